Background: an optimization exercise with open tools, aiming at small area and a short achievable clock period. Do not read the settings as production practice.
Where RTL was checked, it was by simulation tests only, not by an equivalence proof against the original.
The runs stand in the order in which they began. Some may have run side by side, so a run need not build on the results above it, and the first need not be the original design.
Not every run is shown, and edits may drop behaviour that the tests do not exercise.
For run 2, only the layout was checked, not whether the RTL still works.
Power and IR drop assume default switching activity. No driver is modelled on the clock port, so clocking that relies on it looks cheaper here than on a real chip.

### config.mk
export PLATFORM = sky130hd
export DESIGN_NAME = mem_wb_stage
export DESIGN_NICKNAME = mem_wb_stage
export VERILOG_FILES = /design/flow/design.v
export SDC_FILE = /design/flow/constraint.sdc
export NUM_CORES = 4
export LEC_CHECK = 0
export CAP_MARGIN = 20
export CORE_MARGIN = 2
export CORE_UTILIZATION = 40
export SLEW_MARGIN = 20
### constraint.sdc
create_clock -name core_clock -period 4.0 [get_ports {clk}]
set_input_delay 0.8000 -clock core_clock [delete_from_list [all_inputs] [get_ports {clk}]]
set_output_delay 0.8000 -clock core_clock [all_outputs]
set_load 0.01 [all_outputs]
### design.v
module mem_wb_stage #(
    parameter int ADDR_W = 6,
    parameter int DATA_W = 32
) (
    input  logic              clk,
    input  logic              reset,
    input  logic              stall,
    input  logic [DATA_W-1:0] alu_result_in,
    input  logic [DATA_W-1:0] write_data_in,
    input  logic [4:0]        write_reg_in,
    input  logic              mem_read_in,
    input  logic              mem_write_in,
    input  logic              mem_to_reg_in,
    input  logic              reg_write_in,
    output logic [DATA_W-1:0] wb_data_out,
    output logic [4:0]        wb_reg_out,
    output logic              wb_regwrite_out,
    output logic              mem_fault_out,
    output logic              init_busy_out
);
    localparam int DEPTH = 1 << ADDR_W;
    typedef enum logic {ST_INIT, ST_RUN} state_t;
    state_t              state_q, state_d;
    logic [ADDR_W-1:0]   clr_ptr_q, clr_ptr_d;
    logic [DATA_W-1:0]   ram_q [DEPTH];
    logic [DATA_W-1:0]   wb_data_q, wb_data_d;
    logic [4:0]          wb_reg_q, wb_reg_d;
    logic                wb_regwrite_q, wb_regwrite_d;
    logic                mem_fault_q, mem_fault_d;
    logic [ADDR_W-1:0]   word_idx;
    logic                access;
    logic                fault;
    logic                store_ok;
    logic [DATA_W-1:0]   load_data;
    logic                ram_we;
    logic [ADDR_W-1:0]   ram_waddr;
    logic [DATA_W-1:0]   ram_wdata;
    assign word_idx = alu_result_in[ADDR_W+1:2];
    assign access   = mem_read_in | mem_write_in;
    assign fault    = access && ((alu_result_in[1:0] != 2'b00) ||
                                 (alu_result_in[DATA_W-1:ADDR_W+2] != '0));
    always_comb begin
        state_d       = state_q;
        clr_ptr_d     = clr_ptr_q;
        wb_data_d     = wb_data_q;
        wb_reg_d      = wb_reg_q;
        wb_regwrite_d = wb_regwrite_q;
        mem_fault_d   = mem_fault_q;
        store_ok      = 1'b0;
        load_data     = '0;
        ram_we        = 1'b0;
        ram_waddr     = clr_ptr_q;
        ram_wdata     = '0;
        case (state_q)
            ST_INIT: begin
                ram_we        = 1'b1;
                clr_ptr_d     = clr_ptr_q + ADDR_W'(1);
                wb_data_d     = '0;
                wb_reg_d      = '0;
                wb_regwrite_d = 1'b0;
                mem_fault_d   = 1'b0;
                if (&clr_ptr_q) begin
                    state_d = ST_RUN;
                end
            end
            default: begin
                store_ok  = mem_write_in && !fault && !stall;
                ram_we    = store_ok;
                ram_waddr = word_idx;
                ram_wdata = write_data_in;
                if (!fault) begin
                    load_data = store_ok ? write_data_in : ram_q[word_idx];
                end
                if (!stall) begin
                    wb_data_d     = mem_to_reg_in ? load_data : alu_result_in;
                    wb_reg_d      = write_reg_in;
                    wb_regwrite_d = reg_write_in && !(fault && mem_read_in);
                    mem_fault_d   = fault;
                end
            end
        endcase
    end
    always_ff @(posedge clk) begin
        if (reset) begin
            state_q       <= ST_INIT;
            clr_ptr_q     <= '0;
            wb_data_q     <= '0;
            wb_reg_q      <= '0;
            wb_regwrite_q <= 1'b0;
            mem_fault_q   <= 1'b0;
        end else begin
            state_q       <= state_d;
            clr_ptr_q     <= clr_ptr_d;
            wb_data_q     <= wb_data_d;
            wb_reg_q      <= wb_reg_d;
            wb_regwrite_q <= wb_regwrite_d;
            mem_fault_q   <= mem_fault_d;
        end
    end
    always_ff @(posedge clk) begin
        if (ram_we && !reset) begin
            ram_q[ram_waddr] <= ram_wdata;
        end
    end
    assign wb_data_out     = wb_data_q;
    assign wb_reg_out      = wb_reg_q;
    assign wb_regwrite_out = wb_regwrite_q;
    assign mem_fault_out   = mem_fault_q;
    assign init_busy_out   = (state_q == ST_INIT);
endmodule
### run.sh
#!/bin/bash
# synth_recipe.tcl (not shown) runs the flow's synth.tcl, then flattens the netlist and writes it again
# the make line also repeats each setting of config.mk as NAME=value (left out here)
make -C /OpenROAD-flow-scripts/flow DESIGN_CONFIG=/design/flow/config.mk WORK_HOME=/design/flow/orfs CLKGATE_MAP_FILE= SYNTH_SCRIPT=/design/flow/synth_recipe.tcl finish
==> metrics.log, run 1 <==
[metrics] result of the run: no timing/DRC/antenna violations
[metrics] tightest hold margin: 0.464 ns
[metrics] global routing usage summed across all routing layers: 24.3%
[metrics] maximum number of buffers from clock root to sink: 3
[metrics] total global routing overflow: 0
[metrics] clock sink total: 2094
[metrics] FFs w/ async S/R, synth: 0%
[metrics] most instantiated flip-flop cell in the synthesis netlist: edfxtp_1
[metrics] sequential fraction of the synthesis area: 75.8%
[metrics] final number of setup-violating endpoints: 0
[metrics] Cells after Synth: 4076
[metrics] clock group share of total power: 43.4%
[metrics] Net Switching: 9.81 mW
[metrics] vias in the first global route: 43600
[metrics] CTS root buf: clkbuf_16
[metrics] leak pwr: 36.2 nW
[metrics] fraction of synthesized cell area in xor and xnor cells: 0.0319%
[metrics] share of synthesized cell area in full adder, half adder and majority cells: 0.0152%
[metrics] clock period minus worst slack: 3.62 ns
[metrics] Slew @ Worst Pin: 1.17 ns
[metrics] number of synthesized flops with an enable pin: 2048
[metrics] dominant combinational cell family by area after synthesis: multiplexers
[metrics] number of nets in the layout: 4734
[metrics] flip-flop and latch count after synthesis: 2094
[metrics] routability-driven placement congestion ratio: 0.936
[metrics] critical path's most frequent cell: buf_12
[metrics] Sum Neg Setup Slack: 0 ns
[metrics] Switching Share: 21.4%
[metrics] setup slack after placement: -0.370 ns
[metrics] number of detailed-routing iterations run before antenna repair: 5
[metrics] DIE AREA: 209000 µm²
[metrics] startpoint type of the worst setup path: input port
[metrics] number of primary I/O pins: 116
[metrics] count of final max-slew check failures: 0
[metrics] worst hold path type: register to register
[metrics] final worst-path cycle share: 90.5%
[metrics] f_max: 276 MHz
[metrics] Reg power frac: 51.9%
[metrics] number of endpoints with negative hold slack in the final report: 0
[metrics] DRC violations left: 0
[metrics] number of nets with antenna violations after routing: 0
[metrics] share of cells above drive strength 1: 26.2%
[metrics] max capacitance violation total: 0
[metrics] via density per instance: 5.98
[metrics] count of buffers from port buffering: 115
[metrics] number of core rows: 166
[metrics] antenna violations before repair: 17
[metrics] number of distinct library cell variants in the gate-level netlist after synthesis: 69
[metrics] Logic pwr share: 4.7%
[metrics] clock tree from TritonCTS: done
[metrics] Slew headroom: 20.2%
[metrics] cell internal power dissipation: 36.0 mW
[metrics] wire length of the first global-routing pass: 355000 µm
[metrics] count of vias placed by the detailed router: 45100
[metrics] Data required, critical path: 4.70 ns
[metrics] fraction of the mapped netlist area in compound gates: 5.06%
[metrics] post-layout util: 48.0%
[metrics] detail-routed net length per standard cell: 34.2 µm
[metrics] hold bufs inserted after CTS: 0
[metrics] sequence of cells on the critical path: buf_8 -> buf_12 -> buf_12 -> buf_12 -> mux4_2 -> mux4_2 -> and2_1 -> nor4_1 -> nor3_1
[metrics] P&R area growth vs syn: 19.3%
[metrics] Post-CTS Setup Repair Bufs: 0
[metrics] core region area: 205000 µm²
[metrics] maximum resistive drop on vdd: 0.000493 V
[metrics] maximum level of the CTS H-tree: 4
[metrics] RSZ-0062 raised after global routing: no
[metrics] mean instance size in the synthesized netlist: 20.2 µm²
[metrics] power density cells: 467 nW/µm²
[metrics] critical path start-end classification: input port to register
[metrics] width of the die: 458 µm
[metrics] number of DRC markers after the initial detailed-route iteration: 6799
[metrics] clk slew on worst S/H paths: 0.06 ns
[metrics] number of clock buffers inserted by TritonCTS: 209
[metrics] effective utilization at floorplan: 40.2%
[metrics] largest fanout on the critical path: 19
[metrics] DP Wirelength: 170000 µm
[metrics] cell area after synthesis: 82300 µm²
[metrics] data arrival at the endpoint of the critical path: 4.32 ns
[metrics] highest-delay cell along the critical path: nor4_1
[metrics] Yosys Warn Count: 1
[metrics] worst setup slack after layout: 0.381 ns
[metrics] sort of element at the end of the critical path: register
[metrics] latest clock arrival within the worst-skew pair: 0.87 ns
[metrics] highest cell delay on the worst timing path: 1.05 ns
[metrics] Worst Skew: 0.0452 ns
[metrics] maximum number of pins on one net before global-route repair: 65
[metrics] basic-gate share of the synthesized area counting and, or, nand and nor cells: 2.25%
[metrics] mux cell area share after synthesis: 14.4%
[metrics] final wirelength: 257000 µm
[metrics] Post-CTS Resized: 0
[metrics] Chip Height: 458 µm
==> layout make-up <==
cell class              count  area, µm²
flip-flops and latches   2094      62400
multi-input cells        1727      18500
clock buffers             259       5450
well taps                2688       3360
clock inverters           125       1440
diodes                     19       47.5
repair buffers            614       6840
inverters                  11       48.8
fillers                 16600     106000
==> worst max-delay path: cells and delay by family <==
kind | cells | cell delay (ns)
multiplexers | 2 | 1.10
AND/OR/NAND/NOR | 3 | 1.50
buffers and inverters | 4 | 0.87
==> kinds of logic (layout without fill, tap and decap cells) <==
| group | Yosys count | after routing |
|---|---|---|
| AOI/OAI and AO/OA | 579 | 579 |
| xor gates and xnor gates | 3 | 3 |
| adders and majority gates | 1 | 1 |
| buffers and inverters | 255 | 1009 |
| DFF | 2094 | 2094 |
| muxes | 733 | 733 |
| other | 0 | 19 |
| and+or+nand+nor | 411 | 411 |
==> per-layer routing <==
| metal | share of wire, % | GRT usage (%) |
|---|---|---|
| met5 | 0.022 | 0 |
| met2 | 48 | 38.7 |
| met1 | 38 | 32.4 |
| met3 | 8.6 | 4.30 |
| met4 | 5.4 | 11.7 |
==> cells in the mapped netlist (22+ instances only) <==
library cell / instances / area share [%]
nand2_1: 124 / 0.57
a22oi_1: 44 / 0.40
mux2i_1: 371 / 4.5
a21oi_1: 80 / 0.49
nand3_1: 39 / 0.24
dfxtp_1: 46 / 1.1
a211oi_1: 44 / 0.40
nor2_1: 131 / 0.60
mux4_1: 28 / 0.89
and2_1: 33 / 0.25
buf_2: 46 / 0.28
buf_8: 22 / 0.40
buf_6: 37 / 0.51
nor3_1: 30 / 0.18
a221o_1: 34 / 0.41
clkbuf_1: 81 / 0.37
a221oi_1: 110 / 1.2
o21ai_0: 122 / 0.74
mux4_2: 325 / 8.9
edfxtp_1: 2048 / 75
==> sequential cells by signal, indices dropped and copies added (netlist names) <==
register and flops:
wb_regwrite_q 1, wb_reg_q 5, wb_data_q 32, mem_fault_q 1
ram_q 2048, clr_ptr_q 6, state_q 1
==> final timing paths <==
check | cells after the start | start | endpoint | slack, ns
hold / removal | 2 | wb_regwrite_q | wb_regwrite_q | 0.46
setup reg to reg | 5 | ram_q[38][21] | wb_data_q[21] | 0.90
setup / recovery | 9 | alu_result_in[2] | wb_data_q[21] | 0.38
hold reg to reg | 2 | wb_regwrite_q | wb_regwrite_q | 0.46
==> power groups by stage <==
stage,sequential (mW),combinational (mW),clock [mW]
after floorplan,24.3,1.09,0
after global placement,24.3,2.12,0
after detailed placement,24.3,2.12,0
after CTS,23.8,2.13,20.1
after global routing,23.8,2.20,20.9
final,23.8,2.14,19.9
==> through the flow <==
stage,area (µm²),power [mW],cells
2_1_floorplan,82300,25.3,4076
3_3_place_gp,91200,26.4,7134
3_5_place_dp,91200,26.4,7134
4_1_cts,98100,46.0,7518
5_1_grt,98200,46.9,7533
6_report,98200,45.8,7537
==> placed cells by master (no fill, tap or decap), drive strengths merged, types with 9 or more instances in the layout <==
cell type      netlist  layout
o211ai              15      15
mux4               353     353
nor2               131     131
clkbuf             100     260
buf                144     504
edfxtp            2048    2048
a22oi               44      44
nor4                12      12
bufinv               0      26
a31oi               12      12
dfxtp               46      46
a311oi              13      13
clkdlybuf4s50        0     109
a2111oi             13      13
o22ai               10      10
and2                33      33
nor2b               13      13
a221o               34      34
a211oi              44      44
a21oi               80      80
nand2              125     125
nand2b              12      12
mux2i              371     371
a221oi             115     115
inv                  9      22
nor3                30      30
clkinv               2      81
a21o                 9       9
mux2                 9       9
o31ai               19      19
nand3               39      39
diode                0      19
o21ai              131     131
==> run 2: changes to the inputs <==
==> design.v (replaced) <==
module mem_wb_stage #(
    parameter int ADDR_W = 6,
    parameter int DATA_W = 32
) (
    input  logic              clk,
    input  logic              reset,
    input  logic              stall,
    input  logic [DATA_W-1:0] alu_result_in,
    input  logic [DATA_W-1:0] write_data_in,
    input  logic [4:0]        write_reg_in,
    input  logic              mem_read_in,
    input  logic              mem_write_in,
    input  logic              mem_to_reg_in,
    input  logic              reg_write_in,
    output logic [DATA_W-1:0] wb_data_out,
    output logic [4:0]        wb_reg_out,
    output logic              wb_regwrite_out,
    output logic              mem_fault_out,
    output logic              init_busy_out
);
    localparam int DEPTH = 1 << ADDR_W;
    logic                init_q;
    logic [ADDR_W-1:0]   clr_ptr_q;
    logic [DATA_W-1:0]   ram_q [DEPTH];
    logic [DATA_W-1:0]   wb_data_q;
    logic [4:0]          wb_reg_q;
    logic                wb_regwrite_q;
    logic                mem_fault_q;
    logic [ADDR_W-1:0]   word_idx;
    logic                addr_ok;
    logic                fault;
    logic                store_ok;
    logic                store_go;
    logic                fill_go;
    logic [7:0]          idx_lo, idx_hi, ptr_lo, ptr_hi;
    logic [7:0]          wsel_lo, wsel_hi;
    logic [DEPTH-1:0]    wsel;
    logic [DEPTH-1:0]    rsel;
    logic [DATA_W-1:0]   wdata;
    logic [DATA_W-1:0]   rd;
    logic                sel_rd, sel_wd, sel_alu;
    assign word_idx = alu_result_in[ADDR_W+1:2];
    assign addr_ok  = (alu_result_in[1:0] == 2'b00) && (alu_result_in[DATA_W-1:ADDR_W+2] == '0);
    assign fault    = (mem_read_in | mem_write_in) && !addr_ok;
    assign store_ok = mem_write_in && addr_ok && !stall;
    assign store_go = store_ok && !init_q && !reset;
    assign fill_go  = init_q && !reset;
    for (genvar i = 0; i < 8; i++) begin : g_pre
        assign idx_lo[i] = (word_idx[2:0] == 3'(i));
        assign idx_hi[i] = (word_idx[5:3] == 3'(i));
        assign ptr_lo[i] = (clr_ptr_q[2:0] == 3'(i));
        assign ptr_hi[i] = (clr_ptr_q[5:3] == 3'(i));
    end
    assign wsel_lo = init_q ? ptr_lo : idx_lo;
    assign wsel_hi = ({8{fill_go}} & ptr_hi) | ({8{store_go}} & idx_hi);
    assign wdata   = init_q ? '0 : write_data_in;
    for (genvar w = 0; w < DEPTH; w++) begin : g_word
        assign wsel[w] = wsel_hi[w / 8] && wsel_lo[w % 8];
        assign rsel[w] = idx_hi[w / 8] && idx_lo[w % 8];
        always_ff @(posedge clk) begin
            if (wsel[w]) ram_q[w] <= wdata;
        end
    end
    always_comb begin
        rd = '1;
        for (int w = 0; w < DEPTH; w++) begin
            rd = rd & (ram_q[w] | {DATA_W{!rsel[w]}});
        end
    end
    assign sel_alu = !mem_to_reg_in;
    assign sel_wd  = mem_to_reg_in && !fault && store_ok;
    assign sel_rd  = mem_to_reg_in && !fault && !store_ok;
    always_ff @(posedge clk) begin
        if (reset) begin
            init_q    <= 1'b1;
            clr_ptr_q <= '0;
        end else if (init_q) begin
            clr_ptr_q <= clr_ptr_q + ADDR_W'(1);
            if (&clr_ptr_q) init_q <= 1'b0;
        end
    end
    always_ff @(posedge clk) begin
        if (reset || init_q) begin
            wb_data_q     <= '0;
            wb_reg_q      <= '0;
            wb_regwrite_q <= 1'b0;
            mem_fault_q   <= 1'b0;
        end else if (!stall) begin
            wb_data_q     <= ({DATA_W{sel_rd}}  & rd) |
                             ({DATA_W{sel_wd}}  & write_data_in) |
                             ({DATA_W{sel_alu}} & alu_result_in);
            wb_reg_q      <= write_reg_in;
            wb_regwrite_q <= reg_write_in && !(fault && mem_read_in);
            mem_fault_q   <= fault;
        end
    end
    assign wb_data_out     = wb_data_q;
    assign wb_reg_out      = wb_reg_q;
    assign wb_regwrite_out = wb_regwrite_q;
    assign mem_fault_out   = mem_fault_q;
    assign init_busy_out   = init_q;
endmodule
--- a/config.mk
+++ b/config.mk
@@ -7,5 +7,7 @@
 export LEC_CHECK = 0
 export CAP_MARGIN = 20
 export CORE_MARGIN = 2
-export CORE_UTILIZATION = 40
+export CORE_UTILIZATION = 60
+export PLACE_DENSITY = 0.7
+export SETUP_SLACK_MARGIN = 1.5
 export SLEW_MARGIN = 20
==> metrics.log, run 2 <==
[metrics] result of the run: did not finish
[metrics] last stage the flow got to: 5_1_grt
[metrics] stop err: [ERROR GRT-0232] Routing congestion too high. Check the congestion heatmap in the GUI.
[metrics] FFs w/ async S/R, synth: 0% (unchanged)
[metrics] total global routing overflow: 13
[metrics] width of the die: 362 µm (-21%)
[metrics] number of clock buffers inserted by TritonCTS: 201 (-3.8%)
[metrics] maximum number of buffers from clock root to sink: 3 (unchanged)
[metrics] leading cell type by number of instances after synthesis: edfxtp_1
[metrics] Yosys Warn Count: 2 (+1)
[metrics] routability-driven placement congestion ratio: 1.04 (+12%)
[metrics] area leader, netlist: edfxtp_1
[metrics] maximum level of the CTS H-tree: 4 (unchanged)
[metrics] most numerous cell types in the synthesized netlist: 2048 x edfxtp_1, 749 x o22ai_1, 216 x nor2_1
[metrics] maximum number of pins on one net before global-route repair: 65
[metrics] area share of the leading cell type in the synthesized netlist: 80.0% (+5.3 points)
[metrics] mean instance size in the synthesized netlist: 17.3 µm² (-15%)
[metrics] number of synthesized flops with an enable pin: 2048 (unchanged)
[metrics] area post-placement: 88100 µm² (-3.4%)
[metrics] count of buffers from port buffering: 115 (unchanged)
[metrics] most instantiated flip-flop cell in the synthesis netlist: edfxtp_1
[metrics] cell area after synthesis: 76900 µm² (-6.6%)
[metrics] number of primary I/O pins: 116 (unchanged)
[metrics] DP Wirelength: 235000 µm (+39%)
[metrics] global routing usage summed across all routing layers: 77.7%
[metrics] Chip Height: 362 µm (-21%)
[metrics] effective utilization at floorplan: 60.4% (+20 points)
[metrics] number of core rows: 131 (-21%)
[metrics] flip-flop and latch count after synthesis: 2094 (unchanged)
[metrics] hold bufs inserted after CTS: 0 (unchanged)
[metrics] CTS root buf: clkbuf_16
[metrics] top cells by area in the synthesized netlist: edfxtp_1 80%, o22ai_1 6.1%, nor4_1 1.2%
[metrics] last worst endpoint in the global-route repair_timing: ram_q[5][19]$_DFFE_PP_/DE
[metrics] clock sink total: 2094 (unchanged)
[metrics] sequential fraction of the synthesis area: 81.2% (+5.4 points)
[metrics] Cells after Synth: 4455 (+9.3%)
[metrics] number of distinct library cell variants in the gate-level netlist after synthesis: 77 (+12%)
[metrics] worst endpoint kind after the last repair: sequential cell input
run 2: changes by cell type after synthesis, moves of 84 or more:
cell,previous run,this run
a221oi_1,110,26
clkbuf_1,81,187
mux2i_1,371,84
mux4_2,325,1
nor2_1,131,216
nor4_1,12,149
o22ai_1,10,749
run 2: cells by family after synthesis:
logic type / Yosys count / share of synthesized area, %
compound gates: 1064 / 9.22
xor+xnor: 3 / 0.0342
fa+ha+maj: 6 / 0.0977
buf+inv: 275 / 1.47
flops: 2094 / 81.2
mux: 131 / 1.80
simple gates: 882 / 6.17
run 2: power groups by stage:
| stage | clock network (mW) | logic, mW | registers (mW) |
|---|---|---|---|
| after CTS | 18.3 | 1.89 | 23.8 |
| after detailed placement | 0 | 1.56 | 24.3 |
| after global placement | 0 | 1.56 | 24.3 |
| after floorplan | 0 | 0.585 | 24.3 |
run 2: what timing repair did:
item,CTS
setup buffers,335
gates resized for setup,727
gates cloned,102
setup endpoints to repair,2120
pin swaps,135
run 2: metrics by stage:
| step | hold slack (ns) | std cells | utilization (%) | worst slack (ns) |
|---|---|---|---|---|
| detailed placement | 0.463 | 6646 | 69.2 | -0.240 |
| global placement | 0.458 | 6645 | 69.1 | -0.654 |
| CTS | 0.247 | 7456 | 81.3 | 1.31 |
| floorplan | 0.486 | 4455 | - | 0.780 |
run 2: worst max-delay path by stage:
stage | from | end | slack, ns | cells past startpoint
floorplan | init_q | ram_q[0][10] | 0.78 | 4
global placement | alu_result_in[2] | wb_data_q[6] | -0.65 | 10
detailed placement | alu_result_in[7] | wb_data_q[9] | -0.24 | 12
CTS | alu_result_in[21] | ram_q[18][11] | 1.31 | 13
run 2: per-layer routing:
metal,overflow,track usage (%)
met3,0,67.9
met5,1,49.0
met4,5,73.2
met2,6,88.4
met1,1,79.4
==> run 3: changes to the inputs <==
==> design.v (replaced) <==
module mwb_nor2  (input logic a, b, output logic y);          assign y = ~(a | b);              endmodule
module mwb_nor4  (input logic a, b, c, d, output logic y);    assign y = ~(a | b | c | d);      endmodule
module mwb_nand2 (input logic a, b, output logic y);          assign y = ~(a & b);              endmodule
module mwb_nand3 (input logic a, b, c, output logic y);       assign y = ~(a & b & c);          endmodule
module mwb_nand4 (input logic a, b, c, d, output logic y);    assign y = ~(a & b & c & d);      endmodule
module mwb_and2  (input logic a, b, output logic y);          assign y = a & b;                 endmodule
module mwb_o22ai (input logic a1, a2, b1, b2, output logic y); assign y = ~((a1 | a2) & (b1 | b2)); endmodule
module mwb_o31ai (input logic a1, a2, a3, b1, output logic y); assign y = ~((a1 | a2 | a3) & b1); endmodule
module mwb_a222oi (input logic a1, a2, b1, b2, c1, c2, output logic y);
    assign y = ~((a1 & a2) | (b1 & b2) | (c1 & c2));
endmodule
module mwb_mux2  (input logic s, a0, a1, output logic y);     assign y = s ? a1 : a0;           endmodule
module mwb_dec3 (input logic [2:0] a, output logic [7:0] y);
    for (genvar i = 0; i < 8; i++) begin : g_y
        assign y[i] = (a == 3'(i));
    end
endmodule
module mwb_ctl (
    input  logic zlo_n, zhi_n,         
    input  logic mem_read_in, mem_write_in, mem_to_reg_in, reg_write_in,
    input  logic stall, reset, init,
    input  logic rw_q, fault_q,
    output logic sel_rd_n, sel_wd, sel_alu, hold,
    output logic rw_d, fault_d
);
    logic run, upd, fault, store_ok;
    assign run      = !reset && !init;
    assign upd      = run && !stall;
    assign hold     = run && stall;
    assign fault    = (mem_read_in | mem_write_in) && (zlo_n | zhi_n);
    assign store_ok = mem_write_in && !(zlo_n | zhi_n);
    assign sel_rd_n = !(upd && mem_to_reg_in && !fault && !store_ok);
    assign sel_wd   = upd && mem_to_reg_in && !fault && store_ok;
    assign sel_alu  = upd && !mem_to_reg_in;
    assign rw_d     = hold ? rw_q : (upd && reg_write_in && !(fault && mem_read_in));
    assign fault_d  = hold ? fault_q : (upd && fault);
endmodule
module mem_wb_stage #(
    parameter int ADDR_W = 6,
    parameter int DATA_W = 32
) (
    input  logic              clk,
    input  logic              reset,
    input  logic              stall,
    input  logic [DATA_W-1:0] alu_result_in,
    input  logic [DATA_W-1:0] write_data_in,
    input  logic [4:0]        write_reg_in,
    input  logic              mem_read_in,
    input  logic              mem_write_in,
    input  logic              mem_to_reg_in,
    input  logic              reg_write_in,
    output logic [DATA_W-1:0] wb_data_out,
    output logic [4:0]        wb_reg_out,
    output logic              wb_regwrite_out,
    output logic              mem_fault_out,
    output logic              init_busy_out
);
    localparam int DEPTH = 1 << ADDR_W;
    logic                init_q;
    logic [ADDR_W-1:0]   clr_ptr_q;
    logic [DATA_W-1:0]   ram_q [DEPTH];
    logic [DATA_W-1:0]   wb_data_q;
    logic [4:0]          wb_reg_q;
    logic                wb_regwrite_q;
    logic                mem_fault_q;
    logic [6:0] nz;
    logic       zlo_n, zhi_n;
    for (genvar k = 0; k < 6; k++) begin : g_nz
        mwb_nor4 u_nor (.a(alu_result_in[8+4*k]), .b(alu_result_in[9+4*k]),
                        .c(alu_result_in[10+4*k]), .d(alu_result_in[11+4*k]), .y(nz[k]));
    end
    mwb_nor2  u_nz6  (.a(alu_result_in[0]), .b(alu_result_in[1]), .y(nz[6]));
    mwb_nand4 u_zlo  (.a(nz[0]), .b(nz[1]), .c(nz[2]), .d(nz[3]), .y(zlo_n));
    mwb_nand3 u_zhi  (.a(nz[4]), .b(nz[5]), .c(nz[6]), .y(zhi_n));
    logic [7:0] lo, hi, plo, phi;
    mwb_dec3 u_dlo (.a(alu_result_in[4:2]), .y(lo));
    mwb_dec3 u_dhi (.a(alu_result_in[7:5]), .y(hi));
    mwb_dec3 u_plo (.a(clr_ptr_q[2:0]),     .y(plo));
    mwb_dec3 u_phi (.a(clr_ptr_q[5:3]),     .y(phi));
    logic       st, fill;
    logic [7:0] sthi_n, fill_n, hi_w, lo_w;
    logic [DEPTH-1:0] wsel;
    logic [DATA_W-1:0] wdata;
    assign st   = mem_write_in && !stall && !reset && !init_q;
    assign fill = init_q && !reset;
    for (genvar j = 0; j < 8; j++) begin : g_wdec
        mwb_nand2 u_sthi (.a(st),   .b(hi[j]),  .y(sthi_n[j]));
        mwb_nand2 u_fill (.a(fill), .b(phi[j]), .y(fill_n[j]));
        mwb_o31ai u_hiw  (.a1(sthi_n[j]), .a2(zlo_n), .a3(zhi_n), .b1(fill_n[j]), .y(hi_w[j]));
        mwb_mux2  u_low  (.s(init_q), .a0(lo[j]), .a1(plo[j]), .y(lo_w[j]));
    end
    assign wdata = init_q ? '0 : write_data_in;
    logic [DEPTH-1:0] rsel_n;
    for (genvar w = 0; w < DEPTH; w++) begin : g_word
        mwb_and2  u_wsel (.a(hi_w[w / 8]), .b(lo_w[w % 8]), .y(wsel[w]));
        mwb_nand2 u_rsel (.a(hi[w / 8]),   .b(lo[w % 8]),   .y(rsel_n[w]));
        always_ff @(posedge clk) begin
            if (wsel[w]) ram_q[w] <= wdata;
        end
    end
    logic sel_rd_n, sel_wd, sel_alu, hold, rw_d, fault_d;
    mwb_ctl u_ctl (
        .zlo_n(zlo_n), .zhi_n(zhi_n),
        .mem_read_in(mem_read_in), .mem_write_in(mem_write_in),
        .mem_to_reg_in(mem_to_reg_in), .reg_write_in(reg_write_in),
        .stall(stall), .reset(reset), .init(init_q),
        .rw_q(wb_regwrite_q), .fault_q(mem_fault_q),
        .sel_rd_n(sel_rd_n), .sel_wd(sel_wd), .sel_alu(sel_alu), .hold(hold),
        .rw_d(rw_d), .fault_d(fault_d)
    );
    logic [DATA_W-1:0] wb_data_d;
    for (genvar b = 0; b < DATA_W; b++) begin : g_bit
        logic [31:0] y;    
        logic [7:0]  u;    
        logic [1:0]  v;    
        logic        other_n;
        for (genvar p = 0; p < 32; p++) begin : g_p
            mwb_o22ai u_o (.a1(ram_q[2*p][b]), .a2(rsel_n[2*p]),
                           .b1(ram_q[2*p+1][b]), .b2(rsel_n[2*p+1]), .y(y[p]));
        end
        for (genvar q = 0; q < 8; q++) begin : g_q
            mwb_nor4 u_n (.a(y[4*q]), .b(y[4*q+1]), .c(y[4*q+2]), .d(y[4*q+3]), .y(u[q]));
        end
        mwb_nand4 u_v0 (.a(u[0]), .b(u[1]), .c(u[2]), .d(u[3]), .y(v[0]));
        mwb_nand4 u_v1 (.a(u[4]), .b(u[5]), .c(u[6]), .d(u[7]), .y(v[1]));
        mwb_a222oi u_oth (.a1(sel_wd), .a2(write_data_in[b]), .b1(sel_alu), .b2(alu_result_in[b]),
                          .c1(hold), .c2(wb_data_q[b]), .y(other_n));
        mwb_o31ai u_wb (.a1(v[0]), .a2(v[1]), .a3(sel_rd_n), .b1(other_n), .y(wb_data_d[b]));
    end
    always_ff @(posedge clk) begin
        if (reset) begin
            init_q    <= 1'b1;
            clr_ptr_q <= '0;
        end else if (init_q) begin
            clr_ptr_q <= clr_ptr_q + ADDR_W'(1);
            if (&clr_ptr_q) init_q <= 1'b0;
        end
    end
    always_ff @(posedge clk) begin
        wb_data_q     <= wb_data_d;
        wb_regwrite_q <= rw_d;
        mem_fault_q   <= fault_d;
        if (reset || init_q) begin
            wb_reg_q <= '0;
        end else if (!stall) begin
            wb_reg_q <= write_reg_in;
        end
    end
    assign wb_data_out     = wb_data_q;
    assign wb_reg_out      = wb_reg_q;
    assign wb_regwrite_out = wb_regwrite_q;
    assign mem_fault_out   = mem_fault_q;
    assign init_busy_out   = init_q;
endmodule
==> flow/run.sh (new file) <==
#!/bin/bash
# Standard layout with a few ORFS knobs changed:
#  - ports are buffered with plain buffers (not delay cells), and timing repair may resize
#    across cell footprints, so input/output buffers on critical paths can be upsized;
#  - the floorplan-stage repair loop is skipped (the netlist has no ABC buffers to remove);
#  - CTS does not add dummy loads.
# The make output goes to std_flow.log here; each ORFS step logs under orfs/logs/.
set -euo pipefail
bash standard.sh \
  REMOVE_ABC_BUFFERS=1 \
  MATCH_CELL_FOOTPRINT=0 \
  "BUFFER_PORTS_ARGS=-buffer_cell sky130_fd_sc_hd__buf_2" \
  "CTS_ARGS=-sink_clustering_enable -repair_clock_nets -dont_use_dummy_load" \
  finish > std_flow.log 2>&1
==> standard.sh (new file) <==
#!/bin/bash
# synth_recipe.tcl (not shown) runs the flow's synth.tcl, then flattens the netlist and writes it again
# the make line also repeats each setting of config.mk as NAME=value (left out here)
make -C /OpenROAD-flow-scripts/flow DESIGN_CONFIG=/design/flow/config.mk WORK_HOME=/design/flow/orfs CLKGATE_MAP_FILE= SYNTH_SCRIPT=/design/flow/synth_recipe.tcl "${@:-finish}"
--- a/config.mk
+++ b/config.mk
@@ -7,7 +7,8 @@
 export LEC_CHECK = 0
 export CAP_MARGIN = 20
 export CORE_MARGIN = 2
-export CORE_UTILIZATION = 60
-export PLACE_DENSITY = 0.7
-export SETUP_SLACK_MARGIN = 1.5
+export CORE_UTILIZATION = 40
+export PLACE_DENSITY = 0.6
+export SETUP_SLACK_MARGIN = 1.2
 export SLEW_MARGIN = 20
+export SYNTH_HIERARCHICAL = 1
removed: run.sh
==> metrics.log, run 3 <==
[metrics] result of the run: no timing/DRC/antenna violations
[metrics] Slew @ Worst Pin: 1.11 ns
[metrics] Largest register FFs: 2048
[metrics] number of endpoints with negative hold slack in the final report: 0
[metrics] routability-driven placement congestion ratio: 0.851 (-18%)
[metrics] share of cells above drive strength 1: 24.0%
[metrics] DRC violations left: 0
[metrics] sort of element at the end of the critical path: output pin
[metrics] clock sink total: 2094 (unchanged)
[metrics] Cells after Synth: 3786 (-15%)
[metrics] CTS root buf: clkbuf_16
[metrics] data arrival at the endpoint of the critical path: 1.83 ns
[metrics] number of nets with antenna violations after routing: 0
[metrics] highest-delay cell along the critical path: dfxtp_4
[metrics] global routing usage summed across all routing layers: 23.3%
[metrics] leading cell type by number of instances after synthesis: edfxtp_1
[metrics] hold bufs inserted after CTS: 0 (unchanged)
[metrics] count of vias placed by the detailed router: 42500
[metrics] area share of the leading cell type in the synthesized netlist: 82.0% (+2.0 points)
[metrics] commonest non-fill, non-tap cell in the layout: edfxtp_1
[metrics] highest cell delay on the worst timing path: 0.42 ns
[metrics] antenna violations before repair: 12
[metrics] core region area: 186000 µm²
[metrics] DIE AREA: 191000 µm²
[metrics] number of detailed-routing iterations run before antenna repair: 7
[metrics] number of nets in the layout: 4483
[metrics] mux cell area share after synthesis: 0.240% (-1.6 points)
[metrics] detail-routed net length per standard cell: 32.9 µm
[metrics] number of synthesized flops with an enable pin: 2048 (unchanged)
[metrics] effective utilization at floorplan: 40.3% (-20 points)
[metrics] cell depth of the worst min-delay path: 3
[metrics] clk slew on worst S/H paths: 0.06 ns
[metrics] tightest hold margin: 0.231 ns
[metrics] count of buffers from port buffering: 115 (unchanged)
[metrics] critical path start-end classification: register to output pin
[metrics] Chip Height: 437 µm (+21%)
[metrics] number of DRC markers after the initial detailed-route iteration: 5775
[metrics] f_max: 380 MHz
[metrics] maximum resistive drop on vdd: 0.000335 V
[metrics] beginning of the worst register-to-register path: init_q
[metrics] final wirelength: 227000 µm
[metrics] worst setup slack after layout: 1.37 ns
[metrics] mean instance size in the synthesized netlist: 19.8 µm² (+15%)
[metrics] number of clock buffers inserted by TritonCTS: 205 (+2.0%)
[metrics] final number of setup-violating endpoints: 0
[metrics] via density per instance: 6.17
[metrics] sequential fraction of the synthesis area: 83.3% (+2.1 points)
[metrics] dominant combinational cell family by area after synthesis: compound AO/OA/AOI/OAI gates
[metrics] maximum number of pins on one net before global-route repair: 65
[metrics] count of filler cells inserted in the layout: 15400
[metrics] Yosys Warn Count: 9 (+7)
[metrics] Data required, critical path: 3.20 ns
[metrics] maximum number of buffers from clock root to sink: 3 (unchanged)
[metrics] family with the most delay on the worst path: buffers and inverters
[metrics] flip-flop and latch count after synthesis: 2094 (unchanged)
[metrics] top cells by area in the synthesized netlist: edfxtp_1 82%, o22ai_1 8.5%, nor4_2 4.4%
[metrics] worst hold path type: input port to register
[metrics] power density cells: 465 nW/µm²
[metrics] post-layout util: 47.4%
[metrics] max capacitance violation total: 0
[metrics] Sum Neg Setup Slack: 0 ns
[metrics] number of distinct library cell variants in the gate-level netlist after synthesis: 37 (-52%)
[metrics] most instantiated flip-flop cell in the synthesis netlist: edfxtp_1
[metrics] sequence of cells on the critical path: buf_16 -> buf_2
[metrics] multi-input gate area in the final layout: 12900 µm²
[metrics] worst hold path endpoint: wb_data_q[21]
[metrics] leak pwr: 28.4 nW
[metrics] Most flops, register: ram_q
[metrics] area leader, netlist: edfxtp_1
[metrics] largest fanout on the critical path: 34
[metrics] DP Wirelength: 134000 µm (-43%)
[metrics] number of primary I/O pins: 116 (unchanged)
[metrics] basic-gate share of the synthesized area counting and, or, nand and nor cells: 6.68% (+0.50 points)
[metrics] sequential cell area in the final layout: 62400 µm²
[metrics] leading cell types in the layout, fill and taps excluded: 2048 x edfxtp_1, 1024 x o22ai_1, 263 x nor4_2
[metrics] maximum level of the CTS H-tree: 4 (unchanged)
[metrics] setup slack after placement: 0.666 ns (+0.906 ns)
[metrics] startpoint type of the worst setup path: register
[metrics] width of the die: 437 µm (+21%)
[metrics] total global routing overflow: 0
[metrics] most numerous cell types in the synthesized netlist: 2048 x edfxtp_1, 1024 x o22ai_1, 262 x nor4_2
[metrics] FFs w/ async S/R, synth: 0% (unchanged)
[metrics] post-route total power: 40.9 mW
[metrics] final worst-path cycle share: 65.8%
[metrics] wire length of the first global-routing pass: 315000 µm
[metrics] count of final max-slew check failures: 0
[metrics] vias in the first global route: 41100
[metrics] registers with the most flip-flops: ram_q: 2048 flops, wb_data_q: 32 flops, clr_ptr_q: 6 flops
[metrics] P&R area growth vs syn: 17.4%
[metrics] Reg2Reg Capture Point: ram_q[24][6]
[metrics] fraction of the mapped netlist area in compound gates: 9.70% (+0.48 points)
[metrics] fraction of synthesized cell area in xor and xnor cells: 0.0467% (+0.013 points)
[metrics] source of the worst hold timing path: alu_result_in[21]
[metrics] number of core rows: 158 (+21%)
[metrics] combined buffer and inverter count along the critical path: 2
[metrics] clock period minus worst slack: 2.63 ns
[metrics] Worst Skew: 0.131 ns
[metrics] Slew headroom: 26.0%
[metrics] clock tree from TritonCTS: done
[metrics] RSZ-0062 raised after global routing: no
[metrics] worst setup slack for register-to-register paths: 1.38 ns
[metrics] cell area after synthesis: 75000 µm² (-2.5%)
[metrics] latest clock arrival within the worst-skew pair: 0.86 ns
[metrics] share of synthesized cell area in full adder, half adder and majority cells: 0.0167% (-0.081 points)
[metrics] R2R cell count: 7
run 3: power breakdown:
| group | internal, mW | total [mW] | switching [mW] | leakage, nW |
|---|---|---|---|---|
| Combinational | 0.309 | 0.903 | 0.595 | 6.44 |
| Clock | 8.90 | 16.2 | 7.32 | 2.53 |
| Sequential | 23.8 | 23.8 | 0.0229 | 19.4 |
run 3: worst min-delay path, stage by stage:
cell and delay, ns:
buf_2 0.10, a222oi_1 0.09, o31ai_2 0.07
run 3: worst max-delay path by stage:
stage | depth (start not counted) | to | start
finish | 2 | init_busy_out | init_q
global route | 7 | ram_q[24][6] | init_q
CTS | 7 | ram_q[24][27] | init_q
detailed placement | 9 | wb_data_q[14] | alu_result_in[2]
global placement | 8 | wb_data_q[23] | alu_result_in[7]
floorplan | 3 | wb_data_q[0] | init_q
run 3: Yosys stat by module (local to each module, per instance), a selection:
module / area [µm²] / cells / flops+latches
mem_wb_stage: 62900 / 2167 / 2094
mwb_and2: 6.26 / 1 / 0
mwb_ctl: 82.6 / 10 / 0
mwb_dec3: 65.1 / 8 / 0
mwb_mux2: 15.0 / 1 / 0
mwb_nand2: 3.75 / 1 / 0
mwb_nand4: 6.26 / 1 / 0
mwb_nor2: 3.75 / 1 / 0
mwb_nor4: 12.5 / 1 / 0
mwb_o22ai: 6.26 / 1 / 0
run 3: cell type report:
cell class | count | share of cell area [%]
antenna | 4 | 0.0114
clock buffer | 205 | 5.83
multi-input combinational | 1685 | 14.6
sequential | 2094 | 70.9
tap | 2480 | 3.53
timing repair buffer | 420 | 5.08
run 3: cells by family after synthesis:
family	after synthesis
flops	2094
compound gates	1103
simple gates	563
mux	14
buf+inv	7
xor+xnor	4
fa+ha+maj	1
run 3: metrics by stage:
stage	instances	instance area, µm²
floorplan	3779	74900
global placement	6676	82800
detailed placement	6676	82800
CTS	6884	88000
global route	6886	88000
finish	6888	88000
run 3: metal layers:
layer	share of wire, %	routed length, µm	GRT usage, %
met4	5.7	12900	11.9
met2	47	107000	37.0
met3	8.3	18900	3.88
met5	0.012	27	0
met1	39	87500	30.9
run 3: repair_timing:
action,in CTS,in global routing
setup buffers,3,0
gates resized for setup,1,3
endpoints found under the setup margin,79,85
==> run 4: changes to the inputs <==
--- a/config.mk
+++ b/config.mk
@@ -9,6 +9,6 @@
 export CORE_MARGIN = 2
 export CORE_UTILIZATION = 40
 export PLACE_DENSITY = 0.6
-export SETUP_SLACK_MARGIN = 1.2
+export SETUP_SLACK_MARGIN = 1.8
 export SLEW_MARGIN = 20
 export SYNTH_HIERARCHICAL = 1
==> metrics.log, run 4 <==
[metrics] result of the run: no timing/DRC/antenna violations
[metrics] mean instance size in the synthesized netlist: 19.8 µm² (unchanged)
[metrics] critical path start-end classification: input port to register
[metrics] Largest register FFs: 2048 (unchanged)
[metrics] sort of element at the end of the critical path: register
[metrics] setup slack after placement: 0.666 ns (unchanged)
[metrics] flip-flop and latch count after synthesis: 2094 (unchanged)
[metrics] effective utilization at floorplan: 40.3% (unchanged)
[metrics] startpoint type of the worst setup path: input port
[metrics] vias in the first global route: 43700 (+6.4%)
[metrics] clock tree from TritonCTS: done
[metrics] wire length of the first global-routing pass: 359000 µm (+14%)
[metrics] Yosys Warn Count: 9 (unchanged)
[metrics] Data required, critical path: 4.60 ns (+1.40 ns)
[metrics] number of synthesized flops with an enable pin: 2048 (unchanged)
[metrics] area of all placed cells without fillers: 96400 µm² (+9.5%)
[metrics] area share of the leading cell type in the synthesized netlist: 82.0% (unchanged)
[metrics] cell area after synthesis: 75000 µm² (unchanged)
[metrics] number of core rows: 158 (unchanged)
[metrics] highest-delay cell along the critical path: a222oi_1
[metrics] antenna violations before repair: 14 (+2)
[metrics] Chip Height: 437 µm (unchanged)
[metrics] count of filler cells inserted in the layout: 14500 (-6.2%)
[metrics] count of final max-slew check failures: 0 (unchanged)
[metrics] post-layout util: 51.9% (+4.5 points)
[metrics] final worst-path cycle share: 63.3% (-2.6 points)
[metrics] P&R area growth vs syn: 28.6%
[metrics] number of nets in the layout: 4879 (+8.8%)
[metrics] FFs w/ async S/R, synth: 0% (unchanged)
[metrics] registers with the most flip-flops: ram_q: 2048 flops, wb_data_q: 32 flops, clr_ptr_q: 6 flops
[metrics] number of nets with antenna violations after routing: 0 (unchanged)
[metrics] clock period minus worst slack: 2.53 ns (-0.103 ns)
[metrics] most numerous cell types in the synthesized netlist: 2048 x edfxtp_1, 1024 x o22ai_1, 262 x nor4_2
[metrics] area post-placement: 82800 µm² (unchanged)
[metrics] DP Wirelength: 134000 µm (unchanged)
[metrics] maximum number of buffers from clock root to sink: 3 (unchanged)
[metrics] combined buffer and inverter count along the critical path: 3 (+1)
[metrics] maximum level of the CTS H-tree: 4 (unchanged)
[metrics] number of endpoints with negative hold slack in the final report: 0 (unchanged)
[metrics] Worst Skew: 0.131 ns (+0.000207 ns)
[metrics] count of vias placed by the detailed router: 48100 (+13%)
[metrics] CTS root buf: clkbuf_16
[metrics] count of buffers from port buffering: 115 (unchanged)
[metrics] DIE AREA: 191000 µm² (unchanged)
[metrics] largest fanout on the critical path: 32 (-5.9%)
[metrics] area leader, netlist: edfxtp_1
[metrics] leading cell types in the layout, fill and taps excluded: 2048 x edfxtp_1, 1018 x o22ai_1, 369 x clkbuf_16
[metrics] worst hold path type: input port to register
[metrics] maximum resistive drop on vdd: 0.000354 V (+5.8%)
[metrics] maximum number of pins on one net before global-route repair: 65 (unchanged)
[metrics] routability-driven placement congestion ratio: 0.851 (unchanged)
[metrics] leading cell type by number of instances after synthesis: edfxtp_1
[metrics] number of DRC markers after the initial detailed-route iteration: 8714 (+51%)
[metrics] sequential fraction of the synthesis area: 83.3% (unchanged)
[metrics] number of distinct library cell variants in the gate-level netlist after synthesis: 37 (unchanged)
[metrics] f_max: 395 MHz (+4.1%)
[metrics] width of the die: 437 µm (unchanged)
[metrics] Sum Neg Setup Slack: 0 ns (unchanged)
[metrics] family with the most delay on the worst path: compound AO/OA/AOI/OAI gates
[metrics] global routing usage summed across all routing layers: 27.1% (+3.9 points)
[metrics] number of detailed-routing iterations run before antenna repair: 9 (+2)
[metrics] detail-routed net length per standard cell: 39.3 µm (+19%)
[metrics] DRC violations left: 0 (unchanged)
[metrics] Most flops, register: ram_q
[metrics] total global routing overflow: 0 (unchanged)
[metrics] Slew @ Worst Pin: 1.02 ns (-0.0929 ns)
[metrics] most instantiated flip-flop cell in the synthesis netlist: edfxtp_1
[metrics] final number of setup-violating endpoints: 0 (unchanged)
[metrics] number of primary I/O pins: 116 (unchanged)
[metrics] clk slew on worst S/H paths: 0.06 ns (about the same)
[metrics] via density per instance: 6.60 (+7.0%)
[metrics] clock sink total: 2094 (unchanged)
[metrics] latest clock arrival within the worst-skew pair: 0.87 ns (about the same)
[metrics] number of clock buffers inserted by TritonCTS: 205 (unchanged)
[metrics] sequence of cells on the critical path: buf_2 -> nor4_2 -> nand3_1 -> buf_6 -> nor2_1 -> and4_1 -> buf_12 -> a222oi_1 -> o31ai_4
[metrics] leak pwr: 32.4 nW (+14%)
[metrics] highest cell delay on the worst timing path: 0.86 ns (+0.44 ns)
[metrics] max capacitance violation total: 0 (unchanged)
[metrics] top cells by area in the synthesized netlist: edfxtp_1 82%, o22ai_1 8.5%, nor4_2 4.4%
[metrics] Slew headroom: 32.3% (+6.4 points)
[metrics] RSZ-0062 raised after global routing: yes
[metrics] commonest non-fill, non-tap cell in the layout: edfxtp_1
[metrics] core region area: 186000 µm² (unchanged)
[metrics] share of cells above drive strength 1: 32.1% (+8.2 points)
[metrics] Cells after Synth: 3786 (unchanged)
[metrics] power density cells: 429 nW/µm² (-7.7%)
[metrics] worst setup slack after layout: 1.47 ns (+0.103 ns)
[metrics] final wirelength: 286000 µm (+26%)
[metrics] data arrival at the endpoint of the critical path: 3.13 ns (+1.30 ns)
[run 4: worst register-to-register path, cell delays in order, from the launching register on]
cell and delay [ns]:
dfxtp_4 0.44, buf_6 0.23, nor3_2 0.10, and4_1 0.23, buf_12 0.17, a222oi_1 0.87
o31ai_4 0.23
[run 4: cell families (layout without fill, tap and decap cells)]
kind of cell	after synthesis	after routing	share of synthesized area, %
xor gates and xnor gates	4	4	0.0467
DFF	2094	2094	83.3
muxes	14	14	0.240
and+or+nand+nor	563	583	6.68
adders and majority gates	1	1	0.0167
buffers and inverters	7	1001	0.0417
other	0	3	0
AOI/OAI and AO/OA	1103	1103	9.70
[run 4: modules after synthesis (local to each module, per instance), excerpt]
module	area, µm²	cells	times used	flip-flops and latches
mwb_nand3	5.00	1	1	0
mwb_and2	6.26	1	64	0
mwb_o31ai	12.5	1	40	0
mwb_a222oi	10.0	1	32	0
mwb_nor2	3.75	1	1	0
mwb_mux2	15.0	1	8	0
mwb_dec3	65.1	8	4	0
mwb_o22ai	6.26	1	1024	0
[run 4: metrics by stage]
stage / power [mW] / hold slack (ns) / instances
6_report: 41.4 / 0.226 / 7283
5_1_grt: 42.2 / 0.190 / 7281
4_1_cts: 41.2 / 0.165 / 7127
3_5_place_dp: 25.2 / 0.450 / 6676
3_3_place_gp: 25.2 / 0.454 / 6676
2_1_floorplan: 24.6 / 0.511 / 3779
[run 4: layout make-up]
class                      instances  area (µm²)  share of cell area (%)
antenna                            3        7.51                 0.00779
sequential                      2094       62500                    64.9
multi-input combinational       1705       14200                    14.7
clock buffer                     205        5130                    5.32
tap                             2480        3100                    3.22
timing repair buffer             796       11400                    11.9
[run 4: power breakdown]
part	total [mW]	internal [mW]	switching [mW]
Clock	16.4	8.90	7.49
Sequential	23.8	23.8	0.0237
Combinational	1.17	0.422	0.744
[run 4: worst paths after layout]
kind,end,depth (start not counted),startpoint,slack [ns]
worst max-delay path,wb_data_q[2],9,alu_result_in[30],1.47
worst min-delay path,wb_data_q[21],3,alu_result_in[21],0.23
worst max register to register,wb_data_q[2],6,init_q,1.54
worst min register to register,wb_regwrite_q,1,wb_regwrite_q,0.46
[run 4: routing by layer]
metal / GRT usage, % / share of wire [%] / vias to the layer above
li1: - / - / 18700
met1: 34.6 / 33 / 24600
met2: 42.4 / 46 / 3885
met3: 5.25 / 13 / 835
met4: 17.8 / 8.4 / 8
met5: 0 / 0.017 / -
[run 4: what timing repair did]
item                                    4_1_cts  5_1_grt
setup buffers                                68       91
hold buffers                                  0        0
pin swaps                                    40       53
endpoints found under the setup margin     2545     2135
resized for setup                           350      181
cloned                                      178       62
==> run 5: changes to the inputs <==
--- a/design.v
+++ b/design.v
@@ -9,7 +9,7 @@
 module mwb_a222oi (input logic a1, a2, b1, b2, c1, c2, output logic y);
     assign y = ~((a1 & a2) | (b1 & b2) | (c1 & c2));
 endmodule
-module mwb_mux2  (input logic s, a0, a1, output logic y);     assign y = s ? a1 : a0;           endmodule
+module mwb_a32o  (input logic a1, a2, a3, b1, b2, output logic y); assign y = (a1 & a2 & a3) | (b1 & b2); endmodule
 module mwb_dec3 (input logic [2:0] a, output logic [7:0] y);
     for (genvar i = 0; i < 8; i++) begin : g_y
         assign y[i] = (a == 3'(i));
@@ -57,6 +57,7 @@
 );
     localparam int DEPTH = 1 << ADDR_W;
     logic                init_q;
+    logic                busy_q;       
     logic [ADDR_W-1:0]   clr_ptr_q;
     logic [DATA_W-1:0]   ram_q [DEPTH];
     logic [DATA_W-1:0]   wb_data_q;
@@ -77,22 +78,22 @@
     mwb_dec3 u_dhi (.a(alu_result_in[7:5]), .y(hi));
     mwb_dec3 u_plo (.a(clr_ptr_q[2:0]),     .y(plo));
     mwb_dec3 u_phi (.a(clr_ptr_q[5:3]),     .y(phi));
-    logic       st, fill;
-    logic [7:0] sthi_n, fill_n, hi_w, lo_w;
+    logic       st, fill, addr_ok;
+    logic [7:0] sthi, fillhi;
     logic [DEPTH-1:0] wsel;
     logic [DATA_W-1:0] wdata;
     assign st   = mem_write_in && !stall && !reset && !init_q;
     assign fill = init_q && !reset;
     for (genvar j = 0; j < 8; j++) begin : g_wdec
-        mwb_nand2 u_sthi (.a(st),   .b(hi[j]),  .y(sthi_n[j]));
-        mwb_nand2 u_fill (.a(fill), .b(phi[j]), .y(fill_n[j]));
-        mwb_o31ai u_hiw  (.a1(sthi_n[j]), .a2(zlo_n), .a3(zhi_n), .b1(fill_n[j]), .y(hi_w[j]));
-        mwb_mux2  u_low  (.s(init_q), .a0(lo[j]), .a1(plo[j]), .y(lo_w[j]));
+        mwb_and2 u_sthi (.a(st),   .b(hi[j]),  .y(sthi[j]));
+        mwb_and2 u_fill (.a(fill), .b(phi[j]), .y(fillhi[j]));
     end
+    mwb_nor2 u_ok (.a(zlo_n), .b(zhi_n), .y(addr_ok));
     assign wdata = init_q ? '0 : write_data_in;
     logic [DEPTH-1:0] rsel_n;
     for (genvar w = 0; w < DEPTH; w++) begin : g_word
-        mwb_and2  u_wsel (.a(hi_w[w / 8]), .b(lo_w[w % 8]), .y(wsel[w]));
+        mwb_a32o  u_wsel (.a1(addr_ok), .a2(sthi[w / 8]), .a3(lo[w % 8]),
+                          .b1(fillhi[w / 8]), .b2(plo[w % 8]), .y(wsel[w]));
         mwb_nand2 u_rsel (.a(hi[w / 8]),   .b(lo[w % 8]),   .y(rsel_n[w]));
         always_ff @(posedge clk) begin
             if (wsel[w]) ram_q[w] <= wdata;
@@ -111,18 +112,27 @@
     logic [DATA_W-1:0] wb_data_d;
     for (genvar b = 0; b < DATA_W; b++) begin : g_bit
         logic [31:0] y;    
-        logic [7:0]  u;    
+        logic [15:0] u;    
+        logic [7:0]  t;    
+        logic [3:0]  s;    
         logic [1:0]  v;    
         logic        other_n;
         for (genvar p = 0; p < 32; p++) begin : g_p
             mwb_o22ai u_o (.a1(ram_q[2*p][b]), .a2(rsel_n[2*p]),
                            .b1(ram_q[2*p+1][b]), .b2(rsel_n[2*p+1]), .y(y[p]));
         end
-        for (genvar q = 0; q < 8; q++) begin : g_q
-            mwb_nor4 u_n (.a(y[4*q]), .b(y[4*q+1]), .c(y[4*q+2]), .d(y[4*q+3]), .y(u[q]));
+        for (genvar q = 0; q < 16; q++) begin : g_u
+            mwb_nor2 u_n (.a(y[2*q]), .b(y[2*q+1]), .y(u[q]));
         end
-        mwb_nand4 u_v0 (.a(u[0]), .b(u[1]), .c(u[2]), .d(u[3]), .y(v[0]));
-        mwb_nand4 u_v1 (.a(u[4]), .b(u[5]), .c(u[6]), .d(u[7]), .y(v[1]));
+        for (genvar q = 0; q < 8; q++) begin : g_t
+            mwb_nand2 u_n (.a(u[2*q]), .b(u[2*q+1]), .y(t[q]));
+        end
+        for (genvar q = 0; q < 4; q++) begin : g_s
+            mwb_nor2 u_n (.a(t[2*q]), .b(t[2*q+1]), .y(s[q]));
+        end
+        for (genvar q = 0; q < 2; q++) begin : g_v
+            mwb_nand2 u_n (.a(s[2*q]), .b(s[2*q+1]), .y(v[q]));
+        end
         mwb_a222oi u_oth (.a1(sel_wd), .a2(write_data_in[b]), .b1(sel_alu), .b2(alu_result_in[b]),
                           .c1(hold), .c2(wb_data_q[b]), .y(other_n));
         mwb_o31ai u_wb (.a1(v[0]), .a2(v[1]), .a3(sel_rd_n), .b1(other_n), .y(wb_data_d[b]));
@@ -134,6 +144,13 @@
         end else if (init_q) begin
             clr_ptr_q <= clr_ptr_q + ADDR_W'(1);
             if (&clr_ptr_q) init_q <= 1'b0;
+        end
+    end
+    always_ff @(posedge clk) begin
+        if (reset) begin
+            busy_q <= 1'b1;
+        end else if (busy_q && (&clr_ptr_q)) begin
+            busy_q <= 1'b0;
         end
     end
     always_ff @(posedge clk) begin
@@ -150,5 +167,5 @@
     assign wb_reg_out      = wb_reg_q;
     assign wb_regwrite_out = wb_regwrite_q;
     assign mem_fault_out   = mem_fault_q;
-    assign init_busy_out   = init_q;
+    assign init_busy_out   = busy_q;
 endmodule
==> flow/run.sh (replaced) <==
#!/bin/bash
# Standard layout with a few ORFS knobs changed:
#  - ports are buffered with plain buffers (not delay cells), and timing repair may resize
#    across cell footprints, so input/output buffers on critical paths can be upsized;
#  - the floorplan-stage repair loop is skipped (the netlist has no ABC buffers to remove);
#  - CTS does not add dummy loads and clusters up to 30 sinks within 80 um per leaf buffer.
# The make output goes to std_flow.log here; each ORFS step logs under orfs/logs/.
set -euo pipefail
bash standard.sh \
  REMOVE_ABC_BUFFERS=1 \
  MATCH_CELL_FOOTPRINT=0 \
  "BUFFER_PORTS_ARGS=-buffer_cell sky130_fd_sc_hd__buf_2" \
  "CTS_ARGS=-sink_clustering_enable -repair_clock_nets -dont_use_dummy_load -sink_clustering_size 30 -sink_clustering_max_diameter 80" \
  finish > std_flow.log 2>&1
--- a/config.mk
+++ b/config.mk
@@ -9,6 +9,7 @@
 export CORE_MARGIN = 2
 export CORE_UTILIZATION = 40
 export PLACE_DENSITY = 0.6
-export SETUP_SLACK_MARGIN = 1.8
+export SETUP_SLACK_MARGIN = 2.0
 export SLEW_MARGIN = 20
 export SYNTH_HIERARCHICAL = 1
+export TNS_END_PERCENT = 0
==> metrics.log, run 5 <==
[metrics] routability-driven placement congestion ratio: 0.874 (+2.6%)
[metrics] clock sink total: 2095 (+0.048%)
[metrics] number of primary I/O pins: 116 (unchanged)
[metrics] clk slew on worst S/H paths: 0.08 ns (+0.02 ns)
[metrics] most numerous cell types in the synthesized netlist: 2048 x edfxtp_1, 1024 x o22ai_1, 658 x nor2_1
[metrics] RSZ-0062 raised after global routing: yes
[metrics] number of nets with antenna violations after routing: 0 (unchanged)
[metrics] detail-routed net length per standard cell: 30.8 µm (-22%)
[metrics] count of buffers from port buffering: 115 (unchanged)
[metrics] max capacitance violation total: 0 (unchanged)
[metrics] Cells after Synth: 4415 (+17%)
[metrics] Sum Neg Setup Slack: 0 ns (unchanged)
[metrics] power density cells: 412 nW/µm² (-3.9%)
[metrics] vias in the first global route: 42200 (-3.5%)
[metrics] mean instance size in the synthesized netlist: 17.0 µm² (-14%)
[metrics] number of DRC markers after the initial detailed-route iteration: 5779 (-34%)
[metrics] final wirelength: 228000 µm (-20%)
[metrics] area share of the leading cell type in the synthesized netlist: 81.9% (-0.10 points)
[metrics] maximum resistive drop on vdd: 0.000299 V (-16%)
[metrics] Worst Skew: 0.130 ns (-0.00137 ns)
[metrics] DRC violations left: 0 (unchanged)
[metrics] commonest non-fill, non-tap cell in the layout: edfxtp_1
[metrics] count of final max-slew check failures: 0 (unchanged)
[metrics] startpoint type of the worst setup path: input port
[metrics] final worst-path cycle share: 66.9% (+3.6 points)
[metrics] flip-flop and latch count after synthesis: 2095 (+0.048%)
[metrics] registers with the most flip-flops: ram_q: 2048 flops, wb_data_q: 32 flops, clr_ptr_q: 6 flops
[metrics] leading cell type by number of instances after synthesis: edfxtp_1
[metrics] met3 usage in global routing: 3.10% (-2.2 points)
[metrics] number of synthesized flops with an enable pin: 2048 (unchanged)
[metrics] Most flops, register: ram_q
[metrics] Slew headroom: 22.8% (-9.5 points)
[metrics] P&R area growth vs syn: 14.3%
[metrics] width of the die: 437 µm (about the same)
[metrics] via density per instance: 5.95 (-9.8%)
[metrics] Yosys Warn Count: 9 (unchanged)
[metrics] final number of setup-violating endpoints: 0 (unchanged)
[metrics] number of nets in the layout: 4995 (+2.4%)
[metrics] number of clock buffers inserted by TritonCTS: 97 (-53%)
[metrics] DP Wirelength: 140000 µm (+4.4%)
[metrics] global routing usage summed across all routing layers: 23.2% (-4.0 points)
[metrics] top cells by area in the synthesized netlist: edfxtp_1 82%, o22ai_1 8.5%, nor2_1 3.3%
[metrics] share of cells above drive strength 1: 13.9% (-18 points)
[metrics] maximum level of the CTS H-tree: 3 (-1)
[metrics] Data required, critical path: 4.39 ns (-0.21 ns)
[metrics] Chip Height: 437 µm (about the same)
[metrics] f_max: 374 MHz (-5.4%)
[metrics] area post-placement: 82600 µm² (-0.24%)
[metrics] worst hold path type: input port to register
[metrics] leak pwr: 28.9 nW (-11%)
[metrics] clock period minus worst slack: 2.68 ns (+0.145 ns)
[metrics] antenna violations before repair: 15 (+1)
[metrics] leading cell types in the layout, fill and taps excluded: 2048 x edfxtp_1, 1024 x o22ai_1, 651 x nor2_1
[metrics] critical path start-end classification: input port to register
[metrics] latest clock arrival within the worst-skew pair: 0.77 ns (-0.10 ns)
[metrics] most instantiated flip-flop cell in the synthesis netlist: edfxtp_1
[metrics] number of distinct library cell variants in the gate-level netlist after synthesis: 36 (-2.7%)
[metrics] result of the run: no timing/DRC/antenna violations
[metrics] core region area: 186000 µm² (+0.11%)
[metrics] count of filler cells inserted in the layout: 15800 (+9.5%)
[metrics] met2 global-route usage: 38.0% (-4.4 points)
[metrics] CTS root buf: clkbuf_16
[metrics] area leader, netlist: edfxtp_1
[metrics] maximum number of buffers from clock root to sink: 3 (unchanged)
[metrics] count of vias placed by the detailed router: 44100 (-8.3%)
[metrics] number of core rows: 158 (unchanged)
[metrics] number of detailed-routing iterations run before antenna repair: 7 (-2)
[metrics] Top Usage Layer GRT: met2
[metrics] total global routing overflow: 0 (unchanged)
[metrics] effective utilization at floorplan: 40.3% (about the same)
[metrics] global routing usage on met1: 29.8% (-4.9 points)
[metrics] cell area after synthesis: 75100 µm² (+0.12%)
[metrics] sort of element at the end of the critical path: register
[metrics] Largest register FFs: 2048 (unchanged)
[metrics] number of endpoints with negative hold slack in the final report: 0 (unchanged)
[metrics] sequential fraction of the synthesis area: 83.2% (about the same)
[metrics] Slew @ Worst Pin: 1.16 ns (+0.143 ns)
[metrics] data arrival at the endpoint of the critical path: 3.07 ns (-0.06 ns)
[metrics] FFs w/ async S/R, synth: 0% (unchanged)
[metrics] largest fanout on the critical path: 11 (-66%)
[metrics] DIE AREA: 191000 µm² (+0.12%)
[metrics] area of all placed cells without fillers: 85800 µm² (-11%)
[metrics] maximum number of pins on one net before global-route repair: 65 (unchanged)
[metrics] wire length of the first global-routing pass: 316000 µm (-12%)
[metrics] clock tree from TritonCTS: done
-- run 5: layout make-up --
type                    instances  area, µm²  share of cell area, %
well taps                    2480       3100                   3.62
multi-input cells            2313      13000                   15.2
flip-flops and latches       2095      62400                   72.8
repair buffers                411       4770                   5.56
diodes                          5       12.5                 0.0146
clock buffers                  97       2430                   2.83
-- run 5: critical path: stages --
cell and delay (ns):
buf_2 0.14, nor4_4 0.74, nand4_1 0.23, buf_6 0.22, nor2_4 0.10, buf_12 0.16
buf_4 0.17, a32o_2 0.20, buf_12 0.14, buf_12 0.14
-- run 5: path summary, 6_finish.rpt --
path | startpoint | to | slack (ns) | depth (start not counted)
max | alu_result_in[13] | ram_q[1][2] | 1.32 | 10
min | reg_write_in | wb_regwrite_q | 0.28 | 2
max reg2reg | clr_ptr_q[2] | ram_q[48][24] | 1.45 | 4
min reg2reg | wb_reg_q[4] | wb_reg_q[4] | 0.50 | 2
-- run 5: Yosys stat by module, one instance, submodules excluded, a selection --
| module | copies in the design | flip-flops and latches | area (µm²) | cells inside |
|---|---|---|---|---|
| mem_wb_stage | 1 | 2095 | 62900 | 2171 |
| mwb_dec3 | 4 | 0 | 65.1 | 8 |
| mwb_o31ai | 32 | 0 | 12.5 | 1 |
| mwb_a222oi | 32 | 0 | 10.0 | 1 |
| mwb_nand4 | 1 | 0 | 6.26 | 1 |
| mwb_and2 | 16 | 0 | 6.26 | 1 |
| mwb_o22ai | 1024 | 0 | 6.26 | 1 |
| mwb_nand3 | 1 | 0 | 5.00 | 1 |
| mwb_nor2 | 642 | 0 | 3.75 | 1 |
-- run 5: kinds of logic after synthesis --
kind of cell / after synthesis / synth area share [%]
multiplexers: 6 / 0.0800
AND/OR/NAND/NOR: 1144 / 6.22
AO/OA/AOI/OAI: 1158 / 10.4
adder cells (fa/ha/maj): 1 / 0.0167
XOR/XNOR: 4 / 0.0467
flip-flops: 2095 / 83.2
buffers and inverters: 7 / 0.0383
-- run 5: through the flow --
step / setup WS, ns / cells / power (mW) / utilization [%] / hold WS (ns)
2_1_floorplan: -0.710 / 4408 / 24.6 / - / 0.504
5_1_grt: 1.38 / 7400 / 36.2 / 46.1 / 0.259
6_report: 1.32 / 7401 / 35.4 / 46.1 / 0.279
3_3_place_gp: -0.202 / 7267 / 25.2 / 44.4 / 0.467
3_5_place_dp: 0.260 / 7270 / 25.2 / 44.4 / 0.479
4_1_cts: 1.46 / 7387 / 35.5 / 46.0 / 0.230
-- run 5: layer usage --
metal / routed length, µm / up-vias
met3: 17700 / 370
met1: 85700 / 22800
met5: 0 / -
met4: 14300 / 0
li1: - / 19000
met2: 110000 / 1962
-- run 5: timing repair --
item	CTS	global route
setup buffers	9	2
endpoints found under the setup margin	3547	3310
hold buffers	0	0
pin swaps	7	4
gates resized for setup	32	8
cloned	11	4
-- run 5: report_power, final --
part	total [mW]	switching [mW]	internal (mW)
logic	0.950	0.693	0.257
clock network	10.7	6.33	4.33
registers	23.8	0.0233	23.8
==> run 6: changes to the inputs <==
--- a/design.v
+++ b/design.v
@@ -1,8 +1,7 @@
 module mwb_nor2  (input logic a, b, output logic y);          assign y = ~(a | b);              endmodule
-module mwb_nor4  (input logic a, b, c, d, output logic y);    assign y = ~(a | b | c | d);      endmodule
+module mwb_nor3  (input logic a, b, c, output logic y);       assign y = ~(a | b | c);          endmodule
 module mwb_nand2 (input logic a, b, output logic y);          assign y = ~(a & b);              endmodule
 module mwb_nand3 (input logic a, b, c, output logic y);       assign y = ~(a & b & c);          endmodule
-module mwb_nand4 (input logic a, b, c, d, output logic y);    assign y = ~(a & b & c & d);      endmodule
 module mwb_and2  (input logic a, b, output logic y);          assign y = a & b;                 endmodule
 module mwb_o22ai (input logic a1, a2, b1, b2, output logic y); assign y = ~((a1 | a2) & (b1 | b2)); endmodule
 module mwb_o31ai (input logic a1, a2, a3, b1, output logic y); assign y = ~((a1 | a2 | a3) & b1); endmodule
@@ -16,7 +15,7 @@
     end
 endmodule
 module mwb_ctl (
-    input  logic zlo_n, zhi_n,         
+    input  logic addr_ok,              
     input  logic mem_read_in, mem_write_in, mem_to_reg_in, reg_write_in,
     input  logic stall, reset, init,
     input  logic rw_q, fault_q,
@@ -27,8 +26,8 @@
     assign run      = !reset && !init;
     assign upd      = run && !stall;
     assign hold     = run && stall;
-    assign fault    = (mem_read_in | mem_write_in) && (zlo_n | zhi_n);
-    assign store_ok = mem_write_in && !(zlo_n | zhi_n);
+    assign fault    = (mem_read_in | mem_write_in) && !addr_ok;
+    assign store_ok = mem_write_in && addr_ok;
     assign sel_rd_n = !(upd && mem_to_reg_in && !fault && !store_ok);
     assign sel_wd   = upd && mem_to_reg_in && !fault && store_ok;
     assign sel_alu  = upd && !mem_to_reg_in;
@@ -58,27 +57,31 @@
     localparam int DEPTH = 1 << ADDR_W;
     logic                init_q;
     logic                busy_q;       
+    logic [3:0]          wen_q;        
     logic [ADDR_W-1:0]   clr_ptr_q;
     logic [DATA_W-1:0]   ram_q [DEPTH];
     logic [DATA_W-1:0]   wb_data_q;
     logic [4:0]          wb_reg_q;
     logic                wb_regwrite_q;
     logic                mem_fault_q;
-    logic [6:0] nz;
-    logic       zlo_n, zhi_n;
-    for (genvar k = 0; k < 6; k++) begin : g_nz
-        mwb_nor4 u_nor (.a(alu_result_in[8+4*k]), .b(alu_result_in[9+4*k]),
-                        .c(alu_result_in[10+4*k]), .d(alu_result_in[11+4*k]), .y(nz[k]));
+    logic [26:0] zbits;
+    logic [8:0]  nz;       
+    logic [2:0]  nzg_n;    
+    logic        addr_ok;
+    assign zbits = {1'b0, alu_result_in[31:8], alu_result_in[1:0]};
+    for (genvar k = 0; k < 9; k++) begin : g_nz
+        mwb_nor3 u_nor (.a(zbits[3*k]), .b(zbits[3*k+1]), .c(zbits[3*k+2]), .y(nz[k]));
     end
-    mwb_nor2  u_nz6  (.a(alu_result_in[0]), .b(alu_result_in[1]), .y(nz[6]));
-    mwb_nand4 u_zlo  (.a(nz[0]), .b(nz[1]), .c(nz[2]), .d(nz[3]), .y(zlo_n));
-    mwb_nand3 u_zhi  (.a(nz[4]), .b(nz[5]), .c(nz[6]), .y(zhi_n));
+    for (genvar k = 0; k < 3; k++) begin : g_nzg
+        mwb_nand3 u_nand (.a(nz[3*k]), .b(nz[3*k+1]), .c(nz[3*k+2]), .y(nzg_n[k]));
+    end
+    mwb_nor3 u_ok (.a(nzg_n[0]), .b(nzg_n[1]), .c(nzg_n[2]), .y(addr_ok));
     logic [7:0] lo, hi, plo, phi;
     mwb_dec3 u_dlo (.a(alu_result_in[4:2]), .y(lo));
     mwb_dec3 u_dhi (.a(alu_result_in[7:5]), .y(hi));
     mwb_dec3 u_plo (.a(clr_ptr_q[2:0]),     .y(plo));
     mwb_dec3 u_phi (.a(clr_ptr_q[5:3]),     .y(phi));
-    logic       st, fill, addr_ok;
+    logic       st, fill;
     logic [7:0] sthi, fillhi;
     logic [DEPTH-1:0] wsel;
     logic [DATA_W-1:0] wdata;
@@ -88,8 +91,9 @@
         mwb_and2 u_sthi (.a(st),   .b(hi[j]),  .y(sthi[j]));
         mwb_and2 u_fill (.a(fill), .b(phi[j]), .y(fillhi[j]));
     end
-    mwb_nor2 u_ok (.a(zlo_n), .b(zhi_n), .y(addr_ok));
-    assign wdata = init_q ? '0 : write_data_in;
+    for (genvar b = 0; b < DATA_W; b++) begin : g_wdata
+        assign wdata[b] = write_data_in[b] & wen_q[b / 8];
+    end
     logic [DEPTH-1:0] rsel_n;
     for (genvar w = 0; w < DEPTH; w++) begin : g_word
         mwb_a32o  u_wsel (.a1(addr_ok), .a2(sthi[w / 8]), .a3(lo[w % 8]),
@@ -101,7 +105,7 @@
     end
     logic sel_rd_n, sel_wd, sel_alu, hold, rw_d, fault_d;
     mwb_ctl u_ctl (
-        .zlo_n(zlo_n), .zhi_n(zhi_n),
+        .addr_ok(addr_ok),
         .mem_read_in(mem_read_in), .mem_write_in(mem_write_in),
         .mem_to_reg_in(mem_to_reg_in), .reg_write_in(reg_write_in),
         .stall(stall), .reset(reset), .init(init_q),
@@ -146,6 +150,15 @@
             if (&clr_ptr_q) init_q <= 1'b0;
         end
     end
+    for (genvar k = 0; k < 4; k++) begin : g_wen
+        always_ff @(posedge clk) begin
+            if (reset) begin
+                wen_q[k] <= 1'b0;
+            end else begin
+                wen_q[k] <= wen_q[k] | (init_q & (&clr_ptr_q));
+            end
+        end
+    end
     always_ff @(posedge clk) begin
         if (reset) begin
             busy_q <= 1'b1;
--- a/config.mk
+++ b/config.mk
@@ -7,8 +7,8 @@
 export LEC_CHECK = 0
 export CAP_MARGIN = 20
 export CORE_MARGIN = 2
-export CORE_UTILIZATION = 40
-export PLACE_DENSITY = 0.6
+export CORE_UTILIZATION = 50
+export PLACE_DENSITY = 0.7
 export SETUP_SLACK_MARGIN = 2.0
 export SLEW_MARGIN = 20
 export SYNTH_HIERARCHICAL = 1
==> metrics.log, run 6 <==
[metrics] result of the run: no timing/DRC/antenna violations
[metrics] registers with the most flip-flops: ram_q: 2048 flops, wb_data_q: 32 flops, clr_ptr_q: 6 flops
[metrics] area share of the leading cell type in the synthesized netlist: 81.8% (-0.16 points)
[metrics] Slew headroom: 22.2% (-0.59 points)
[metrics] sequence of cells on the critical path: and2_2 -> buf_4
[metrics] mean instance size in the synthesized netlist: 17.0 µm² (-0.19%)
[metrics] final wirelength: 229000 µm (+0.42%)
[metrics] number of clock buffers inserted by TritonCTS: 88 (-9.3%)
[metrics] final worst-path cycle share: 62.4% (-4.5 points)
[metrics] number of detailed-routing iterations run before antenna repair: 6 (-1)
[metrics] width of the die: 392 µm (-10%)
[metrics] combined buffer and inverter count along the critical path: 1 (-5)
[metrics] count of vias placed by the detailed router: 46300 (+5.1%)
[metrics] highest cell delay on the worst timing path: 0.91 ns (+0.17 ns)
[metrics] clock group share of total power: 29.0% (-1.1 points)
[metrics] max capacitance violation total: 0 (unchanged)
[metrics] number of primary I/O pins: 116 (unchanged)
[metrics] f_max: 401 MHz (+7.3%)
[metrics] DP Wirelength: 132000 µm (-5.5%)
[metrics] routability-driven placement congestion ratio: 0.936 (+7.2%)
[metrics] number of nets with antenna violations after routing: 0 (unchanged)
[metrics] family with the most delay on the worst path: flip-flops
[metrics] leak pwr: 30.9 nW (+7.1%)
[metrics] Placed Cells incl. Taps: 6824 (-6.1%)
[metrics] number of synthesized flops with an enable pin: 2048 (unchanged)
[metrics] final number of setup-violating endpoints: 0 (unchanged)
[metrics] Switching Share: 19.9% (+0.034 points)
[metrics] area leader, netlist: edfxtp_1
[metrics] highest-delay cell along the critical path: dfxtp_1
[metrics] count of final max-slew check failures: 0 (unchanged)
[metrics] data arrival at the endpoint of the critical path: 3.03 ns (-0.04 ns)
[metrics] via density per instance: 6.62 (+11%)
[metrics] worst setup slack for register-to-register paths: 1.51 ns (+0.06 ns)
[metrics] number of core rows: 142 (-10%)
[metrics] global routing usage summed across all routing layers: 29.6% (+6.4 points)
[metrics] P&R area growth vs syn: 14.6%
[metrics] cell internal power dissipation: 28.0 mW (-1.1%)
[metrics] count of buffers from port buffering: 115 (unchanged)
[metrics] Largest register FFs: 2048 (unchanged)
[metrics] source of the worst hold timing path: alu_result_in[11]
[metrics] Worst Skew: 0.0987 ns (-0.0313 ns)
[metrics] post-layout util: 57.6% (+12 points)
[metrics] maximum resistive drop on vdd: 0.000337 V (+13%)
[metrics] wire length of the first global-routing pass: 320000 µm (+1.4%)
[metrics] Most flops, register: ram_q
[metrics] count of filler cells inserted in the layout: 11100 (-30%)
[metrics] Cells after Synth: 4432 (+0.39%)
[metrics] vias in the first global route: 43600 (+3.3%)
[metrics] most numerous cell types in the synthesized netlist: 2048 x edfxtp_1, 1024 x o22ai_1, 655 x nor2_1
[metrics] tightest hold margin: 0.297 ns (+0.0184 ns)
[metrics] latest clock arrival within the worst-skew pair: 0.78 ns (about the same)
[metrics] beginning of the worst register-to-register path: wen_q[2]
[metrics] DRC violations left: 0 (unchanged)
[metrics] top cells by area in the synthesized netlist: edfxtp_1 82%, o22ai_1 8.5%, nor2_1 3.3%
[metrics] maximum level of the CTS H-tree: 3 (unchanged)
[metrics] share of cells above drive strength 1: 16.2% (+2.3 points)
[metrics] setup slack after placement: -0.145 ns (-0.405 ns)
[metrics] Reg power frac: 68.0% (+0.8 points)
[metrics] clock period minus worst slack: 2.49 ns (-0.182 ns)
[metrics] number of nets in the layout: 5062 (+1.3%)
[metrics] maximum number of buffers from clock root to sink: 3 (unchanged)
[metrics] clk slew on worst S/H paths: 0.11 ns (+0.03 ns)
[metrics] flip-flop and latch count after synthesis: 2099 (+0.19%)
[metrics] clock tree from TritonCTS: done
[metrics] number of distinct library cell variants in the gate-level netlist after synthesis: 39 (+8.3%)
[metrics] cell area after synthesis: 75200 µm² (+0.20%)
[metrics] Chip Height: 392 µm (-10%)
[metrics] leading cell type by number of instances after synthesis: edfxtp_1
[metrics] core region area: 150000 µm² (-20%)
[metrics] crit path from: wen_q[2]
[metrics] effective utilization at floorplan: 50.3% (+9.9 points)
[metrics] power density cells: 406 nW/µm² (-1.5%)
[metrics] Yosys Warn Count: 9 (unchanged)
[metrics] largest fanout on the critical path: 30 (+19)
[metrics] number of endpoints with negative hold slack in the final report: 0 (unchanged)
[metrics] Sum Neg Setup Slack: 0 ns (unchanged)
[metrics] filler-free cell count of the finished design: 7001 (-5.4%)
[metrics] DIE AREA: 154000 µm² (-20%)
[metrics] commonest non-fill, non-tap cell in the layout: edfxtp_1
[metrics] Slew @ Worst Pin: 1.16 ns (+0.00249 ns)
[metrics] maximum number of pins on one net before global-route repair: 65 (unchanged)
[metrics] leading cell types in the layout, fill and taps excluded: 2048 x edfxtp_1, 1024 x o22ai_1, 602 x nor2_1
[metrics] antenna violations before repair: 18 (+3)
[metrics] CTS root buf: clkbuf_16
[metrics] Logic pwr share: 3.0% (+0.3 points)
[metrics] sort of element at the end of the critical path: register
[metrics] RSZ-0062 raised after global routing: yes
[metrics] worst setup slack after layout: 1.51 ns (+0.182 ns)
[metrics] detail-routed net length per standard cell: 32.7 µm (+6.2%)
[metrics] worst hold path type: input port to register
[metrics] sequential fraction of the synthesis area: 83.1% (about the same)
[metrics] most instantiated flip-flop cell in the synthesis netlist: edfxtp_1
[metrics] Data required, critical path: 4.53 ns (+0.14 ns)
[metrics] total global routing overflow: 0 (unchanged)
[metrics] number of DRC markers after the initial detailed-route iteration: 8147 (+41%)
[metrics] FFs w/ async S/R, synth: 0% (unchanged)
[metrics] critical path start-end classification: register to register
[metrics] clock sink total: 2099 (+0.19%)
[metrics] Net Switching: 6.98 mW (-0.87%)
[metrics] startpoint type of the worst setup path: register
-- run 6: cell types whose count changed in the layout (fill, tap and decap cells not counted), sizes merged, moves of 4 or more --
cell,delta
clkbuf,+24
nor2b,-31
a21oi,+4
inv,+4
dfxtp,+4
buf,+23
nor4,-6
nor3,+11
and2,+32
-- run 6: area by class of cell --
| cell class | instances | area, µm² | area share (%) |
|---|---|---|---|
| inverters | 4 | 15.0 | 0.0174 |
| clock buffers | 88 | 2200 | 2.55 |
| diodes | 2 | 5.00 | 0.00581 |
| repair buffers | 467 | 5690 | 6.60 |
| multi-input cells | 2325 | 13300 | 15.4 |
| flip-flops and latches | 2099 | 62500 | 72.5 |
| well taps | 2016 | 2520 | 2.93 |
-- run 6: what timing repair did --
item | 4_1_cts | 5_1_grt
gates resized for setup | 210 | 20
endpoints found under the hold margin | 0 | 0
setup buffers | 29 | 4
cloned | 51 | 0
pin swaps | 19 | 4
hold buffers | 0 | 0
setup endpoints to repair | 3039 | 3376
-- run 6: final timing paths --
check,endpoint,depth (start not counted)
worst max-delay path,ram_q[14][22],2
worst min-delay path,wb_data_q[11],3
worst max register to register,ram_q[14][22],2
worst min register to register,mem_fault_q,2
-- run 6: tightest hold or removal path, stage by stage --
cell,delay (ns)
buf_6,0.09
a222oi_1,0.07
o31ai_2,0.06
-- run 6: layer usage --
metal	vias to the layer above	global-route usage, %	share of wire [%]
met2	3446	43.3	44
met5	-	0	0.050
li1	19100	-	-
met4	18	10.6	3.9
met1	23300	40.8	36
met3	438	10.8	17
-- run 6: power groups by stage --
stage,registers (mW),logic (mW),clock network (mW)
final,23.8,1.06,10.1
after global routing,23.8,1.09,10.9
after CTS,23.8,1.02,10.2
after detailed placement,24.3,0.948,0
after global placement,24.3,0.944,0
after floorplan,24.3,0.385,0
-- run 6: kinds of logic after synthesis --
logic type	count (synthesis)	synth area share, %
flops	2099	83.1
compound gates	1161	10.4
simple gates	1152	6.26
buf+inv	8	0.0449
mux	6	0.0799
xor+xnor	4	0.0466
fa+ha+maj	1	0.0166
other cells	1	0.00499
-- run 6: through the flow --
step	power, mW	cell area (µm²)
after detailed placement	25.3	81700
final	35.0	86200
after global placement	25.3	81600
after floorplan	24.7	75200
after global routing	35.8	86200
after CTS	35.0	86100
-- run 6: modules after synthesis (local to each module, per instance) --
module / cells / times used
mwb_o31ai: 1 / 32
mwb_o22ai: 1 / 1024
mwb_nor2: 1 / 640
mwb_a222oi: 1 / 32
mem_wb_stage: 2182 / 1
mwb_nand3: 1 / 3
mwb_nand2: 1 / 384
mwb_dec3: 8 / 4
mwb_ctl: 13 / 1
mwb_a32o: 1 / 64
mwb_and2: 1 / 16
mwb_nor3: 1 / 10
==> run 7: changes to the inputs <==
--- a/config.mk
+++ b/config.mk
@@ -7,9 +7,9 @@
 export LEC_CHECK = 0
 export CAP_MARGIN = 20
 export CORE_MARGIN = 2
-export CORE_UTILIZATION = 50
-export PLACE_DENSITY = 0.7
-export SETUP_SLACK_MARGIN = 2.0
+export CORE_UTILIZATION = 40
+export PLACE_DENSITY = 0.6
+export SETUP_SLACK_MARGIN = 1.9
 export SLEW_MARGIN = 20
 export SYNTH_HIERARCHICAL = 1
-export TNS_END_PERCENT = 0
+export TNS_END_PERCENT = 5
==> metrics.log, run 7 <==
[metrics] startpoint type of the worst setup path: register
[metrics] Placed Cells incl. Taps: 7286 (+6.8%)
[metrics] number of detailed-routing iterations run before antenna repair: 6 (unchanged)
[metrics] core region area: 187000 µm² (+25%)
[metrics] Most flops, register: ram_q
[metrics] antenna violations before repair: 13 (-5)
[metrics] number of clock buffers inserted by TritonCTS: 97 (+10%)
[metrics] sequential fraction of the synthesis area: 83.1% (unchanged)
[metrics] share of cells above drive strength 1: 19.2% (+3.0 points)
[metrics] RSZ-0062 raised after global routing: yes
[metrics] detail-routed net length per standard cell: 34.9 µm (+6.9%)
[metrics] most instantiated flip-flop cell in the synthesis netlist: edfxtp_1
[metrics] number of nets in the layout: 5140 (+1.5%)
[metrics] sort of element at the end of the critical path: register
[metrics] worst hold path endpoint: wb_data_q[26]
[metrics] latest clock arrival within the worst-skew pair: 0.79 ns (about the same)
[metrics] leading cell type by number of instances after synthesis: edfxtp_1
[metrics] clock group share of total power: 30.0% (+1.0 points)
[metrics] Reg2Reg Capture Point: ram_q[20][28]
[metrics] maximum number of buffers from clock root to sink: 3 (unchanged)
[metrics] beginning of the worst register-to-register path: wen_q[3]
[metrics] Net Switching: 7.31 mW (+4.6%)
[metrics] width of the die: 438 µm (+12%)
[metrics] vias in the first global route: 42000 (-3.7%)
[metrics] data arrival at the endpoint of the critical path: 3.03 ns (about the same)
[metrics] hold bufs inserted after CTS: 0 (unchanged)
[metrics] most numerous cell types in the synthesized netlist: 2048 x edfxtp_1, 1024 x o22ai_1, 655 x nor2_1
[metrics] wire length of the first global-routing pass: 324000 µm (+1.2%)
[metrics] CTS root buf: clkbuf_16
[metrics] top cells by area in the synthesized netlist: edfxtp_1 82%, o22ai_1 8.5%, nor2_1 3.3%
[metrics] Chip Height: 438 µm (+12%)
[metrics] final number of setup-violating endpoints: 0 (unchanged)
[metrics] cell internal power dissipation: 28.5 mW (+1.6%)
[metrics] DIE AREA: 191000 µm² (+25%)
[metrics] commonest non-fill, non-tap cell in the layout: edfxtp_1
[metrics] P&R area growth vs syn: 18.8%
[metrics] cell area after synthesis: 75200 µm² (unchanged)
[metrics] worst setup slack for register-to-register paths: 1.51 ns (about the same)
[metrics] setup slack after placement: 0.338 ns (+0.483 ns)
[metrics] FFs w/ async S/R, synth: 0% (unchanged)
[metrics] area post-placement: 82400 µm² (+0.88%)
[metrics] tightest hold margin: 0.280 ns (-0.0176 ns)
[metrics] Sum Neg Setup Slack: 0 ns (unchanged)
[metrics] max capacitance violation total: 0 (unchanged)
[metrics] mean instance size in the synthesized netlist: 17.0 µm² (unchanged)
[metrics] worst setup slack after layout: 1.51 ns (+0.00255 ns)
[metrics] number of nets with antenna violations after routing: 0 (unchanged)
[metrics] area leader, netlist: edfxtp_1
[metrics] area of all placed cells without fillers: 89300 µm² (+3.6%)
[metrics] Reg power frac: 66.5% (-1.5 points)
[metrics] maximum number of pins on one net before global-route repair: 65 (unchanged)
[metrics] clock tree from TritonCTS: done
[metrics] count of buffers from port buffering: 115 (unchanged)
[metrics] maximum resistive drop on vdd: 0.000370 V (+9.8%)
[metrics] number of DRC markers after the initial detailed-route iteration: 8285 (+1.7%)
[metrics] number of synthesized flops with an enable pin: 2048 (unchanged)
[metrics] f_max: 401 MHz (+0.10%)
[metrics] effective utilization at floorplan: 40.2% (-10 points)
[metrics] source of the worst hold timing path: alu_result_in[26]
[metrics] leak pwr: 32.5 nW (+5.2%)
[metrics] number of primary I/O pins: 116 (unchanged)
[metrics] count of vias placed by the detailed router: 47600 (+2.7%)
[metrics] count of filler cells inserted in the layout: 15500 (+39%)
[metrics] Switching Share: 20.4% (+0.47 points)
[metrics] via density per instance: 6.29 (-4.9%)
[metrics] clock sink total: 2099 (unchanged)
[metrics] result of the run: no timing/DRC/antenna violations
[metrics] Slew headroom: 23.8% (+1.7 points)
[metrics] number of distinct library cell variants in the gate-level netlist after synthesis: 39 (unchanged)
[metrics] global routing usage summed across all routing layers: 23.8% (-5.7 points)
[metrics] critical path start-end classification: register to register
[metrics] post-layout util: 47.7% (-9.9 points)
[metrics] worst hold path type: input port to register
[metrics] Largest register FFs: 2048 (unchanged)
[metrics] filler-free cell count of the finished design: 7559 (+8.0%)
[metrics] crit path from: wen_q[3]
[metrics] flip-flop and latch count after synthesis: 2099 (unchanged)
[metrics] R2R cell count: 2 (unchanged)
[metrics] number of endpoints with negative hold slack in the final report: 0 (unchanged)
[metrics] Slew @ Worst Pin: 1.14 ns (-0.0185 ns)
[metrics] registers with the most flip-flops: ram_q: 2048 flops, wb_data_q: 32 flops, clr_ptr_q: 6 flops
[metrics] count of final max-slew check failures: 0 (unchanged)
[metrics] Yosys Warn Count: 9 (unchanged)
[metrics] routability-driven placement congestion ratio: 0.891 (-4.8%)
[metrics] post-route total power: 35.8 mW (+2.2%)
[metrics] largest fanout on the critical path: 33 (+10%)
[metrics] total global routing overflow: 0 (unchanged)
[metrics] Worst Skew: 0.110 ns (+0.0113 ns)
[metrics] power density cells: 401 nW/µm² (-1.3%)
[metrics] clock period minus worst slack: 2.49 ns (-0.00255 ns)
[metrics] maximum level of the CTS H-tree: 3 (unchanged)
[metrics] DRC violations left: 0 (unchanged)
[metrics] Data required, critical path: 4.53 ns (about the same)
[metrics] Cells after Synth: 4432 (unchanged)
[metrics] final worst-path cycle share: 62.3% (-0.064 points)
[metrics] area share of the leading cell type in the synthesized netlist: 81.8% (unchanged)
[metrics] Logic pwr share: 3.4% (+0.4 points)
[metrics] clk slew on worst S/H paths: 0.11 ns (about the same)
[metrics] cell depth of the worst min-delay path: 3 (unchanged)
[metrics] number of core rows: 159 (+12%)
[metrics] leading cell types in the layout, fill and taps excluded: 2048 x edfxtp_1, 1021 x o22ai_1, 594 x nor2_1
[metrics] final wirelength: 264000 µm (+15%)
[metrics] DP Wirelength: 133000 µm (+0.77%)
run 7: worst max-delay path by stage:
stage / endpoint / slack (ns)
after floorplan: wb_data_q[0] / -1.07
after global placement: wb_data_q[8] / 0.38
after detailed placement: wb_data_q[8] / 0.34
after CTS: wb_data_q[8] / 1.66
after global routing: ram_q[15][28] / 1.61
final: ram_q[20][28] / 1.51
run 7: area by class of cell:
class,count,area (µm²),share of cell area [%]
Inverter,4,15.0,0.0168
Tap cell,2495,3120,3.49
Antenna cell,3,7.51,0.00840
Timing Repair Buffer,527,7150,8.00
Clock buffer,97,2430,2.72
Multi-Input combinational cell,2334,14100,15.8
Sequential cell,2099,62500,70.0
run 7: worst max-delay path, stage by stage (launching register included):
cell     delay [ns]
dfxtp_1        0.76
and2_2         0.93
buf_4          0.47
run 7: logic make-up after synthesis:
| kind of cell | Yosys count | share of synthesized area [%] |
|---|---|---|
| AOI/OAI and AO/OA | 1161 | 10.4 |
| DFF | 2099 | 83.1 |
| and+or+nand+nor | 1152 | 6.26 |
| muxes | 6 | 0.0799 |
| buffers and inverters | 8 | 0.0449 |
| other | 1 | 0.00499 |
| xor gates and xnor gates | 4 | 0.0466 |
| adders and majority gates | 1 | 0.0166 |
run 7: Yosys stat by module (local to each module, per instance), excerpt:
| module | copies in the design | cell area (µm²) |
|---|---|---|
| mwb_nand3 | 3 | 5.00 |
| mwb_and2 | 16 | 6.26 |
| mwb_a222oi | 32 | 10.0 |
| mem_wb_stage | 1 | 63000 |
| mwb_a32o | 64 | 10.0 |
| mwb_nor3 | 10 | 10.0 |
| mwb_dec3 | 4 | 65.1 |
| mwb_o22ai | 1024 | 6.26 |
run 7: routing by layer:
metal  track usage, %  wire (µm)
met5                0         44
met4             11.1      15500
met1             32.2      95700
met3             3.16      29400
met2             38.5     123000
run 7: power groups by stage:
stage,combinational [mW],clock (mW),sequential (mW)
after floorplan,0.385,0,24.3
after global placement,0.955,0,24.3
after detailed placement,0.957,0,24.3
after CTS,0.976,10.8,23.8
after global routing,1.25,11.5,23.8
final,1.23,10.8,23.8
run 7: what timing repair did:
item,in CTS,in global routing
setup buffers,18,53
setup endpoints to repair,2505,2242
cloned,19,83
pin swaps,13,35
gates resized for setup,91,350
==> run 8: changes to the inputs <==
--- a/design.v
+++ b/design.v
@@ -76,9 +76,11 @@
         mwb_nand3 u_nand (.a(nz[3*k]), .b(nz[3*k+1]), .c(nz[3*k+2]), .y(nzg_n[k]));
     end
     mwb_nor3 u_ok (.a(nzg_n[0]), .b(nzg_n[1]), .c(nzg_n[2]), .y(addr_ok));
-    logic [7:0] lo, hi, plo, phi;
+    logic [7:0] lo, hi, plo, phi, rlo, rhi;
     mwb_dec3 u_dlo (.a(alu_result_in[4:2]), .y(lo));
     mwb_dec3 u_dhi (.a(alu_result_in[7:5]), .y(hi));
+    mwb_dec3 u_rlo (.a(alu_result_in[4:2]), .y(rlo));
+    mwb_dec3 u_rhi (.a(alu_result_in[7:5]), .y(rhi));
     mwb_dec3 u_plo (.a(clr_ptr_q[2:0]),     .y(plo));
     mwb_dec3 u_phi (.a(clr_ptr_q[5:3]),     .y(phi));
     logic       st, fill;
@@ -94,11 +96,12 @@
     for (genvar b = 0; b < DATA_W; b++) begin : g_wdata
         assign wdata[b] = write_data_in[b] & wen_q[b / 8];
     end
-    logic [DEPTH-1:0] rsel_n;
+    logic [DEPTH-1:0] rsel_n [2];
     for (genvar w = 0; w < DEPTH; w++) begin : g_word
         mwb_a32o  u_wsel (.a1(addr_ok), .a2(sthi[w / 8]), .a3(lo[w % 8]),
                           .b1(fillhi[w / 8]), .b2(plo[w % 8]), .y(wsel[w]));
-        mwb_nand2 u_rsel (.a(hi[w / 8]),   .b(lo[w % 8]),   .y(rsel_n[w]));
+        mwb_nand2 u_rsel0 (.a(rhi[w / 8]), .b(rlo[w % 8]), .y(rsel_n[0][w]));
+        mwb_nand2 u_rsel1 (.a(rhi[w / 8]), .b(rlo[w % 8]), .y(rsel_n[1][w]));
         always_ff @(posedge clk) begin
             if (wsel[w]) ram_q[w] <= wdata;
         end
@@ -122,8 +125,8 @@
         logic [1:0]  v;    
         logic        other_n;
         for (genvar p = 0; p < 32; p++) begin : g_p
-            mwb_o22ai u_o (.a1(ram_q[2*p][b]), .a2(rsel_n[2*p]),
-                           .b1(ram_q[2*p+1][b]), .b2(rsel_n[2*p+1]), .y(y[p]));
+            mwb_o22ai u_o (.a1(ram_q[2*p][b]), .a2(rsel_n[b / 16][2*p]),
+                           .b1(ram_q[2*p+1][b]), .b2(rsel_n[b / 16][2*p+1]), .y(y[p]));
         end
         for (genvar q = 0; q < 16; q++) begin : g_u
             mwb_nor2 u_n (.a(y[2*q]), .b(y[2*q+1]), .y(u[q]));
--- a/config.mk
+++ b/config.mk
@@ -7,8 +7,8 @@
 export LEC_CHECK = 0
 export CAP_MARGIN = 20
 export CORE_MARGIN = 2
-export CORE_UTILIZATION = 40
-export PLACE_DENSITY = 0.6
+export CORE_UTILIZATION = 50
+export PLACE_DENSITY = 0.7
 export SETUP_SLACK_MARGIN = 1.9
 export SLEW_MARGIN = 20
 export SYNTH_HIERARCHICAL = 1
==> metrics.log, run 8 <==
[metrics] worst setup slack after layout: 1.68 ns (+0.174 ns)
[metrics] Slew @ Worst Pin: 1.29 ns (+0.143 ns)
[metrics] FFs w/ async S/R, synth: 0% (unchanged)
[metrics] clk slew on worst S/H paths: 0.11 ns (about the same)
[metrics] hold bufs inserted after CTS: 0 (unchanged)
[metrics] commonest non-fill, non-tap cell in the layout: edfxtp_1
[metrics] Logic pwr share: 3.7% (+0.3 points)
[metrics] Slew headroom: 14.3% (-9.5 points)
[metrics] power density cells: 397 nW/µm² (-1.0%)
[metrics] DP Wirelength: 137000 µm (+3.0%)
[metrics] registers with the most flip-flops: ram_q: 2048 flops, wb_data_q: 32 flops, clr_ptr_q: 6 flops
[metrics] area of all placed cells without fillers: 88400 µm² (-1.0%)
[metrics] sort of element at the end of the critical path: register
[metrics] final wirelength: 234000 µm (-11%)
[metrics] critical path start-end classification: register to register
[metrics] global routing usage summed across all routing layers: 29.0% (+5.2 points)
[metrics] largest fanout on the critical path: 33 (unchanged)
[metrics] worst hold path endpoint: wb_reg_q[4]
[metrics] maximum number of buffers from clock root to sink: 3 (unchanged)
[metrics] number of nets in the layout: 5193 (+1.0%)
[metrics] latest clock arrival within the worst-skew pair: 0.73 ns (-0.06 ns)
[metrics] M1 wire length: 81000 µm (-15%)
[metrics] maximum resistive drop on vdd: 0.000313 V (-16%)
[metrics] number of endpoints with negative hold slack in the final report: 0 (unchanged)
[metrics] most instantiated flip-flop cell in the synthesis netlist: edfxtp_1
[metrics] Data required, critical path: 4.45 ns (-0.08 ns)
[metrics] number of synthesized flops with an enable pin: 2048 (unchanged)
[metrics] Met3 Routed Length: 33400 µm (+14%)
[metrics] DRC violations left: 0 (unchanged)
[metrics] tightest hold margin: 0.327 ns (+0.0469 ns)
[metrics] area share of the leading cell type in the synthesized netlist: 81.4% (-0.40 points)
[metrics] count of final max-slew check failures: 0 (unchanged)
[metrics] source of the worst hold timing path: write_reg_in[4]
[metrics] flip-flop and latch count after synthesis: 2099 (unchanged)
[metrics] result of the run: no timing/DRC/antenna violations
[metrics] number of primary I/O pins: 116 (unchanged)
[metrics] leak pwr: 32.1 nW (-1.3%)
[metrics] data arrival at the endpoint of the critical path: 2.77 ns (-0.26 ns)
[metrics] area leader, netlist: edfxtp_1
[metrics] clock tree from TritonCTS: done
[metrics] Most flops, register: ram_q
[metrics] clock period minus worst slack: 2.32 ns (-0.174 ns)
[metrics] max capacitance violation total: 0 (unchanged)
[metrics] total global routing overflow: 0 (unchanged)
[metrics] Switching Share: 20.3% (-0.16 points)
[metrics] worst hold path type: input port to register
[metrics] cell depth of the worst min-delay path: 3 (unchanged)
[metrics] Cells after Synth: 4512 (+1.8%)
[metrics] number of detailed-routing iterations run before antenna repair: 8 (+2)
[metrics] vias in the first global route: 43800 (+4.3%)
[metrics] maximum number of pins on one net before global-route repair: 65 (unchanged)
[metrics] effective utilization at floorplan: 50.4% (+10 points)
[metrics] most numerous cell types in the synthesized netlist: 2048 x edfxtp_1, 1024 x o22ai_1, 655 x nor2_1
[metrics] final number of setup-violating endpoints: 0 (unchanged)
[metrics] wire length of the first global-routing pass: 317000 µm (-2.2%)
[metrics] Yosys Warn Count: 10 (+1)
[metrics] leading cell type by number of instances after synthesis: edfxtp_1
[metrics] Reg power frac: 67.9% (+1.4 points)
[metrics] antenna violations before repair: 4 (-9)
[metrics] Sum Neg Setup Slack: 0 ns (unchanged)
[metrics] clock group share of total power: 28.4% (-1.6 points)
[metrics] worst setup slack for register-to-register paths: 1.68 ns (+0.17 ns)
[metrics] startpoint type of the worst setup path: register
[metrics] P&R area growth vs syn: 17.0%
[metrics] width of the die: 393 µm (-10%)
[metrics] post-layout util: 59.0% (+11 points)
[metrics] count of buffers from port buffering: 115 (unchanged)
[metrics] clock sink total: 2099 (unchanged)
[metrics] Net Switching: 7.10 mW (-2.8%)
[metrics] number of nets with antenna violations after routing: 0 (unchanged)
[metrics] maximum level of the CTS H-tree: 3 (unchanged)
[metrics] number of clock buffers inserted by TritonCTS: 84 (-13%)
[metrics] core region area: 150000 µm² (-20%)
[metrics] share of cells above drive strength 1: 20.2% (+0.97 points)
[metrics] area post-placement: 81700 µm² (-0.77%)
[metrics] DIE AREA: 154000 µm² (-19%)
[metrics] Reg2Reg Capture Point: ram_q[39][3]
[metrics] top cells by area in the synthesized netlist: edfxtp_1 81%, o22ai_1 8.5%, nor2_1 3.3%
[metrics] final worst-path cycle share: 57.9% (-4.3 points)
[metrics] count of vias placed by the detailed router: 47900 (+0.75%)
[metrics] cell area after synthesis: 75600 µm² (+0.49%)
[metrics] sequential fraction of the synthesis area: 82.7% (-0.41 points)
[metrics] count of filler cells inserted in the layout: 10800 (-31%)
[metrics] Chip Height: 393 µm (-10%)
[metrics] number of distinct library cell variants in the gate-level netlist after synthesis: 39 (unchanged)
[metrics] leading cell types in the layout, fill and taps excluded: 2048 x edfxtp_1, 1024 x o22ai_1, 554 x nor2_1
[metrics] Worst Skew: 0.0923 ns (-0.0177 ns)
[metrics] RSZ-0062 raised after global routing: yes
[metrics] mean instance size in the synthesized netlist: 16.7 µm² (-1.3%)
[metrics] number of core rows: 142 (-11%)
[metrics] f_max: 431 MHz (+7.5%)
[metrics] met2 layer wire length in the routed design: 105000 µm (-15%)
[metrics] routability-driven placement congestion ratio: 0.914 (+2.6%)
[metrics] top routing layer in use: met5
[metrics] cell internal power dissipation: 28.0 mW (-1.9%)
[metrics] Largest register FFs: 2048 (unchanged)
[metrics] setup slack after placement: -0.114 ns (-0.452 ns)
[metrics] number of DRC markers after the initial detailed-route iteration: 8739 (+5.5%)
[metrics] CTS root buf: clkbuf_16
[metrics] detail-routed net length per standard cell: 32.8 µm (-6.2%)
[metrics] R2R cell count: 2 (unchanged)
[metrics] beginning of the worst register-to-register path: wen_q[0]
[metrics] via density per instance: 6.72 (+6.8%)
[run 8: cell types whose count changed after synthesis]
cell	change
nand2_1	+64
nor3b_1	+6
nor3_1	+2
and3_2	+2
and3b_2	+6
[run 8: final cells by class]
cell class	instances	area, µm²	area share [%]
inverter	4	15.0	0.0170
multi-input combinational	2408	14700	16.6
sequential	2099	62500	70.7
antenna	4	10.0	0.0113
timing repair buffer	519	6570	7.43
clock buffer	84	2100	2.38
tap	2016	2520	2.85
[run 8: power groups by stage]
stage	combinational, mW	sequential (mW)	clock [mW]
after floorplan	0.401	24.3	0
after global placement	0.986	24.3	0
after detailed placement	0.992	24.3	0
after CTS	1.21	23.8	9.96
after global routing	1.30	23.8	10.6
final	1.28	23.8	9.95
[run 8: worst max-delay path by stage]
stage                           start        endpoint  depth (start not counted)
detailed placement   alu_result_in[3]   wb_data_q[28]                          9
global placement     alu_result_in[3]   wb_data_q[28]                          9
CTS                      wb_data_q[8]  wb_data_out[8]                          1
finish                       wen_q[0]    ram_q[39][3]                          2
floorplan           alu_result_in[22]    wb_data_q[0]                          6
global route         alu_result_in[3]    wb_data_q[1]                         12
[run 8: modules after synthesis (local to each module, per instance)]
module,copies in the design,flops+latches
mwb_a222oi,32,0
mwb_nor2,640,0
mem_wb_stage,1,2099
mwb_nor3,10,0
mwb_nand3,3,0
mwb_o31ai,32,0
mwb_dec3,6,0
mwb_and2,16,0
mwb_ctl,1,0
mwb_a32o,64,0
mwb_o22ai,1024,0
mwb_nand2,448,0
[run 8: through the flow]
step | power (mW) | std cells
after global placement | 25.3 | 6913
after CTS | 35.0 | 7081
after detailed placement | 25.3 | 6913
after floorplan | 24.7 | 4508
after global routing | 35.8 | 7130
final | 35.1 | 7134
[run 8: cell families (layout without fill, tap and decap cells)]
group	Yosys count	after routing	synth area share (%)
simple gates	1232	1235	6.72
mux	6	6	0.0795
other cells	1	5	0.00496
xor+xnor	4	4	0.0464
compound gates	1161	1161	10.4
fa+ha+maj	1	1	0.0166
buf+inv	8	607	0.0447
flops	2099	2099	82.7
[run 8: timing repair]
item | 4_1_cts | 5_1_grt
gates cloned | 34 | 38
endpoints found under the hold margin | 0 | 0
gates resized for setup | 577 | 29
setup endpoints to repair | 2230 | 2327
setup buffers | 50 | 11
pin swaps | 59 | 20
[run 8: routing by layer]
layer	global-route usage [%]	vias to the layer above
met3	6.49	631
met5	0	-
met1	40.0	24000
met4	14.1	2
li1	-	19500
met2	43.9	3821
[run 8: worst max-delay path: stages, from the launching register on]
cell and delay (ns):
dfxtp_1 0.68, and2_2 0.79, buf_4 0.51
==> run 9: changes to the inputs <==
==> config.mk (replaced) <==
export PLATFORM = sky130hd
export DESIGN_NAME = mem_wb_stage
export DESIGN_NICKNAME = mem_wb_stage
export VERILOG_FILES = /design/flow/design.v
export SDC_FILE = /design/flow/constraint.sdc
export NUM_CORES = 4
export LEC_CHECK = 0
export CAP_MARGIN = 10
export CORE_MARGIN = 2
export CORE_UTILIZATION = 50
export PLACE_DENSITY = 0.7
export SETUP_SLACK_MARGIN = 2.0
export SLEW_MARGIN = 10
export SYNTH_HIERARCHICAL = 1
export TNS_END_PERCENT = 10
==> metrics.log, run 9 <==
[metrics] largest fanout on the critical path: 33 (unchanged)
[metrics] width of the die: 393 µm (unchanged)
[metrics] leading cell types in the layout, fill and taps excluded: 2048 x edfxtp_1, 998 x o22ai_1, 532 x nor2_1
[metrics] most instantiated flip-flop cell in the synthesis netlist: edfxtp_1
[metrics] maximum resistive drop on vdd: 0.000345 V (+10%)
[metrics] global routing usage summed across all routing layers: 29.8% (+0.77 points)
[metrics] number of detailed-routing iterations run before antenna repair: 9 (+1)
[metrics] number of endpoints with negative hold slack in the final report: 0 (unchanged)
[metrics] area post-placement: 81700 µm² (about the same)
[metrics] FFs w/ async S/R, synth: 0% (unchanged)
[metrics] worst hold path endpoint: wb_reg_q[4]
[metrics] mux cell area share after synthesis: 0.0795% (unchanged)
[metrics] number of primary I/O pins: 116 (unchanged)
[metrics] count of vias placed by the detailed router: 48700 (+1.7%)
[metrics] final worst-path cycle share: 59.7% (+1.8 points)
[metrics] mean instance size in the synthesized netlist: 16.7 µm² (unchanged)
[metrics] area leader, netlist: edfxtp_1
[metrics] f_max: 419 MHz (-3.0%)
[metrics] worst setup slack after layout: 1.61 ns (-0.0710 ns)
[metrics] flip-flop and latch count after synthesis: 2099 (unchanged)
[metrics] routability-driven placement congestion ratio: 0.914 (unchanged)
[metrics] number of DRC markers after the initial detailed-route iteration: 8843 (+1.2%)
[metrics] Slew headroom: 13.1% (-1.2 points)
[metrics] sort of element at the end of the critical path: register
[metrics] final wirelength: 241000 µm (+3.3%)
[metrics] maximum number of buffers from clock root to sink: 3 (unchanged)
[metrics] vias in the first global route: 44500 (+1.7%)
[metrics] result of the run: no timing/DRC/antenna violations
[metrics] power density cells: 388 nW/µm² (-2.1%)
[metrics] DRC violations left: 0 (unchanged)
[metrics] Yosys Warn Count: 10 (unchanged)
[metrics] Largest register FFs: 2048 (unchanged)
[metrics] Antenna Cells: 0 (-4)
[metrics] clock sink total: 2099 (unchanged)
[metrics] commonest non-fill, non-tap cell in the layout: edfxtp_1
[metrics] R2R cell count: 2 (unchanged)
[metrics] RSZ-0062 raised after global routing: yes
[metrics] fraction of the mapped netlist area in compound gates: 10.4% (unchanged)
[metrics] share of cells above drive strength 1: 22.8% (+2.7 points)
[metrics] tightest hold margin: 0.309 ns (-0.0180 ns)
[metrics] leak pwr: 32.8 nW (+2.1%)
[metrics] effective utilization at floorplan: 50.4% (unchanged)
[metrics] clock tree from TritonCTS: done
[metrics] Worst Skew: 0.117 ns (+0.0246 ns)
[metrics] Sum Neg Setup Slack: 0 ns (unchanged)
[metrics] count of buffers from port buffering: 115 (unchanged)
[metrics] detail-routed net length per standard cell: 33.5 µm (+2.3%)
[metrics] Reg2Reg Capture Point: ram_q[54][4]
[metrics] dominant combinational cell family by area after synthesis: compound AO/OA/AOI/OAI gates
[metrics] fraction of synthesized cell area in xor and xnor cells: 0.0464% (unchanged)
[metrics] number of nets in the layout: 5264 (+1.4%)
[metrics] most numerous cell types in the synthesized netlist: 2048 x edfxtp_1, 1024 x o22ai_1, 655 x nor2_1
[metrics] Slew @ Worst Pin: 1.30 ns (+0.0182 ns)
[metrics] via density per instance: 6.77 (+0.77%)
[metrics] number of synthesized flops with an enable pin: 2048 (unchanged)
[metrics] maximum number of pins on one net before global-route repair: 65 (unchanged)
[metrics] share of synthesized cell area in full adder, half adder and majority cells: 0.0166% (unchanged)
[metrics] top cells by area in the synthesized netlist: edfxtp_1 81%, o22ai_1 8.5%, nor2_1 3.3%
[metrics] clock period minus worst slack: 2.39 ns (+0.0710 ns)
[metrics] sequence of cells on the critical path: and2_2 -> buf_4
[metrics] worst setup slack for register-to-register paths: 1.61 ns (-0.07 ns)
[metrics] core region area: 150000 µm² (unchanged)
[metrics] CTS root buf: clkbuf_16
[metrics] antenna violations before repair: 3 (-1)
[metrics] Cells after Synth: 4512 (unchanged)
[metrics] DIE AREA: 154000 µm² (unchanged)
[metrics] wire length of the first global-routing pass: 325000 µm (+2.4%)
[metrics] setup slack after placement: -0.103 ns (+0.0104 ns)
[metrics] basic-gate share of the synthesized area counting and, or, nand and nor cells: 6.72% (unchanged)
[metrics] number of core rows: 142 (unchanged)
[metrics] highest-delay cell along the critical path: and2_2
[metrics] registers with the most flip-flops: ram_q: 2048 flops, wb_data_q: 32 flops, clr_ptr_q: 6 flops
[metrics] area share of the leading cell type in the synthesized netlist: 81.4% (unchanged)
[metrics] number of clock buffers inserted by TritonCTS: 83 (-1.2%)
[metrics] data arrival at the endpoint of the critical path: 2.83 ns (+0.06 ns)
[metrics] final number of setup-violating endpoints: 0 (unchanged)
[metrics] DP Wirelength: 138000 µm (about the same)
[metrics] area of all placed cells without fillers: 90400 µm² (+2.3%)
[metrics] hold bufs inserted after CTS: 0 (unchanged)
[metrics] post-route total power: 35.1 mW (about the same)
[metrics] critical path start-end classification: register to register
[metrics] sequential fraction of the synthesis area: 82.7% (unchanged)
[metrics] cell depth of the worst min-delay path: 3 (unchanged)
[metrics] Chip Height: 393 µm (unchanged)
[metrics] leading cell type by number of instances after synthesis: edfxtp_1
[metrics] latest clock arrival within the worst-skew pair: 0.77 ns (+0.04 ns)
[metrics] total global routing overflow: 0 (unchanged)
[metrics] maximum level of the CTS H-tree: 3 (unchanged)
[metrics] Data required, critical path: 4.44 ns (about the same)
[metrics] count of final max-slew check failures: 0 (unchanged)
[metrics] highest cell delay on the worst timing path: 0.84 ns (+0.05 ns)
[metrics] P&R area growth vs syn: 19.6%
[metrics] number of distinct library cell variants in the gate-level netlist after synthesis: 39 (unchanged)
[metrics] worst hold path type: input port to register
[metrics] Most flops, register: ram_q
[metrics] beginning of the worst register-to-register path: wen_q[0]
[metrics] number of nets with antenna violations after routing: 0 (unchanged)
[metrics] source of the worst hold timing path: write_reg_in[4]
[metrics] max capacitance violation total: 0 (unchanged)
[metrics] startpoint type of the worst setup path: register
[metrics] clk slew on worst S/H paths: 0.12 ns (about the same)
[metrics] cell area after synthesis: 75600 µm² (unchanged)
==> run 9: cell counts after synthesis <==
Identical to the previous run, type by type.
==> run 9: per-stage QoR <==
| step | util [%] | std cells |
|---|---|---|
| floorplan | - | 4508 |
| global placement | 54.5 | 6913 |
| detailed placement | 54.5 | 6913 |
| CTS | 59.3 | 7141 |
| global route | 60.3 | 7201 |
| finish | 60.3 | 7201 |
==> run 9: area by class of cell <==
cell class                      instances  area [µm²]
Inverter                                4        15.0
Multi-Input combinational cell       2408       15300
Clock buffer                           83        2080
Fill cell                           10500       59600
Timing Repair Buffer                  591        7950
Sequential cell                      2099       62500
Tap cell                             2016        2520
==> run 9: cells by family (layout without fill, tap and decap cells) <==
group                    Yosys count  count (layout)
flip-flops                      2099            2099
AO/OA/AOI/OAI                   1161            1161
other                              1               1
XOR/XNOR                           4               4
adder cells (fa/ha/maj)            1               1
multiplexers                       6               6
buffers and inverters              8             678
AND/OR/NAND/NOR                 1232            1235
==> run 9: layer usage <==
metal	global-route usage [%]	vias up	wire (µm)
met3	6.66	664	35500
met2	45.5	4079	108000
met5	0	-	0
met1	40.7	24400	82600
li1	-	19600	-
met4	14.6	0	15700
==> run 9: critical path: cells and delay by family, from the launching register on <==
family | cells | cell delay, ns
buffers and inverters | 1 | 0.52
DFF | 1 | 0.67
and+or+nand+nor | 1 | 0.84
==> run 9: worst max-delay path by stage <==
stage,startpoint,end,slack [ns],cells past startpoint
floorplan,alu_result_in[22],wb_data_q[0],-1.07,6
global placement,alu_result_in[3],wb_data_q[28],-0.06,9
detailed placement,alu_result_in[3],wb_data_q[28],-0.10,9
CTS,wen_q[0],ram_q[52][2],1.79,2
global route,wen_q[0],ram_q[54][4],1.70,2
finish,wen_q[0],ram_q[54][4],1.61,2
==> run 9: per-module statistics from Yosys (local to each module, per instance), excerpt <==
module        cells  copies in the design  flops+latches  cell area, µm²
mwb_nand2         1                   448              0            3.75
mwb_nor2          1                   640              0            3.75
mwb_and2          1                    16              0            6.26
mem_wb_stage   2182                     1           2099           63000
mwb_o31ai         1                    32              0            12.5
mwb_a222oi        1                    32              0            10.0
mwb_o22ai         1                  1024              0            6.26
mwb_ctl          13                     1              0            91.3
mwb_a32o          1                    64              0            10.0
==> run 9: repair_timing <==
item                        CTS  global route
pin swaps                   153            30
gates cloned                 59            48
gates resized for setup     750            50
setup buffers                86            12
hold endpoints to repair      0             0
setup endpoints to repair  2506          2768
==> run 9: power by group <==
group / internal, mW / switching [mW]
Clock: 3.75 / 6.13
Sequential: 23.8 / 0.0295
Combinational: 0.425 / 0.964
Total: 28.0 / 7.12
==> run 10: changes to the inputs <==
--- a/design.v
+++ b/design.v
@@ -57,7 +57,7 @@
     localparam int DEPTH = 1 << ADDR_W;
     logic                init_q;
     logic                busy_q;       
-    logic [3:0]          wen_q;        
+    logic [7:0]          wen_q;        
     logic [ADDR_W-1:0]   clr_ptr_q;
     logic [DATA_W-1:0]   ram_q [DEPTH];
     logic [DATA_W-1:0]   wb_data_q;
@@ -86,15 +86,16 @@
     logic       st, fill;
     logic [7:0] sthi, fillhi;
     logic [DEPTH-1:0] wsel;
-    logic [DATA_W-1:0] wdata;
     assign st   = mem_write_in && !stall && !reset && !init_q;
     assign fill = init_q && !reset;
     for (genvar j = 0; j < 8; j++) begin : g_wdec
         mwb_and2 u_sthi (.a(st),   .b(hi[j]),  .y(sthi[j]));
         mwb_and2 u_fill (.a(fill), .b(phi[j]), .y(fillhi[j]));
     end
+    logic [DATA_W-1:0] wdata_h [2];
     for (genvar b = 0; b < DATA_W; b++) begin : g_wdata
-        assign wdata[b] = write_data_in[b] & wen_q[b / 8];
+        assign wdata_h[0][b] = write_data_in[b] & wen_q[b / 8];
+        assign wdata_h[1][b] = write_data_in[b] & wen_q[4 + b / 8];
     end
     logic [DEPTH-1:0] rsel_n [2];
     for (genvar w = 0; w < DEPTH; w++) begin : g_word
@@ -103,7 +104,7 @@
         mwb_nand2 u_rsel0 (.a(rhi[w / 8]), .b(rlo[w % 8]), .y(rsel_n[0][w]));
         mwb_nand2 u_rsel1 (.a(rhi[w / 8]), .b(rlo[w % 8]), .y(rsel_n[1][w]));
         always_ff @(posedge clk) begin
-            if (wsel[w]) ram_q[w] <= wdata;
+            if (wsel[w]) ram_q[w] <= wdata_h[w / 32];
         end
     end
     logic sel_rd_n, sel_wd, sel_alu, hold, rw_d, fault_d;
@@ -153,7 +154,7 @@
             if (&clr_ptr_q) init_q <= 1'b0;
         end
     end
-    for (genvar k = 0; k < 4; k++) begin : g_wen
+    for (genvar k = 0; k < 8; k++) begin : g_wen
         always_ff @(posedge clk) begin
             if (reset) begin
                 wen_q[k] <= 1'b0;
==> config.mk (replaced) <==
export PLATFORM = sky130hd
export DESIGN_NAME = mem_wb_stage
export DESIGN_NICKNAME = mem_wb_stage
export VERILOG_FILES = /design/flow/design.v
export SDC_FILE = /design/flow/constraint.sdc
export NUM_CORES = 4
export LEC_CHECK = 0
export CAP_MARGIN = 20
export CORE_MARGIN = 2
export CORE_UTILIZATION = 50
export PLACE_DENSITY = 0.7
export SETUP_SLACK_MARGIN = 1.9
export SLEW_MARGIN = 20
export SYNTH_HIERARCHICAL = 1
export TNS_END_PERCENT = 5
==> metrics.log, run 10 <==
[metrics] result of the run: no timing/DRC/antenna violations
[metrics] DP Wirelength: 133000 µm (-3.2%)
[metrics] power density cells: 401 nW/µm² (+3.3%)
[metrics] basic-gate share of the synthesized area counting and, or, nand and nor cells: 6.96% (+0.24 points)
[metrics] Largest register FFs: 2048 (unchanged)
[metrics] worst hold path endpoint: wb_reg_q[0]
[metrics] worst setup slack for register-to-register paths: 1.67 ns (+0.06 ns)
[metrics] highest-delay cell along the critical path: a222oi_1
[metrics] Chip Height: 394 µm (+0.22%)
[metrics] Antenna Cells: 0 (unchanged)
[metrics] effective utilization at floorplan: 50.5% (+0.11 points)
[metrics] area leader, netlist: edfxtp_1
[metrics] latest clock arrival within the worst-skew pair: 0.75 ns (-0.02 ns)
[metrics] count of buffers from port buffering: 115 (unchanged)
[metrics] number of clock buffers inserted by TritonCTS: 84 (+1.2%)
[metrics] Logic pwr share: 3.1% (-0.9 points)
[metrics] highest cell delay on the worst timing path: 0.79 ns (-0.05 ns)
[metrics] core region area: 150000 µm² (+0.24%)
[metrics] Net Switching: 6.93 mW (-2.8%)
[metrics] number of synthesized flops with an enable pin: 2048 (unchanged)
[metrics] mean instance size in the synthesized netlist: 16.7 µm² (-0.56%)
[metrics] cell area after synthesis: 75900 µm² (+0.45%)
[metrics] number of DRC markers after the initial detailed-route iteration: 7619 (-14%)
[metrics] clock tree from TritonCTS: done
[metrics] clk slew on worst S/H paths: 0.11 ns (about the same)
[metrics] cell depth of the worst min-delay path: 3 (unchanged)
[metrics] sort of element at the end of the critical path: register
[metrics] Reg2Reg Capture Point: wb_data_q[9]
[metrics] tightest hold margin: 0.313 ns (+0.00408 ns)
[metrics] Reg power frac: 68.4% (+0.5 points)
[metrics] setup slack after placement: 0.404 ns (+0.507 ns)
[metrics] maximum level of the CTS H-tree: 3 (unchanged)
[metrics] sequential cell area in the final layout: 62600 µm² (+0.11%)
[metrics] top cells by area in the synthesized netlist: edfxtp_1 81%, o22ai_1 8.4%, nor2_1 3.2%
[metrics] commonest non-fill, non-tap cell in the layout: edfxtp_1
[metrics] final number of setup-violating endpoints: 0 (unchanged)
[metrics] maximum number of buffers from clock root to sink: 3 (unchanged)
[metrics] FFs w/ async S/R, synth: 0% (unchanged)
[metrics] final worst-path cycle share: 59.4% (-0.32 points)
[metrics] Cells after Synth: 4558 (+1.0%)
[metrics] largest fanout on the critical path: 20 (-39%)
[metrics] worst setup slack after layout: 1.62 ns (+0.0130 ns)
[metrics] multi-input gate area in the final layout: 14100 µm² (-7.7%)
[metrics] combined buffer and inverter count along the critical path: 4 (+3)
[metrics] maximum resistive drop on vdd: 0.000336 V (-2.6%)
[metrics] critical path start-end classification: input port to register
[metrics] share of cells above drive strength 1: 16.8% (-6.1 points)
[metrics] startpoint type of the worst setup path: input port
[metrics] Switching Share: 19.9% (-0.44 points)
[metrics] Yosys Warn Count: 12 (+2)
[metrics] antenna violations before repair: 6 (+3)
[metrics] cell internal power dissipation: 27.9 mW (about the same)
[metrics] most numerous cell types in the synthesized netlist: 2048 x edfxtp_1, 1024 x o22ai_1, 655 x nor2_1
[metrics] number of endpoints with negative hold slack in the final report: 0 (unchanged)
[metrics] DRC violations left: 0 (unchanged)
[metrics] worst hold path type: input port to register
[metrics] leading cell types in the layout, fill and taps excluded: 2048 x edfxtp_1, 1024 x o22ai_1, 622 x nor2_1
[metrics] via density per instance: 6.48 (-4.3%)
[metrics] registers with the most flip-flops: ram_q: 2048 flops, wb_data_q: 32 flops, wen_q: 8 flops
[metrics] flip-flop and latch count after synthesis: 2103 (+0.19%)
[metrics] fraction of synthesized cell area in xor and xnor cells: 0.0462% (-0.00021 points)
[metrics] sequential fraction of the synthesis area: 82.5% (-0.27 points)
[metrics] P&R area growth vs syn: 14.6%
[metrics] family with the most delay on the worst path: compound AO/OA/AOI/OAI gates
[metrics] max capacitance violation total: 0 (unchanged)
[metrics] R2R cell count: 6 (+4)
[metrics] CTS root buf: clkbuf_16
[metrics] clock period minus worst slack: 2.38 ns (-0.0130 ns)
[metrics] f_max: 421 MHz (+0.55%)
[metrics] number of primary I/O pins: 116 (unchanged)
[metrics] dominant combinational cell family by area after synthesis: compound AO/OA/AOI/OAI gates
[metrics] clock group share of total power: 28.5% (+0.3 points)
[metrics] Slew @ Worst Pin: 0.965 ns (-0.339 ns)
[metrics] routability-driven placement congestion ratio: 0.899 (-1.6%)
[metrics] source of the worst hold timing path: write_reg_in[0]
[metrics] width of the die: 394 µm (+0.22%)
[metrics] leading cell type by number of instances after synthesis: edfxtp_1
[metrics] number of detailed-routing iterations run before antenna repair: 6 (-3)
[metrics] leak pwr: 31.2 nW (-4.8%)
[metrics] mux cell area share after synthesis: 0.0791% (-0.00036 points)
[metrics] global routing usage summed across all routing layers: 27.1% (-2.7 points)
[metrics] count of vias placed by the detailed router: 46300 (-5.1%)
[metrics] detail-routed net length per standard cell: 30.5 µm (-9.1%)
[metrics] Slew headroom: 35.7% (+23 points)
[metrics] wire length of the first global-routing pass: 304000 µm (-6.2%)
[metrics] maximum number of pins on one net before global-route repair: 33 (-49%)
[metrics] fraction of the mapped netlist area in compound gates: 10.3% (-0.020 points)
[metrics] number of nets in the layout: 5205 (-1.1%)
[metrics] beginning of the worst register-to-register path: init_q
[metrics] Most flops, register: ram_q
[metrics] total global routing overflow: 0 (unchanged)
[metrics] final wirelength: 218000 µm (-9.9%)
[metrics] Worst Skew: 0.0684 ns (-0.0484 ns)
[metrics] RSZ-0062 raised after global routing: yes
[metrics] clock sink total: 2103 (+0.19%)
[metrics] share of synthesized cell area in full adder, half adder and majority cells: 0.0165% (-0.000075 points)
[metrics] number of core rows: 142 (unchanged)
[metrics] data arrival at the endpoint of the critical path: 2.94 ns (+0.11 ns)
[metrics] count of final max-slew check failures: 0 (unchanged)
[metrics] count of filler cells inserted in the layout: 11200 (+7.1%)
[metrics] DIE AREA: 155000 µm² (+0.45%)
[metrics] sequence of cells on the critical path: buf_2 -> nor3_4 -> nand3_4 -> buf_6 -> nor3_4 -> buf_12 -> and4_2 -> buf_12 -> a222oi_1 -> o31ai_4
[metrics] area share of the leading cell type in the synthesized netlist: 81.0% (-0.37 points)
[metrics] number of distinct library cell variants in the gate-level netlist after synthesis: 40 (+2.6%)
[metrics] vias in the first global route: 43300 (-2.7%)
[metrics] most instantiated flip-flop cell in the synthesis netlist: edfxtp_1
[metrics] Data required, critical path: 4.56 ns (+0.12 ns)
[metrics] number of nets with antenna violations after routing: 0 (unchanged)
-- run 10: area by class of cell --
class	count	share of cell area [%]
inverter	8	0.0345
sequential	2103	72.0
timing repair buffer	484	6.41
tap	2016	2.90
multi-input combinational	2447	16.2
clock buffer	84	2.42
-- run 10: modules after synthesis (local to each module, per instance) --
module / flip-flops and latches / times used / cells inside / cell area [µm²]
mem_wb_stage: 2103 / 1 / 2228 / 63400
mwb_ctl: 0 / 1 / 13 / 91.3
mwb_dec3: 0 / 6 / 8 / 65.1
mwb_o31ai: 0 / 32 / 1 / 12.5
mwb_a222oi: 0 / 32 / 1 / 10.0
mwb_a32o: 0 / 64 / 1 / 10.0
mwb_nor3: 0 / 10 / 1 / 10.0
mwb_and2: 0 / 16 / 1 / 6.26
mwb_o22ai: 0 / 1024 / 1 / 6.26
mwb_nand3: 0 / 3 / 1 / 5.00
mwb_nand2: 0 / 448 / 1 / 3.75
mwb_nor2: 0 / 640 / 1 / 3.75
-- run 10: worst max path at each step --
stage,slack (ns),from,depth (start not counted),end
3_3_place_gp,0.44,alu_result_in[7],9,wb_data_q[20]
4_1_cts,1.74,alu_result_in[28],10,wb_data_q[19]
3_5_place_dp,0.40,alu_result_in[7],9,wb_data_q[20]
2_1_floorplan,-1.07,alu_result_in[22],6,wb_data_q[0]
5_1_grt,1.67,alu_result_in[11],10,wb_data_q[9]
6_report,1.62,alu_result_in[11],10,wb_data_q[9]
-- run 10: per-stage QoR --
stage	cells	util (%)	total power, mW	TNS (ns)	area, µm²
floorplan	4552	-	24.8	-1022.61	75900
global placement	6999	55.2	25.3	0	83000
detailed placement	6999	55.3	25.3	0	83100
CTS	7129	57.5	34.9	0	86400
global route	7142	57.9	35.6	0	87000
finish	7142	57.9	34.9	0	87000
-- run 10: routing by layer --
layer  GRT usage (%)  vias up  wire, µm
li1                -    19600         -
met1            38.3    23100     79400
met2            42.5     3154    101000
met3            6.09      393     30000
met4            7.74        0      7240
met5               0        -         0
-- run 10: cells by family (layout without fill, tap and decap cells) --
logic type / after synthesis / in the layout
other: 1 / 1
and+or+nand+nor: 1264 / 1270
xor gates and xnor gates: 4 / 4
buffers and inverters: 14 / 576
muxes: 6 / 6
AOI/OAI and AO/OA: 1165 / 1165
adders and majority gates: 1 / 1
DFF: 2103 / 2103
-- run 10: power by group through the flow --
stage | registers, mW | clock network, mW | logic (mW)
2_1_floorplan | 24.4 | 0 | 0.401
3_3_place_gp | 24.4 | 0 | 0.957
3_5_place_dp | 24.4 | 0 | 0.967
4_1_cts | 23.9 | 9.97 | 1.03
5_1_grt | 23.9 | 10.6 | 1.12
6_report | 23.9 | 9.92 | 1.09
-- run 10: worst register-to-register path, delay by kind of cell, from the launching register on --
family                 cells  cell delay, ns
AO/OA/AOI/OAI              2            0.96
flip-flops                 1            0.46
buffers and inverters      2            0.38
AND/OR/NAND/NOR            2            0.37
-- run 10: timing repair --
item | 4_1_cts | 5_1_grt
endpoints found under the hold margin | 0 | 0
pin swaps | 21 | 13
gates cloned | 21 | 8
setup endpoints to repair | 2164 | 2109
setup buffers | 25 | 5
hold buffers | 0 | 0
resized for setup | 154 | 96
==> run 11: changes to the inputs <==
--- a/config.mk
+++ b/config.mk
@@ -7,8 +7,8 @@
 export LEC_CHECK = 0
 export CAP_MARGIN = 20
 export CORE_MARGIN = 2
-export CORE_UTILIZATION = 50
-export PLACE_DENSITY = 0.7
+export CORE_UTILIZATION = 56
+export PLACE_DENSITY = 0.75
 export SETUP_SLACK_MARGIN = 1.9
 export SLEW_MARGIN = 20
 export SYNTH_HIERARCHICAL = 1
==> metrics.log, run 11 <==
[metrics] routability-driven placement congestion ratio: 1.04 (+16%)
[metrics] maximum resistive drop on vdd: 0.000379 V (+13%)
[metrics] R2R cell count: 7 (+1)
[metrics] leak pwr: 32.4 nW (+3.8%)
[metrics] highest cell delay on the worst timing path: 0.36 ns (-0.43 ns)
[metrics] count of final max-slew check failures: 0 (unchanged)
[metrics] DIE AREA: 139000 µm² (-11%)
[metrics] number of nets in the layout: 5203 (-0.038%)
[metrics] P&R area growth vs syn: 16.4%
[metrics] commonest non-fill, non-tap cell in the layout: edfxtp_1
[metrics] result of the run: no timing/DRC/antenna violations
[metrics] effective utilization at floorplan: 56.2% (+5.7 points)
[metrics] count of filler cells inserted in the layout: 8591 (-23%)
[metrics] vias in the first global route: 44400 (+2.6%)
[metrics] global routing usage summed across all routing layers: 32.9% (+5.8 points)
[metrics] wire length of the first global-routing pass: 319000 µm (+4.7%)
[metrics] detail-routed net length per standard cell: 34.5 µm (+13%)
[metrics] FFs w/ async S/R, synth: 0% (unchanged)
[metrics] Slew @ Worst Pin: 1.07 ns (+0.110 ns)
[metrics] area leader, netlist: edfxtp_1
[metrics] number of distinct library cell variants in the gate-level netlist after synthesis: 40 (unchanged)
[metrics] core region area: 135000 µm² (-10%)
[metrics] number of nets with antenna violations after routing: 0 (unchanged)
[metrics] via density per instance: 7.01 (+8.2%)
[metrics] number of DRC markers after the initial detailed-route iteration: 10100 (+33%)
[metrics] top cells by area in the synthesized netlist: edfxtp_1 81%, o22ai_1 8.4%, nor2_1 3.2%
[metrics] mean instance size in the synthesized netlist: 16.7 µm² (unchanged)
[metrics] share of cells above drive strength 1: 22.0% (+5.2 points)
[metrics] worst setup slack for register-to-register paths: 1.76 ns (+0.09 ns)
[metrics] DRC violations left: 0 (unchanged)
[metrics] maximum number of buffers from clock root to sink: 3 (unchanged)
[metrics] leading cell types in the layout, fill and taps excluded: 2048 x edfxtp_1, 1019 x o22ai_1, 524 x nor2_1
[metrics] latest clock arrival within the worst-skew pair: 0.75 ns (about the same)
[metrics] Slew headroom: 28.4% (-7.3 points)
[metrics] max capacitance violation total: 0 (unchanged)
[metrics] clk slew on worst S/H paths: 0.11 ns (about the same)
[metrics] cell count along the critical path: 12 (+2)
[metrics] antenna violations before repair: 18 (+12)
[metrics] RSZ-0062 raised after global routing: yes
[metrics] clock sink total: 2103 (unchanged)
[metrics] width of the die: 372 µm (-5.5%)
[metrics] Chip Height: 372 µm (-5.5%)
[metrics] highest-delay cell along the critical path: nor3b_4
[metrics] registers with the most flip-flops: ram_q: 2048 flops, wb_data_q: 32 flops, wen_q: 8 flops
[metrics] clock tree from TritonCTS: done
[metrics] maximum level of the CTS H-tree: 3 (unchanged)
[metrics] DP Wirelength: 145000 µm (+8.8%)
[metrics] final number of setup-violating endpoints: 0 (unchanged)
[metrics] sequence of cells on the critical path: buf_12 -> buf_4 -> nor3b_4 -> clkbuf_16 -> nand2_4 -> o22ai_1 -> nor2_1 -> nand2_1 -> nor2_2 -> buf_4 -> nand2_2 -> o31ai_2
[metrics] power density cells: 399 nW/µm² (-0.43%)
[metrics] clock period minus worst slack: 2.30 ns (-0.0796 ns)
[metrics] number of primary I/O pins: 116 (unchanged)
[metrics] maximum number of pins on one net before global-route repair: 33 (unchanged)
[metrics] area share of the leading cell type in the synthesized netlist: 81.0% (unchanged)
[metrics] flip-flop and latch count after synthesis: 2103 (unchanged)
[metrics] leading cell type by number of instances after synthesis: edfxtp_1
[metrics] largest fanout on the critical path: 16 (-20%)
[metrics] number of core rows: 135 (-4.9%)
[metrics] sort of element at the end of the critical path: register
[metrics] number of detailed-routing iterations run before antenna repair: 15 (+9)
[metrics] number of clock buffers inserted by TritonCTS: 84 (unchanged)
[metrics] count of vias placed by the detailed router: 48400 (+4.7%)
[metrics] sequential fraction of the synthesis area: 82.5% (unchanged)
[metrics] Worst Skew: 0.0883 ns (+0.0199 ns)
[metrics] f_max: 435 MHz (+3.5%)
[metrics] most numerous cell types in the synthesized netlist: 2048 x edfxtp_1, 1024 x o22ai_1, 655 x nor2_1
[metrics] number of endpoints with negative hold slack in the final report: 0 (unchanged)
[metrics] Cells after Synth: 4558 (unchanged)
[metrics] CTS root buf: clkbuf_16
[metrics] cell depth of the worst min-delay path: 3 (unchanged)
[metrics] post-route total power: 35.3 mW (+1.1%)
[metrics] number of synthesized flops with an enable pin: 2048 (unchanged)
[metrics] startpoint type of the worst setup path: input port
[metrics] family with the most delay on the worst path: simple AND/OR/NAND/NOR gates
[metrics] combined buffer and inverter count along the critical path: 4 (unchanged)
[metrics] count of buffers from port buffering: 115 (unchanged)
[metrics] most instantiated flip-flop cell in the synthesis netlist: edfxtp_1
[metrics] critical path's most frequent cell: buf_4
[metrics] cell area after synthesis: 75900 µm² (unchanged)
[metrics] final wirelength: 238000 µm (+9.5%)
[metrics] Yosys Warn Count: 12 (unchanged)
[metrics] data arrival at the endpoint of the critical path: 2.89 ns (-0.05 ns)
[metrics] Data required, critical path: 4.59 ns (+0.03 ns)
[metrics] Sum Neg Setup Slack: 0 ns (unchanged)
[metrics] critical path start-end classification: input port to register
[metrics] worst hold path type: input port to register
[metrics] Most flops, register: ram_q
[metrics] final worst-path cycle share: 57.4% (-2.0 points)
[metrics] total global routing overflow: 0 (unchanged)
[metrics] post-layout util: 65.4% (+7.6 points)
[metrics] Largest register FFs: 2048 (unchanged)
-- run 11: changes by cell type in the layout (fill, tap and decap cells not counted), sizes merged --
cell / previous run / this run
diode: 0 / 4
and3: 7 / 6
buf: 463 / 441
and3b: 23 / 22
nand2: 451 / 452
clkbuf: 105 / 126
-- run 11: cell type report --
class	instances	area (µm²)	share of cell area (%)
diodes	4	10.0	0.0113
clock buffers	84	2100	2.38
inverters	8	30.0	0.0340
multi-input cells	2446	15300	17.3
flip-flops and latches	2103	62600	70.9
well taps	1781	2230	2.52
repair buffers	483	6020	6.82
-- run 11: path summary, 6_finish.rpt --
path,start,end
worst max-delay path,alu_result_in[7],wb_data_q[12]
worst min-delay path,alu_result_in[0],wb_data_q[0]
worst max register to register,init_q,ram_q[23][28]
worst min register to register,wb_reg_q[3],wb_reg_q[3]
-- run 11: where the power goes --
| group | internal [mW] | switching, mW | total, mW | leakage [nW] |
|---|---|---|---|---|
| sequential | 23.8 | 0.0244 | 23.9 | 20.7 |
| combinational | 0.427 | 0.980 | 1.41 | 10.6 |
| clock | 3.79 | 6.22 | 10.0 | 1.04 |
| total | 28.0 | 7.22 | 35.3 | 32.4 |
-- run 11: worst min-delay path, stage by stage --
cell	delay (ns)
buf_6	0.09
a222oi_1	0.07
o31ai_2	0.06
-- run 11: cells by family (layout without fill, tap and decap cells) --
| group | count (synthesis) | after routing | synth area share [%] |
|---|---|---|---|
| AO/OA/AOI/OAI | 1165 | 1165 | 10.3 |
| XOR/XNOR | 4 | 4 | 0.0462 |
| adder cells (fa/ha/maj) | 1 | 1 | 0.0165 |
| buffers and inverters | 14 | 575 | 0.0923 |
| flip-flops | 2103 | 2103 | 82.5 |
| multiplexers | 6 | 6 | 0.0791 |
| other | 1 | 5 | 0.00494 |
| AND/OR/NAND/NOR | 1264 | 1269 | 6.96 |
-- run 11: stage by stage --
stage          setup slack, ns  hold slack (ns)  cell area [µm²]  cells
6_report                  1.70            0.308            88300   6909
5_1_grt                   1.76            0.312            88300   6906
4_1_cts                   1.82            0.285            86000   6827
3_5_place_dp             0.137            0.488            81600   6681
3_3_place_gp             0.231            0.472            81600   6681
2_1_floorplan            -1.07            0.471            75900   4552
-- run 11: modules after synthesis (local to each module, per instance), a selection --
module	cells inside	flops+latches	times used
mem_wb_stage	2228	2103	1
mwb_ctl	13	0	1
mwb_dec3	8	0	6
mwb_o31ai	1	0	32
mwb_a32o	1	0	64
mwb_nor3	1	0	10
mwb_and2	1	0	16
mwb_o22ai	1	0	1024
mwb_nand3	1	0	3
mwb_nand2	1	0	448
mwb_nor2	1	0	640
-- run 11: repair_timing --
action	4_1_cts	5_1_grt
gates resized for setup	480	294
setup buffers	44	37
cloned	18	40
hold buffers	0	0
setup endpoints to repair	2112	1890
hold endpoints to repair	0	0
pin swaps	42	82
-- run 11: layer usage --
| metal | vias up | GRT usage, % | routed length, µm |
|---|---|---|---|
| li1 | 19600 | - | - |
| met1 | 24000 | 43.4 | 78400 |
| met2 | 4149 | 48.8 | 105000 |
| met3 | 742 | 11.0 | 38600 |
| met4 | 14 | 17.2 | 15700 |
| met5 | - | 0.664 | 208 |
==> run 12: changes to the inputs <==
--- a/config.mk
+++ b/config.mk
@@ -7,8 +7,8 @@
 export LEC_CHECK = 0
 export CAP_MARGIN = 20
 export CORE_MARGIN = 2
-export CORE_UTILIZATION = 56
-export PLACE_DENSITY = 0.75
+export CORE_UTILIZATION = 62
+export PLACE_DENSITY = 0.8
 export SETUP_SLACK_MARGIN = 1.9
 export SLEW_MARGIN = 20
 export SYNTH_HIERARCHICAL = 1
==> metrics.log, run 12 <==
[metrics] area leader, netlist: edfxtp_1
[metrics] power density cells: 403 nW/µm² (+1.1%)
[metrics] number of nets with antenna violations after routing: 0 (unchanged)
[metrics] number of core rows: 128 (-5.2%)
[metrics] worst setup slack for register-to-register paths: 1.66 ns (-0.10 ns)
[metrics] area post-placement: 80900 µm² (-0.87%)
[metrics] result of the run: no timing/DRC/antenna violations
[metrics] cell internal power dissipation: 28.0 mW (-0.29%)
[metrics] largest fanout on the critical path: 8 (-8)
[metrics] area of all placed cells without fillers: 86700 µm² (-1.8%)
[metrics] detail-routed net length per standard cell: 33.7 µm (-2.3%)
[metrics] Slew @ Worst Pin: 1.16 ns (+0.0811 ns)
[metrics] FFs w/ async S/R, synth: 0% (unchanged)
[metrics] clk slew on worst S/H paths: 0.11 ns (about the same)
[metrics] leak pwr: 31.9 nW (-1.7%)
[metrics] number of DRC markers after the initial detailed-route iteration: 9987 (-1.1%)
[metrics] final wirelength: 227000 µm (-4.6%)
[metrics] maximum level of the CTS H-tree: 3 (unchanged)
[metrics] effective utilization at floorplan: 62.4% (+6.1 points)
[metrics] cell area after synthesis: 75900 µm² (unchanged)
[metrics] core region area: 122000 µm² (-9.8%)
[metrics] f_max: 425 MHz (-2.4%)
[metrics] data arrival at the endpoint of the critical path: 2.99 ns (+0.10 ns)
[metrics] sequence of cells on the critical path: buf_6 -> nor3_4 -> nand3_4 -> nor3_4 -> buf_12 -> buf_12 -> buf_8 -> nand2b_4 -> nand4b_1 -> buf_6 -> clkbuf_16 -> o31ai_2
[metrics] total global routing overflow: 0 (unchanged)
[metrics] filler-free cell count of the finished design: 6743 (-2.4%)
[metrics] Largest register FFs: 2048 (unchanged)
[metrics] most numerous cell types in the synthesized netlist: 2048 x edfxtp_1, 1024 x o22ai_1, 655 x nor2_1
[metrics] number of clock buffers inserted by TritonCTS: 84 (unchanged)
[metrics] P&R area growth vs syn: 14.2%
[metrics] Logic pwr share: 3.4% (-0.6 points)
[metrics] clock group share of total power: 28.4% (about the same)
[metrics] commonest non-fill, non-tap cell in the layout: edfxtp_1
[metrics] critical path start-end classification: input port to register
[metrics] worst hold path type: input port to register
[metrics] worst hold path endpoint: wb_data_q[29]
[metrics] count of filler cells inserted in the layout: 7003 (-18%)
[metrics] mean instance size in the synthesized netlist: 16.7 µm² (unchanged)
[metrics] Chip Height: 354 µm (-4.9%)
[metrics] via density per instance: 7.25 (+3.5%)
[metrics] flip-flop and latch count after synthesis: 2103 (unchanged)
[metrics] number of detailed-routing iterations run before antenna repair: 10 (-5)
[metrics] Net Switching: 7.01 mW (-2.9%)
[metrics] maximum resistive drop on vdd: 0.000395 V (+4.3%)
[metrics] startpoint type of the worst setup path: input port
[metrics] Most flops, register: ram_q
[metrics] Reg2Reg Capture Point: ram_q[54][19]
[metrics] Yosys Warn Count: 12 (unchanged)
[metrics] beginning of the worst register-to-register path: init_q
[metrics] registers with the most flip-flops: ram_q: 2048 flops, wb_data_q: 32 flops, wen_q: 8 flops
[metrics] share of cells above drive strength 1: 18.7% (-3.3 points)
[metrics] CTS root buf: clkbuf_16
[metrics] DIE AREA: 125000 µm² (-9.6%)
[metrics] cell depth of the worst min-delay path: 3 (unchanged)
[metrics] Placed Cells incl. Taps: 6547 (-2.0%)
[metrics] area share of the leading cell type in the synthesized netlist: 81.0% (unchanged)
[metrics] DP Wirelength: 134000 µm (-7.5%)
[metrics] max capacitance violation total: 0 (unchanged)
[metrics] top cells by area in the synthesized netlist: edfxtp_1 81%, o22ai_1 8.4%, nor2_1 3.2%
[metrics] R2R cell count: 7 (unchanged)
[metrics] Reg power frac: 68.2% (+0.6 points)
[metrics] latest clock arrival within the worst-skew pair: 0.75 ns (about the same)
[metrics] number of nets in the layout: 5193 (-0.19%)
[metrics] count of final max-slew check failures: 0 (unchanged)
[metrics] RSZ-0062 raised after global routing: yes
[metrics] sort of element at the end of the critical path: register
[metrics] width of the die: 354 µm (-4.9%)
[metrics] leading cell type by number of instances after synthesis: edfxtp_1
[metrics] source of the worst hold timing path: alu_result_in[29]
[metrics] leading cell types in the layout, fill and taps excluded: 2048 x edfxtp_1, 1020 x o22ai_1, 598 x nor2_1
[metrics] most instantiated flip-flop cell in the synthesis netlist: edfxtp_1
[metrics] maximum number of pins on one net before global-route repair: 33 (unchanged)
[metrics] maximum number of buffers from clock root to sink: 3 (unchanged)
[metrics] Data required, critical path: 4.63 ns (+0.04 ns)
[metrics] antenna violations before repair: 11 (-7)
[metrics] number of primary I/O pins: 116 (unchanged)
[metrics] number of endpoints with negative hold slack in the final report: 0 (unchanged)
[metrics] number of distinct library cell variants in the gate-level netlist after synthesis: 40 (unchanged)
[metrics] count of buffers from port buffering: 115 (unchanged)
[metrics] count of vias placed by the detailed router: 48900 (+0.99%)
[metrics] sequential fraction of the synthesis area: 82.5% (unchanged)
[metrics] final worst-path cycle share: 58.8% (+1.4 points)
[metrics] routability-driven placement congestion ratio: 0.918 (-12%)
[metrics] Worst Skew: 0.0953 ns (+0.00697 ns)
[metrics] highest-delay cell along the critical path: nor3_4
[metrics] vias in the first global route: 45300 (+1.9%)
[metrics] number of synthesized flops with an enable pin: 2048 (unchanged)
[metrics] clock sink total: 2103 (unchanged)
[metrics] DRC violations left: 0 (unchanged)
[metrics] clock tree from TritonCTS: done
[metrics] global routing usage summed across all routing layers: 34.3% (+1.5 points)
[metrics] wire length of the first global-routing pass: 310000 µm (-2.8%)
[metrics] hold bufs inserted after CTS: 0 (unchanged)
[metrics] Slew headroom: 22.9% (-5.4 points)
[metrics] final number of setup-violating endpoints: 0 (unchanged)
[metrics] highest cell delay on the worst timing path: 0.35 ns (about the same)
[metrics] Switching Share: 20.0% (-0.42 points)
[metrics] Cells after Synth: 4558 (unchanged)
[metrics] post-layout util: 71.2% (+5.8 points)
[metrics] clock period minus worst slack: 2.35 ns (+0.0562 ns)
run 12: cell type report:
class                   instances  area, µm²  area share (%)
inverters                       8       30.0          0.0346
clock buffers                  84       2100            2.42
repair buffers                474       5100            5.88
flip-flops and latches       2103      62600            72.2
well taps                    1625       2030            2.35
multi-input cells            2445      14800            17.1
diodes                          4       10.0          0.0115
run 12: metrics by stage:
| step | setup TNS [ns] | hold WS (ns) | total power [mW] | setup WS, ns |
|---|---|---|---|---|
| floorplan | -1022.61 | 0.471 | 24.8 | -1.07 |
| global placement | 0 | 0.474 | 25.3 | 0.350 |
| detailed placement | 0 | 0.483 | 25.3 | 0.317 |
| CTS | 0 | 0.295 | 34.7 | 1.79 |
| global route | 0 | 0.319 | 35.5 | 1.60 |
| finish | 0 | 0.311 | 35.0 | 1.65 |
run 12: worst max-delay path by stage:
stage | from | end | slack (ns) | cells past startpoint
global route | alu_result_in[29] | wb_data_q[30] | 1.60 | 12
finish | alu_result_in[11] | wb_data_q[30] | 1.65 | 12
detailed placement | alu_result_in[28] | wb_data_q[3] | 0.32 | 9
CTS | alu_result_in[28] | wb_data_q[20] | 1.79 | 10
floorplan | alu_result_in[22] | wb_data_q[0] | -1.07 | 6
global placement | alu_result_in[28] | wb_data_q[3] | 0.35 | 9
run 12: Yosys stat by module (local to each module, per instance):
module,flops+latches,times used,cells inside,cell area (µm²)
mem_wb_stage,2103,1,2228,63400
mwb_ctl,0,1,13,91.3
mwb_dec3,0,6,8,65.1
mwb_o31ai,0,32,1,12.5
mwb_a222oi,0,32,1,10.0
mwb_a32o,0,64,1,10.0
mwb_nor3,0,10,1,10.0
mwb_and2,0,16,1,6.26
mwb_o22ai,0,1024,1,6.26
mwb_nand3,0,3,1,5.00
mwb_nand2,0,448,1,3.75
mwb_nor2,0,640,1,3.75
run 12: repair_timing:
action                      CTS  global route
setup endpoints to repair  2096          2084
resized for setup           459           150
pin swaps                    22            27
setup buffers                43            32
cloned                       18            15
run 12: critical path: cells and delay by family:
family                 cells  cell delay [ns]
AND/OR/NAND/NOR            5             1.11
buffers and inverters      6             0.86
AO/OA/AOI/OAI              1             0.20
run 12: cells by family (layout without fill, tap and decap cells):
group / count (synthesis) / in the layout / share of synthesized area, %
simple gates: 1264 / 1268 / 6.96
buf+inv: 14 / 566 / 0.0923
fa+ha+maj: 1 / 1 / 0.0165
compound gates: 1165 / 1165 / 10.3
flops: 2103 / 2103 / 82.5
other cells: 1 / 5 / 0.00494
mux: 6 / 6 / 0.0791
xor+xnor: 4 / 4 / 0.0462
run 12: metal layers:
layer / wire (µm) / global-route usage [%]
met1: 71800 / 46.8
met2: 103000 / 52.3
met3: 39000 / 9.64
met4: 13700 / 15.7
met5: 80 / 0
run 12: power by group through the flow:
stage,sequential [mW],combinational (mW),clock (mW)
final,23.9,1.20,9.92
after CTS,23.9,1.06,9.80
after detailed placement,24.4,0.922,0
after global routing,23.9,1.21,10.5
after global placement,24.4,0.907,0
after floorplan,24.4,0.401,0
==> run 13: changes to the inputs <==
==> flow/run.sh (replaced) <==
#!/bin/bash
# Standard layout with a few ORFS knobs changed:
#  - ports are buffered with plain buffers (not delay cells), and timing repair may resize
#    across cell footprints, so input/output buffers on critical paths can be upsized;
#  - the floorplan-stage repair loop is skipped (the netlist has no ABC buffers to remove);
#  - CTS does not add dummy loads and clusters up to 25 sinks within 70 um per leaf buffer.
# The make output goes to std_flow.log here; each ORFS step logs under orfs/logs/.
set -euo pipefail
bash standard.sh \
  REMOVE_ABC_BUFFERS=1 \
  MATCH_CELL_FOOTPRINT=0 \
  "BUFFER_PORTS_ARGS=-buffer_cell sky130_fd_sc_hd__buf_2" \
  "CTS_ARGS=-sink_clustering_enable -repair_clock_nets -dont_use_dummy_load -sink_clustering_size 25 -sink_clustering_max_diameter 70" \
  finish > std_flow.log 2>&1
--- a/config.mk
+++ b/config.mk
@@ -7,8 +7,8 @@
 export LEC_CHECK = 0
 export CAP_MARGIN = 20
 export CORE_MARGIN = 2
-export CORE_UTILIZATION = 62
-export PLACE_DENSITY = 0.8
+export CORE_UTILIZATION = 56
+export PLACE_DENSITY = 0.75
 export SETUP_SLACK_MARGIN = 1.9
 export SLEW_MARGIN = 20
 export SYNTH_HIERARCHICAL = 1
==> metrics.log, run 13 <==
[metrics] clk slew on worst S/H paths: 0.10 ns (about the same)
[metrics] hold bufs inserted after CTS: 0 (unchanged)
[metrics] Slew headroom: 25.6% (+2.6 points)
[metrics] worst hold path type: input port to register
[metrics] result of the run: no timing/DRC/antenna violations
[metrics] data arrival at the endpoint of the critical path: 2.85 ns (-0.14 ns)
[metrics] f_max: 442 MHz (+3.9%)
[metrics] startpoint type of the worst setup path: input port
[metrics] filler-free cell count of the finished design: 6926 (+2.7%)
[metrics] worst setup slack after layout: 1.74 ns (+0.0883 ns)
[metrics] maximum resistive drop on vdd: 0.000541 V (+37%)
[metrics] R2R cell count: 3 (-4)
[metrics] cell area after synthesis: 75900 µm² (unchanged)
[metrics] largest fanout on the critical path: 4 (-4)
[metrics] max capacitance violation total: 0 (unchanged)
[metrics] number of primary I/O pins: 116 (unchanged)
[metrics] critical path start-end classification: input port to register
[metrics] clock sink total: 2103 (unchanged)
[metrics] flip-flop and latch count after synthesis: 2103 (unchanged)
[metrics] worst hold path endpoint: wb_data_q[29]
[metrics] via density per instance: 6.99 (-3.7%)
[metrics] registers with the most flip-flops: ram_q: 2048 flops, wb_data_q: 32 flops, wen_q: 8 flops
[metrics] antenna violations before repair: 15 (+4)
[metrics] DP Wirelength: 145000 µm (+8.1%)
[metrics] Most flops, register: ram_q
[metrics] final number of setup-violating endpoints: 0 (unchanged)
[metrics] beginning of the worst register-to-register path: clr_ptr_q[0]
[metrics] Slew @ Worst Pin: 1.11 ns (-0.0418 ns)
[metrics] number of detailed-routing iterations run before antenna repair: 10 (unchanged)
[metrics] clock tree from TritonCTS: done
[metrics] number of synthesized flops with an enable pin: 2048 (unchanged)
[metrics] cell depth of the worst min-delay path: 3 (unchanged)
[metrics] source of the worst hold timing path: alu_result_in[29]
[metrics] Data required, critical path: 4.59 ns (-0.04 ns)
[metrics] clock period minus worst slack: 2.26 ns (-0.0883 ns)
[metrics] latest clock arrival within the worst-skew pair: 0.81 ns (+0.06 ns)
[metrics] count of vias placed by the detailed router: 48400 (-1.0%)
[metrics] total global routing overflow: 0 (unchanged)
[metrics] leading cell types in the layout, fill and taps excluded: 2048 x edfxtp_1, 1023 x o22ai_1, 532 x nor2_1
[metrics] count of buffers from port buffering: 115 (unchanged)
[metrics] number of distinct library cell variants in the gate-level netlist after synthesis: 40 (unchanged)
[metrics] Placed Cells incl. Taps: 6681 (+2.0%)
[metrics] maximum number of pins on one net before global-route repair: 33 (unchanged)
[metrics] count of final max-slew check failures: 0 (unchanged)
[metrics] number of DRC markers after the initial detailed-route iteration: 10100 (+0.84%)
[metrics] area share of the leading cell type in the synthesized netlist: 81.0% (unchanged)
[metrics] wire length of the first global-routing pass: 317000 µm (+2.5%)
[metrics] vias in the first global route: 44600 (-1.5%)
[metrics] Yosys Warn Count: 12 (unchanged)
[metrics] maximum number of buffers from clock root to sink: 3 (unchanged)
[metrics] DRC violations left: 0 (unchanged)
[metrics] number of clock buffers inserted by TritonCTS: 105 (+25%)
[metrics] leak pwr: 32.5 nW (+1.9%)
[metrics] final worst-path cycle share: 56.6% (-2.2 points)
[metrics] CTS root buf: clkbuf_16
[metrics] effective utilization at floorplan: 56.2% (-6.1 points)
[metrics] mean instance size in the synthesized netlist: 16.7 µm² (unchanged)
[metrics] detail-routed net length per standard cell: 34.4 µm (+2.1%)
[metrics] global routing usage summed across all routing layers: 32.7% (-1.6 points)
[metrics] core region area: 135000 µm² (+11%)
[metrics] maximum level of the CTS H-tree: 3 (unchanged)
[metrics] area leader, netlist: edfxtp_1
[metrics] worst setup slack for register-to-register paths: 1.74 ns (+0.08 ns)
[metrics] width of the die: 372 µm (+5.2%)
[metrics] top cells by area in the synthesized netlist: edfxtp_1 81%, o22ai_1 8.4%, nor2_1 3.2%
[metrics] share of cells above drive strength 1: 21.8% (+3.1 points)
[metrics] Chip Height: 372 µm (+5.2%)
[metrics] Cells after Synth: 4558 (unchanged)
[metrics] count of filler cells inserted in the layout: 8566 (+22%)
[metrics] Worst Skew: 0.137 ns (+0.0413 ns)
[metrics] most numerous cell types in the synthesized netlist: 2048 x edfxtp_1, 1024 x o22ai_1, 655 x nor2_1
[metrics] number of nets in the layout: 5217 (+0.46%)
[metrics] Largest register FFs: 2048 (unchanged)
[metrics] DIE AREA: 139000 µm² (+11%)
[metrics] number of endpoints with negative hold slack in the final report: 0 (unchanged)
[metrics] setup slack after placement: 0.137 ns (-0.180 ns)
[metrics] Reg2Reg Capture Point: init_q
[metrics] leading cell type by number of instances after synthesis: edfxtp_1
[metrics] sequential fraction of the synthesis area: 82.5% (unchanged)
[metrics] post-route total power: 36.3 mW (+3.7%)
[metrics] final wirelength: 238000 µm (+4.8%)
[metrics] routability-driven placement congestion ratio: 1.04 (+14%)
[metrics] FFs w/ async S/R, synth: 0% (unchanged)
[metrics] commonest non-fill, non-tap cell in the layout: edfxtp_1
[metrics] RSZ-0062 raised after global routing: yes
[metrics] Sum Neg Setup Slack: 0 ns (unchanged)
[metrics] number of core rows: 135 (+5.5%)
[metrics] P&R area growth vs syn: 16.7%
[metrics] power density cells: 410 nW/µm² (+1.6%)
[metrics] number of nets with antenna violations after routing: 0 (unchanged)
[metrics] most instantiated flip-flop cell in the synthesis netlist: edfxtp_1
[metrics] sort of element at the end of the critical path: register
[run 13: stage by stage]
| stage | util, % | area (µm²) | hold slack (ns) |
|---|---|---|---|
| 2_1_floorplan | - | 75900 | 0.471 |
| 3_3_place_gp | 60.5 | 81600 | 0.472 |
| 3_5_place_dp | 60.5 | 81600 | 0.488 |
| 4_1_cts | 63.9 | 86200 | 0.254 |
| 5_1_grt | 65.6 | 88500 | 0.277 |
| 6_report | 65.6 | 88600 | 0.281 |
[run 13: worst max-delay path by stage]
| stage | from | to | slack, ns |
|---|---|---|---|
| detailed placement | alu_result_in[2] | wb_data_q[21] | 0.14 |
| global route | alu_result_in[3] | wb_data_q[13] | 1.79 |
| finish | alu_result_in[24] | wb_data_q[5] | 1.74 |
| floorplan | alu_result_in[22] | wb_data_q[0] | -1.07 |
| global placement | alu_result_in[3] | wb_data_q[5] | 0.23 |
| CTS | wb_data_q[4] | wb_data_out[4] | 1.81 |
[run 13: what timing repair did]
| action | 4_1_cts | 5_1_grt |
|---|---|---|
| setup endpoints to repair | 2115 | 1350 |
| resized for setup | 425 | 300 |
| gates cloned | 12 | 37 |
| setup buffers | 41 | 42 |
| pin swaps | 26 | 65 |
| endpoints found under the hold margin | 0 | 0 |
[run 13: cell families after synthesis]
logic type | synth area share, %
and+or+nand+nor | 6.96
buffers and inverters | 0.0923
DFF | 82.5
adders and majority gates | 0.0165
muxes | 0.0791
xor gates and xnor gates | 0.0462
AOI/OAI and AO/OA | 10.3
other | 0.00494
[run 13: area by class of cell]
class / count / area, µm² / area share [%]
sequential: 2103 / 62700 / 70.8
multi-input combinational: 2446 / 15200 / 17.1
timing repair buffer: 476 / 5820 / 6.57
clock buffer: 105 / 2630 / 2.97
tap: 1781 / 2230 / 2.52
inverter: 8 / 30.0 / 0.0339
antenna: 7 / 17.5 / 0.0198
[run 13: power by group]
part	internal (mW)	total, mW	switching, mW	leakage, nW
clock network	4.66	11.0	6.38	1.29
logic	0.414	1.40	0.984	10.4
registers	23.8	23.8	0.0252	20.7
[run 13: metal layers]
| layer | GRT usage, % | up-vias | wire length, µm |
|---|---|---|---|
| li1 | - | 19600 | - |
| met1 | 43.4 | 23900 | 78200 |
| met2 | 47.9 | 4163 | 105000 |
| met3 | 10.9 | 760 | 38300 |
| met4 | 18.3 | 4 | 16800 |
| met5 | 0 | - | 25 |
[run 13: critical path, cell delays in order]
cell and delay (ns):
buf_4 0.15, nor3_2 0.07, nand3_2 0.11, nor3_4 0.08, buf_12 0.14, and4_4 0.21
buf_12 0.14, buf_12 0.14, a222oi_1 0.84, o31ai_2 0.16
[run 13: modules after synthesis, one instance, submodules excluded, a selection]
module,flip-flops and latches,cell area (µm²),cells
mwb_nor2,0,3.75,1
mwb_nor3,0,10.0,1
mwb_o31ai,0,12.5,1
mwb_dec3,0,65.1,8
mwb_nand3,0,5.00,1
mwb_nand2,0,3.75,1
mwb_a32o,0,10.0,1
mem_wb_stage,2103,63400,2228

what the ideal ports hide:
How much do the figures lean on ideal ports? The routed layouts below were timed once more, with nothing changed but the port constraints.
Step 1 sets driving cells, clkbuf_16 on the clock port and buf_2 on the other inputs (assumed; they add their load-dependent delay and slew).
Step 2 moves the port delays by t, midway between the first and last clock arrival at a register: inputs arrive t later, outputs are due t later. That takes back most of the time a late clock gives input paths.
Slacks: ideal ports / drivers / drivers and shift; pairs: ideal ports / drivers.
run | t, ns | setup slack, ns | clock arrival spread, ns | worst data-port slew with drivers (ns)
run 1 | 0.942 | 0.381 / 0.420 / -0.522 | 0.046 / 0.046 | 0.08
run 3 | 0.884 | 1.366 / 1.283 / 0.458 | 0.134 / 0.135 | 0.13
run 4 | 0.898 | 1.469 / 1.527 / 0.629 | 0.136 / 0.136 | 0.14
run 5 | 0.797 | 1.324 / 1.344 / 0.546 | 0.150 / 0.151 | 0.23
run 6 | 0.815 | 1.506 / 1.453 / 0.687 | 0.100 / 0.101 | 0.18
run 7 | 0.823 | 1.508 / 1.508 / 0.797 | 0.128 / 0.127 | 0.19
run 8 | 0.787 | 1.682 / 1.670 / 0.894 | 0.124 / 0.125 | 0.15
run 9 | 0.794 | 1.611 / 1.611 / 0.858 | 0.123 / 0.123 | 0.29
run 10 | 0.791 | 1.624 / 1.633 / 0.872 | 0.075 / 0.074 | 0.21
run 11 | 0.784 | 1.704 / 1.656 / 0.872 | 0.095 / 0.096 | 0.28
run 12 | 0.774 | 1.647 / 1.616 / 0.842 | 0.096 / 0.096 | 0.24
run 13 | 0.815 | 1.736 / 1.555 / 0.740 | 0.138 / 0.138 | 0.31
Met with ideal ports but missed after step 2: setup timing in run 1. For run 13, which loses most, drivers alone change the setup slack by -0.181 ns; drivers and shift together by -0.996 ns.
